From an optimization exercise on the open Yosys and OpenROAD flow, aimed at a short achievable clock period and few clock cycles per item; shortcuts taken in it are not production practice.
At most, simulation tests tie the RTL to the original design; equivalence was not proved.
The runs stand in the order in which they began. Some may have run side by side, so a run need not build on the results above it, and the first need not be the original design.
Not every run is shown, and edits may drop behaviour that the tests do not exercise.
The RTL of runs 5, 6, 10, 12, 14 to 17 and 19 was laid out without a check of its function.

$ cat design.v
`default_nettype none
module req_credit_fifo #(
    parameter int REQ_DEPTH = 4,
    parameter int REQ_W     = 42
) (
    input  logic             clk,
    input  logic             rst,
    input  logic             push,
    input  logic [REQ_W-1:0] push_req,
    output logic             credit,
    output logic             q_avail,
    output logic [REQ_W-1:0] q_req,
    input  logic             q_take
);
    localparam int PTR_W = (REQ_DEPTH > 1) ? $clog2(REQ_DEPTH) : 1;
    localparam int CNT_W = $clog2(REQ_DEPTH + 1);
    logic [REQ_W-1:0] entries [REQ_DEPTH];    
    logic [PTR_W-1:0] wr_ptr;
    logic [PTR_W-1:0] rd_ptr;
    logic [CNT_W-1:0] count;                  
    logic             pop;
    logic [PTR_W-1:0] wr_ptr_nxt;
    logic [PTR_W-1:0] rd_ptr_nxt;
    assign wr_ptr_nxt = (wr_ptr == PTR_W'(REQ_DEPTH - 1)) ? '0 : wr_ptr + 1'b1;
    assign rd_ptr_nxt = (rd_ptr == PTR_W'(REQ_DEPTH - 1)) ? '0 : rd_ptr + 1'b1;
    assign pop     = q_take;
    assign q_avail = (count != '0);
    assign q_req   = entries[rd_ptr];       
    always_ff @(posedge clk) begin
        if (push) begin
            entries[wr_ptr] <= push_req;
        end
    end
    always_ff @(posedge clk) begin
        if (rst) begin
            wr_ptr <= '0;
            rd_ptr <= '0;
            count  <= '0;
            credit <= 1'b0;
        end else begin
            if (push) begin
                wr_ptr <= wr_ptr_nxt;
            end
            if (pop) begin
                rd_ptr <= rd_ptr_nxt;
            end
            case ({push, pop})
                2'b10:   count <= count + 1'b1;
                2'b01:   count <= count - 1'b1;
                default: count <= count;      
            endcase
            credit <= pop;                    
        end
    end
endmodule
`default_nettype wire
`default_nettype none
module wbe_sram #(
    parameter int ADDR_W = 6,
    parameter int DATA_W = 32,
    parameter int LANES  = DATA_W / 8
) (
    input  logic              clk,
    input  logic              rst,
    input  logic              en,
    input  logic [ADDR_W-1:0] addr,
    input  logic [LANES-1:0]  be,
    input  logic [DATA_W-1:0] wdata,
    output logic [DATA_W-1:0] rdata
);
    localparam int DEPTH = 2 ** ADDR_W;
    logic [DATA_W-1:0] mem [DEPTH];    
    always_ff @(posedge clk) begin
        if (en) begin
            for (int i = 0; i < LANES; i++) begin
                if (be[i]) begin
                    mem[addr][i*8 +: 8] <= wdata[i*8 +: 8];
                end
            end
        end
    end
    always_ff @(posedge clk) begin
        if (rst) begin
            rdata <= '0;
        end else if (en) begin
            rdata <= mem[addr];      
        end
    end
endmodule
`default_nettype wire
`default_nettype none
module mem_issue_ctrl #(
    parameter int RSP_CREDITS = 2,
    parameter int ADDR_W      = 6,
    parameter int DATA_W      = 32,
    parameter int LANES       = DATA_W / 8,
    parameter int REQ_W       = ADDR_W + LANES + DATA_W
) (
    input  logic              clk,
    input  logic              rst,
    input  logic              q_avail,
    input  logic [REQ_W-1:0]  q_req,      
    output logic              q_take,
    input  logic              rsp_credit,
    input  logic [DATA_W-1:0] ram_rdata,
    output logic              ram_en,
    output logic [ADDR_W-1:0] ram_addr,
    output logic [LANES-1:0]  ram_be,
    output logic [DATA_W-1:0] ram_wdata,
    output logic              rsp_valid,
    output logic [DATA_W-1:0] rsp_rdata
);
    localparam int CNT_W = $clog2(RSP_CREDITS + 1);
    logic [CNT_W-1:0] credit_cnt;    
    logic             issue;
    assign issue  = q_avail && (credit_cnt != '0);
    assign q_take = issue;           
    assign ram_en    = issue;
    assign ram_addr  = q_req[REQ_W-1 -: ADDR_W];
    assign ram_be    = q_req[DATA_W +: LANES];
    assign ram_wdata = q_req[DATA_W-1:0];
    assign rsp_rdata = ram_rdata;
    always_ff @(posedge clk) begin
        if (rst) begin
            credit_cnt <= CNT_W'(RSP_CREDITS);
            rsp_valid  <= 1'b0;
        end else begin
            case ({issue, rsp_credit})
                2'b10:   credit_cnt <= credit_cnt - 1'b1;    
                2'b01:   credit_cnt <= credit_cnt + 1'b1;    
                default: credit_cnt <= credit_cnt;
            endcase
            rsp_valid <= issue;      
        end
    end
endmodule
`default_nettype wire
`default_nettype none
module wbe_mem_top #(
    parameter int ADDR_W      = 6,
    parameter int DATA_W      = 32,
    parameter int REQ_DEPTH   = 4,
    parameter int RSP_CREDITS = 2,
    parameter int LANES       = DATA_W / 8
) (
    input  logic              clk,
    input  logic              rst,
    input  logic              req_valid,
    input  logic [ADDR_W-1:0] req_addr,
    input  logic [LANES-1:0]  req_be,
    input  logic [DATA_W-1:0] req_wdata,
    input  logic              rsp_credit,
    output logic              req_credit,
    output logic              rsp_valid,
    output logic [DATA_W-1:0] rsp_rdata
);
    localparam int REQ_W = ADDR_W + LANES + DATA_W;
    logic [REQ_W-1:0]  push_req;
    logic              q_avail;
    logic [REQ_W-1:0]  q_req;
    logic              q_take;
    logic              ram_en;
    logic [ADDR_W-1:0] ram_addr;
    logic [LANES-1:0]  ram_be;
    logic [DATA_W-1:0] ram_wdata;
    logic [DATA_W-1:0] ram_rdata;
    assign push_req = {req_addr, req_be, req_wdata};
    req_credit_fifo #(
        .REQ_DEPTH (REQ_DEPTH),
        .REQ_W     (REQ_W)
    ) u_fifo (
        .clk      (clk),
        .rst      (rst),
        .push     (req_valid),       
        .push_req (push_req),
        .credit   (req_credit),
        .q_avail  (q_avail),
        .q_req    (q_req),
        .q_take   (q_take)
    );
    mem_issue_ctrl #(
        .RSP_CREDITS (RSP_CREDITS),
        .ADDR_W      (ADDR_W),
        .DATA_W      (DATA_W)
    ) u_ctrl (
        .clk        (clk),
        .rst        (rst),
        .q_avail    (q_avail),
        .q_req      (q_req),
        .q_take     (q_take),
        .rsp_credit (rsp_credit),
        .ram_rdata  (ram_rdata),
        .ram_en     (ram_en),
        .ram_addr   (ram_addr),
        .ram_be     (ram_be),
        .ram_wdata  (ram_wdata),
        .rsp_valid  (rsp_valid),
        .rsp_rdata  (rsp_rdata)
    );
    wbe_sram #(
        .ADDR_W (ADDR_W),
        .DATA_W (DATA_W)
    ) u_sram (
        .clk   (clk),
        .rst   (rst),
        .en    (ram_en),
        .addr  (ram_addr),
        .be    (ram_be),
        .wdata (ram_wdata),
        .rdata (ram_rdata)
    );
endmodule
`default_nettype wire
$ cat run.sh
#!/bin/bash
# synth_recipe.tcl (not shown) runs the flow's synth.tcl, then flattens the netlist and writes it again
# the make line also repeats each setting of config.mk as NAME=value (left out here)
make -C /OpenROAD-flow-scripts/flow DESIGN_CONFIG=/design/flow/config.mk WORK_HOME=/design/flow/orfs CLKGATE_MAP_FILE= SYNTH_SCRIPT=/design/flow/synth_recipe.tcl finish
$ cat config.mk
export PLATFORM = sky130hd
export DESIGN_NAME = wbe_mem_top
export DESIGN_NICKNAME = wbe_mem_top
export VERILOG_FILES = /design/flow/design.v
export SDC_FILE = /design/flow/constraint.sdc
export NUM_CORES = 4
export LEC_CHECK = 0
export CAP_MARGIN = 20
export CORE_MARGIN = 2
export CORE_UTILIZATION = 40
export SLEW_MARGIN = 20
$ cat constraint.sdc
create_clock -name core_clock -period 4.3 [get_ports {clk}]
set_input_delay 0.8600 -clock core_clock [delete_from_list [all_inputs] [get_ports {clk}]]
set_output_delay 0.8600 -clock core_clock [all_outputs]
set_load 0.01 [all_outputs]
==> results of run 1 <==
-- placed cells by master, fill, tap and decap left out, types with 15 or more instances in the layout --
cell type           n
a222oi_1           21
a41oi_1            30
o2bb2ai_1          26
a221oi_1          197
nor4_1             16
a211oi_1           21
mux2i_1           144
buf_4             463
o21bai_1           15
mux4_2            102
clkbuf_16         223
bufinv_16          32
nor2_1            347
a22oi_1           360
a22o_1             21
a221o_1            29
clkdlybuf4s50_1    78
edfxtp_1         2216
clkbuf_1           49
nand4_1            18
o21ai_0            92
a311oi_1           17
buf_12             43
o22ai_1            50
a21oi_1           113
dfxtp_1            42
mux2_2            170
clkinv_2           41
clkinv_1           48
nand2_1           151
nor3_1             31
a31oi_1            40
-- cells by family (layout without fill, tap and decap cells) --
group / count (synthesis) / after routing / synth area share, %
other: 0 / 5 / 0
XOR/XNOR: 5 / 5 / 0.0510
AO/OA/AOI/OAI: 1104 / 1104 / 9.59
buffers and inverters: 343 / 1011 / 1.72
multiplexers: 428 / 428 / 6.79
flip-flops: 2260 / 2260 / 78.5
AND/OR/NAND/NOR: 651 / 651 / 3.26
adder cells (fa/ha/maj): 7 / 7 / 0.111
-- worst paths after layout --
| check | startpoint | endpoint | slack [ns] | cells past startpoint |
|---|---|---|---|---|
| setup / recovery | register | u_sram.rdata[14] | 0.30 | 8 |
| hold / removal | u_fifo.rd_ptr[1] | register | 0.49 | 2 |
| setup reg to reg | register | u_sram.rdata[14] | 0.30 | 8 |
| hold reg to reg | u_fifo.rd_ptr[1] | register | 0.49 | 2 |
-- final cells by class --
| type | instances | area, sq um | share of cell area [%] |
|---|---|---|---|
| Antenna cell | 5 | 12.5 | 0.0124 |
| Clock buffer | 275 | 5810 | 5.75 |
| Clock inverter | 147 | 1780 | 1.76 |
| Inverter | 4 | 15.0 | 0.0149 |
| Multi-Input combinational cell | 2195 | 17200 | 17.0 |
| Sequential cell | 2260 | 67400 | 66.8 |
| Tap cell | 2838 | 3550 | 3.52 |
| Timing Repair Buffer | 585 | 5120 | 5.08 |
-- worst reg2reg max path, cell delays in order, from the launching register on --
cell and delay, ns:
dfxtp_4 0.50, mux4_4 0.95, buf_12 0.30, mux2i_1 0.57
nor2_1 0.28, a221oi_1 0.28, a31oi_1 0.12, a211oi_1 0.72
a31oi_1 0.15
-- flip-flops by register name, indices dropped and copies added, names as in the netlist, named ones only --
signal	count
u_fifo.entries	168
u_fifo.rd_ptr	2
u_fifo.count	3
u_sram.rdata	32
u_ctrl.credit_cnt	2
u_fifo.wr_ptr	2
u_sram.mem	2048
u_ctrl.rsp_valid	1
-- per-layer routing --
metal / GRT usage, % / routed length [microns] / vias up
li1: - / - / 20700
met1: 34.3 / 107000 / 26500
met2: 37.6 / 124000 / 3290
met4: 8.27 / 9470 / 8
met3: 4.46 / 28200 / 517
met5: 0 / 58 / -
-- metrics by stage --
| step | hold WS [ns] | instances | utilization [%] | worst slack [ns] | area, sq um |
|---|---|---|---|---|---|
| 3_5_place_dp | 0.476 | 7882 | 43.6 | 0.327 | 93300 |
| 6_report | 0.488 | 8309 | 47.2 | 0.301 | 101000 |
| 4_1_cts | 0.485 | 8304 | 47.2 | 0.327 | 101000 |
| 5_1_grt | 0.511 | 8304 | 47.2 | 0.170 | 101000 |
| 3_3_place_gp | 0.471 | 7882 | 43.6 | 0.272 | 93300 |
| 2_1_floorplan | 0.462 | 4798 | - | 1.18 | 85900 |
==> run_results.csv, run 1 <==
group,metric,value,unit
grt,maximum_number_of_pins_on_one_net_before_global_route_repair,65,
synth,synth_cell_types,72,
setup_path,worst-path-buf-inv,1,
finish,syn_to_final_growth,17.5,%
synth,share_of_synthesized_area_occupied_by_flip_flops_and_latches,78.5,%
finish,fillerInstances,18100,
die,core,214000,sq um
synth,ys_ff_latch,2260,
cts,clockRootBuffer,"clkbuf_16",
cts,tritoncts,"done",
cts,post_cts.resized_instances,0,
run,maxCapViolCount,0,
cts,cts_hold_repair.buffers,0,
timing,max_freq,250,MHz
timing,min_period_over_period,93.0,%
timing,finalMaxSlewViolations,0,
setup_path,critical_path.cell_chain,"mux4_4, buf_12, mux2i_1, nor2_1, a221oi_1, a31oi_1, a211oi_1, a31oi_1",
detailed_routing,drt_iter0_markers,8596,
hold_path,min-delay-path-class,"register to register",
detailed_routing,route.detailed.wl_per_inst,32.3,microns
cts,clk_pin_slew,0.07,ns
cts,htreeDepth,4,
die,floorplan.initialDensity,40.2,%
synth,synth_most_common_cell,"edfxtp_1",
cts,cts_max_path_buffers,3,
cts,worstSkewPairLatency,0.89,ns
synth,yosysWarningCount,3,
place,post-dp-hpwl,168000,microns
detailed_routing,dr_total_vias,51000,
setup_path,maximum_fanout_encountered_on_the_critical_timing_path,51,
synth,yosys-top-cells-area,"edfxtp_1, a22oi_1, mux4_2",
synth,syn-mean-instance-area,17.9,sq um
grt,groute.usage.overall,24.2,%
grt,number_of_global_route_vias_before_repair,49400,
detailed_routing,postRouteAntennaNets,0,
setup_path,cpPeakStageDelay,0.95,ns
grt,remaining_overflow_grt,0,
timing,tightestPinTransition,1.14,ns
place,finalWeightedCongestion,0.865,
detailed_routing,route.detailed.vias_per_inst,6.14,
synth,netlist_area,85900,sq um
synth,synthDominantCellAreaShare,77.5,%
synth,post_synth_edffs,2216,
synth,synth_top_flop_cell,"edfxtp_1",
setup_path,cpMaxStageDelayCell,"mux4_4",
cts,clock_buffers_created_by_tritoncts,223,
timing,min_period,4.00,ns
detailed_routing,totalWireLength,269000,microns
timing,final-setup-viol-count,0,
finish,nets,5322,
cts,cts_setup_buffers,0,
cts,cts_num_sinks,2260,
grt,grt_first_pass_wirelength,377000,microns
die,io_pins,80,
setup_path,worst-endpoint-arrival,4.73,ns
synth,yosys.area.top_type,"edfxtp_1",
setup_path,worst_setup_path_start_kind,"register",
setup_path,worstSetupPathType,"register to register",
timing,slew-limit-headroom,23.8,%
detailed_routing,remaining_drc_errors,0,
die,fp.dieArea,219000,sq um
setup_path,most_common_cell_on_crit_path,"a31oi_1",
die,die_width,467,microns
setup_path,cp-end-kind,"register",
die,placement_rows,170,
synth,post_syn_instances,4798,
finish,drive_gt1_share,21.2,%
timing,finalHoldViolCount,0,
timing,fin_skew,0.0449,ns
setup_path,cp_data_required_time,5.03,ns
die,floorplan.die.height,467,microns
synth,syn_nets,4851,
synth,synth-async-reset-ratio,0,%
outcome,status,"complete, no violations",
setup_path,critical-path-top-delay-family,"multiplexers",
synth,cell_types_with_the_highest_counts_after_synthesis,"edfxtp_1, a22oi_1, nor2_1, a221oi_1, clkbuf_1",
timing,fin_setup_tns,0,ns
detailed_routing,detailedRoute.firstPassIterationCount,8,
place,numPortBuffers,79,
timing,setup_repair_after_global_routing_missed_its_margin,"false",
grt,antenna_violations_before_repair,16,
Testbench counts, summed over its fixed seeds: cycles 6,152, items 4,096.
Power of run 1 is not shown: the default activity estimate is doubtful for this run.
==> run 2: changes to the inputs <==
==> design.v (replaced) <==
`default_nettype none
module req_credit_fifo #(
    parameter int ADDR_W = 6,
    parameter int DATA_W = 32,
    parameter int LANES  = DATA_W / 8,
    parameter int DEPTH  = 2 ** ADDR_W
) (
    input  logic              clk,
    input  logic              rst,
    input  logic              req_valid,
    input  logic [ADDR_W-1:0] req_addr,
    input  logic [LANES-1:0]  req_be,
    input  logic [DATA_W-1:0] req_wdata,
    output logic              s_valid,    
    output logic [DEPTH-1:0]  s_sel,      
    output logic [LANES-1:0]  s_be,       
    output logic [DATA_W-1:0] s_wdata
);
    always_ff @(posedge clk) begin
        for (int i = 0; i < DEPTH; i++) begin
            s_sel[i] <= (req_addr == ADDR_W'(i));
        end
        s_be    <= req_be & {LANES{req_valid}};
        s_wdata <= req_wdata;
    end
    always_ff @(posedge clk) begin
        if (rst) begin
            s_valid <= 1'b0;
        end else begin
            s_valid <= req_valid;
        end
    end
endmodule
`default_nettype wire
`default_nettype none
module wbe_sram #(
    parameter int ADDR_W = 6,
    parameter int DATA_W = 32,
    parameter int LANES  = DATA_W / 8,
    parameter int DEPTH  = 2 ** ADDR_W,
    parameter int GROUPS = 4
) (
    input  logic                     clk,
    input  logic [DEPTH-1:0]         sel,
    input  logic [LANES-1:0]         be,
    input  logic [DATA_W-1:0]        wdata,
    output logic [GROUPS*DATA_W-1:0] part
);
    localparam int PER_GROUP = DEPTH / GROUPS;
    logic [DATA_W-1:0] words [DEPTH];    
    for (genvar w = 0; w < DEPTH; w++) begin : g_word
        for (genvar l = 0; l < LANES; l++) begin : g_lane
            always_ff @(posedge clk) begin
                if (sel[w] && be[l]) begin
                    words[w][l*8 +: 8] <= wdata[l*8 +: 8];
                end
            end
        end
    end
    always_ff @(posedge clk) begin
        for (int g = 0; g < GROUPS; g++) begin
            logic [DATA_W-1:0] acc;
            acc = '0;
            for (int k = 0; k < PER_GROUP; k++) begin
                acc = acc | ({DATA_W{sel[g*PER_GROUP + k]}} & words[g*PER_GROUP + k]);
            end
            part[g*DATA_W +: DATA_W] <= acc;
        end
    end
endmodule
`default_nettype wire
`default_nettype none
module mem_issue_ctrl #(
    parameter int RSP_CREDITS = 2,
    parameter int DATA_W      = 32,
    parameter int GROUPS      = 4,
    parameter int QDEPTH      = 3
) (
    input  logic                     clk,
    input  logic                     rst,
    input  logic                     s_valid,    
    input  logic [GROUPS*DATA_W-1:0] part,       
    input  logic                     rsp_credit,
    output logic                     req_credit,
    output logic                     rsp_valid,
    output logic [DATA_W-1:0]        rsp_rdata
);
    localparam int CNT_W = $clog2(RSP_CREDITS + 1);
    localparam int QN_W  = $clog2(QDEPTH + 1);
    logic              r_valid;                  
    logic [DATA_W-1:0] r_data;
    logic              head_valid;               
    logic [DATA_W-1:0] q_data [QDEPTH];          
    logic [QN_W-1:0]   q_cnt;
    logic [CNT_W-1:0]  slots;                    
    logic              head_free;
    logic              head_valid_nxt;
    logic              slot_left;
    always_comb begin
        r_data = '0;
        for (int g = 0; g < GROUPS; g++) begin
            r_data = r_data | part[g*DATA_W +: DATA_W];
        end
    end
    assign head_free      = !head_valid || rsp_valid;
    assign head_valid_nxt = !head_free || (q_cnt != '0) || r_valid;
    assign slot_left      = (slots != CNT_W'(rsp_valid));
    assign req_credit = rsp_valid;
    always_ff @(posedge clk) begin
        if (head_free) begin
            rsp_rdata <= (q_cnt != '0) ? q_data[0] : r_data;
        end
        for (int k = 0; k < QDEPTH; k++) begin
            if (head_free && q_cnt != '0) begin
                if (r_valid && q_cnt == QN_W'(k + 1)) begin
                    q_data[k] <= r_data;
                end else if (k + 1 < QDEPTH) begin
                    q_data[k] <= q_data[k + 1];
                end
            end else if (!head_free && r_valid && q_cnt == QN_W'(k)) begin
                q_data[k] <= r_data;
            end
        end
    end
    always_ff @(posedge clk) begin
        if (rst) begin
            r_valid    <= 1'b0;
            head_valid <= 1'b0;
            q_cnt      <= '0;
            slots      <= CNT_W'(RSP_CREDITS);
            rsp_valid  <= 1'b0;
        end else begin
            r_valid    <= s_valid;
            head_valid <= head_valid_nxt;
            if (head_free) begin
                if (q_cnt != '0 && !r_valid) q_cnt <= q_cnt - 1'b1;
            end else if (r_valid) begin
                q_cnt <= q_cnt + 1'b1;
            end
            slots     <= slots - CNT_W'(rsp_valid) + CNT_W'(rsp_credit);
            rsp_valid <= head_valid_nxt && (slot_left || rsp_credit);
        end
    end
endmodule
`default_nettype wire
`default_nettype none
module wbe_mem_top #(
    parameter int ADDR_W      = 6,
    parameter int DATA_W      = 32,
    parameter int REQ_DEPTH   = 4,
    parameter int RSP_CREDITS = 2,
    parameter int LANES       = DATA_W / 8
) (
    input  logic              clk,
    input  logic              rst,
    input  logic              req_valid,
    input  logic [ADDR_W-1:0] req_addr,
    input  logic [LANES-1:0]  req_be,
    input  logic [DATA_W-1:0] req_wdata,
    input  logic              rsp_credit,
    output logic              req_credit,
    output logic              rsp_valid,
    output logic [DATA_W-1:0] rsp_rdata
);
    localparam int DEPTH  = 2 ** ADDR_W;
    localparam int GROUPS = 4;
    logic                     s_valid;
    logic [DEPTH-1:0]         s_sel;
    logic [LANES-1:0]         s_be;
    logic [DATA_W-1:0]        s_wdata;
    logic [GROUPS*DATA_W-1:0] part;
    req_credit_fifo #(
        .ADDR_W (ADDR_W),
        .DATA_W (DATA_W)
    ) u_fifo (
        .clk       (clk),
        .rst       (rst),
        .req_valid (req_valid),
        .req_addr  (req_addr),
        .req_be    (req_be),
        .req_wdata (req_wdata),
        .s_valid   (s_valid),
        .s_sel     (s_sel),
        .s_be      (s_be),
        .s_wdata   (s_wdata)
    );
    wbe_sram #(
        .ADDR_W (ADDR_W),
        .DATA_W (DATA_W),
        .GROUPS (GROUPS)
    ) u_sram (
        .clk   (clk),
        .sel   (s_sel),
        .be    (s_be),
        .wdata (s_wdata),
        .part  (part)
    );
    mem_issue_ctrl #(
        .RSP_CREDITS (RSP_CREDITS),
        .DATA_W      (DATA_W),
        .GROUPS      (GROUPS),
        .QDEPTH      (REQ_DEPTH - 1)
    ) u_ctrl (
        .clk        (clk),
        .rst        (rst),
        .s_valid    (s_valid),
        .part       (part),
        .rsp_credit (rsp_credit),
        .req_credit (req_credit),
        .rsp_valid  (rsp_valid),
        .rsp_rdata  (rsp_rdata)
    );
endmodule
`default_nettype wire
==> run 2 against run 1 <==
Still clean on timing, DRC and antenna. Clock skew is 0.024 ns higher. Via count down 13%. Worst hold slack got worse by 0.085 ns. Critical path depth fell by 7. Fmax grew 51%. Non-clock buffer count shrank 388. Cell count is 9.4% lower. Flip-flop and latch count rose by 152. Register-to-register slack better by 1.5 ns. Critical path type is now register to primary output. Largest cell class unchanged.
==> run_results.csv, run 2 <==
group,metric,value,unit
finish,syn_to_final_growth,14.2,%
finish,most-common-layout-cells,"edfxtp_1, a221oi_1, a22o_1, and2_1, clkbuf_16",
setup_path,rr_endpoint,"u_ctrl.q_data[0][4]",
hold_path,hold_depth,1,
setup_path,worst-endpoint-arrival,1.78,ns
setup_path,critical_path.cell_chain,"clkdlybuf4s50_1",
timing,min_period_over_period,61.5,%
timing,min_period,2.64,ns
finish,largest_register_ffs,2048,
finish,layout.cells.most_common,"edfxtp_1",
die,fp.dieArea,215000,sq um
grt,maximum_number_of_pins_on_one_net_before_global_route_repair,65,
setup_path,worstSetupPathType,"register to primary output",
synth,synth_comb_area_leader,"compound AO/OA/AOI/OAI gates",
cts,cts_setup_buffers,0,
timing,slew-limit-headroom,18.1,%
synth,synthDominantCellAreaShare,77.1,%
place,post-dp-hpwl,137000,microns
setup_path,worst-path-buf-inv,1,
setup_path,cp_data_required_time,3.44,ns
synth,synth_top_flop_cell,"edfxtp_1",
setup_path,cpMaxStageDelayCell,"clkdlybuf4s50_1",
grt,groute.usage.overall,20.1,%
grt,number_of_global_route_vias_before_repair,43100,
die,io_pins,80,
detailed_routing,postRouteAntennaNets,0,
grt,grt_first_pass_wirelength,317000,microns
die,core,210000,sq um
synth,post_synthesis_share_of_cell_area_spent_on_and_or_nand_and_nor_gates,3.66,%
synth,yosys.area_share.adder,0.0886,%
hold_path,worstHoldEndpoint,"u_fifo.s_wdata[17]",
synth,share_of_synthesized_area_occupied_by_flip_flops_and_latches,82.7,%
synth,synth_cell_types,32,
cts,cts_max_path_buffers,3,
die,floorplan.die.height,464,microns
die,floorplan.initialDensity,40.3,%
die,die_width,464,microns
setup_path,critical-path-top-delay-family,"buffers and inverters",
synth,synth_compound_area_share,10.7,%
setup_path,r2r.worst_path.cells,4,
synth,syn_nets,4439,
synth,post_syn_instances,4387,
synth,synth_most_common_cell,"edfxtp_1",
setup_path,worstSetupStartpoint,"u_ctrl.rsp_rdata[24]",
die,placement_rows,168,
synth,synth_mux_area_share,1.31,%
timing,setup_repair_after_global_routing_missed_its_margin,"false",
setup_path,reg2reg_from,"u_ctrl.q_cnt[0]",
timing,final-setup-viol-count,0,
timing,finalHoldViolCount,0,
setup_path,reg2reg_slack,1.83,ns
run,maxCapViolCount,0,
synth,netlist_area,84700,sq um
synth,ys_ff_latch,2412,
cts,htreeDepth,4,
place,numPortBuffers,79,
outcome,status,"complete, no violations",
detailed_routing,route.detailed.wl_per_inst,29.4,microns
detailed_routing,dr_total_vias,44400,
hold_path,min-delay-path-class,"input port to register",
detailed_routing,totalWireLength,222000,microns
cts,clock_buffers_created_by_tritoncts,230,
cts,clk_pin_slew,0.06,ns
grt,antenna_violations_before_repair,14,
synth,yosysWarningCount,5,
detailed_routing,drt_iter0_markers,5342,
synth,yosys.area.top_type,"edfxtp_1",
finish,nets,4563,
synth,cell_types_with_the_highest_counts_after_synthesis,"edfxtp_1, a221oi_1, a22o_1, and2_1, clkbuf_1",
synth,yosys-top-cells-area,"edfxtp_1, dfxtp_1, a221oi_1",
setup_path,cp-end-kind,"primary output",
place,finalWeightedCongestion,0.836,
synth,syn-mean-instance-area,19.3,sq um
hold_path,beginning_of_the_worst_hold_path,"req_wdata[17]",
cts,clockRootBuffer,"clkbuf_16",
detailed_routing,remaining_drc_errors,0,
finish,drive_gt1_share,13.7,%
timing,max_freq,378,MHz
finish,biggestRegsByFlops,"u_sram.words (2048), u_sram.part (128), u_ctrl.q_data (96)",
detailed_routing,route.detailed.vias_per_inst,5.89,
finish,fillerInstances,17400,
setup_path,cpPeakStageDelay,0.56,ns
detailed_routing,detailedRoute.firstPassIterationCount,5,
cts,post_cts.resized_instances,0,
synth,synth-async-reset-ratio,0,%
cts,tritoncts,"done",
cts,cts_num_sinks,2412,
timing,tightestPinTransition,1.23,ns
timing,fin_skew,0.0685,ns
setup_path,maximum_fanout_encountered_on_the_critical_timing_path,1,
timing,finalMaxSlewViolations,0,
grt,remaining_overflow_grt,0,
timing,fin_setup_tns,0,ns
cts,cts_hold_repair.buffers,0,
timing,timing.hold.ws,0.404,ns
setup_path,worst_setup_path_start_kind,"register",
synth,synth_xor_area_share,0.0207,%
finish,regMostFlops,"u_sram.words",
synth,post_synth_edffs,2176,
cts,worstSkewPairLatency,0.90,ns
## run 2: cell families (layout without fill, tap and decap cells)
kind of cell             Yosys count  after routing
AND/OR/NAND/NOR                  523            523
adder cells (fa/ha/maj)            6              6
buffers and inverters            311            642
XOR/XNOR                           2              2
AO/OA/AOI/OAI                   1034           1034
multiplexers                      99             99
other                              0              6
flip-flops                      2412           2412
## run 2: routing by layer
layer  wire [microns]  part of all wire [%]  track usage, %  vias to the layer above
met2           104000                    47            31.4                     1980
met4             4980                   2.2            5.22                        8
li1                 -                     -               -                    18700
met5               56                 0.025               0                        -
met1            95000                    43            29.1                    23400
met3            17600                   8.0            3.49                      292
## run 2: stage by stage
step,instances,area (sq um),utilization (%),setup WS [ns]
2_1_floorplan,4387,84700,-,0.400
3_3_place_gp,7082,88800,42.3,1.73
3_5_place_dp,7082,88800,42.3,1.71
4_1_cts,7521,96600,46.0,1.56
5_1_grt,7525,96700,46.0,1.56
6_report,7529,96700,46.1,1.66
## run 2: worst max-delay path by stage
stage	end	slack, ns	cells past startpoint
CTS	rsp_rdata[24]	1.56	1
floorplan	u_ctrl.q_data[0][0]	0.40	6
finish	rsp_rdata[24]	1.66	1
global route	rsp_rdata[24]	1.56	1
global placement	u_ctrl.q_data[2][20]	1.73	4
detailed placement	u_ctrl.q_data[2][11]	1.71	4
## run 2: cell type report
| class | instances | area, sq um | share of cell area [%] |
|---|---|---|---|
| clock inverters | 128 | 1510 | 1.56 |
| well taps | 2805 | 3510 | 3.63 |
| multi-input cells | 1664 | 13400 | 13.9 |
| flip-flops and latches | 2412 | 70200 | 72.5 |
| inverters | 6 | 22.5 | 0.0233 |
| diodes | 6 | 15.0 | 0.0155 |
| clock buffers | 311 | 6350 | 6.56 |
| repair buffers | 197 | 1750 | 1.81 |
Testbench counts for the RTL of run 2, summed over its fixed seeds: cycles 4,120, items 4,096.
Power of run 2 is not shown: the default activity estimate is doubtful for this run.
==> run 3: changes to the inputs <==
--- a/config.mk
+++ b/config.mk
@@ -5,7 +5,9 @@
 export SDC_FILE = /design/flow/constraint.sdc
 export NUM_CORES = 4
 export LEC_CHECK = 0
+export ABC_CLOCK_PERIOD_IN_PS = 2000
 export CAP_MARGIN = 20
 export CORE_MARGIN = 2
 export CORE_UTILIZATION = 40
+export SETUP_SLACK_MARGIN = 2.3
 export SLEW_MARGIN = 20
==> run 3 against run 2 <==
Register-to-register slack better by 0.48 ns. Synthesized area unchanged. Cell area shrank 0.40%. Critical path type unchanged. Fmax rose by 6.6%. Non-clock buffer count fell by 8. Utilization is 0.18 points lower. Worst setup slack gained 0.16 ns. Via count is 0.57% lower. Clock skew fell by 0.032 ns. Routed wire length up 0.32%.
==> run_results.csv, run 3 <==
group,metric,value,unit
grt,grt_first_pass_wirelength,317000,microns
synth,yosys-top-cells-area,"edfxtp_1, dfxtp_1, a221oi_1",
cts,cts_hold_repair.buffers,0,
detailed_routing,totalWireLength,222000,microns
grt,groute.usage.overall,20.2,%
place,post-dp-hpwl,137000,microns
setup_path,cpMaxStageDelayCell,"edfxtp_1",
synth,synth_most_common_cell,"edfxtp_1",
synth,synth-async-reset-ratio,0,%
timing,finalHoldViolCount,0,
cts,clk_pin_slew,0.07,ns
setup_path,cp-end-kind,"primary output",
cts,worstSkewPairLatency,0.86,ns
timing,final-setup-viol-count,0,
run,maxCapViolCount,0,
synth,synth_cell_types,32,
finish,layout.cells.most_common,"edfxtp_1",
finish,finalCoreUtilization,45.9,%
outcome,status,"complete, no violations",
setup_path,cp_data_required_time,3.44,ns
setup_path,maximum_fanout_encountered_on_the_critical_timing_path,1,
finish,regMostFlops,"u_sram.words",
detailed_routing,remaining_drc_errors,0,
finish,nets,4553,
die,core,210000,sq um
timing,finalMaxSlewViolations,0,
die,fp.dieArea,215000,sq um
synth,post_synth_edffs,2176,
cts,tritoncts,"done",
timing,max_freq,403,MHz
place,numPortBuffers,79,
cts,clockRootBuffer,"clkbuf_16",
die,io_pins,80,
detailed_routing,drt_iter0_markers,5691,
finish,largest_register_ffs,2048,
hold_path,min-delay-path-class,"register to register",
grt,maximum_number_of_pins_on_one_net_before_global_route_repair,65,
setup_path,critical-path-top-delay-family,"flip-flops",
setup_path,critical_path.cell_chain,"buf_2",
place,finalWeightedCongestion,0.844,
timing,timing.hold.ws,0.442,ns
cts,cts_max_path_buffers,3,
synth,cell_types_with_the_highest_counts_after_synthesis,"edfxtp_1, a221oi_1, a22o_1, and2_1, clkbuf_1",
detailed_routing,detailedRoute.firstPassIterationCount,6,
timing,tightestPinTransition,1.02,ns
die,die_width,464,microns
grt,number_of_global_route_vias_before_repair,42900,
synth,yosysWarningCount,5,
cts,cts_num_sinks,2412,
finish,biggestRegsByFlops,"u_sram.words (2048), u_sram.part (128), u_ctrl.q_data (96)",
timing,min_period_over_period,57.7,%
synth,syn_nets,4439,
timing,slew-limit-headroom,31.8,%
synth,synthDominantCellAreaShare,77.1,%
synth,post_syn_instances,4387,
cts,clock_buffers_created_by_tritoncts,225,
die,placement_rows,168,
detailed_routing,postRouteAntennaNets,0,
synth,syn-mean-instance-area,19.3,sq um
synth,netlist_area,84700,sq um
setup_path,worst-endpoint-arrival,1.62,ns
grt,remaining_overflow_grt,0,
synth,yosys.area.top_type,"edfxtp_1",
detailed_routing,route.detailed.wl_per_inst,29.6,microns
die,floorplan.die.height,464,microns
synth,share_of_synthesized_area_occupied_by_flip_flops_and_latches,82.7,%
setup_path,worst-path-buf-inv,1,
timing,fin_setup_tns,0,ns
place,number_of_instances_in_the_placed_design,7066,
detailed_routing,dr_total_vias,44100,
cts,htreeDepth,4,
timing,setup_repair_after_global_routing_missed_its_margin,"true",
finish,finish.cell_count_without_fillers,7508,
synth,synth_top_flop_cell,"edfxtp_1",
die,floorplan.initialDensity,40.3,%
synth,ys_ff_latch,2412,
finish,drive_gt1_share,15.2,%
finish,most-common-layout-cells,"edfxtp_1, a22o_1, a221oi_1, and2_1, clkbuf_16",
detailed_routing,route.detailed.vias_per_inst,5.87,
timing,min_period,2.48,ns
grt,antenna_violations_before_repair,15,
setup_path,worstSetupPathType,"register to primary output",
setup_path,cpPeakStageDelay,0.55,ns
timing,fin_skew,0.0361,ns
setup_path,worst_setup_path_start_kind,"register",
finish,syn_to_final_growth,13.7,%
-- run 3: timing repair --
item                       CTS  global route
resized for setup          166            36
pin swaps                    7             5
cloned                       3             0
setup buffers                7             3
setup endpoints to repair  851           295
-- run 3: cell type report --
cell class	instances	area [sq um]
clock buffer	320	6360
timing repair buffer	189	1550
sequential	2412	70200
clock inverter	107	1070
fill	17400	114000
multi-input combinational	1667	13600
tap	2805	3510
inverter	6	35.0
antenna	2	5.00
-- run 3: final timing paths --
| path | start | to | slack [ns] | cells past startpoint |
|---|---|---|---|---|
| max | u_ctrl.rsp_rdata[26] | rsp_rdata[26] | 1.82 | 1 |
| max reg2reg | u_fifo.s_sel[16] | u_sram.part[32] | 2.31 | 4 |
| min reg2reg | u_fifo.s_valid | u_ctrl.r_valid | 0.44 | 1 |
| min | u_fifo.s_valid | u_ctrl.r_valid | 0.44 | 1 |
-- run 3: through the flow --
step	setup WS (ns)	cell area, sq um
after global routing	1.77	96300
final	1.82	96300
after global placement	1.91	88700
after floorplan	2.17	84800
after detailed placement	1.83	88700
after CTS	1.74	96100
-- run 3: logic make-up after synthesis --
group           after synthesis  share of synthesized area [%]
simple gates                523                           3.66
compound gates             1034                           10.7
mux                          99                           1.31
xor+xnor                      2                         0.0207
buf+inv                     311                           1.50
fa+ha+maj                     6                         0.0886
flops                      2412                           82.7
-- run 3: metal layers --
| metal | GRT usage, % | up-vias | part of all wire [%] |
|---|---|---|---|
| met5 | 0 | - | 0.021 |
| met4 | 5.58 | 8 | 2.6 |
| met3 | 4.40 | 309 | 8.6 |
| met2 | 32.1 | 1987 | 47 |
| met1 | 28.1 | 23100 | 41 |
| li1 | - | 18600 | - |
Power of run 3 is not shown: the default activity estimate is doubtful for this run.
==> run 4: changes to the inputs <==
--- a/config.mk
+++ b/config.mk
@@ -8,6 +8,7 @@
 export ABC_CLOCK_PERIOD_IN_PS = 2000
 export CAP_MARGIN = 20
 export CORE_MARGIN = 2
-export CORE_UTILIZATION = 40
+export CORE_UTILIZATION = 65
+export PLACE_DENSITY = 0.75
 export SETUP_SLACK_MARGIN = 2.3
 export SLEW_MARGIN = 20
==> run 4 against run 3 <==
Still clean on timing, DRC and antenna. Synthesized cell count unchanged. Worst setup slack improved by 0.21 ns. Synthesized area unchanged. Flip-flop and latch count unchanged. Critical path type unchanged. Critical endpoint is now rsp_rdata[25]. Largest cell class unchanged.
==> run_results.csv, run 4 <==
group,metric,value,unit
outcome,status,"complete, no violations",
grt,groute.usage.overall,31.2,%
detailed_routing,drt_iter0_markers,6189,
cts,cts_max_path_buffers,3,
die,fp.dieArea,133000,sq um
synth,yosys-top-cells-area,"edfxtp_1, dfxtp_1, a221oi_1",
setup_path,cpMaxStageDelayCell,"edfxtp_1",
synth,share_of_synthesized_area_occupied_by_flip_flops_and_latches,82.7,%
synth,synth-async-reset-ratio,0,%
setup_path,cp_data_required_time,3.44,ns
synth,syn_nets,4439,
detailed_routing,route.detailed.wl_per_inst,32.2,microns
place,post-dp-hpwl,124000,microns
die,core,129000,sq um
finish,drive_gt1_share,14.3,%
cts,cts_hold_repair.buffers,0,
grt,antenna_violations_before_repair,14,
cts,tritoncts,"done",
grt,maximum_number_of_pins_on_one_net_before_global_route_repair,65,
die,floorplan.initialDensity,65.4,%
setup_path,maximum_fanout_encountered_on_the_critical_timing_path,1,
setup_path,worst-path-buf-inv,1,
finish,layout.cells.most_common,"edfxtp_1",
cts,clockRootBuffer,"clkbuf_16",
die,io_pins,80,
synth,synth_most_common_cell,"edfxtp_1",
cts,clock_buffers_created_by_tritoncts,220,
timing,final-setup-viol-count,0,
run,maxCapViolCount,0,
place,numPortBuffers,79,
setup_path,worstSetupPathType,"register to primary output",
detailed_routing,postRouteAntennaNets,0,
die,placement_rows,132,
timing,max_freq,441,MHz
die,die_width,365,microns
hold_path,min-delay-path-class,"input port to register",
detailed_routing,route.detailed.vias_per_inst,7.04,
finish,nets,4553,
setup_path,worst-endpoint-arrival,1.41,ns
timing,finalHoldViolCount,0,
place,finalWeightedCongestion,0.904,
finish,most-common-layout-cells,"edfxtp_1, a22o_1, a221oi_1, and2_1, clkbuf_16",
synth,yosysWarningCount,5,
finish,largest_register_ffs,2048,
synth,ys_ff_latch,2412,
synth,netlist_area,84700,sq um
setup_path,cp-end-kind,"primary output",
grt,grt_first_pass_wirelength,298000,microns
synth,synthDominantCellAreaShare,77.1,%
timing,setup_repair_after_global_routing_missed_its_margin,"true",
synth,synth_cell_types,32,
grt,number_of_global_route_vias_before_repair,43500,
die,floorplan.die.height,365,microns
synth,yosys.area.top_type,"edfxtp_1",
synth,post_syn_instances,4387,
setup_path,critical_path.cell_chain,"buf_2",
finish,syn_to_final_growth,11.8,%
detailed_routing,detailedRoute.firstPassIterationCount,7,
timing,min_period_over_period,52.7,%
setup_path,worst_setup_path_start_kind,"register",
detailed_routing,remaining_drc_errors,0,
synth,synth_top_flop_cell,"edfxtp_1",
finish,biggestRegsByFlops,"u_sram.words (2048), u_sram.part (128), u_ctrl.q_data (96)",
cts,cts_num_sinks,2412,
timing,fin_setup_tns,0,ns
timing,min_period,2.27,ns
cts,htreeDepth,4,
cts,worstSkewPairLatency,0.86,ns
timing,fin_skew,0.0267,ns
synth,post_synth_edffs,2176,
grt,remaining_overflow_grt,0,
timing,tightestPinTransition,0.855,ns
cts,clk_pin_slew,0.06,ns
setup_path,cpPeakStageDelay,0.40,ns
setup_path,critical-path-top-delay-family,"flip-flops",
timing,finalMaxSlewViolations,0,
timing,slew-limit-headroom,43.0,%
finish,regMostFlops,"u_sram.words",
synth,syn-mean-instance-area,19.3,sq um
detailed_routing,dr_total_vias,45300,
detailed_routing,totalWireLength,207000,microns
synth,cell_types_with_the_highest_counts_after_synthesis,"edfxtp_1, a221oi_1, a22o_1, and2_1, clkbuf_1",
-- run 4: cell counts after synthesis --
No cell type changed its count.
-- run 4: final cells by class --
cell class	count	area, sq um
well taps	1742	2180
diodes	2	5.00
fillers	7269	34800
inverters	6	30.0
multi-input cells	1667	13500
clock inverters	107	965
clock buffers	304	6210
repair buffers	194	1590
flip-flops and latches	2412	70200
-- run 4: worst paths after layout --
check / slack, ns / from / to / depth (start not counted)
worst max-delay path: 2.03 / u_ctrl.rsp_rdata[25] / rsp_rdata[25] / 1
worst min register to register: 0.47 / u_fifo.s_valid / u_ctrl.r_valid / 1
worst max register to register: 2.29 / u_fifo.s_sel[53] / u_sram.part[101] / 4
worst min-delay path: 0.44 / req_wdata[18] / u_fifo.s_wdata[18] / 1
-- run 4: cells by family (layout without fill, tap and decap cells) --
logic type,Yosys count,in the layout,synth area share (%)
buf+inv,311,611,1.50
mux,99,99,1.31
compound gates,1034,1037,10.7
flops,2412,2412,82.7
fa+ha+maj,6,6,0.0886
xor+xnor,2,2,0.0207
other cells,0,2,0
simple gates,523,523,3.66
-- run 4: per-layer routing --
| metal | vias up | track usage (%) | routed length, microns |
|---|---|---|---|
| li1 | 18600 | - | - |
| met1 | 23100 | 44.3 | 77700 |
| met2 | 3186 | 47.4 | 96900 |
| met3 | 361 | 9.93 | 27300 |
| met4 | 16 | 8.58 | 5360 |
| met5 | - | 0 | 95 |
-- run 4: timing repair --
item                                    CTS  global route
endpoints found under the setup margin  570           300
pin swaps                                 9             7
gates cloned                              3             1
setup buffers                             7             2
resized for setup                       175            24
-- run 4: through the flow --
stage	util, %	std cells	setup WS (ns)	cell area, sq um	hold slack (ns)
finish	73.1	6434	2.03	94700	0.445
global route	73.1	6433	1.99	94700	0.426
CTS	73.0	6429	1.97	94600	0.397
detailed placement	67.5	6008	1.90	87300	0.461
global placement	67.5	6008	1.95	87300	0.437
floorplan	-	4387	2.17	84800	0.414
Power of run 4 is not shown: the default activity estimate is doubtful for this run.
==> run 5: changes to the inputs <==
--- a/design.v
+++ b/design.v
@@ -90,6 +90,8 @@
     logic              r_valid;                  
     logic [DATA_W-1:0] r_data;
     logic              head_valid;               
+    logic [DATA_W-1:0] head_keep;                
+    logic [DATA_W-1:0] head_nxt;
     logic [DATA_W-1:0] q_data [QDEPTH];          
     logic [QN_W-1:0]   q_cnt;
     logic [CNT_W-1:0]  slots;                    
@@ -106,9 +108,11 @@
     assign head_valid_nxt = !head_free || (q_cnt != '0) || r_valid;
     assign slot_left      = (slots != CNT_W'(rsp_valid));
     assign req_credit = rsp_valid;
-    always_ff @(posedge clk) begin
+    assign head_nxt = (q_cnt != '0) ? q_data[0] : r_data;
+    always_ff @(posedge clk) begin
+        rsp_rdata <= head_free ? head_nxt : head_keep;
         if (head_free) begin
-            rsp_rdata <= (q_cnt != '0) ? q_data[0] : r_data;
+            head_keep <= head_nxt;
         end
         for (int k = 0; k < QDEPTH; k++) begin
             if (head_free && q_cnt != '0) begin
==> run 5 against run 4 <==
Worst setup slack worse by 0.020 ns. Non-clock buffer count grew 4. Flip-flop and latch count did not move. Cell area increased by 0.23%. Synthesized area is the same. Cell count is 0.20% higher. Routed wire length decreased by 0.14%. Clock skew up 0.0021 ns. Count of clock-buffer cells in the layout decreased by 6. Die area is the same. Highest routed layer unchanged. Via count is 0.34% higher.
==> run_results.csv, run 5 <==
group,metric,value,unit
cts,clk_pin_slew,0.06,ns
finish,nets,4558,
die,placement_rows,132,
synth,synth_cell_types,32,
grt,antenna_violations_before_repair,13,
cts,clockRootBuffer,"clkbuf_16",
timing,fin_skew,0.0288,ns
timing,tightestPinTransition,1.11,ns
finish,biggestRegsByFlops,"u_sram.words (2048), u_sram.part (128), u_ctrl.q_data (96)",
place,numPortBuffers,79,
run,maxCapViolCount,0,
grt,globalRouteMet3Util,7.83,%
timing,finalHoldViolCount,0,
synth,yosys-top-cells-area,"edfxtp_1, dfxtp_1, a221oi_1",
finish,regMostFlops,"u_sram.words",
timing,final_critical_path_setup_slack,2.01,ns
cts,clock_buffers_created_by_tritoncts,221,
cts,tritoncts,"done",
synth,synth_comb_area_leader,"compound AO/OA/AOI/OAI gates",
detailed_routing,detailedRoute.firstPassIterationCount,6,
finish,fillerInstances,7285,
synth,post_syn_instances,4387,
finish,most-common-layout-cells,"edfxtp_1, a22o_1, a221oi_1, and2_1, clkbuf_16",
setup_path,critical-path-top-delay-family,"flip-flops",
finish,layout.cells.most_common,"edfxtp_1",
setup_path,worst-path-buf-inv,1,
cts,cts_max_path_buffers,3,
die,floorplan.die.height,365,microns
synth,synth_compound_area_share,10.7,%
setup_path,cp_data_required_time,3.44,ns
synth,synth_xor_area_share,0.0207,%
detailed_routing,dr_total_vias,45500,
setup_path,worst_setup_path_start_kind,"register",
setup_path,maximum_fanout_encountered_on_the_critical_timing_path,1,
setup_path,critical_path.cell_chain,"buf_2",
die,floorplan.initialDensity,65.4,%
finish,largest_register_ffs,2048,
synth,ys_ff_latch,2412,
setup_path,worstSetupPathType,"register to primary output",
detailed_routing,drt_iter0_markers,6819,
synth,synth_top_flop_cell,"edfxtp_1",
grt,grt_most_used_layer,"met2",
cts,htreeDepth,4,
synth,synth_mux_area_share,1.31,%
timing,min_period,2.29,ns
grt,maximum_number_of_pins_on_one_net_before_global_route_repair,65,
place,preCtsSetupSlack,1.90,ns
die,io_pins,80,
synth,share_of_synthesized_area_occupied_by_flip_flops_and_latches,82.7,%
setup_path,cpMaxStageDelayCell,"edfxtp_1",
timing,min_period_over_period,53.1,%
finish,multi_input_comb_area,13500,sq um
synth,syn-mean-instance-area,19.3,sq um
grt,number_of_global_route_vias_before_repair,43600,
hold_path,min-delay-path-class,"input port to register",
synth,yosys.area.top_type,"edfxtp_1",
synth,post_synth_edffs,2176,
finish,area.sequential,70200,sq um
synth,netlist_area,84700,sq um
die,fp.dieArea,133000,sq um
grt,use_met2,47.7,%
timing,slew-limit-headroom,26.1,%
detailed_routing,route.detailed.vias_per_inst,7.05,
timing,setup_repair_after_global_routing_missed_its_margin,"true",
grt,remaining_overflow_grt,0,
die,die_width,365,microns
synth,synth-async-reset-ratio,0,%
detailed_routing,remaining_drc_errors,0,
timing,max_freq,438,MHz
die,core,129000,sq um
detailed_routing,route.detailed.wl_per_inst,32.1,microns
outcome,status,"complete, no violations",
synth,yosys.area_share.adder,0.0886,%
cts,cts_hold_repair.buffers,0,
synth,yosysWarningCount,5,
detailed_routing,totalWireLength,207000,microns
finish,drive_gt1_share,14.7,%
grt,groute.usage.overall,31.3,%
place,finalWeightedCongestion,0.890,
place,post-dp-hpwl,124000,microns
timing,finalMaxSlewViolations,0,
detailed_routing,postRouteAntennaNets,0,
grt,groute.layer.met1.usage,46.5,%
timing,final-setup-viol-count,0,
synth,post_synthesis_share_of_cell_area_spent_on_and_or_nand_and_nor_gates,3.66,%
grt,grt_first_pass_wirelength,301000,microns
setup_path,cp-end-kind,"primary output",
cts,worstSkewPairLatency,0.86,ns
synth,synthDominantCellAreaShare,77.1,%
finish,syn_to_final_growth,12.1,%
setup_path,worst-endpoint-arrival,1.43,ns
synth,cell_types_with_the_highest_counts_after_synthesis,"edfxtp_1, a221oi_1, a22o_1, and2_1, clkbuf_1",
cts,cts_num_sinks,2412,
timing,fin_setup_tns,0,ns
setup_path,cpPeakStageDelay,0.42,ns
synth,synth_most_common_cell,"edfxtp_1",
synth,syn_nets,4439,
[run 5: cell counts after synthesis]
No cell type changed its count.
[run 5: per-stage QoR]
step | area [sq um] | util (%) | cells | hold slack (ns)
after global routing | 94900 | 73.3 | 6445 | 0.404
after detailed placement | 87400 | 67.5 | 6016 | 0.451
after global placement | 87400 | 67.5 | 6016 | 0.425
final | 94900 | 73.3 | 6447 | 0.432
after CTS | 94800 | 73.2 | 6444 | 0.379
after floorplan | 84800 | - | 4387 | 0.414
[run 5: cells by family (layout without fill, tap and decap cells)]
logic type               count (synthesis)  after routing
AO/OA/AOI/OAI                         1034           1037
XOR/XNOR                                 2              2
adder cells (fa/ha/maj)                  6              6
buffers and inverters                  311            623
flip-flops                            2412           2412
multiplexers                            99             99
other                                    0              3
AND/OR/NAND/NOR                        523            523
[run 5: metal layers]
metal / share of wire (%) / wire (microns)
met5: 0.031 / 65
met4: 2.1 / 4250
met3: 13 / 26700
met2: 46 / 96100
met1: 39 / 80000
[run 5: what timing repair did]
action,4_1_cts,5_1_grt
resized for setup,166,23
cloned,3,0
pin swaps,5,5
setup buffers,6,0
hold endpoints to repair,0,0
endpoints found under the setup margin,725,252
[run 5: area by class of cell]
cell class | count | share of cell area, %
clock inverters | 121 | 1.27
flip-flops and latches | 2412 | 73.9
inverters | 6 | 0.0369
clock buffers | 298 | 6.56
multi-input cells | 1667 | 14.2
diodes | 3 | 0.00791
well taps | 1742 | 2.30
repair buffers | 198 | 1.64
[run 5: path summary, 6_finish.rpt]
path	start	to	slack, ns	cells after the start
max reg2reg	u_fifo.s_sel[52]	u_sram.part[126]	2.29	4
max	u_ctrl.rsp_rdata[25]	rsp_rdata[25]	2.01	1
min	req_wdata[7]	u_fifo.s_wdata[7]	0.43	1
min reg2reg	u_fifo.s_valid	u_ctrl.r_valid	0.46	1
Power of run 5 is not shown: the default activity estimate is doubtful for this run.
==> run 6: changes to the inputs <==
--- a/design.v
+++ b/design.v
@@ -37,16 +37,14 @@
     parameter int ADDR_W = 6,
     parameter int DATA_W = 32,
     parameter int LANES  = DATA_W / 8,
-    parameter int DEPTH  = 2 ** ADDR_W,
-    parameter int GROUPS = 4
-) (
-    input  logic                     clk,
-    input  logic [DEPTH-1:0]         sel,
-    input  logic [LANES-1:0]         be,
-    input  logic [DATA_W-1:0]        wdata,
-    output logic [GROUPS*DATA_W-1:0] part
-);
-    localparam int PER_GROUP = DEPTH / GROUPS;
+    parameter int DEPTH  = 2 ** ADDR_W
+) (
+    input  logic              clk,
+    input  logic [DEPTH-1:0]  sel,
+    input  logic [LANES-1:0]  be,
+    input  logic [DATA_W-1:0] wdata,
+    output logic [DATA_W-1:0] rdata
+);
     logic [DATA_W-1:0] words [DEPTH];    
     for (genvar w = 0; w < DEPTH; w++) begin : g_word
         for (genvar l = 0; l < LANES; l++) begin : g_lane
@@ -57,14 +55,10 @@
             end
         end
     end
-    always_ff @(posedge clk) begin
-        for (int g = 0; g < GROUPS; g++) begin
-            logic [DATA_W-1:0] acc;
-            acc = '0;
-            for (int k = 0; k < PER_GROUP; k++) begin
-                acc = acc | ({DATA_W{sel[g*PER_GROUP + k]}} & words[g*PER_GROUP + k]);
-            end
-            part[g*DATA_W +: DATA_W] <= acc;
+    always_comb begin
+        rdata = '0;
+        for (int k = 0; k < DEPTH; k++) begin
+            rdata = rdata | ({DATA_W{sel[k]}} & words[k]);
         end
     end
 endmodule
@@ -73,49 +67,47 @@
 module mem_issue_ctrl #(
     parameter int RSP_CREDITS = 2,
     parameter int DATA_W      = 32,
-    parameter int GROUPS      = 4,
     parameter int QDEPTH      = 3
 ) (
-    input  logic                     clk,
-    input  logic                     rst,
-    input  logic                     s_valid,    
-    input  logic [GROUPS*DATA_W-1:0] part,       
-    input  logic                     rsp_credit,
-    output logic                     req_credit,
-    output logic                     rsp_valid,
-    output logic [DATA_W-1:0]        rsp_rdata
+    input  logic              clk,
+    input  logic              rst,
+    input  logic              s_valid,    
+    input  logic [DATA_W-1:0] s_rdata,    
+    input  logic              rsp_credit,
+    output logic              req_credit,
+    output logic              rsp_valid,
+    output logic [DATA_W-1:0] rsp_rdata
 );
     localparam int CNT_W = $clog2(RSP_CREDITS + 1);
     localparam int QN_W  = $clog2(QDEPTH + 1);
     logic              r_valid;                  
-    logic [DATA_W-1:0] r_data;
+    logic [DATA_W-1:0] r_data;                   
     logic              head_valid;               
     logic [DATA_W-1:0] head_keep;                
-    logic [DATA_W-1:0] head_nxt;
     logic [DATA_W-1:0] q_data [QDEPTH];          
     logic [QN_W-1:0]   q_cnt;
     logic [CNT_W-1:0]  slots;                    
     logic              head_free;
+    logic              q_any;
+    logic              direct;                   
     logic              head_valid_nxt;
     logic              slot_left;
-    always_comb begin
-        r_data = '0;
-        for (int g = 0; g < GROUPS; g++) begin
-            r_data = r_data | part[g*DATA_W +: DATA_W];
-        end
-    end
+    logic [DATA_W-1:0] head_alt;
     assign head_free      = !head_valid || rsp_valid;
-    assign head_valid_nxt = !head_free || (q_cnt != '0) || r_valid;
+    assign q_any          = (q_cnt != '0);
+    assign direct         = head_free && !q_any && !r_valid;
+    assign head_valid_nxt = !head_free || q_any || r_valid || s_valid;
     assign slot_left      = (slots != CNT_W'(rsp_valid));
     assign req_credit = rsp_valid;
-    assign head_nxt = (q_cnt != '0) ? q_data[0] : r_data;
-    always_ff @(posedge clk) begin
-        rsp_rdata <= head_free ? head_nxt : head_keep;
-        if (head_free) begin
-            head_keep <= head_nxt;
-        end
+    assign head_alt = !head_free ? head_keep : (q_any ? q_data[0] : r_data);
+    always_ff @(posedge clk) begin
+        rsp_rdata <= direct ? s_rdata : head_alt;
+        if (head_free && head_valid_nxt) begin
+            head_keep <= direct ? s_rdata : head_alt;
+        end
+        r_data <= s_rdata;
         for (int k = 0; k < QDEPTH; k++) begin
-            if (head_free && q_cnt != '0) begin
+            if (head_free && q_any) begin
                 if (r_valid && q_cnt == QN_W'(k + 1)) begin
                     q_data[k] <= r_data;
                 end else if (k + 1 < QDEPTH) begin
@@ -134,10 +126,10 @@
             slots      <= CNT_W'(RSP_CREDITS);
             rsp_valid  <= 1'b0;
         end else begin
-            r_valid    <= s_valid;
+            r_valid    <= s_valid && !direct;
             head_valid <= head_valid_nxt;
             if (head_free) begin
-                if (q_cnt != '0 && !r_valid) q_cnt <= q_cnt - 1'b1;
+                if (q_any && !r_valid) q_cnt <= q_cnt - 1'b1;
             end else if (r_valid) begin
                 q_cnt <= q_cnt + 1'b1;
             end
@@ -167,12 +159,11 @@
     output logic [DATA_W-1:0] rsp_rdata
 );
     localparam int DEPTH  = 2 ** ADDR_W;
-    localparam int GROUPS = 4;
     logic                     s_valid;
     logic [DEPTH-1:0]         s_sel;
     logic [LANES-1:0]         s_be;
     logic [DATA_W-1:0]        s_wdata;
-    logic [GROUPS*DATA_W-1:0] part;
+    logic [DATA_W-1:0]        s_rdata;
     req_credit_fifo #(
         .ADDR_W (ADDR_W),
         .DATA_W (DATA_W)
@@ -190,25 +181,23 @@
     );
     wbe_sram #(
         .ADDR_W (ADDR_W),
-        .DATA_W (DATA_W),
-        .GROUPS (GROUPS)
+        .DATA_W (DATA_W)
     ) u_sram (
         .clk   (clk),
         .sel   (s_sel),
         .be    (s_be),
         .wdata (s_wdata),
-        .part  (part)
+        .rdata (s_rdata)
     );
     mem_issue_ctrl #(
         .RSP_CREDITS (RSP_CREDITS),
         .DATA_W      (DATA_W),
-        .GROUPS      (GROUPS),
         .QDEPTH      (REQ_DEPTH - 1)
     ) u_ctrl (
         .clk        (clk),
         .rst        (rst),
         .s_valid    (s_valid),
-        .part       (part),
+        .s_rdata    (s_rdata),
         .rsp_credit (rsp_credit),
         .req_credit (req_credit),
         .rsp_valid  (rsp_valid),
==> run 6 against run 5 <==
Via count grew 16%. Synthesized cell count grew 2.6%. First-iteration DRC count rose by 57%. Global-route usage rose by 11 points. Register-to-register slack got worse by 1.1 ns. Count of clock-buffer cells in the layout shrank 16. Critical endpoint is now u_ctrl.head_keep[9]. Synthesized area fell by 0.30%. Critical path depth up 5.
==> run_results.csv, run 6 <==
group,metric,value,unit
outcome,status,"complete, no violations",
grt,remaining_overflow_grt,0,
detailed_routing,detailedRoute.firstPassIterationCount,9,
die,fp.dieArea,133000,sq um
synth,synth_most_common_cell,"edfxtp_1",
run,maxCapViolCount,0,
synth,synthDominantCellAreaShare,77.4,%
die,floorplan.initialDensity,65.4,%
detailed_routing,drt_iter0_markers,10700,
setup_path,maximum_fanout_encountered_on_the_critical_timing_path,6,
die,floorplan.die.height,364,microns
grt,antenna_violations_before_repair,25,
synth,synth_comb_area_leader,"compound AO/OA/AOI/OAI gates",
timing,slew-limit-headroom,32.2,%
finish,largest_register_ffs,2048,
hold_path,worstHoldEndpoint,"u_fifo.s_wdata[15]",
finish,most-common-layout-cells,"edfxtp_1, a22o_1, and2_1, clkbuf_16, buf_4",
hold_path,hold_depth,1,
cts,clk_pin_slew,0.08,ns
timing,tightestPinTransition,0.989,ns
finish,layout.cells.most_common,"edfxtp_1",
setup_path,cp-end-kind,"register",
timing,fin_setup_tns,0,ns
synth,synth-async-reset-ratio,0,%
detailed_routing,dr_total_vias,52900,
grt,grt_first_pass_wirelength,383000,microns
synth,synth_mux_area_share,1.51,%
cts,htreeDepth,4,
timing,finalHoldViolCount,0,
place,finalWeightedCongestion,0.920,
synth,share_of_synthesized_area_occupied_by_flip_flops_and_latches,81.5,%
timing,fin_skew,0.0521,ns
synth,syn-mean-instance-area,18.8,sq um
setup_path,worst_setup_path_start_kind,"register",
cts,worstSkewPairLatency,0.90,ns
synth,yosys.area.top_type,"edfxtp_1",
hold_path,beginning_of_the_worst_hold_path,"req_wdata[15]",
finish,syn_to_final_growth,19.9,%
setup_path,r2r.worst_path.cells,6,
finish,drive_gt1_share,27.1,%
die,core,129000,sq um
synth,synth_cell_types,38,
finish,regMostFlops,"u_sram.words",
timing,min_period_over_period,71.6,%
timing,setup_repair_after_global_routing_missed_its_margin,"true",
detailed_routing,remaining_drc_errors,0,
synth,post_synth_edffs,2176,
die,placement_rows,132,
synth,synth_top_flop_cell,"edfxtp_1",
cts,tritoncts,"done",
setup_path,worst-endpoint-arrival,3.70,ns
setup_path,cp_data_required_time,4.92,ns
synth,ys_ff_latch,2348,
die,io_pins,80,
place,post-dp-hpwl,138000,microns
cts,cts_num_sinks,2348,
setup_path,worstSetupPathType,"register to register",
cts,clockRootBuffer,"clkbuf_16",
synth,yosys-top-cells-area,"edfxtp_1, a221oi_1, a22o_1",
detailed_routing,totalWireLength,292000,microns
grt,groute.usage.overall,42.1,%
timing,final-setup-viol-count,0,
synth,syn_nets,4555,
hold_path,min-delay-path-class,"input port to register",
setup_path,reg2reg_from,"u_fifo.s_sel[55]",
die,die_width,364,microns
grt,number_of_global_route_vias_before_repair,49500,
detailed_routing,postRouteAntennaNets,0,
synth,post_syn_instances,4503,
detailed_routing,route.detailed.wl_per_inst,42.6,microns
synth,netlist_area,84400,sq um
place,numPortBuffers,79,
synth,post_synthesis_share_of_cell_area_spent_on_and_or_nand_and_nor_gates,4.38,%
synth,synth_compound_area_share,10.7,%
timing,max_freq,325,MHz
setup_path,reg2reg_slack,1.22,ns
detailed_routing,route.detailed.vias_per_inst,7.73,
finish,nets,4953,
synth,yosys.area_share.adder,0.0889,%
cts,cts_max_path_buffers,3,
timing,min_period,3.08,ns
cts,clock_buffers_created_by_tritoncts,214,
synth,cell_types_with_the_highest_counts_after_synthesis,"edfxtp_1, a221oi_1, a22o_1, and2_1, clkbuf_1",
timing,finalMaxSlewViolations,0,
finish,biggestRegsByFlops,"u_sram.words (2048), u_ctrl.q_data (96), u_fifo.s_sel (64)",
synth,yosysWarningCount,5,
grt,maximum_number_of_pins_on_one_net_before_global_route_repair,65,
setup_path,rr_endpoint,"u_ctrl.head_keep[9]",
synth,synth_xor_area_share,0.0311,%
==> run 6: cell types whose count changed in the layout (fill, tap and decap cells not counted), sizes merged, moves of 13 or more <==
| cell | before | now |
|---|---|---|
| a221oi | 513 | 408 |
| a22o | 512 | 408 |
| a22oi | 0 | 208 |
| buf | 153 | 446 |
| clkbuf | 298 | 285 |
| dfxtp | 236 | 172 |
| mux2i | 2 | 26 |
| nand2 | 11 | 101 |
| o21ai | 5 | 27 |
| or3 | 0 | 26 |
==> run 6: cells by family (layout without fill, tap and decap cells) <==
group           Yosys count  after routing
xor+xnor                  3              3
buf+inv                 318            899
flops                  2348           2348
mux                     116            116
simple gates            643            644
compound gates         1069           1070
fa+ha+maj                 6              6
other cells               0             14
==> run 6: final cells by class <==
cell class                 instances  area [sq um]
timing repair buffer             494          6190
clock buffer                     282          5720
fill                            6078         27900
tap                             1742          2180
inverter                           4          15.0
sequential                      2348         69200
multi-input combinational       1839         16800
antenna                           14          35.0
clock inverter                   119          1090
==> run 6: routing by layer <==
metal  routed length [microns]  track usage [%]  up-vias
li1                          -                -    19600
met1                     87800             51.1    26000
met2                    124000             61.0     5667
met3                     49400             18.0     1580
met4                     30200             30.0       31
met5                       301            0.690        -
==> run 6: critical path, stage by stage (launching register included) <==
cell and delay (ns):
dfxtp_4 0.41, buf_12 0.15, a22oi_2 0.46, nand4_1 0.39
or3_4 0.53, or4_4 0.57, mux2_4 0.29
==> run 6: timing repair <==
action,in CTS,in global routing
cloned,9,3
endpoints found under the hold margin,0,0
hold buffers,0,0
setup buffers,266,62
pin swaps,64,81
endpoints found under the setup margin,1344,329
resized for setup,658,151
==> run 6: metrics by stage <==
step	instance area, sq um	hold slack (ns)	util, %	instances	setup WS (ns)
2_1_floorplan	84900	0.444	-	4503	2.14
3_3_place_gp	86700	0.465	67.1	6086	1.21
3_5_place_dp	86800	0.477	67.2	6087	1.07
4_1_cts	99700	0.422	77.2	6763	1.74
5_1_grt	101000	0.410	78.3	6830	1.44
6_report	101000	0.411	78.4	6842	1.22
==> run 6: worst max path at each step <==
stage	startpoint	endpoint	slack, ns	cells after the start
after floorplan	u_fifo.s_sel[41]	u_ctrl.head_keep[10]	2.14	7
after global routing	u_fifo.s_sel[55]	u_ctrl.head_keep[9]	1.44	6
after detailed placement	u_fifo.s_sel[43]	u_ctrl.head_keep[1]	1.07	5
after CTS	u_fifo.s_sel[17]	u_ctrl.head_keep[25]	1.74	6
final	u_fifo.s_sel[55]	u_ctrl.head_keep[9]	1.22	6
after global placement	u_fifo.s_sel[43]	u_ctrl.head_keep[1]	1.21	5
Power of run 6 is not shown: the default activity estimate is doubtful for this run.
==> run 7: changes to the inputs <==
--- a/design.v
+++ b/design.v
@@ -37,14 +37,16 @@
     parameter int ADDR_W = 6,
     parameter int DATA_W = 32,
     parameter int LANES  = DATA_W / 8,
-    parameter int DEPTH  = 2 ** ADDR_W
-) (
-    input  logic              clk,
-    input  logic [DEPTH-1:0]  sel,
-    input  logic [LANES-1:0]  be,
-    input  logic [DATA_W-1:0] wdata,
-    output logic [DATA_W-1:0] rdata
-);
+    parameter int DEPTH  = 2 ** ADDR_W,
+    parameter int GROUPS = 4
+) (
+    input  logic                     clk,
+    input  logic [DEPTH-1:0]         sel,
+    input  logic [LANES-1:0]         be,
+    input  logic [DATA_W-1:0]        wdata,
+    output logic [GROUPS*DATA_W-1:0] part
+);
+    localparam int PER_GROUP = DEPTH / GROUPS;
     logic [DATA_W-1:0] words [DEPTH];    
     for (genvar w = 0; w < DEPTH; w++) begin : g_word
         for (genvar l = 0; l < LANES; l++) begin : g_lane
@@ -55,10 +57,14 @@
             end
         end
     end
-    always_comb begin
-        rdata = '0;
-        for (int k = 0; k < DEPTH; k++) begin
-            rdata = rdata | ({DATA_W{sel[k]}} & words[k]);
+    always_ff @(posedge clk) begin
+        for (int g = 0; g < GROUPS; g++) begin
+            logic [DATA_W-1:0] acc;
+            acc = '0;
+            for (int k = 0; k < PER_GROUP; k++) begin
+                acc = acc | ({DATA_W{sel[g*PER_GROUP + k]}} & words[g*PER_GROUP + k]);
+            end
+            part[g*DATA_W +: DATA_W] <= acc;
         end
     end
 endmodule
@@ -67,47 +73,49 @@
 module mem_issue_ctrl #(
     parameter int RSP_CREDITS = 2,
     parameter int DATA_W      = 32,
+    parameter int GROUPS      = 4,
     parameter int QDEPTH      = 3
 ) (
-    input  logic              clk,
-    input  logic              rst,
-    input  logic              s_valid,    
-    input  logic [DATA_W-1:0] s_rdata,    
-    input  logic              rsp_credit,
-    output logic              req_credit,
-    output logic              rsp_valid,
-    output logic [DATA_W-1:0] rsp_rdata
+    input  logic                     clk,
+    input  logic                     rst,
+    input  logic                     s_valid,    
+    input  logic [GROUPS*DATA_W-1:0] part,       
+    input  logic                     rsp_credit,
+    output logic                     req_credit,
+    output logic                     rsp_valid,
+    output logic [DATA_W-1:0]        rsp_rdata
 );
     localparam int CNT_W = $clog2(RSP_CREDITS + 1);
     localparam int QN_W  = $clog2(QDEPTH + 1);
     logic              r_valid;                  
-    logic [DATA_W-1:0] r_data;                   
+    logic [DATA_W-1:0] r_data;
     logic              head_valid;               
     logic [DATA_W-1:0] head_keep;                
+    logic [DATA_W-1:0] head_nxt;
     logic [DATA_W-1:0] q_data [QDEPTH];          
     logic [QN_W-1:0]   q_cnt;
     logic [CNT_W-1:0]  slots;                    
     logic              head_free;
-    logic              q_any;
-    logic              direct;                   
     logic              head_valid_nxt;
     logic              slot_left;
-    logic [DATA_W-1:0] head_alt;
+    always_comb begin
+        r_data = '0;
+        for (int g = 0; g < GROUPS; g++) begin
+            r_data = r_data | part[g*DATA_W +: DATA_W];
+        end
+    end
     assign head_free      = !head_valid || rsp_valid;
-    assign q_any          = (q_cnt != '0);
-    assign direct         = head_free && !q_any && !r_valid;
-    assign head_valid_nxt = !head_free || q_any || r_valid || s_valid;
+    assign head_valid_nxt = !head_free || (q_cnt != '0) || r_valid;
     assign slot_left      = (slots != CNT_W'(rsp_valid));
     assign req_credit = rsp_valid;
-    assign head_alt = !head_free ? head_keep : (q_any ? q_data[0] : r_data);
-    always_ff @(posedge clk) begin
-        rsp_rdata <= direct ? s_rdata : head_alt;
+    assign head_nxt = (q_cnt != '0) ? q_data[0] : r_data;
+    always_ff @(posedge clk) begin
+        rsp_rdata <= head_free ? head_nxt : head_keep;
         if (head_free && head_valid_nxt) begin
-            head_keep <= direct ? s_rdata : head_alt;
-        end
-        r_data <= s_rdata;
+            head_keep <= head_nxt;
+        end
         for (int k = 0; k < QDEPTH; k++) begin
-            if (head_free && q_any) begin
+            if (head_free && q_cnt != '0) begin
                 if (r_valid && q_cnt == QN_W'(k + 1)) begin
                     q_data[k] <= r_data;
                 end else if (k + 1 < QDEPTH) begin
@@ -126,10 +134,10 @@
             slots      <= CNT_W'(RSP_CREDITS);
             rsp_valid  <= 1'b0;
         end else begin
-            r_valid    <= s_valid && !direct;
+            r_valid    <= s_valid;
             head_valid <= head_valid_nxt;
             if (head_free) begin
-                if (q_any && !r_valid) q_cnt <= q_cnt - 1'b1;
+                if (q_cnt != '0 && !r_valid) q_cnt <= q_cnt - 1'b1;
             end else if (r_valid) begin
                 q_cnt <= q_cnt + 1'b1;
             end
@@ -159,11 +167,12 @@
     output logic [DATA_W-1:0] rsp_rdata
 );
     localparam int DEPTH  = 2 ** ADDR_W;
+    localparam int GROUPS = 4;
     logic                     s_valid;
     logic [DEPTH-1:0]         s_sel;
     logic [LANES-1:0]         s_be;
     logic [DATA_W-1:0]        s_wdata;
-    logic [DATA_W-1:0]        s_rdata;
+    logic [GROUPS*DATA_W-1:0] part;
     req_credit_fifo #(
         .ADDR_W (ADDR_W),
         .DATA_W (DATA_W)
@@ -181,23 +190,25 @@
     );
     wbe_sram #(
         .ADDR_W (ADDR_W),
-        .DATA_W (DATA_W)
+        .DATA_W (DATA_W),
+        .GROUPS (GROUPS)
     ) u_sram (
         .clk   (clk),
         .sel   (s_sel),
         .be    (s_be),
         .wdata (s_wdata),
-        .rdata (s_rdata)
+        .part  (part)
     );
     mem_issue_ctrl #(
         .RSP_CREDITS (RSP_CREDITS),
         .DATA_W      (DATA_W),
+        .GROUPS      (GROUPS),
         .QDEPTH      (REQ_DEPTH - 1)
     ) u_ctrl (
         .clk        (clk),
         .rst        (rst),
         .s_valid    (s_valid),
-        .s_rdata    (s_rdata),
+        .part       (part),
         .rsp_credit (rsp_credit),
         .req_credit (req_credit),
         .rsp_valid  (rsp_valid),
--- a/config.mk
+++ b/config.mk
@@ -9,6 +9,8 @@
 export CAP_MARGIN = 20
 export CORE_MARGIN = 2
 export CORE_UTILIZATION = 65
+export CTS_CLUSTER_DIAMETER = 60
+export CTS_CLUSTER_SIZE = 34
 export PLACE_DENSITY = 0.75
 export SETUP_SLACK_MARGIN = 2.3
 export SLEW_MARGIN = 20
==> run 7 against run 6 <==
Now fails the layout checks on antenna violations. Register-to-register slack improved by 1.0 ns. Via count fell by 13%. Critical path type is now register to primary output. Worst setup slack improved by 0.94 ns. Largest cell class unchanged. Synthesized cell count fell by 1.1%. Cell area fell by 7.0%. Worst hold slack improved by 0.037 ns. Die area rose by 1.8%. Highest routed layer unchanged. Sequential share of layout area rose by 6.9 points. Global-route usage fell by 10 points. Flip-flop and latch count rose by 96.
==> run_results.csv, run 7 <==
group,metric,value,unit
synth,post_syn_instances,4454,
hold_path,hold_depth,2,
finish,syn_to_final_growth,9.49,%
place,numPortBuffers,79,
die,die_width,368,microns
cts,clock_buffers_created_by_tritoncts,137,
die,floorplan.initialDensity,65.4,%
setup_path,worst_setup_path_start_kind,"register",
detailed_routing,detailedRoute.firstPassIterationCount,9,
outcome,check-failures,"antenna violations",
setup_path,critical_path.cell_chain,"buf_6",
finish,most-common-layout-cells,"edfxtp_1, a22o_1, a221oi_1, and2_1, dfxtp_1",
setup_path,maximum_fanout_encountered_on_the_critical_timing_path,4,
setup_path,cp-end-kind,"primary output",
setup_path,worstSetupPathType,"register to primary output",
grt,grt_first_pass_wirelength,307000,microns
synth,netlist_area,86000,sq um
die,placement_rows,133,
grt,number_of_global_route_vias_before_repair,43300,
place,number_of_instances_in_the_placed_design,6092,
synth,synth-async-reset-ratio,0,%
finish,biggestRegsByFlops,"u_sram.words (2048), u_sram.part (128), u_ctrl.q_data (96)",
cts,worstSkewPairLatency,0.82,ns
timing,finalMaxSlewViolations,0,
finish,regMostFlops,"u_sram.words",
outcome,status,"complete, but fails checks",
synth,synthDominantCellAreaShare,76.0,%
die,core,131000,sq um
cts,htreeDepth,4,
finish,finish.cell_count_without_fillers,6373,
timing,setup_repair_after_global_routing_missed_its_margin,"true",
timing,min_period,2.13,ns
timing,finalHoldViolCount,0,
synth,syn-mean-instance-area,19.3,sq um
setup_path,r2r.worst_path.cells,3,
setup_path,worst-endpoint-arrival,1.27,ns
detailed_routing,totalWireLength,217000,microns
detailed_routing,drt_iter0_markers,7062,
grt,remaining_overflow_grt,0,
finish,finalCoreUtilization,71.6,%
die,io_pins,80,
grt,antenna_violations_before_repair,23,
synth,cell_types_with_the_highest_counts_after_synthesis,"edfxtp_1, a221oi_1, a22o_1, dfxtp_1, clkbuf_1",
die,floorplan.die.height,368,microns
timing,final-setup-viol-count,0,
synth,share_of_synthesized_area_occupied_by_flip_flops_and_latches,82.2,%
place,finalWeightedCongestion,0.898,
synth,yosysWarningCount,5,
timing,fin_skew,0.0582,ns
setup_path,cp_num_cells,1,
setup_path,cpMaxStageDelayCell,"dfxtp_4",
timing,fin_setup_tns,0,ns
cts,clk_pin_slew,0.10,ns
cts,cts_num_sinks,2444,
hold_path,min-delay-path-class,"register to register",
grt,maximum_number_of_pins_on_one_net_before_global_route_repair,65,
finish,drive_gt1_share,15.0,%
finish,nets,4545,
setup_path,critical-path-top-delay-family,"flip-flops",
cts,clockRootBuffer,"clkbuf_16",
die,fp.dieArea,135000,sq um
setup_path,worst-path-buf-inv,1,
timing,min_period_over_period,49.6,%
setup_path,cp_data_required_time,3.44,ns
timing,slew-limit-headroom,33.1,%
cts,tritoncts,"done",
run,maxCapViolCount,0,
synth,yosys.area.top_type,"edfxtp_1",
detailed_routing,route.detailed.vias_per_inst,7.22,
synth,ys_ff_latch,2444,
detailed_routing,dr_total_vias,46000,
finish,largest_register_ffs,2048,
detailed_routing,route.detailed.wl_per_inst,34.1,microns
detailed_routing,postRouteAntennaNets,1,
grt,groute.usage.overall,31.6,%
synth,synth_most_common_cell,"edfxtp_1",
synth,synth_top_flop_cell,"edfxtp_1",
synth,yosys-top-cells-area,"edfxtp_1, dfxtp_1, a221oi_1",
synth,syn_nets,4506,
finish,layout.cells.most_common,"edfxtp_1",
synth,post_synth_edffs,2176,
timing,tightestPinTransition,1.00,ns
synth,synth_cell_types,32,
cts,cts_max_path_buffers,3,
place,post-dp-hpwl,133000,microns
detailed_routing,remaining_drc_errors,0,
setup_path,cpPeakStageDelay,0.37,ns
timing,max_freq,469,MHz
==> run 7: changes by cell type after synthesis, moves of 30 or more <==
cell	delta
mux2_2	-30
buf_2	-37
buf_6	-32
a22oi_1	-198
a221oi_1	+104
a22o_1	+104
nand2_1	-91
mux2_4	+64
clkbuf_1	+53
dfxtp_1	+96
==> run 7: kinds of logic (layout without fill, tap and decap cells) <==
group	count (synthesis)	count (layout)	synth area share (%)
AO/OA/AOI/OAI	1036	1038	10.5
XOR/XNOR	3	3	0.0306
buffers and inverters	312	462	1.42
flip-flops	2444	2444	82.2
other	0	10	0
adder cells (fa/ha/maj)	6	6	0.0873
AND/OR/NAND/NOR	524	526	3.76
multiplexers	129	129	1.97
==> run 7: final cells by class <==
cell class	instances	area, sq um
Inverter	4	15.0
Tap cell	1755	2200
Antenna cell	10	25.0
Timing Repair Buffer	204	1780
Multi-Input combinational cell	1702	14300
Sequential cell	2444	70900
Clock buffer	149	3640
Fill cell	7601	37300
Clock inverter	105	1370
==> run 7: what timing repair did <==
item | in CTS | in global routing
hold buffers | 0 | 0
setup buffers | 4 | 9
setup endpoints to repair | 986 | 341
pin swaps | 6 | 2
resized for setup | 186 | 35
gates cloned | 4 | 0
==> run 7: stage by stage <==
stage                     setup WS, ns  hold slack (ns)  area, sq um
after detailed placement          1.94            0.433        88800
after global placement            1.98            0.426        88800
after floorplan                   2.30            0.414        86100
after global routing              2.13            0.454        94100
final                             2.17            0.448        94200
after CTS                         2.01            0.432        93900
==> run 7: layer usage <==
| layer | up-vias | track usage, % | share of wire (%) |
|---|---|---|---|
| met5 | - | 0 | 0.10 |
| met4 | 32 | 10.4 | 3.8 |
| met3 | 486 | 7.37 | 13 |
| met2 | 3403 | 49.0 | 47 |
| met1 | 23400 | 45.3 | 37 |
| li1 | 18700 | - | - |
==> run 7: worst paths after layout <==
path                         from          endpoint  slack, ns
max reg2reg      u_fifo.s_sel[62]  u_sram.part[114]       2.24
min          u_sram.words[46][23]   u_sram.part[87]       0.45
max              u_ctrl.rsp_valid         rsp_valid       2.17
min reg2reg  u_sram.words[46][23]   u_sram.part[87]       0.45
Testbench counts for the RTL of run 7, summed over its fixed seeds: cycles 4,120, items 4,096.
Power of run 7 is not shown: the default activity estimate is doubtful for this run.
==> run 8: changes to the inputs <==
--- a/config.mk
+++ b/config.mk
@@ -9,8 +9,8 @@
 export CAP_MARGIN = 20
 export CORE_MARGIN = 2
 export CORE_UTILIZATION = 65
-export CTS_CLUSTER_DIAMETER = 60
-export CTS_CLUSTER_SIZE = 34
+export CTS_CLUSTER_DIAMETER = 100
+export CTS_CLUSTER_SIZE = 28
 export PLACE_DENSITY = 0.75
 export SETUP_SLACK_MARGIN = 2.3
 export SLEW_MARGIN = 20
==> run 8 against run 7 <==
Now clean on timing, DRC and antenna. Via count down 1.3%. Worst hold slack gained 0.011 ns. Fmax increased by 1.3%. Flip-flop and latch count is the same. Largest cell class unchanged.
==> run_results.csv, run 8 <==
group,metric,value,unit
detailed_routing,drt_iter0_markers,7514,
cts,clock_buffers_created_by_tritoncts,98,
finish,biggestRegsByFlops,"u_sram.words (2048), u_sram.part (128), u_ctrl.q_data (96)",
setup_path,cp-end-kind,"primary output",
synth,synth_comb_area_leader,"compound AO/OA/AOI/OAI gates",
detailed_routing,detailedRoute.firstPassIterationCount,10,
die,placement_rows,133,
setup_path,maximum_fanout_encountered_on_the_critical_timing_path,4,
cts,tritoncts,"done",
cts,cts_num_sinks,2444,
finish,most-common-layout-cells,"edfxtp_1, a22o_1, a221oi_1, and2_1, dfxtp_1",
finish,fin_area,92100,sq um
setup_path,r2r.worst_path.cells,2,
synth,netlist_area,86000,sq um
synth,synth_xor_area_share,0.0306,%
synth,synth_mux_area_share,1.97,%
timing,fin_setup_tns,0,ns
synth,synthDominantCellAreaShare,76.0,%
die,core,131000,sq um
synth,post_synth_edffs,2176,
grt,number_of_global_route_vias_before_repair,43000,
hold_path,beginning_of_the_worst_hold_path,"u_fifo.s_valid",
setup_path,worst-endpoint-arrival,1.25,ns
grt,groute.usage.overall,31.4,%
setup_path,rr_endpoint,"u_sram.words[58][18]",
detailed_routing,route.detailed.wl_per_inst,34.2,microns
finish,layout.cells.most_common,"edfxtp_1",
timing,finalMaxSlewViolations,0,
detailed_routing,dr_total_vias,45400,
synth,yosysWarningCount,5,
detailed_routing,postRouteAntennaNets,0,
synth,share_of_synthesized_area_occupied_by_flip_flops_and_latches,82.2,%
grt,maximum_number_of_pins_on_one_net_before_global_route_repair,65,
grt,grt_first_pass_wirelength,305000,microns
finish,regMostFlops,"u_sram.words",
timing,min_period,2.11,ns
synth,synth_compound_area_share,10.5,%
outcome,status,"complete, no violations",
cts,clockRootBuffer,"clkbuf_16",
synth,cell_types_with_the_highest_counts_after_synthesis,"edfxtp_1, a221oi_1, a22o_1, dfxtp_1, clkbuf_1",
die,floorplan.die.height,368,microns
place,finalWeightedCongestion,0.898,
hold_path,min-delay-path-class,"register to register",
synth,syn_nets,4506,
timing,final_critical_path_setup_slack,2.19,ns
synth,synth_top_flop_cell,"edfxtp_1",
synth,yosys-top-cells-area,"edfxtp_1, dfxtp_1, a221oi_1",
finish,fillerInstances,7898,
die,die_width,368,microns
detailed_routing,totalWireLength,215000,microns
place,placed_cell_area,88800,sq um
finish,drive_gt1_share,12.2,%
die,io_pins,80,
timing,finalHoldViolCount,0,
grt,antenna_violations_before_repair,22,
cts,clk_pin_slew,0.10,ns
timing,final-setup-viol-count,0,
die,fp.dieArea,135000,sq um
synth,synth_cell_types,32,
setup_path,worstSetupPathType,"register to primary output",
setup_path,reg2reg_from,"u_fifo.s_be[2]",
run,maxCapViolCount,0,
setup_path,worst-path-buf-inv,1,
synth,post_synthesis_share_of_cell_area_spent_on_and_or_nand_and_nor_gates,3.76,%
cts,htreeDepth,3,
timing,slew-limit-headroom,32.6,%
detailed_routing,remaining_drc_errors,0,
setup_path,cpPeakStageDelay,0.37,ns
grt,remaining_overflow_grt,0,
cts,worstSkewPairLatency,0.77,ns
synth,yosys.area_share.adder,0.0873,%
finish,syn_to_final_growth,7.04,%
synth,synth_most_common_cell,"edfxtp_1",
setup_path,critical-path-top-delay-family,"flip-flops",
setup_path,cp_num_cells,1,
setup_path,worst_setup_path_start_kind,"register",
cts,cts_max_path_buffers,3,
place,preCtsSetupSlack,1.94,ns
synth,syn-mean-instance-area,19.3,sq um
finish,largest_register_ffs,2048,
timing,max_freq,475,MHz
timing,min_period_over_period,49.0,%
setup_path,reg2reg_slack,2.26,ns
hold_path,hold_depth,1,
setup_path,critical_path.cell_chain,"buf_6",
timing,setup_repair_after_global_routing_missed_its_margin,"true",
detailed_routing,route.detailed.vias_per_inst,7.21,
synth,post_syn_instances,4454,
setup_path,cp_data_required_time,3.44,ns
place,numPortBuffers,79,
timing,fin_skew,0.0391,ns
finish,nets,4506,
synth,yosys.area.top_type,"edfxtp_1",
setup_path,cpMaxStageDelayCell,"dfxtp_4",
die,floorplan.initialDensity,65.4,%
finish,finalCoreUtilization,70.0,%
synth,ys_ff_latch,2444,
hold_path,worstHoldEndpoint,"u_ctrl.r_valid",
timing,tightestPinTransition,1.01,ns
place,post-dp-hpwl,133000,microns
synth,synth-async-reset-ratio,0,%
-- run 8: cell type report --
class	instances	area, sq um	area share, %
clock inverter	7	100	0.109
multi-input combinational	1702	14300	15.5
clock buffer	176	2810	3.05
timing repair buffer	204	1760	1.91
tap	1755	2200	2.39
sequential	2444	70900	77.0
inverter	4	15.0	0.0163
antenna	6	15.0	0.0163
-- run 8: worst max-delay path by stage --
| stage | from | end | slack, ns |
|---|---|---|---|
| floorplan | u_ctrl.q_cnt[1] | u_ctrl.q_data[2][0] | 2.30 |
| global placement | u_ctrl.q_cnt[1] | u_ctrl.q_data[2][17] | 1.98 |
| detailed placement | u_ctrl.q_cnt[1] | u_ctrl.q_data[2][19] | 1.94 |
| CTS | u_ctrl.rsp_valid | rsp_valid | 2.05 |
| global route | u_ctrl.rsp_valid | req_credit | 2.16 |
| finish | u_ctrl.rsp_valid | rsp_valid | 2.19 |
-- run 8: kinds of logic (layout without fill, tap and decap cells) --
| kind of cell | count (synthesis) | count (layout) |
|---|---|---|
| flip-flops | 2444 | 2444 |
| AO/OA/AOI/OAI | 1036 | 1038 |
| AND/OR/NAND/NOR | 524 | 526 |
| buffers and inverters | 312 | 391 |
| multiplexers | 129 | 129 |
| adder cells (fa/ha/maj) | 6 | 6 |
| XOR/XNOR | 3 | 3 |
| other | 0 | 6 |
-- run 8: what timing repair did --
| item | 4_1_cts | 5_1_grt |
|---|---|---|
| gates resized for setup | 189 | 36 |
| pin swaps | 5 | 3 |
| cloned | 4 | 0 |
| setup buffers | 6 | 7 |
| hold buffers | 0 | 0 |
| hold endpoints to repair | 0 | 0 |
| endpoints found under the setup margin | 1021 | 232 |
-- run 8: worst reg2reg max path, stage by stage, from the launching register on --
cell and delay, ns:
dfxtp_4 0.84, buf_16 0.34, and2_1 0.51
-- run 8: metrics by stage --
step | cells | hold WS [ns]
after floorplan | 4454 | 0.414
after global placement | 6092 | 0.426
after detailed placement | 6092 | 0.433
after CTS | 6285 | 0.460
after global routing | 6292 | 0.488
final | 6298 | 0.459
-- run 8: layer usage --
metal | GRT usage [%] | share of wire, %
met1 | 45.6 | 37
met2 | 49.1 | 47
met3 | 6.40 | 13
met4 | 9.38 | 3.3
met5 | 0 | 0.072
Power of run 8 is not shown: the default activity estimate is doubtful for this run.
==> run 9: changes to the inputs <==
==> flow/run.sh (new file) <==
#!/bin/bash
# Standard ORFS layout, with the clock tree routed on the thick upper
# metal layers. Each tool's output stays in orfs/logs; make's own
# output goes to flow_make.log.
set -euo pipefail
bash standard.sh MIN_CLK_ROUTING_LAYER=met4 finish > flow_make.log 2>&1
==> standard.sh (new file) <==
#!/bin/bash
# synth_recipe.tcl (not shown) runs the flow's synth.tcl, then flattens the netlist and writes it again
# the make line also repeats each setting of config.mk as NAME=value (left out here)
make -C /OpenROAD-flow-scripts/flow DESIGN_CONFIG=/design/flow/config.mk WORK_HOME=/design/flow/orfs CLKGATE_MAP_FILE= SYNTH_SCRIPT=/design/flow/synth_recipe.tcl "${@:-finish}"
removed: run.sh
==> run 9 against run 8 <==
Still clean. Worst hold slack about the same. Synthesized area did not move. Via count is 0.40% higher. Count of clock-buffer cells in the layout unchanged. Fmax up 0.37%. Cell area hardly changed. Routed wire length up 0.92%. Die area stayed put. Clock skew decreased by 0.0043 ns. Global-route usage up 0.47 points. Critical path type unchanged. Largest cell class unchanged. Highest routed layer unchanged.
==> run_results.csv, run 9 <==
group,metric,value,unit
outcome,status,"complete, no violations",
synth,post_synth_edffs,2176,
synth,syn-mean-instance-area,19.3,sq um
synth,syn_nets,4506,
detailed_routing,detailedRoute.firstPassIterationCount,7,
die,floorplan.die.height,368,microns
synth,netlist_area,86000,sq um
die,fp.dieArea,135000,sq um
place,preCtsSetupSlack,1.94,ns
grt,grt_first_pass_wirelength,315000,microns
place,placed_cell_area,88800,sq um
setup_path,worst_setup_path_start_kind,"register",
setup_path,worstSetupPathType,"register to primary output",
detailed_routing,drt_iter0_markers,6886,
timing,slew-limit-headroom,33.4,%
grt,antenna_violations_before_repair,17,
detailed_routing,dr_total_vias,45600,
hold_path,min-delay-path-class,"register to register",
timing,finalMaxSlewViolations,0,
detailed_routing,postRouteAntennaNets,0,
die,die_width,368,microns
timing,min_period_over_period,48.8,%
detailed_routing,route.detailed.vias_per_inst,7.24,
synth,synth_top_flop_cell,"edfxtp_1",
finish,biggestRegsByFlops,"u_sram.words (2048), u_sram.part (128), u_ctrl.q_data (96)",
setup_path,critical-path-top-delay-family,"flip-flops",
synth,yosys-top-cells-area,"edfxtp_1, dfxtp_1, a221oi_1",
synth,synth-async-reset-ratio,0,%
setup_path,maximum_fanout_encountered_on_the_critical_timing_path,4,
timing,fin_skew,0.0347,ns
cts,clock_buffers_created_by_tritoncts,98,
synth,cell_types_with_the_highest_counts_after_synthesis,"edfxtp_1, a221oi_1, a22o_1, dfxtp_1, clkbuf_1",
synth,synth_cell_types,32,
synth,synth_most_common_cell,"edfxtp_1",
finish,layout.cells.most_common,"edfxtp_1",
setup_path,cpMaxStageDelayCell,"dfxtp_4",
finish,most-common-layout-cells,"edfxtp_1, a22o_1, a221oi_1, and2_1, dfxtp_1",
timing,tightestPinTransition,1.00,ns
timing,final_critical_path_setup_slack,2.20,ns
timing,setup_repair_after_global_routing_missed_its_margin,"true",
cts,clockRootBuffer,"clkbuf_16",
synth,synthDominantCellAreaShare,76.0,%
finish,syn_to_final_growth,7.06,%
cts,cts_max_path_buffers,3,
setup_path,worst-endpoint-arrival,1.24,ns
synth,yosys.area.top_type,"edfxtp_1",
place,finalWeightedCongestion,0.898,
die,core,131000,sq um
grt,groute.usage.overall,31.9,%
cts,htreeDepth,3,
cts,clk_pin_slew,0.10,ns
setup_path,critical_path.cell_chain,"buf_6",
timing,finalHoldViolCount,0,
setup_path,cpPeakStageDelay,0.37,ns
setup_path,worst-path-buf-inv,1,
run,maxCapViolCount,0,
finish,finalCoreUtilization,70.0,%
finish,fin_area,92100,sq um
grt,maximum_number_of_pins_on_one_net_before_global_route_repair,65,
synth,ys_ff_latch,2444,
timing,final-setup-viol-count,0,
finish,drive_gt1_share,12.3,%
finish,nets,4503,
cts,worstSkewPairLatency,0.76,ns
finish,fillerInstances,7904,
die,floorplan.initialDensity,65.4,%
grt,remaining_overflow_grt,0,
synth,post_syn_instances,4454,
finish,regMostFlops,"u_sram.words",
setup_path,cp-end-kind,"primary output",
grt,number_of_global_route_vias_before_repair,43800,
finish,largest_register_ffs,2048,
place,numPortBuffers,79,
detailed_routing,route.detailed.wl_per_inst,34.5,microns
cts,cts_num_sinks,2444,
die,placement_rows,133,
detailed_routing,remaining_drc_errors,0,
setup_path,cp_data_required_time,3.44,ns
die,io_pins,80,
timing,fin_setup_tns,0,ns
timing,min_period,2.10,ns
place,post-dp-hpwl,133000,microns
synth,share_of_synthesized_area_occupied_by_flip_flops_and_latches,82.2,%
synth,yosysWarningCount,5,
timing,max_freq,477,MHz
cts,tritoncts,"done",
detailed_routing,totalWireLength,217000,microns
-- run 9: final timing paths --
path                                        end        startpoint  cells past startpoint  slack [ns]
worst min register to register   u_ctrl.r_valid    u_fifo.s_valid                      1        0.46
worst min-delay path             u_ctrl.r_valid    u_fifo.s_valid                      1        0.46
worst max register to register  u_sram.part[45]  u_fifo.s_sel[23]                      4        2.26
worst max-delay path                  rsp_valid  u_ctrl.rsp_valid                      1        2.20
-- run 9: logic make-up (layout without fill, tap and decap cells) --
kind of cell    Yosys count  after routing  share of synthesized area [%]
flops                  2444           2444                           82.2
compound gates         1036           1038                           10.5
simple gates            524            526                           3.76
buf+inv                 312            388                           1.42
mux                     129            129                           1.97
fa+ha+maj                 6              6                         0.0873
xor+xnor                  3              3                         0.0306
other cells               0              9                              0
-- run 9: worst register-to-register path, cell delays in order, from the launching register on --
cell	delay, ns
dfxtp_2	0.49
buf_4	0.34
a22o_1	0.26
a221oi_1	0.48
nand4_1	0.30
-- run 9: area by class of cell --
class / instances / area, sq um / area share, %
sequential: 2444 / 70900 / 77.0
multi-input combinational: 1702 / 14300 / 15.6
clock buffer: 176 / 2810 / 3.05
tap: 1755 / 2200 / 2.38
timing repair buffer: 201 / 1730 / 1.87
clock inverter: 7 / 100 / 0.109
antenna: 9 / 22.5 / 0.0245
inverter: 4 / 15.0 / 0.0163
-- run 9: metal layers --
metal  share of wire [%]  global-route usage (%)
met3                  12                    7.79
met5                0.50                    10.4
met2                  47                    51.0
met1                  37                    44.2
met4                 3.0                    7.26
-- run 9: what timing repair did --
action                                   CTS  global route
pin swaps                                  5             3
gates resized for setup                  189            48
endpoints found under the setup margin  1021           237
cloned                                     4             0
setup buffers                              6             4
hold buffers                               0             0
-- run 9: metrics by stage --
step / std cells / hold slack, ns
2_1_floorplan: 4454 / 0.414
3_3_place_gp: 6092 / 0.426
3_5_place_dp: 6092 / 0.433
4_1_cts: 6285 / 0.460
5_1_grt: 6290 / 0.489
6_report: 6298 / 0.460
Power of run 9 is not shown: the default activity estimate is doubtful for this run.
==> run 10: changes to the inputs <==
--- a/design.v
+++ b/design.v
@@ -14,14 +14,20 @@
     output logic              s_valid,    
     output logic [DEPTH-1:0]  s_sel,      
     output logic [LANES-1:0]  s_be,       
-    output logic [DATA_W-1:0] s_wdata
-);
+    output logic [DATA_W-1:0] s_wdata,
+    output logic [LANES-1:0]  f_be,       
+    output logic [DATA_W-1:0] f_wdata     
+);
+    logic [ADDR_W-1:0] s_addr;
     always_ff @(posedge clk) begin
         for (int i = 0; i < DEPTH; i++) begin
             s_sel[i] <= (req_addr == ADDR_W'(i));
         end
+        s_addr  <= req_addr;
         s_be    <= req_be & {LANES{req_valid}};
         s_wdata <= req_wdata;
+        f_be    <= (req_addr == s_addr) ? s_be : '0;
+        f_wdata <= s_wdata;
     end
     always_ff @(posedge clk) begin
         if (rst) begin
@@ -44,10 +50,12 @@
     input  logic [DEPTH-1:0]         sel,
     input  logic [LANES-1:0]         be,
     input  logic [DATA_W-1:0]        wdata,
+    input  logic [ADDR_W-1:0]        raddr,
     output logic [GROUPS*DATA_W-1:0] part
 );
     localparam int PER_GROUP = DEPTH / GROUPS;
     logic [DATA_W-1:0] words [DEPTH];    
+    logic [DEPTH-1:0]  rsel;
     for (genvar w = 0; w < DEPTH; w++) begin : g_word
         for (genvar l = 0; l < LANES; l++) begin : g_lane
             always_ff @(posedge clk) begin
@@ -57,12 +65,17 @@
             end
         end
     end
+    always_comb begin
+        for (int i = 0; i < DEPTH; i++) begin
+            rsel[i] = (raddr == ADDR_W'(i));
+        end
+    end
     always_ff @(posedge clk) begin
         for (int g = 0; g < GROUPS; g++) begin
             logic [DATA_W-1:0] acc;
             acc = '0;
             for (int k = 0; k < PER_GROUP; k++) begin
-                acc = acc | ({DATA_W{sel[g*PER_GROUP + k]}} & words[g*PER_GROUP + k]);
+                acc = acc | ({DATA_W{rsel[g*PER_GROUP + k]}} & words[g*PER_GROUP + k]);
             end
             part[g*DATA_W +: DATA_W] <= acc;
         end
@@ -80,6 +93,8 @@
     input  logic                     rst,
     input  logic                     s_valid,    
     input  logic [GROUPS*DATA_W-1:0] part,       
+    input  logic [DATA_W/8-1:0]      f_be,       
+    input  logic [DATA_W-1:0]        f_wdata,
     input  logic                     rsp_credit,
     output logic                     req_credit,
     output logic                     rsp_valid,
@@ -88,6 +103,7 @@
     localparam int CNT_W = $clog2(RSP_CREDITS + 1);
     localparam int QN_W  = $clog2(QDEPTH + 1);
     logic              r_valid;                  
+    logic [DATA_W-1:0] r_read;
     logic [DATA_W-1:0] r_data;
     logic              head_valid;               
     logic [DATA_W-1:0] head_keep;                
@@ -99,11 +115,15 @@
     logic              head_valid_nxt;
     logic              slot_left;
     always_comb begin
-        r_data = '0;
+        r_read = '0;
         for (int g = 0; g < GROUPS; g++) begin
-            r_data = r_data | part[g*DATA_W +: DATA_W];
-        end
-    end
+            r_read = r_read | part[g*DATA_W +: DATA_W];
+        end
+        for (int l = 0; l < DATA_W / 8; l++) begin
+            r_data[l*8 +: 8] = f_be[l] ? f_wdata[l*8 +: 8] : r_read[l*8 +: 8];
+        end
+    end
+    assign r_valid = s_valid;
     assign head_free      = !head_valid || rsp_valid;
     assign head_valid_nxt = !head_free || (q_cnt != '0) || r_valid;
     assign slot_left      = (slots != CNT_W'(rsp_valid));
@@ -128,13 +148,11 @@
     end
     always_ff @(posedge clk) begin
         if (rst) begin
-            r_valid    <= 1'b0;
             head_valid <= 1'b0;
             q_cnt      <= '0;
             slots      <= CNT_W'(RSP_CREDITS);
             rsp_valid  <= 1'b0;
         end else begin
-            r_valid    <= s_valid;
             head_valid <= head_valid_nxt;
             if (head_free) begin
                 if (q_cnt != '0 && !r_valid) q_cnt <= q_cnt - 1'b1;
@@ -172,6 +190,8 @@
     logic [DEPTH-1:0]         s_sel;
     logic [LANES-1:0]         s_be;
     logic [DATA_W-1:0]        s_wdata;
+    logic [LANES-1:0]         f_be;
+    logic [DATA_W-1:0]        f_wdata;
     logic [GROUPS*DATA_W-1:0] part;
     req_credit_fifo #(
         .ADDR_W (ADDR_W),
@@ -186,7 +206,9 @@
         .s_valid   (s_valid),
         .s_sel     (s_sel),
         .s_be      (s_be),
-        .s_wdata   (s_wdata)
+        .s_wdata   (s_wdata),
+        .f_be      (f_be),
+        .f_wdata   (f_wdata)
     );
     wbe_sram #(
         .ADDR_W (ADDR_W),
@@ -197,6 +219,7 @@
         .sel   (s_sel),
         .be    (s_be),
         .wdata (s_wdata),
+        .raddr (req_addr),
         .part  (part)
     );
     mem_issue_ctrl #(
@@ -209,6 +232,8 @@
         .rst        (rst),
         .s_valid    (s_valid),
         .part       (part),
+        .f_be       (f_be),
+        .f_wdata    (f_wdata),
         .rsp_credit (rsp_credit),
         .req_credit (req_credit),
         .rsp_valid  (rsp_valid),
==> run.sh (new file) <==
#!/bin/bash
# synth_recipe.tcl (not shown) runs the flow's synth.tcl, then flattens the netlist and writes it again
# the make line also repeats each setting of config.mk as NAME=value (left out here)
make -C /OpenROAD-flow-scripts/flow DESIGN_CONFIG=/design/flow/config.mk WORK_HOME=/design/flow/orfs CLKGATE_MAP_FILE= SYNTH_SCRIPT=/design/flow/synth_recipe.tcl finish
removed: flow/run.sh
removed: standard.sh
==> run 10 against run 9 <==
Critical path depth unchanged. First-iteration DRC count up 5.9%. Routed wire length up 6.2%. Still clean. Highest routed layer unchanged. Non-clock buffer count up 63. Synthesized cell count up 20%. Worst setup slack worse by 0.023 ns. Largest cell class unchanged. Via count up 9.6%.
==> run_results.csv, run 10 <==
group,metric,value,unit
outcome,status,"complete, no violations",
timing,slew-limit-headroom,39.2,%
synth,synth_mux_area_share,3.65,%
setup_path,r2r.worst_path.cells,5,
detailed_routing,postRouteAntennaNets,0,
setup_path,cp-end-kind,"primary output",
die,floorplan.die.height,376,microns
synth,synth_most_common_cell,"edfxtp_1",
finish,nets,5432,
setup_path,maximum_fanout_encountered_on_the_critical_timing_path,5,
timing,timing.hold.ws,0.350,ns
die,die_width,376,microns
finish,biggestRegsByFlops,"u_sram.words (2048), u_sram.part (128), u_ctrl.q_data (96)",
timing,fin_setup_tns,0,ns
cts,clk_pin_slew,0.11,ns
synth,syn-mean-instance-area,16.8,sq um
cts,cts_num_sinks,2485,
synth,yosys.area.top_type,"edfxtp_1",
detailed_routing,detailedRoute.firstPassIterationCount,8,
cts,cts_max_path_buffers,3,
synth,synth_cell_types,46,
timing,min_period,2.12,ns
detailed_routing,route.detailed.vias_per_inst,6.87,
setup_path,worst_setup_path_start_kind,"register",
grt,number_of_global_route_vias_before_repair,47500,
setup_path,worstSetupPathType,"register to primary output",
synth,post_synth_edffs,2176,
timing,fin_skew,0.0514,ns
finish,most-common-layout-cells,"edfxtp_1, nor2_1, and2_1, dfxtp_1, mux2i_1",
synth,netlist_area,89900,sq um
setup_path,worst-path-buf-inv,1,
cts,tritoncts,"done",
detailed_routing,totalWireLength,230000,microns
timing,setup_repair_after_global_routing_missed_its_margin,"true",
synth,ys_ff_latch,2485,
synth,synth-async-reset-ratio,0,%
synth,yosysWarningCount,5,
synth,post_synthesis_share_of_cell_area_spent_on_and_or_nand_and_nor_gates,5.66,%
cts,clockRootBuffer,"clkbuf_16",
cts,clock_buffers_created_by_tritoncts,98,
detailed_routing,route.detailed.wl_per_inst,31.7,microns
die,placement_rows,136,
cts,worstSkewPairLatency,0.78,ns
setup_path,cpMaxStageDelayCell,"dfxtp_4",
timing,max_freq,471,MHz
synth,synth_xor_area_share,0.0877,%
cts,htreeDepth,3,
die,fp.dieArea,141000,sq um
synth,syn_nets,5401,
finish,drive_gt1_share,12.8,%
die,floorplan.initialDensity,65.5,%
grt,remaining_overflow_grt,0,
die,core,137000,sq um
die,io_pins,80,
synth,yosys-top-cells-area,"edfxtp_1, dfxtp_1, a221oi_1",
synth,cell_types_with_the_highest_counts_after_synthesis,"edfxtp_1, nor2_1, a221oi_1, dfxtp_1, and2_1",
synth,share_of_synthesized_area_occupied_by_flip_flops_and_latches,79.6,%
grt,maximum_number_of_pins_on_one_net_before_global_route_repair,113,
place,finalWeightedCongestion,0.888,
grt,groute.usage.overall,32.2,%
setup_path,critical_path.cell_chain,"buf_6",
setup_path,cp_data_required_time,3.44,ns
timing,finalMaxSlewViolations,0,
cts,cts_hold_repair.buffers,0,
timing,tightestPinTransition,0.912,ns
detailed_routing,drt_iter0_markers,7291,
setup_path,critical-path-top-delay-family,"flip-flops",
synth,post_syn_instances,5349,
setup_path,cp_num_cells,1,
detailed_routing,dr_total_vias,50000,
finish,syn_to_final_growth,8.61,%
detailed_routing,remaining_drc_errors,0,
grt,grt_first_pass_wirelength,327000,microns
grt,antenna_violations_before_repair,25,
place,numPortBuffers,79,
hold_path,min-delay-path-class,"input port to register",
synth,synth_top_flop_cell,"edfxtp_1",
finish,layout.cells.most_common,"edfxtp_1",
setup_path,cpPeakStageDelay,0.38,ns
hold_path,hold_depth,1,
synth,synth_compound_area_share,9.09,%
timing,finalHoldViolCount,0,
run,maxCapViolCount,0,
place,post-dp-hpwl,144000,microns
finish,largest_register_ffs,2048,
timing,final-setup-viol-count,0,
setup_path,worst-endpoint-arrival,1.26,ns
synth,yosys.area_share.adder,0.0835,%
synth,synthDominantCellAreaShare,72.7,%
timing,min_period_over_period,49.3,%
synth,synth_comb_area_leader,"compound AO/OA/AOI/OAI gates",
finish,regMostFlops,"u_sram.words",
==> run 10: routing by layer <==
metal  part of all wire (%)  wire, microns  track usage, %
met3                     12          28000            6.16
met4                    4.1           9450            13.5
met5                  0.072            166               0
met2                     47         108000            49.6
met1                     37          85300            45.9
==> run 10: path summary, 6_finish.rpt <==
| path | startpoint | end | slack, ns |
|---|---|---|---|
| min | req_addr[4] | u_fifo.s_addr[4] | 0.35 |
| max | u_ctrl.rsp_valid | rsp_valid | 2.18 |
| min reg2reg | u_ctrl.head_keep[9] | u_ctrl.rsp_rdata[9] | 0.47 |
| max reg2reg | u_sram.part[95] | u_ctrl.rsp_rdata[31] | 2.32 |
==> run 10: kinds of logic after synthesis <==
group                    Yosys count
AND/OR/NAND/NOR                 1029
flip-flops                      2485
XOR/XNOR                           9
AO/OA/AOI/OAI                   1129
adder cells (fa/ha/maj)            6
buffers and inverters            371
multiplexers                     320
==> run 10: layout make-up <==
cell class	instances	area [sq um]
flip-flops and latches	2485	71600
clock buffers	178	2800
diodes	21	52.6
repair buffers	264	2570
fillers	8367	39700
inverters	37	151
multi-input cells	2494	18200
well taps	1794	2240
clock inverters	3	33.8
==> run 10: metrics by stage <==
| step | instances | utilization [%] | instance area [sq um] | setup WS, ns |
|---|---|---|---|---|
| final | 7276 | 71.1 | 97600 | 2.18 |
| after global routing | 7255 | 71.1 | 97600 | 2.15 |
| after CTS | 7250 | 70.6 | 97000 | 2.14 |
| after detailed placement | 7043 | 67.9 | 93300 | 0.572 |
| after global placement | 7043 | 67.9 | 93300 | 0.732 |
| after floorplan | 5349 | - | 90600 | 2.16 |
==> run 10: repair_timing <==
| item | 4_1_cts | 5_1_grt |
|---|---|---|
| setup buffers | 23 | 3 |
| setup endpoints to repair | 984 | 554 |
| endpoints found under the hold margin | 0 | 0 |
| cloned | 3 | 2 |
| resized for setup | 323 | 99 |
| pin swaps | 7 | 1 |
Power of run 10 is not shown: the default activity estimate is doubtful for this run.
==> run 11: changes to the inputs <==
==> design.v: back to that of run 7 <==
--- a/config.mk
+++ b/config.mk
@@ -9,8 +9,8 @@
 export CAP_MARGIN = 20
 export CORE_MARGIN = 2
 export CORE_UTILIZATION = 65
-export CTS_CLUSTER_DIAMETER = 100
-export CTS_CLUSTER_SIZE = 28
+export CTS_CLUSTER_DIAMETER = 80
+export CTS_CLUSTER_SIZE = 32
 export PLACE_DENSITY = 0.75
 export SETUP_SLACK_MARGIN = 2.3
 export SLEW_MARGIN = 20
==> run 11 against run 10 <==
Critical path depth is the same. Clock skew shrank 0.014 ns. Still clean. Sequential share of layout area grew 3.5 points. First-iteration DRC count grew 0.74%. Flip-flop and latch count shrank 41. Highest routed layer unchanged. Synthesized area shrank 4.3%.
==> run_results.csv, run 11 <==
group,metric,value,unit
cts,cts_max_path_buffers,3,
cts,clk_pin_slew,0.12,ns
cts,clockRootBuffer,"clkbuf_16",
setup_path,worst-endpoint-arrival,1.25,ns
synth,syn_nets,4506,
synth,synth_most_common_cell,"edfxtp_1",
setup_path,critical-path-top-delay-family,"flip-flops",
finish,finalCoreUtilization,70.2,%
finish,largest_register_ffs,2048,
grt,remaining_overflow_grt,0,
die,placement_rows,133,
timing,max_freq,473,MHz
synth,syn-mean-instance-area,19.3,sq um
die,floorplan.die.height,368,microns
finish,fillerInstances,7856,
setup_path,cp-end-kind,"primary output",
place,numPortBuffers,79,
detailed_routing,drt_iter0_markers,7345,
finish,layout.cells.most_common,"edfxtp_1",
timing,tightestPinTransition,0.997,ns
synth,yosys-top-cells-area,"edfxtp_1, dfxtp_1, a221oi_1",
hold_path,min-delay-path-class,"register to register",
synth,share_of_synthesized_area_occupied_by_flip_flops_and_latches,82.2,%
synth,post_syn_instances,4454,
setup_path,cpMaxStageDelayCell,"dfxtp_4",
synth,synth_top_flop_cell,"edfxtp_1",
cts,clock_buffers_created_by_tritoncts,96,
grt,maximum_number_of_pins_on_one_net_before_global_route_repair,65,
detailed_routing,postRouteAntennaNets,0,
cts,tritoncts,"done",
finish,regMostFlops,"u_sram.words",
timing,min_period_over_period,49.1,%
cts,htreeDepth,3,
grt,antenna_violations_before_repair,21,
timing,min_period,2.11,ns
timing,final-setup-viol-count,0,
finish,most-common-layout-cells,"edfxtp_1, a22o_1, a221oi_1, and2_1, dfxtp_1",
detailed_routing,route.detailed.vias_per_inst,7.19,
timing,setup_repair_after_global_routing_missed_its_margin,"true",
finish,nets,4501,
setup_path,cp_data_required_time,3.44,ns
synth,cell_types_with_the_highest_counts_after_synthesis,"edfxtp_1, a221oi_1, a22o_1, dfxtp_1, clkbuf_1",
detailed_routing,totalWireLength,215000,microns
cts,worstSkewPairLatency,0.76,ns
die,core,131000,sq um
timing,finalMaxSlewViolations,0,
synth,yosysWarningCount,5,
timing,finalHoldViolCount,0,
synth,yosys.area.top_type,"edfxtp_1",
detailed_routing,route.detailed.wl_per_inst,34.2,microns
finish,drive_gt1_share,12.8,%
setup_path,critical_path.cell_chain,"buf_6",
setup_path,worst-path-buf-inv,1,
die,die_width,368,microns
die,io_pins,80,
place,finalWeightedCongestion,0.898,
run,maxCapViolCount,0,
cts,cts_num_sinks,2444,
timing,slew-limit-headroom,33.5,%
timing,fin_setup_tns,0,ns
detailed_routing,detailedRoute.firstPassIterationCount,6,
detailed_routing,dr_total_vias,45200,
detailed_routing,remaining_drc_errors,0,
synth,ys_ff_latch,2444,
grt,number_of_global_route_vias_before_repair,43000,
finish,syn_to_final_growth,7.31,%
synth,synth-async-reset-ratio,0,%
outcome,status,"complete, no violations",
synth,netlist_area,86000,sq um
setup_path,cpPeakStageDelay,0.38,ns
grt,grt_first_pass_wirelength,305000,microns
synth,synth_cell_types,32,
setup_path,maximum_fanout_encountered_on_the_critical_timing_path,4,
place,post-dp-hpwl,133000,microns
timing,fin_skew,0.0370,ns
die,fp.dieArea,135000,sq um
synth,synthDominantCellAreaShare,76.0,%
synth,post_synth_edffs,2176,
die,floorplan.initialDensity,65.4,%
grt,groute.usage.overall,31.4,%
finish,biggestRegsByFlops,"u_sram.words (2048), u_sram.part (128), u_ctrl.q_data (96)",
setup_path,worst_setup_path_start_kind,"register",
timing,timing.hold.ws,0.462,ns
setup_path,worstSetupPathType,"register to primary output",
-- run 11: worst paths after layout --
path | from | to | slack [ns] | cells after the start
worst max-delay path | u_ctrl.rsp_valid | rsp_valid | 2.19 | 1
worst min-delay path | u_fifo.s_valid | u_ctrl.r_valid | 0.46 | 1
worst max register to register | u_fifo.s_sel[49] | u_sram.part[115] | 2.22 | 4
worst min register to register | u_fifo.s_valid | u_ctrl.r_valid | 0.46 | 1
-- run 11: kinds of logic (layout without fill, tap and decap cells) --
group                      Yosys count  after routing  synth area share, %
buffers and inverters              312            384                 1.42
AOI/OAI and AO/OA                 1036           1038                 10.5
other                                0              7                    0
xor gates and xnor gates             3              3               0.0306
adders and majority gates            6              6               0.0873
and+or+nand+nor                    524            526                 3.76
DFF                               2444           2444                 82.2
muxes                              129            129                 1.97
-- run 11: cell type report --
| type | count | area [sq um] | area share, % |
|---|---|---|---|
| Multi-Input combinational cell | 1702 | 14300 | 15.5 |
| Timing Repair Buffer | 201 | 1750 | 1.89 |
| Antenna cell | 7 | 17.5 | 0.0190 |
| Tap cell | 1755 | 2200 | 2.38 |
| Clock buffer | 142 | 2700 | 2.93 |
| Inverter | 4 | 15.0 | 0.0163 |
| Sequential cell | 2444 | 70900 | 76.8 |
| Clock inverter | 37 | 472 | 0.511 |
-- run 11: per-stage QoR --
step                      area, sq um  std cells  worst slack, ns
after floorplan                 86100       4454             2.30
after global placement          88800       6092             1.98
after detailed placement        88800       6092             1.94
after CTS                       92000       6279             2.06
after global routing            92300       6285             2.15
final                           92300       6292             2.19
-- run 11: what timing repair did --
action	in CTS	in global routing
setup endpoints to repair	1026	257
setup buffers	4	6
pin swaps	5	2
gates cloned	4	0
gates resized for setup	188	36
hold buffers	0	0
-- run 11: metal layers --
metal / track usage [%] / routed length, microns / share of wire (%)
met1: 44.8 / 79500 / 37
met2: 48.7 / 101000 / 47
met3: 7.73 / 27400 / 13
met4: 9.80 / 7320 / 3.4
met5: 0 / 159 / 0.074
Testbench counts for the RTL of run 11, summed over its fixed seeds: cycles 4,120, items 4,096.
Power of run 11 is not shown: the default activity estimate is doubtful for this run.
==> run 12: changes to the inputs <==
--- a/design.v
+++ b/design.v
@@ -14,14 +14,20 @@
     output logic              s_valid,    
     output logic [DEPTH-1:0]  s_sel,      
     output logic [LANES-1:0]  s_be,       
-    output logic [DATA_W-1:0] s_wdata
-);
+    output logic [DATA_W-1:0] s_wdata,
+    output logic [LANES-1:0]  f_be,       
+    output logic [DATA_W-1:0] f_wdata     
+);
+    logic [ADDR_W-1:0] s_addr;
     always_ff @(posedge clk) begin
         for (int i = 0; i < DEPTH; i++) begin
             s_sel[i] <= (req_addr == ADDR_W'(i));
         end
+        s_addr  <= req_addr;
         s_be    <= req_be & {LANES{req_valid}};
         s_wdata <= req_wdata;
+        f_be    <= (req_addr == s_addr) ? s_be : '0;
+        f_wdata <= s_wdata;
     end
     always_ff @(posedge clk) begin
         if (rst) begin
@@ -44,10 +50,12 @@
     input  logic [DEPTH-1:0]         sel,
     input  logic [LANES-1:0]         be,
     input  logic [DATA_W-1:0]        wdata,
+    input  logic [ADDR_W-1:0]        raddr,
     output logic [GROUPS*DATA_W-1:0] part
 );
     localparam int PER_GROUP = DEPTH / GROUPS;
     logic [DATA_W-1:0] words [DEPTH];    
+    logic [DEPTH-1:0]  rsel;
     for (genvar w = 0; w < DEPTH; w++) begin : g_word
         for (genvar l = 0; l < LANES; l++) begin : g_lane
             always_ff @(posedge clk) begin
@@ -57,12 +65,17 @@
             end
         end
     end
+    always_comb begin
+        for (int i = 0; i < DEPTH; i++) begin
+            rsel[i] = (raddr == ADDR_W'(i));
+        end
+    end
     always_ff @(posedge clk) begin
         for (int g = 0; g < GROUPS; g++) begin
             logic [DATA_W-1:0] acc;
             acc = '0;
             for (int k = 0; k < PER_GROUP; k++) begin
-                acc = acc | ({DATA_W{sel[g*PER_GROUP + k]}} & words[g*PER_GROUP + k]);
+                acc = acc | ({DATA_W{rsel[g*PER_GROUP + k]}} & words[g*PER_GROUP + k]);
             end
             part[g*DATA_W +: DATA_W] <= acc;
         end
@@ -80,6 +93,8 @@
     input  logic                     rst,
     input  logic                     s_valid,    
     input  logic [GROUPS*DATA_W-1:0] part,       
+    input  logic [DATA_W/8-1:0]      f_be,       
+    input  logic [DATA_W-1:0]        f_wdata,
     input  logic                     rsp_credit,
     output logic                     req_credit,
     output logic                     rsp_valid,
@@ -88,6 +103,7 @@
     localparam int CNT_W = $clog2(RSP_CREDITS + 1);
     localparam int QN_W  = $clog2(QDEPTH + 1);
     logic              r_valid;                  
+    logic [DATA_W-1:0] r_read;
     logic [DATA_W-1:0] r_data;
     logic              head_valid;               
     logic [DATA_W-1:0] head_keep;                
@@ -99,11 +115,15 @@
     logic              head_valid_nxt;
     logic              slot_left;
     always_comb begin
-        r_data = '0;
+        r_read = '0;
         for (int g = 0; g < GROUPS; g++) begin
-            r_data = r_data | part[g*DATA_W +: DATA_W];
-        end
-    end
+            r_read = r_read | part[g*DATA_W +: DATA_W];
+        end
+        for (int l = 0; l < DATA_W / 8; l++) begin
+            r_data[l*8 +: 8] = f_be[l] ? f_wdata[l*8 +: 8] : r_read[l*8 +: 8];
+        end
+    end
+    assign r_valid = s_valid;
     assign head_free      = !head_valid || rsp_valid;
     assign head_valid_nxt = !head_free || (q_cnt != '0) || r_valid;
     assign slot_left      = (slots != CNT_W'(rsp_valid));
@@ -128,13 +148,11 @@
     end
     always_ff @(posedge clk) begin
         if (rst) begin
-            r_valid    <= 1'b0;
             head_valid <= 1'b0;
             q_cnt      <= '0;
             slots      <= CNT_W'(RSP_CREDITS);
             rsp_valid  <= 1'b0;
         end else begin
-            r_valid    <= s_valid;
             head_valid <= head_valid_nxt;
             if (head_free) begin
                 if (q_cnt != '0 && !r_valid) q_cnt <= q_cnt - 1'b1;
@@ -167,11 +185,13 @@
     output logic [DATA_W-1:0] rsp_rdata
 );
     localparam int DEPTH  = 2 ** ADDR_W;
-    localparam int GROUPS = 4;
+    localparam int GROUPS = 8;
     logic                     s_valid;
     logic [DEPTH-1:0]         s_sel;
     logic [LANES-1:0]         s_be;
     logic [DATA_W-1:0]        s_wdata;
+    logic [LANES-1:0]         f_be;
+    logic [DATA_W-1:0]        f_wdata;
     logic [GROUPS*DATA_W-1:0] part;
     req_credit_fifo #(
         .ADDR_W (ADDR_W),
@@ -186,7 +206,9 @@
         .s_valid   (s_valid),
         .s_sel     (s_sel),
         .s_be      (s_be),
-        .s_wdata   (s_wdata)
+        .s_wdata   (s_wdata),
+        .f_be      (f_be),
+        .f_wdata   (f_wdata)
     );
     wbe_sram #(
         .ADDR_W (ADDR_W),
@@ -197,6 +219,7 @@
         .sel   (s_sel),
         .be    (s_be),
         .wdata (s_wdata),
+        .raddr (req_addr),
         .part  (part)
     );
     mem_issue_ctrl #(
@@ -209,6 +232,8 @@
         .rst        (rst),
         .s_valid    (s_valid),
         .part       (part),
+        .f_be       (f_be),
+        .f_wdata    (f_wdata),
         .rsp_credit (rsp_credit),
         .req_credit (req_credit),
         .rsp_valid  (rsp_valid),
--- a/config.mk
+++ b/config.mk
@@ -9,8 +9,8 @@
 export CAP_MARGIN = 20
 export CORE_MARGIN = 2
 export CORE_UTILIZATION = 65
-export CTS_CLUSTER_DIAMETER = 80
-export CTS_CLUSTER_SIZE = 32
+export CTS_CLUSTER_DIAMETER = 100
+export CTS_CLUSTER_SIZE = 28
 export PLACE_DENSITY = 0.75
 export SETUP_SLACK_MARGIN = 2.3
 export SLEW_MARGIN = 20
==> run 12 against run 11 <==
Critical path depth up 3. Synthesized area grew 7.3%. Routed wire length up 25%. Utilization grew 2.6 points. Sequential share of layout area shrank 4.6 points. Count of clock-buffer cells in the layout rose by 44. Clock skew increased by 0.020 ns. Fmax is 1.1% lower. Via count grew 18%. Still clean.
==> run_results.csv, run 12 <==
group,metric,value,unit
detailed_routing,drt_iter0_markers,9706,
finish,biggestRegsByFlops,"u_sram.words (2048), u_sram.part (256), u_ctrl.q_data (96)",
grt,antenna_violations_before_repair,19,
timing,fin_setup_tns,0,ns
cts,cts_max_path_buffers,3,
finish,largest_register_ffs,2048,
grt,maximum_number_of_pins_on_one_net_before_global_route_repair,66,
cts,clock_buffers_created_by_tritoncts,104,
place,post-dp-hpwl,161000,microns
cts,clockRootBuffer,"clkbuf_16",
synth,yosys-top-cells-area,"edfxtp_1, dfxtp_1, a22oi_1",
cts,clk_pin_slew,0.11,ns
detailed_routing,route.detailed.vias_per_inst,7.23,
place,numPortBuffers,79,
cts,tritoncts,"done",
die,die_width,381,microns
timing,finalHoldViolCount,0,
setup_path,worst_setup_path_start_kind,"register",
detailed_routing,remaining_drc_errors,0,
synth,yosysWarningCount,5,
synth,ys_ff_latch,2613,
setup_path,worstSetupPathType,"register to register",
cts,cts_hold_repair.buffers,0,
finish,fillerInstances,8359,
grt,remaining_overflow_grt,0,
hold_path,worstHoldEndpoint,"u_fifo.s_addr[5]",
timing,slew-limit-headroom,18.3,%
synth,cell_types_with_the_highest_counts_after_synthesis,"edfxtp_1, a22oi_1, dfxtp_1, and3_1, and2_1",
finish,nets,5431,
synth,netlist_area,92300,sq um
hold_path,min-delay-path-class,"input port to register",
finish,layout.cells.most_common,"edfxtp_1",
synth,share_of_synthesized_area_occupied_by_flip_flops_and_latches,80.3,%
detailed_routing,route.detailed.wl_per_inst,36.6,microns
synth,post_syn_instances,5211,
synth,syn_nets,5263,
grt,groute.usage.overall,36.7,%
timing,fin_skew,0.0571,ns
synth,yosys.area.top_type,"edfxtp_1",
timing,max_freq,468,MHz
synth,synth-async-reset-ratio,0,%
detailed_routing,detailedRoute.firstPassIterationCount,7,
synth,synth_most_common_cell,"edfxtp_1",
setup_path,cp-end-kind,"register",
finish,most-common-layout-cells,"edfxtp_1, a22oi_1, dfxtp_1, and3_1, nand3_1",
cts,htreeDepth,3,
detailed_routing,dr_total_vias,53200,
setup_path,worst-endpoint-arrival,2.76,ns
finish,regMostFlops,"u_sram.words",
setup_path,cp_data_required_time,4.93,ns
timing,finalMaxSlewViolations,0,
grt,grt_first_pass_wirelength,375000,microns
detailed_routing,postRouteAntennaNets,0,
setup_path,rr_endpoint,"u_ctrl.rsp_rdata[4]",
outcome,status,"complete, no violations",
synth,syn-mean-instance-area,17.7,sq um
detailed_routing,totalWireLength,270000,microns
synth,synthDominantCellAreaShare,70.8,%
hold_path,beginning_of_the_worst_hold_path,"req_addr[5]",
die,floorplan.die.height,381,microns
place,finalWeightedCongestion,0.922,
setup_path,reg2reg_slack,2.16,ns
setup_path,reg2reg_from,"u_sram.part[196]",
cts,cts_num_sinks,2613,
setup_path,maximum_fanout_encountered_on_the_critical_timing_path,4,
die,fp.dieArea,145000,sq um
finish,drive_gt1_share,20.4,%
timing,final-setup-viol-count,0,
hold_path,hold_depth,1,
synth,synth_top_flop_cell,"edfxtp_1",
grt,number_of_global_route_vias_before_repair,50200,
synth,post_synth_edffs,2176,
run,maxCapViolCount,0,
die,core,141000,sq um
timing,setup_repair_after_global_routing_missed_its_margin,"true",
setup_path,r2r.worst_path.cells,4,
die,placement_rows,138,
die,io_pins,80,
timing,min_period_over_period,49.7,%
die,floorplan.initialDensity,65.3,%
synth,synth_cell_types,65,
timing,min_period,2.14,ns
finish,syn_to_final_growth,11.4,%
cts,worstSkewPairLatency,0.79,ns
timing,tightestPinTransition,1.22,ns
## run 12: changes by cell type after synthesis, moves of 101 or more
cell      change
a221oi_1    -370
and3_1      +283
buf_2       +113
clkbuf_1    -110
a32o_1      +101
dfxtp_1     +169
a22oi_1     +618
nand3_1     +229
a22o_1      -512
## run 12: worst max-delay path by stage
stage,to,slack [ns],start,depth (start not counted)
3_3_place_gp,u_sram.part[93],0.87,req_addr[0],7
6_report,u_ctrl.rsp_rdata[4],2.16,u_sram.part[196],4
4_1_cts,rsp_valid,2.11,u_ctrl.rsp_valid,1
3_5_place_dp,u_sram.part[93],0.88,req_addr[0],7
5_1_grt,rsp_valid,2.13,u_ctrl.rsp_valid,1
2_1_floorplan,u_sram.part[65],2.08,req_addr[3],7
## run 12: final cells by class
type	instances	area, sq um	share of cell area [%]
diodes	7	17.5	0.0170
clock inverters	5	95.1	0.0925
multi-input cells	2244	19200	18.6
flip-flops and latches	2613	74200	72.2
repair buffers	369	3770	3.67
inverters	47	176	0.172
clock buffers	186	2970	2.89
well taps	1890	2360	2.30
## run 12: layer usage
layer  vias up  global-route usage (%)  routed length (microns)  share of wire, %
met2      4260                    52.9                   118000                44
met4         0                    16.9                    14000               5.2
met1     27000                    53.0                    95800                36
met5         -                       0                        0                 0
met3       617                    9.74                    41700                15
li1      21300                       -                        -                 -
## run 12: per-stage QoR
| step | utilization (%) | worst slack, ns | hold WS [ns] | area, sq um | instances |
|---|---|---|---|---|---|
| 2_1_floorplan | - | 2.08 | 0.437 | 94700 | 5211 |
| 3_3_place_gp | 68.7 | 0.865 | 0.448 | 97000 | 7022 |
| 3_5_place_dp | 68.8 | 0.876 | 0.455 | 97100 | 7025 |
| 4_1_cts | 72.2 | 2.11 | 0.288 | 102000 | 7316 |
| 5_1_grt | 72.8 | 2.13 | 0.309 | 103000 | 7354 |
| 6_report | 72.8 | 2.16 | 0.340 | 103000 | 7361 |
## run 12: kinds of logic after synthesis
group,after synthesis,synth area share [%]
AOI/OAI and AO/OA,1005,8.67
xor gates and xnor gates,8,0.0759
buffers and inverters,370,1.86
DFF,2613,80.3
and+or+nand+nor,1080,7.39
adders and majority gates,6,0.0814
muxes,129,1.64
## run 12: critical path, stage by stage (launching register included)
cell	delay [ns]
dfxtp_4	0.40
or4_4	0.56
o32a_1	0.46
mux2_4	0.30
mux2_4	0.26
## run 12: timing repair
action	4_1_cts	5_1_grt
setup endpoints to repair	1986	488
gates resized for setup	345	105
cloned	16	4
setup buffers	84	34
pin swaps	56	30
Power of run 12 is not shown: the default activity estimate is doubtful for this run.
==> run 13: changes to the inputs <==
--- a/design.v
+++ b/design.v
@@ -14,20 +14,14 @@
     output logic              s_valid,    
     output logic [DEPTH-1:0]  s_sel,      
     output logic [LANES-1:0]  s_be,       
-    output logic [DATA_W-1:0] s_wdata,
-    output logic [LANES-1:0]  f_be,       
-    output logic [DATA_W-1:0] f_wdata     
-);
-    logic [ADDR_W-1:0] s_addr;
+    output logic [DATA_W-1:0] s_wdata
+);
     always_ff @(posedge clk) begin
         for (int i = 0; i < DEPTH; i++) begin
             s_sel[i] <= (req_addr == ADDR_W'(i));
         end
-        s_addr  <= req_addr;
         s_be    <= req_be & {LANES{req_valid}};
         s_wdata <= req_wdata;
-        f_be    <= (req_addr == s_addr) ? s_be : '0;
-        f_wdata <= s_wdata;
     end
     always_ff @(posedge clk) begin
         if (rst) begin
@@ -50,12 +44,10 @@
     input  logic [DEPTH-1:0]         sel,
     input  logic [LANES-1:0]         be,
     input  logic [DATA_W-1:0]        wdata,
-    input  logic [ADDR_W-1:0]        raddr,
     output logic [GROUPS*DATA_W-1:0] part
 );
     localparam int PER_GROUP = DEPTH / GROUPS;
     logic [DATA_W-1:0] words [DEPTH];    
-    logic [DEPTH-1:0]  rsel;
     for (genvar w = 0; w < DEPTH; w++) begin : g_word
         for (genvar l = 0; l < LANES; l++) begin : g_lane
             always_ff @(posedge clk) begin
@@ -65,17 +57,12 @@
             end
         end
     end
-    always_comb begin
-        for (int i = 0; i < DEPTH; i++) begin
-            rsel[i] = (raddr == ADDR_W'(i));
-        end
-    end
     always_ff @(posedge clk) begin
         for (int g = 0; g < GROUPS; g++) begin
             logic [DATA_W-1:0] acc;
             acc = '0;
             for (int k = 0; k < PER_GROUP; k++) begin
-                acc = acc | ({DATA_W{rsel[g*PER_GROUP + k]}} & words[g*PER_GROUP + k]);
+                acc = acc | ({DATA_W{sel[g*PER_GROUP + k]}} & words[g*PER_GROUP + k]);
             end
             part[g*DATA_W +: DATA_W] <= acc;
         end
@@ -93,8 +80,6 @@
     input  logic                     rst,
     input  logic                     s_valid,    
     input  logic [GROUPS*DATA_W-1:0] part,       
-    input  logic [DATA_W/8-1:0]      f_be,       
-    input  logic [DATA_W-1:0]        f_wdata,
     input  logic                     rsp_credit,
     output logic                     req_credit,
     output logic                     rsp_valid,
@@ -103,30 +88,25 @@
     localparam int CNT_W = $clog2(RSP_CREDITS + 1);
     localparam int QN_W  = $clog2(QDEPTH + 1);
     logic              r_valid;                  
-    logic [DATA_W-1:0] r_read;
     logic [DATA_W-1:0] r_data;
-    logic              head_valid;               
+    logic              head_wait;                
     logic [DATA_W-1:0] head_keep;                
     logic [DATA_W-1:0] head_nxt;
     logic [DATA_W-1:0] q_data [QDEPTH];          
     logic [QN_W-1:0]   q_cnt;
-    logic [CNT_W-1:0]  slots;                    
+    logic [CNT_W-1:0]  slots_left;               
     logic              head_free;
     logic              head_valid_nxt;
-    logic              slot_left;
+    logic              send_nxt;
     always_comb begin
-        r_read = '0;
+        r_data = '0;
         for (int g = 0; g < GROUPS; g++) begin
-            r_read = r_read | part[g*DATA_W +: DATA_W];
-        end
-        for (int l = 0; l < DATA_W / 8; l++) begin
-            r_data[l*8 +: 8] = f_be[l] ? f_wdata[l*8 +: 8] : r_read[l*8 +: 8];
-        end
-    end
-    assign r_valid = s_valid;
-    assign head_free      = !head_valid || rsp_valid;
-    assign head_valid_nxt = !head_free || (q_cnt != '0) || r_valid;
-    assign slot_left      = (slots != CNT_W'(rsp_valid));
+            r_data = r_data | part[g*DATA_W +: DATA_W];
+        end
+    end
+    assign head_free      = !head_wait;
+    assign head_valid_nxt = head_wait || (q_cnt != '0) || r_valid;
+    assign send_nxt       = head_valid_nxt && ((slots_left != '0) || rsp_credit);
     assign req_credit = rsp_valid;
     assign head_nxt = (q_cnt != '0) ? q_data[0] : r_data;
     always_ff @(posedge clk) begin
@@ -148,19 +128,21 @@
     end
     always_ff @(posedge clk) begin
         if (rst) begin
-            head_valid <= 1'b0;
+            r_valid    <= 1'b0;
+            head_wait  <= 1'b0;
             q_cnt      <= '0;
-            slots      <= CNT_W'(RSP_CREDITS);
+            slots_left <= CNT_W'(RSP_CREDITS);
             rsp_valid  <= 1'b0;
         end else begin
-            head_valid <= head_valid_nxt;
+            r_valid    <= s_valid;
+            head_wait  <= head_valid_nxt && !send_nxt;
             if (head_free) begin
                 if (q_cnt != '0 && !r_valid) q_cnt <= q_cnt - 1'b1;
             end else if (r_valid) begin
                 q_cnt <= q_cnt + 1'b1;
             end
-            slots     <= slots - CNT_W'(rsp_valid) + CNT_W'(rsp_credit);
-            rsp_valid <= head_valid_nxt && (slot_left || rsp_credit);
+            slots_left <= slots_left + CNT_W'(rsp_credit) - CNT_W'(send_nxt);
+            rsp_valid  <= send_nxt;
         end
     end
 endmodule
@@ -185,13 +167,11 @@
     output logic [DATA_W-1:0] rsp_rdata
 );
     localparam int DEPTH  = 2 ** ADDR_W;
-    localparam int GROUPS = 8;
+    localparam int GROUPS = 4;
     logic                     s_valid;
     logic [DEPTH-1:0]         s_sel;
     logic [LANES-1:0]         s_be;
     logic [DATA_W-1:0]        s_wdata;
-    logic [LANES-1:0]         f_be;
-    logic [DATA_W-1:0]        f_wdata;
     logic [GROUPS*DATA_W-1:0] part;
     req_credit_fifo #(
         .ADDR_W (ADDR_W),
@@ -206,9 +186,7 @@
         .s_valid   (s_valid),
         .s_sel     (s_sel),
         .s_be      (s_be),
-        .s_wdata   (s_wdata),
-        .f_be      (f_be),
-        .f_wdata   (f_wdata)
+        .s_wdata   (s_wdata)
     );
     wbe_sram #(
         .ADDR_W (ADDR_W),
@@ -219,7 +197,6 @@
         .sel   (s_sel),
         .be    (s_be),
         .wdata (s_wdata),
-        .raddr (req_addr),
         .part  (part)
     );
     mem_issue_ctrl #(
@@ -232,8 +209,6 @@
         .rst        (rst),
         .s_valid    (s_valid),
         .part       (part),
-        .f_be       (f_be),
-        .f_wdata    (f_wdata),
         .rsp_credit (rsp_credit),
         .req_credit (req_credit),
         .rsp_valid  (rsp_valid),
==> run 13 against run 12 <==
Flip-flop and latch count decreased by 169. Sequential share of layout area up 5.0 points. Register-to-register slack improved by 0.12 ns. Cell count fell by 15%. Clock skew is 0.024 ns lower. Synthesized area decreased by 6.9%. Critical path depth fell by 3. Highest routed layer is now met5. Via count decreased by 15%. Critical path type is now register to primary output. Worst hold slack better by 0.13 ns.
==> run_results.csv, run 13 <==
group,metric,value,unit
finish,layout.cells.most_common,"edfxtp_1",
cts,clk_pin_slew,0.10,ns
detailed_routing,route.detailed.wl_per_inst,33.5,microns
timing,setup_repair_after_global_routing_missed_its_margin,"true",
cts,cts_max_path_buffers,3,
finish,drive_gt1_share,12.3,%
hold_path,hold_depth,1,
synth,post_synth_edffs,2176,
die,core,131000,sq um
hold_path,beginning_of_the_worst_hold_path,"u_fifo.s_valid",
synth,ys_ff_latch,2444,
grt,groute.usage.overall,30.7,%
finish,biggestRegsByFlops,"u_sram.words (2048), u_sram.part (128), u_ctrl.q_data (96)",
setup_path,critical_path.cell_chain,"buf_6",
cts,htreeDepth,3,
synth,yosysWarningCount,5,
finish,nets,4495,
timing,fin_skew,0.0334,ns
place,numPortBuffers,79,
cts,worstSkewPairLatency,0.77,ns
detailed_routing,dr_total_vias,45000,
synth,synth_most_common_cell,"edfxtp_1",
grt,number_of_global_route_vias_before_repair,42500,
setup_path,rr_endpoint,"u_sram.words[20][1]",
timing,finalMaxSlewViolations,0,
timing,finalHoldViolCount,0,
finish,regMostFlops,"u_sram.words",
setup_path,reg2reg_slack,2.28,ns
hold_path,min-delay-path-class,"register to register",
synth,netlist_area,85900,sq um
setup_path,cpPeakStageDelay,0.37,ns
timing,fin_setup_tns,0,ns
die,placement_rows,133,
synth,syn-mean-instance-area,19.3,sq um
synth,synth_cell_types,33,
timing,slew-limit-headroom,35.4,%
setup_path,reg2reg_from,"u_fifo.s_sel[20]",
synth,yosys.area.top_type,"edfxtp_1",
synth,share_of_synthesized_area_occupied_by_flip_flops_and_latches,82.3,%
cts,clock_buffers_created_by_tritoncts,97,
setup_path,cp-end-kind,"primary output",
hold_path,worstHoldEndpoint,"u_ctrl.r_valid",
die,floorplan.die.height,368,microns
detailed_routing,drt_iter0_markers,7290,
detailed_routing,detailedRoute.firstPassIterationCount,6,
setup_path,r2r.worst_path.cells,2,
finish,most-common-layout-cells,"edfxtp_1, a22o_1, a221oi_1, and2_1, dfxtp_1",
grt,use_met2,47.2,%
synth,synth_top_flop_cell,"edfxtp_1",
cts,cts_hold_repair.buffers,0,
cts,clockRootBuffer,"clkbuf_16",
setup_path,worst_setup_path_start_kind,"register",
grt,grt_first_pass_wirelength,300000,microns
grt,grt_most_used_layer,"met2",
setup_path,worst-path-buf-inv,1,
finish,largest_register_ffs,2048,
timing,min_period_over_period,48.9,%
synth,cell_types_with_the_highest_counts_after_synthesis,"edfxtp_1, a221oi_1, a22o_1, clkbuf_1, dfxtp_1",
die,floorplan.initialDensity,65.4,%
place,post-dp-hpwl,130000,microns
setup_path,maximum_fanout_encountered_on_the_critical_timing_path,1,
synth,synth-async-reset-ratio,0,%
synth,yosys-top-cells-area,"edfxtp_1, dfxtp_1, a221oi_1",
die,fp.dieArea,135000,sq um
detailed_routing,route.detailed.vias_per_inst,7.16,
die,io_pins,80,
run,maxCapViolCount,0,
timing,min_period,2.10,ns
detailed_routing,postRouteAntennaNets,0,
grt,groute.layer.met1.usage,45.9,%
synth,post_syn_instances,4454,
setup_path,cp_num_cells,1,
cts,tritoncts,"done",
die,die_width,368,microns
cts,cts_num_sinks,2444,
detailed_routing,remaining_drc_errors,0,
synth,synthDominantCellAreaShare,76.1,%
outcome,status,"complete, no violations",
grt,antenna_violations_before_repair,17,
place,finalWeightedCongestion,0.876,
detailed_routing,totalWireLength,210000,microns
setup_path,worstSetupStartpoint,"u_ctrl.rsp_rdata[8]",
setup_path,cp_data_required_time,3.44,ns
grt,maximum_number_of_pins_on_one_net_before_global_route_repair,65,
setup_path,worst-endpoint-arrival,1.24,ns
synth,syn_nets,4506,
timing,final-setup-viol-count,0,
grt,globalRouteMet3Util,5.55,%
grt,remaining_overflow_grt,0,
timing,tightestPinTransition,0.969,ns
timing,max_freq,476,MHz
setup_path,worstSetupPathType,"register to primary output",
setup_path,cpMaxStageDelayCell,"dfxtp_2",
finish,syn_to_final_growth,6.96,%
setup_path,critical-path-top-delay-family,"flip-flops",
## run 13: cell types whose count changed after synthesis, moves of 120 or more
cell,change
a22oi_1,-617
a22o_1,+512
a221oi_1,+370
and3_1,-283
nand3_1,-230
dfxtp_1,-169
buf_2,-120
## run 13: layout make-up
class,count,area (sq um)
antenna,2,5.00
clock buffer,179,2820
clock inverter,4,40.0
fill,7832,39400
inverter,4,15.0
multi-input combinational,1702,14200
sequential,2444,70900
tap,1755,2200
timing repair buffer,194,1740
## run 13: cell families (layout without fill, tap and decap cells)
logic type / after synthesis / after routing / share of synthesized area (%)
adder cells (fa/ha/maj): 6 / 6 / 0.0874
AO/OA/AOI/OAI: 1031 / 1033 / 10.5
other: 0 / 2 / 0
buffers and inverters: 312 / 381 / 1.42
AND/OR/NAND/NOR: 530 / 532 / 3.80
flip-flops: 2444 / 2444 / 82.3
XOR/XNOR: 2 / 2 / 0.0204
multiplexers: 129 / 129 / 1.83
## run 13: through the flow
step	instances	worst slack, ns	hold slack [ns]	cell area (sq um)	util, %
final	6284	2.20	0.471	91900	70.0
after detailed placement	6080	1.58	0.455	88600	67.5
after global routing	6282	2.18	0.486	91900	70.0
after global placement	6080	1.55	0.432	88600	67.4
after CTS	6280	2.15	0.468	91700	69.8
after floorplan	4454	2.23	0.414	86000	-
## run 13: timing repair
action / 4_1_cts / 5_1_grt
gates cloned: 4 / 0
setup endpoints to repair: 1143 / 259
setup buffers: 13 / 2
gates resized for setup: 214 / 37
pin swaps: 5 / 4
## run 13: worst max-delay path by stage
| stage | endpoint | slack, ns |
|---|---|---|
| 3_5_place_dp | u_ctrl.q_data[1][27] | 1.58 |
| 5_1_grt | rsp_rdata[8] | 2.18 |
| 3_3_place_gp | u_ctrl.slots_left[1] | 1.55 |
| 2_1_floorplan | u_ctrl.slots_left[1] | 2.23 |
| 4_1_cts | rsp_rdata[8] | 2.15 |
| 6_report | rsp_rdata[8] | 2.20 |
## run 13: layer usage
layer | part of all wire, % | vias up | wire, microns
met2 | 47 | 2987 | 98300
met4 | 2.8 | 14 | 5950
met5 | 0.045 | - | 95
li1 | - | 18500 | -
met1 | 38 | 23200 | 80600
met3 | 12 | 307 | 25400
Testbench counts for the RTL of run 13, summed over its fixed seeds: cycles 4,120, items 4,096.
Power of run 13 is not shown: the default activity estimate is doubtful for this run.
==> run 14: changes to the inputs <==
--- a/design.v
+++ b/design.v
@@ -5,22 +5,24 @@
     parameter int LANES  = DATA_W / 8,
     parameter int DEPTH  = 2 ** ADDR_W
 ) (
-    input  logic              clk,
-    input  logic              rst,
-    input  logic              req_valid,
-    input  logic [ADDR_W-1:0] req_addr,
-    input  logic [LANES-1:0]  req_be,
-    input  logic [DATA_W-1:0] req_wdata,
-    output logic              s_valid,    
-    output logic [DEPTH-1:0]  s_sel,      
-    output logic [LANES-1:0]  s_be,       
-    output logic [DATA_W-1:0] s_wdata
+    input  logic                   clk,
+    input  logic                   rst,
+    input  logic                   req_valid,
+    input  logic [ADDR_W-1:0]      req_addr,
+    input  logic [LANES-1:0]       req_be,
+    input  logic [DATA_W-1:0]      req_wdata,
+    output logic                   s_valid,    
+    output logic [DEPTH-1:0]       s_sel,      
+    output logic [DEPTH*LANES-1:0] s_we,       
+    output logic [DATA_W-1:0]      s_wdata
 );
     always_ff @(posedge clk) begin
         for (int i = 0; i < DEPTH; i++) begin
             s_sel[i] <= (req_addr == ADDR_W'(i));
-        end
-        s_be    <= req_be & {LANES{req_valid}};
+            for (int l = 0; l < LANES; l++) begin
+                s_we[i*LANES + l] <= req_valid && req_be[l] && (req_addr == ADDR_W'(i));
+            end
+        end
         s_wdata <= req_wdata;
     end
     always_ff @(posedge clk) begin
@@ -42,7 +44,7 @@
 ) (
     input  logic                     clk,
     input  logic [DEPTH-1:0]         sel,
-    input  logic [LANES-1:0]         be,
+    input  logic [DEPTH*LANES-1:0]   we,
     input  logic [DATA_W-1:0]        wdata,
     output logic [GROUPS*DATA_W-1:0] part
 );
@@ -51,7 +53,7 @@
     for (genvar w = 0; w < DEPTH; w++) begin : g_word
         for (genvar l = 0; l < LANES; l++) begin : g_lane
             always_ff @(posedge clk) begin
-                if (sel[w] && be[l]) begin
+                if (we[w*LANES + l]) begin
                     words[w][l*8 +: 8] <= wdata[l*8 +: 8];
                 end
             end
@@ -167,10 +169,10 @@
     output logic [DATA_W-1:0] rsp_rdata
 );
     localparam int DEPTH  = 2 ** ADDR_W;
-    localparam int GROUPS = 4;
+    localparam int GROUPS = 8;
     logic                     s_valid;
     logic [DEPTH-1:0]         s_sel;
-    logic [LANES-1:0]         s_be;
+    logic [DEPTH*LANES-1:0]   s_we;
     logic [DATA_W-1:0]        s_wdata;
     logic [GROUPS*DATA_W-1:0] part;
     req_credit_fifo #(
@@ -185,7 +187,7 @@
         .req_wdata (req_wdata),
         .s_valid   (s_valid),
         .s_sel     (s_sel),
-        .s_be      (s_be),
+        .s_we      (s_we),
         .s_wdata   (s_wdata)
     );
     wbe_sram #(
@@ -195,7 +197,7 @@
     ) u_sram (
         .clk   (clk),
         .sel   (s_sel),
-        .be    (s_be),
+        .we    (s_we),
         .wdata (s_wdata),
         .part  (part)
     );
==> run 14 against run 13 <==
Largest cell class unchanged. Via count increased by 8.7%. Worst hold slack got worse by 0.021 ns. Routed wire length increased by 14%. Fmax decreased by 4.7%. Clock skew decreased by 0.0043 ns. Cell area increased by 8.4%. Sequential share of layout area increased by 1.6 points. Critical path type unchanged. Worst setup slack got worse by 0.10 ns. First-iteration DRC count increased by 8.1%.
==> run_results.csv, run 14 <==
group,metric,value,unit
die,floorplan.initialDensity,65.4,%
timing,finalHoldViolCount,0,
synth,post_synth_edffs,2176,
finish,most-common-layout-cells,"edfxtp_1, a22oi_1, dfxtp_1, nor2_1, nand4_1",
finish,drive_gt1_share,10.2,%
synth,synth_top_flop_cell,"edfxtp_1",
outcome,status,"complete, no violations",
finish,regMostFlops,"u_sram.words",
setup_path,cpPeakStageDelay,0.43,ns
detailed_routing,dr_total_vias,48900,
setup_path,worst-path-buf-inv,1,
synth,yosysWarningCount,5,
synth,syn_nets,5112,
timing,max_freq,453,MHz
timing,tightestPinTransition,1.07,ns
setup_path,cpMaxStageDelayCell,"dfxtp_4",
timing,min_period_over_period,51.3,%
cts,clk_pin_slew,0.11,ns
synth,synth-async-reset-ratio,0,%
die,fp.dieArea,146000,sq um
cts,clockRootBuffer,"clkbuf_16",
setup_path,cp_data_required_time,3.44,ns
setup_path,worst_setup_path_start_kind,"register",
setup_path,cp-end-kind,"primary output",
die,io_pins,80,
grt,groute.usage.overall,32.7,%
synth,synthDominantCellAreaShare,70.5,%
die,placement_rows,138,
synth,share_of_synthesized_area_occupied_by_flip_flops_and_latches,84.5,%
cts,clock_buffers_created_by_tritoncts,111,
detailed_routing,detailedRoute.firstPassIterationCount,6,
setup_path,critical-path-top-delay-family,"flip-flops",
synth,syn-mean-instance-area,18.3,sq um
grt,remaining_overflow_grt,0,
timing,timing.hold.ws,0.450,ns
finish,area.sequential,78500,sq um
timing,slew-limit-headroom,28.5,%
detailed_routing,route.detailed.vias_per_inst,6.89,
cts,tritoncts,"done",
timing,min_period,2.21,ns
finish,biggestRegsByFlops,"u_sram.words (2048), u_fifo.s_we (256), u_sram.part (256)",
finish,syn_to_final_growth,7.51,%
timing,final-setup-viol-count,0,
timing,fin_setup_tns,0,ns
cts,cts_num_sinks,2824,
timing,fin_skew,0.0291,ns
grt,number_of_global_route_vias_before_repair,46100,
synth,post_syn_instances,5060,
synth,ys_ff_latch,2824,
die,die_width,382,microns
hold_path,min-delay-path-class,"register to register",
cts,htreeDepth,3,
die,core,142000,sq um
timing,final_critical_path_setup_slack,2.09,ns
timing,setup_repair_after_global_routing_missed_its_margin,"true",
place,finalWeightedCongestion,0.892,
detailed_routing,remaining_drc_errors,0,
grt,maximum_number_of_pins_on_one_net_before_global_route_repair,65,
setup_path,critical_path.cell_chain,"buf_6",
synth,synth_most_common_cell,"edfxtp_1",
finish,nets,5161,
synth,yosys.area.top_type,"edfxtp_1",
synth,cell_types_with_the_highest_counts_after_synthesis,"edfxtp_1, a22oi_1, dfxtp_1, nor2_1, nand4_1",
timing,finalMaxSlewViolations,0,
detailed_routing,totalWireLength,241000,microns
cts,cts_hold_repair.buffers,0,
place,numPortBuffers,79,
setup_path,worstSetupPathType,"register to primary output",
place,post-dp-hpwl,146000,microns
detailed_routing,drt_iter0_markers,7877,
finish,largest_register_ffs,2048,
grt,grt_first_pass_wirelength,336000,microns
finish,fillerInstances,8636,
synth,netlist_area,92700,sq um
setup_path,maximum_fanout_encountered_on_the_critical_timing_path,1,
cts,cts_max_path_buffers,3,
run,maxCapViolCount,0,
grt,antenna_violations_before_repair,16,
setup_path,worst-endpoint-arrival,1.35,ns
detailed_routing,route.detailed.wl_per_inst,33.9,microns
place,preCtsSetupSlack,1.07,ns
die,floorplan.die.height,382,microns
finish,multi_input_comb_area,13500,sq um
synth,yosys-top-cells-area,"edfxtp_1, dfxtp_1, a22oi_1",
synth,synth_cell_types,39,
detailed_routing,postRouteAntennaNets,0,
finish,layout.cells.most_common,"edfxtp_1",
cts,worstSkewPairLatency,0.79,ns
-- run 14: cell types whose count changed after synthesis, sizes merged, moves of 36 or more --
cell | previous run | this run
nor4 | 0 | 65
a221oi | 512 | 0
dfxtp | 268 | 648
a22o | 512 | 0
nand2 | 11 | 101
nand4 | 129 | 256
clkbuf | 268 | 232
nor2 | 69 | 292
inv | 4 | 69
a22oi | 1 | 1024
and2 | 261 | 2
-- run 14: layout make-up --
| cell class | count | share of cell area, % |
|---|---|---|
| clock buffer | 207 | 3.26 |
| clock inverter | 5 | 0.0703 |
| inverter | 69 | 0.263 |
| timing repair buffer | 184 | 1.72 |
| antenna | 7 | 0.0176 |
| multi-input combinational | 1919 | 13.5 |
| sequential | 2824 | 78.8 |
| tap | 1890 | 2.37 |
-- run 14: path summary, 6_finish.rpt --
path	start	to	slack, ns	depth (start not counted)
setup / recovery	u_ctrl.rsp_rdata[14]	rsp_rdata[14]	2.09	1
hold / removal	u_fifo.s_valid	u_ctrl.r_valid	0.45	1
setup reg to reg	u_sram.part[190]	u_ctrl.q_data[0][30]	2.21	3
hold reg to reg	u_fifo.s_valid	u_ctrl.r_valid	0.45	1
-- run 14: through the flow --
step           cells  utilization, %  cell area (sq um)
6_report        7105            70.4              99600
5_1_grt         7099            70.3              99600
4_1_cts         7088            70.2              99400
3_5_place_dp    6854            67.6              95600
3_3_place_gp    6853            67.5              95600
2_1_floorplan   5060               -              92700
-- run 14: layer usage --
metal	track usage [%]	up-vias	wire length, microns
li1	-	20300	-
met5	0	-	33
met2	51.1	3284	113000
met4	14.9	4	13000
met3	6.93	485	27700
met1	45.1	24900	86700
-- run 14: cells by family after synthesis --
family                   count (synthesis)  share of synthesized area [%]
flip-flops                            2824                           84.5
AND/OR/NAND/NOR                        747                           4.09
buffers and inverters                  318                           1.39
XOR/XNOR                                 2                         0.0189
AO/OA/AOI/OAI                         1066                           8.60
multiplexers                            97                           1.30
adder cells (fa/ha/maj)                  6                         0.0810
-- run 14: worst reg2reg max path, cell delays in order, from the launching register on --
cell and delay (ns):
dfxtp_1 0.40, nor4_1 0.86, nand2_1 0.25, mux2_4 0.34
-- run 14: repair_timing --
action,CTS,global route
endpoints found under the setup margin,586,207
gates resized for setup,197,40
cloned,2,0
setup buffers,20,10
pin swaps,7,8
Power of run 14 is not shown: the default activity estimate is doubtful for this run.
==> run 15: changes to the inputs <==
--- a/design.v
+++ b/design.v
@@ -169,7 +169,7 @@
     output logic [DATA_W-1:0] rsp_rdata
 );
     localparam int DEPTH  = 2 ** ADDR_W;
-    localparam int GROUPS = 8;
+    localparam int GROUPS = 4;
     logic                     s_valid;
     logic [DEPTH-1:0]         s_sel;
     logic [DEPTH*LANES-1:0]   s_we;
==> run 15 against run 14 <==
Fmax increased by 5.7%. Global-route usage increased by 0.34 points. Cell area decreased by 2.6%. Utilization increased by 0.098 points. Count of clock-buffer cells in the layout decreased by 13. Synthesized cell count decreased by 7.1%. Die area decreased by 2.4%. Clock skew increased by 0.0086 ns. Sequential share of layout area decreased by 0.47 points. Flip-flop and latch count decreased by 128. Cell count decreased by 6.5%. Highest routed layer unchanged.
==> run_results.csv, run 15 <==
group,metric,value,unit
detailed_routing,drt_iter0_markers,7764,
synth,post_syn_instances,4701,
cts,tritoncts,"done",
timing,final-setup-viol-count,0,
finish,layout.cells.most_common,"edfxtp_1",
outcome,status,"complete, no violations",
cts,cts_max_path_buffers,3,
detailed_routing,detailedRoute.firstPassIterationCount,6,
timing,fin_setup_tns,0,ns
synth,yosys-top-cells-area,"edfxtp_1, dfxtp_1, a221oi_1",
timing,min_period,2.09,ns
run,maxCapViolCount,0,
die,die_width,377,microns
die,floorplan.initialDensity,65.7,%
grt,antenna_violations_before_repair,15,
die,io_pins,80,
synth,share_of_synthesized_area_occupied_by_flip_flops_and_latches,83.8,%
grt,number_of_global_route_vias_before_repair,44200,
detailed_routing,dr_total_vias,47600,
grt,remaining_overflow_grt,0,
synth,netlist_area,90400,sq um
grt,maximum_number_of_pins_on_one_net_before_global_route_repair,65,
place,finalWeightedCongestion,0.882,
setup_path,reg2reg_from,"u_fifo.s_sel[30]",
timing,min_period_over_period,48.5,%
setup_path,cpPeakStageDelay,0.34,ns
timing,setup_repair_after_global_routing_missed_its_margin,"true",
finish,most-common-layout-cells,"edfxtp_1, a22o_1, a221oi_1, dfxtp_1, nor2_1",
finish,biggestRegsByFlops,"u_sram.words (2048), u_fifo.s_we (256), u_sram.part (128)",
setup_path,cp_num_cells,1,
cts,cts_num_sinks,2696,
setup_path,cp-end-kind,"primary output",
place,preCtsSetupSlack,1.07,ns
timing,final_critical_path_setup_slack,2.21,ns
setup_path,cpMaxStageDelayCell,"dfxtp_2",
synth,synth_most_common_cell,"edfxtp_1",
synth,synthDominantCellAreaShare,72.3,%
setup_path,critical_path.cell_chain,"buf_6",
die,floorplan.die.height,377,microns
die,placement_rows,136,
detailed_routing,remaining_drc_errors,0,
cts,clockRootBuffer,"clkbuf_16",
synth,yosys.area.top_type,"edfxtp_1",
setup_path,cp_data_required_time,3.44,ns
synth,cell_types_with_the_highest_counts_after_synthesis,"edfxtp_1, dfxtp_1, a221oi_1, a22o_1, nor2_1",
synth,synth-async-reset-ratio,0,%
synth,yosysWarningCount,5,
timing,fin_skew,0.0377,ns
cts,clock_buffers_created_by_tritoncts,106,
detailed_routing,totalWireLength,236000,microns
timing,finalHoldViolCount,0,
grt,grt_first_pass_wirelength,329000,microns
place,numPortBuffers,79,
cts,worstSkewPairLatency,0.77,ns
detailed_routing,route.detailed.vias_per_inst,7.17,
finish,largest_register_ffs,2048,
setup_path,reg2reg_slack,2.26,ns
detailed_routing,postRouteAntennaNets,0,
setup_path,worstSetupPathType,"register to primary output",
setup_path,critPathCapture,"rsp_valid",
timing,max_freq,479,MHz
setup_path,maximum_fanout_encountered_on_the_critical_timing_path,2,
timing,slew-limit-headroom,23.4,%
die,fp.dieArea,142000,sq um
die,core,138000,sq um
synth,synth_top_flop_cell,"edfxtp_1",
synth,syn-mean-instance-area,19.2,sq um
setup_path,r2r.worst_path.cells,3,
setup_path,worst-path-buf-inv,1,
timing,tightestPinTransition,1.15,ns
place,post-dp-hpwl,148000,microns
hold_path,min-delay-path-class,"register to register",
cts,clk_pin_slew,0.11,ns
synth,post_synth_edffs,2176,
setup_path,worst_setup_path_start_kind,"register",
synth,synth_cell_types,37,
setup_path,rr_endpoint,"u_sram.part[35]",
grt,groute.usage.overall,33.1,%
setup_path,worst-endpoint-arrival,1.23,ns
finish,drive_gt1_share,12.0,%
setup_path,critical-path-top-delay-family,"flip-flops",
detailed_routing,route.detailed.wl_per_inst,35.6,microns
cts,htreeDepth,3,
timing,finalMaxSlewViolations,0,
setup_path,worstSetupStartpoint,"u_ctrl.rsp_valid",
synth,ys_ff_latch,2696,
synth,syn_nets,4753,
finish,regMostFlops,"u_sram.words",
finish,nets,4808,
finish,syn_to_final_growth,7.31,%
run 15: layer usage:
layer  vias to the layer above  share of wire (%)  GRT usage [%]
li1                      19300                  -              -
met1                     24500                 37           46.7
met2                      3349                 47           52.1
met3                       424                 12           6.77
met4                        20                3.8           11.6
met5                         -              0.060              0
run 15: what timing repair did:
item | in CTS | in global routing
cloned | 4 | 0
hold buffers | 0 | 0
pin swaps | 21 | 9
gates resized for setup | 220 | 37
setup buffers | 30 | 7
setup endpoints to repair | 386 | 149
run 15: kinds of logic after synthesis:
logic type	after synthesis	synth area share, %
flip-flops	2696	83.8
AO/OA/AOI/OAI	1031	10.0
AND/OR/NAND/NOR	524	3.00
buffers and inverters	313	1.35
multiplexers	129	1.74
adder cells (fa/ha/maj)	6	0.0831
XOR/XNOR	2	0.0194
run 15: stage by stage:
stage	hold slack, ns	cell area [sq um]	std cells	util, %
after global routing	0.461	97000	6641	70.4
final	0.456	97000	6646	70.5
after detailed placement	0.423	93200	6401	67.7
after global placement	0.426	93200	6401	67.7
after CTS	0.454	96700	6634	70.3
after floorplan	0.414	90400	4701	-
run 15: layout make-up:
| type | instances | area (sq um) |
|---|---|---|
| clock inverter | 5 | 51.3 |
| inverter | 68 | 255 |
| clock buffer | 194 | 3000 |
| multi-input combinational | 1696 | 13800 |
| antenna | 5 | 12.5 |
| timing repair buffer | 188 | 1710 |
| fill | 7998 | 40700 |
| tap | 1794 | 2240 |
| sequential | 2696 | 76000 |
run 15: worst register-to-register path, delay by kind of cell, from the launching register on:
| family | cells | cell delay (ns) |
|---|---|---|
| flip-flops | 1 | 0.62 |
| AND/OR/NAND/NOR | 1 | 0.37 |
| AO/OA/AOI/OAI | 2 | 0.83 |
run 15: worst min-delay path by stage:
stage / start / end / cells after the start
6_report: u_fifo.s_valid / u_ctrl.r_valid / 1
4_1_cts: u_fifo.s_valid / u_ctrl.r_valid / 1
3_5_place_dp: u_fifo.s_valid / u_ctrl.r_valid / 1
3_3_place_gp: u_fifo.s_valid / u_ctrl.r_valid / 1
2_1_floorplan: u_fifo.s_valid / u_ctrl.r_valid / 1
5_1_grt: u_fifo.s_valid / u_ctrl.r_valid / 1
Power of run 15 is not shown: the default activity estimate is doubtful for this run.
==> run 16: changes to the inputs <==
==> flow/run.sh (new file) <==
#!/bin/bash
# The standard layout, with one step added after placement: each
# flip-flop that drives an output port's buffer is moved next to that
# buffer and the placement legalised again, before clock tree synthesis.
# Each tool keeps its own log under orfs/logs; make's output and the
# added step's output go to the log files named below.
set -euo pipefail
R=orfs/results/$FLOW_PLATFORM/wbe_mem_top/base
bash standard.sh place > make_place.log 2>&1
PULL_DB=$R/3_place.odb PULL_OUT=$R/3_place.odb \
  openroad -no_init -exit flow/pull_out_flops.tcl > pull_out_flops.log 2>&1
bash standard.sh finish > make_finish.log 2>&1
==> flow/pull_out_flops.tcl (new file) <==
# Move each flip-flop that drives an output port's buffer next to that
# buffer, then legalise. Reads and writes the placed design given in
# PULL_DB.
read_db $::env(PULL_DB)
set block [ord::get_db_block]
set moved 0
foreach bterm [$block getBTerms] {
  if {[$bterm getIoType] ne "OUTPUT"} { continue }
  set net [$bterm getNet]
  foreach it [$net getITerms] {
    if {![$it isOutputSignal]} { continue }
    set buf [$it getInst]
    foreach bi [$buf getITerms] {
      if {![$bi isInputSignal]} { continue }
      set n2 [$bi getNet]
      if {$n2 eq "NULL"} { continue }
      foreach di [$n2 getITerms] {
        if {![$di isOutputSignal]} { continue }
        set ff [$di getInst]
        if {![$ff isPlaced] || [$ff isFixed]} { continue }
        if {![string match "*df*" [[$ff getMaster] getName]]} { continue }
        lassign [$buf getLocation] bx by
        $ff setLocation $bx $by
        incr moved
        puts "moved [$ff getName] to $bx $by (buffer [$buf getName])"
      }
    }
  }
}
puts "moved $moved flip-flops"
detailed_placement
check_placement -verbose
write_db $::env(PULL_OUT)
==> standard.sh (new file) <==
#!/bin/bash
# synth_recipe.tcl (not shown) runs the flow's synth.tcl, then flattens the netlist and writes it again
# the make line also repeats each setting of config.mk as NAME=value (left out here)
make -C /OpenROAD-flow-scripts/flow DESIGN_CONFIG=/design/flow/config.mk WORK_HOME=/design/flow/orfs CLKGATE_MAP_FILE= SYNTH_SCRIPT=/design/flow/synth_recipe.tcl "${@:-finish}"
removed: run.sh
==> run 16 against run 15 <==
Still clean. First-iteration DRC count down 0.17%. Synthesized area unchanged. Routed wire length up 0.28%. Die area unchanged. Cell count down 0.12%. Global-route usage about the same. Non-clock buffer count down 10. Clock skew up 0.0026 ns. Synthesized cell count unchanged. Highest routed layer unchanged.
==> run_results.csv, run 16 <==
group,metric,value,unit
outcome,status,"complete, no violations",
timing,min_period_over_period,48.6,%
setup_path,cpMaxStageDelayCell,"dfxtp_2",
synth,post_syn_instances,4701,
timing,final_critical_path_setup_slack,2.21,ns
cts,worstSkewPairLatency,0.77,ns
setup_path,critical_path.cell_chain,"buf_6",
run,maxCapViolCount,0,
finish,biggestRegsByFlops,"u_sram.words (2048), u_fifo.s_we (256), u_sram.part (128)",
timing,tightestPinTransition,1.12,ns
detailed_routing,dr_total_vias,47700,
finish,layout.cells.most_common,"edfxtp_1",
synth,synth-async-reset-ratio,0,%
place,preCtsSetupSlack,1.07,ns
grt,number_of_global_route_vias_before_repair,44500,
setup_path,maximum_fanout_encountered_on_the_critical_timing_path,2,
synth,synth_most_common_cell,"edfxtp_1",
cts,cts_num_sinks,2696,
synth,yosys.area.top_type,"edfxtp_1",
detailed_routing,totalWireLength,237000,microns
cts,clock_buffers_created_by_tritoncts,106,
grt,remaining_overflow_grt,0,
synth,share_of_synthesized_area_occupied_by_flip_flops_and_latches,83.8,%
die,floorplan.initialDensity,65.7,%
cts,htreeDepth,3,
synth,netlist_area,90400,sq um
synth,synth_cell_types,37,
detailed_routing,route.detailed.vias_per_inst,7.19,
setup_path,cpPeakStageDelay,0.36,ns
synth,ys_ff_latch,2696,
place,post-dp-hpwl,148000,microns
finish,nets,4798,
cts,clk_pin_slew,0.11,ns
synth,syn_nets,4753,
die,fp.dieArea,142000,sq um
setup_path,worst-endpoint-arrival,1.23,ns
timing,setup_repair_after_global_routing_missed_its_margin,"true",
finish,regMostFlops,"u_sram.words",
cts,cts_hold_repair.buffers,0,
timing,finalMaxSlewViolations,0,
die,placement_rows,136,
setup_path,cp_data_required_time,3.44,ns
finish,drive_gt1_share,12.1,%
place,placed_cell_area,93200,sq um
timing,min_period,2.09,ns
place,finalWeightedCongestion,0.882,
synth,cell_types_with_the_highest_counts_after_synthesis,"edfxtp_1, dfxtp_1, a221oi_1, a22o_1, nor2_1",
setup_path,worstSetupPathType,"register to primary output",
place,numPortBuffers,79,
die,die_width,377,microns
timing,max_freq,478,MHz
setup_path,cp-end-kind,"primary output",
detailed_routing,route.detailed.wl_per_inst,35.7,microns
finish,largest_register_ffs,2048,
cts,clockRootBuffer,"clkbuf_16",
synth,synth_top_flop_cell,"edfxtp_1",
finish,syn_to_final_growth,7.40,%
timing,final-setup-viol-count,0,
die,core,138000,sq um
setup_path,worst-path-buf-inv,1,
synth,yosys-top-cells-area,"edfxtp_1, dfxtp_1, a221oi_1",
finish,fin_area,97100,sq um
timing,fin_setup_tns,0,ns
timing,finalHoldViolCount,0,
synth,syn-mean-instance-area,19.2,sq um
grt,groute.usage.overall,33.1,%
detailed_routing,postRouteAntennaNets,0,
hold_path,min-delay-path-class,"register to register",
detailed_routing,detailedRoute.firstPassIterationCount,6,
synth,post_synth_edffs,2176,
die,io_pins,80,
grt,maximum_number_of_pins_on_one_net_before_global_route_repair,65,
cts,tritoncts,"done",
grt,grt_first_pass_wirelength,330000,microns
cts,cts_max_path_buffers,3,
grt,antenna_violations_before_repair,18,
setup_path,critical-path-top-delay-family,"flip-flops",
die,floorplan.die.height,377,microns
timing,fin_skew,0.0403,ns
setup_path,worst_setup_path_start_kind,"register",
detailed_routing,remaining_drc_errors,0,
timing,slew-limit-headroom,25.1,%
synth,synthDominantCellAreaShare,72.3,%
detailed_routing,drt_iter0_markers,7751,
finish,most-common-layout-cells,"edfxtp_1, a22o_1, a221oi_1, dfxtp_1, nor2_1",
synth,yosysWarningCount,5,
==> run 16: cell counts after synthesis <==
No cell type changed its count.
==> run 16: repair_timing <==
item / 4_1_cts / 5_1_grt
pin swaps: 20 / 10
setup buffers: 23 / 4
cloned: 4 / 0
endpoints found under the setup margin: 387 / 142
resized for setup: 229 / 53
==> run 16: final cells by class <==
class | instances | area, sq um
sequential | 2696 | 76000
fill | 7988 | 40600
multi-input combinational | 1696 | 13700
clock buffer | 195 | 3040
tap | 1794 | 2240
timing repair buffer | 178 | 1750
inverter | 68 | 255
clock inverter | 4 | 47.5
antenna | 7 | 17.5
==> run 16: through the flow <==
stage                     util [%]  cells  hold slack (ns)
after global placement        67.7   6401            0.426
after CTS                     70.3   6627            0.455
final                         70.5   6638            0.460
after detailed placement      67.7   6401            0.423
after floorplan                  -   4701            0.414
after global routing          70.5   6631            0.462
==> run 16: kinds of logic (layout without fill, tap and decap cells) <==
logic type / after synthesis / count (layout) / share of synthesized area [%]
XOR/XNOR: 2 / 2 / 0.0194
AO/OA/AOI/OAI: 1031 / 1033 / 10.0
adder cells (fa/ha/maj): 6 / 6 / 0.0831
other: 0 / 7 / 0
multiplexers: 129 / 129 / 1.74
buffers and inverters: 313 / 445 / 1.35
AND/OR/NAND/NOR: 524 / 526 / 3.00
flip-flops: 2696 / 2696 / 83.8
==> run 16: path summary, 6_finish.rpt <==
check / start / end / slack (ns) / cells past startpoint
setup / recovery: u_ctrl.rsp_valid / rsp_valid / 2.21 / 1
hold / removal: u_fifo.s_valid / u_ctrl.r_valid / 0.46 / 1
setup reg to reg: u_ctrl.q_cnt[0] / u_ctrl.slots_left[1] / 2.26 / 10
hold reg to reg: u_fifo.s_valid / u_ctrl.r_valid / 0.46 / 1
==> run 16: routing by layer <==
| metal | share of wire [%] | vias up | wire length (microns) | global-route usage (%) |
|---|---|---|---|---|
| li1 | - | 19300 | - | - |
| met2 | 48 | 3444 | 113000 | 52.6 |
| met5 | 0.054 | - | 128 | 0 |
| met1 | 36 | 24500 | 86300 | 46.8 |
| met3 | 12 | 461 | 28200 | 6.01 |
| met4 | 4.0 | 18 | 9440 | 11.9 |
Power of run 16 is not shown: the default activity estimate is doubtful for this run.
==> run 17: changes to the inputs <==
--- a/flow/run.sh
+++ b/flow/run.sh
@@ -6,7 +6,7 @@
 # added step's output go to the log files named below.
 set -euo pipefail
 R=orfs/results/$FLOW_PLATFORM/wbe_mem_top/base
-bash standard.sh place > make_place.log 2>&1
+bash standard.sh MATCH_CELL_FOOTPRINT=0 place > make_place.log 2>&1
 PULL_DB=$R/3_place.odb PULL_OUT=$R/3_place.odb \
   openroad -no_init -exit flow/pull_out_flops.tcl > pull_out_flops.log 2>&1
-bash standard.sh finish > make_finish.log 2>&1
+bash standard.sh MATCH_CELL_FOOTPRINT=0 finish > make_finish.log 2>&1
--- a/config.mk
+++ b/config.mk
@@ -12,5 +12,5 @@
 export CTS_CLUSTER_DIAMETER = 100
 export CTS_CLUSTER_SIZE = 28
 export PLACE_DENSITY = 0.75
-export SETUP_SLACK_MARGIN = 2.3
+export SETUP_SLACK_MARGIN = 2.5
 export SLEW_MARGIN = 20
==> run 17 against run 16 <==
Now fails the layout checks on antenna violations. Die area unchanged. Synthesized area unchanged. Via count increased by 1.2%. Global-route usage decreased by 0.069 points. First-iteration DRC count increased by 11%. Flip-flop and latch count unchanged.
==> run_results.csv, run 17 <==
group,metric,value,unit
finish,syn_to_final_growth,8.20,%
detailed_routing,dr_total_vias,48300,
timing,min_period,2.11,ns
detailed_routing,met2_wirelength,110000,microns
setup_path,critPathCapture,"rsp_valid",
detailed_routing,route.detailed.wl_per_inst,35.8,microns
place,numPortBuffers,79,
finish,nets,4812,
timing,max_freq,475,MHz
die,io_pins,80,
synth,cell_types_with_the_highest_counts_after_synthesis,"edfxtp_1, dfxtp_1, a221oi_1, a22o_1, nor2_1",
grt,grt_first_pass_wirelength,330000,microns
timing,tightestPinTransition,1.07,ns
cts,tritoncts,"done",
setup_path,worst-endpoint-arrival,1.25,ns
synth,synth_cell_types,37,
timing,min_period_over_period,49.0,%
die,die_width,377,microns
finish,layout.cells.most_common,"edfxtp_1",
setup_path,maximum_fanout_encountered_on_the_critical_timing_path,2,
finish,largest_register_ffs,2048,
synth,yosysWarningCount,5,
cts,cts_max_path_buffers,3,
synth,syn_nets,4753,
detailed_routing,detailedRoute.firstPassIterationCount,6,
synth,synth_top_flop_cell,"edfxtp_1",
cts,worstSkewPairLatency,0.78,ns
place,finalWeightedCongestion,0.938,
setup_path,r2r.worst_path.cells,6,
grt,number_of_global_route_vias_before_repair,44600,
detailed_routing,totalWireLength,239000,microns
detailed_routing,remaining_drc_errors,0,
setup_path,cpMaxStageDelayCell,"dfxtp_2",
detailed_routing,route.detailed.vias_per_inst,7.24,
run,maxCapViolCount,0,
cts,clock_buffers_created_by_tritoncts,106,
setup_path,cp_num_cells,1,
setup_path,cp_data_required_time,3.44,ns
die,floorplan.die.height,377,microns
die,core,138000,sq um
finish,most-common-layout-cells,"edfxtp_1, a22o_1, a221oi_1, dfxtp_1, nor2_1",
setup_path,rr_endpoint,"u_ctrl.q_data[1][14]",
place,post-dp-hpwl,143000,microns
synth,yosys.area.top_type,"edfxtp_1",
cts,cts_num_sinks,2696,
detailed_routing,wl_met3,32800,microns
die,placement_rows,136,
die,fp.dieArea,142000,sq um
outcome,check-failures,"antenna violations",
timing,final-setup-viol-count,0,
cts,cts_hold_repair.buffers,0,
setup_path,cpPeakStageDelay,0.36,ns
synth,synth_most_common_cell,"edfxtp_1",
setup_path,cp-end-kind,"primary output",
cts,htreeDepth,3,
synth,synth-async-reset-ratio,0,%
setup_path,critical_path.cell_chain,"buf_6",
finish,drive_gt1_share,12.6,%
grt,maximum_number_of_pins_on_one_net_before_global_route_repair,65,
synth,share_of_synthesized_area_occupied_by_flip_flops_and_latches,83.8,%
detailed_routing,met1_length,86500,microns
setup_path,critical-path-top-delay-family,"flip-flops",
timing,setup_repair_after_global_routing_missed_its_margin,"true",
setup_path,reg2reg_slack,2.40,ns
setup_path,worst-path-buf-inv,1,
detailed_routing,postRouteAntennaNets,1,
die,floorplan.initialDensity,65.7,%
cts,clockRootBuffer,"clkbuf_16",
hold_path,min-delay-path-class,"register to register",
synth,syn-mean-instance-area,19.2,sq um
synth,netlist_area,90400,sq um
timing,fin_skew,0.0448,ns
setup_path,reg2reg_from,"u_ctrl.q_cnt[1]",
setup_path,worstSetupPathType,"register to primary output",
setup_path,worst_setup_path_start_kind,"register",
timing,finalMaxSlewViolations,0,
timing,fin_setup_tns,0,ns
synth,post_synth_edffs,2176,
detailed_routing,top_signal_layer_used,"met5",
detailed_routing,drt_iter0_markers,8632,
grt,antenna_violations_before_repair,21,
outcome,status,"complete, but fails checks",
timing,finalHoldViolCount,0,
cts,clk_pin_slew,0.11,ns
finish,regMostFlops,"u_sram.words",
grt,groute.usage.overall,33.1,%
grt,remaining_overflow_grt,0,
setup_path,worstSetupStartpoint,"u_ctrl.rsp_valid",
timing,slew-limit-headroom,28.7,%
synth,synthDominantCellAreaShare,72.3,%
synth,yosys-top-cells-area,"edfxtp_1, dfxtp_1, a221oi_1",
finish,biggestRegsByFlops,"u_sram.words (2048), u_fifo.s_we (256), u_sram.part (128)",
synth,ys_ff_latch,2696,
synth,post_syn_instances,4701,
==> run 17: how the worst min path moves through the flow <==
stage	start	to	cells after the start
floorplan	u_fifo.s_valid	u_ctrl.r_valid	1
detailed placement	u_fifo.s_valid	u_ctrl.r_valid	1
CTS	u_fifo.s_valid	u_ctrl.r_valid	1
finish	u_fifo.s_valid	u_ctrl.r_valid	1
global route	req_wdata[22]	u_fifo.s_wdata[22]	1
global placement	u_fifo.s_valid	u_ctrl.r_valid	1
==> run 17: worst reg2reg max path, cell delays in order (launching register included) <==
cell and delay [ns]:
dfxtp_4 0.37, inv_4 0.04, ha_4 0.18, or2_4 0.30, a21oi_4 0.23, clkbuf_16 0.23
mux2_4 0.30
==> run 17: final cells by class <==
| class | instances | area, sq um |
|---|---|---|
| flip-flops and latches | 2696 | 76000 |
| clock inverters | 2 | 36.3 |
| repair buffers | 192 | 2060 |
| multi-input cells | 1696 | 14100 |
| clock buffers | 198 | 3080 |
| well taps | 1794 | 2240 |
| fillers | 8055 | 39900 |
| diodes | 22 | 55.1 |
| inverters | 68 | 260 |
==> run 17: kinds of logic (layout without fill, tap and decap cells) <==
group | after synthesis | in the layout | share of synthesized area, %
compound gates | 1031 | 1033 | 10.0
xor+xnor | 2 | 2 | 0.0194
fa+ha+maj | 6 | 6 | 0.0831
buf+inv | 313 | 460 | 1.35
flops | 2696 | 2696 | 83.8
mux | 129 | 129 | 1.74
other cells | 0 | 22 | 0
simple gates | 524 | 526 | 3.00
==> run 17: stage by stage <==
step / instance area [sq um] / util (%) / instances / hold slack, ns / setup slack (ns)
2_1_floorplan: 90500 / - / 4701 / 0.414 / 2.23
3_3_place_gp: 93100 / 67.6 / 6390 / 0.423 / 1.38
3_5_place_dp: 93100 / 67.6 / 6390 / 0.440 / 1.32
4_1_cts: 97000 / 70.5 / 6621 / 0.461 / 2.16
5_1_grt: 97700 / 71.0 / 6646 / 0.497 / 2.16
6_report: 97800 / 71.0 / 6668 / 0.457 / 2.19
==> run 17: routing by layer <==
metal  vias up  global-route usage, %
met4        20                   11.8
met1     24700                   47.4
met5         -                      0
met3       474                   7.46
li1      19400                      -
met2      3734                   50.7
==> run 17: timing repair <==
action / CTS / global route
endpoints found under the setup margin: 595 / 249
cloned: 5 / 5
resized for setup: 266 / 89
pin swaps: 11 / 7
setup buffers: 26 / 20
endpoints found under the hold margin: 0 / 0
Power of run 17 is not shown: the default activity estimate is doubtful for this run.
==> run 18: changes to the inputs <==
==> design.v: back to that of run 13 <==
==> run.sh (new file) <==
#!/bin/bash
# synth_recipe.tcl (not shown) runs the flow's synth.tcl, then flattens the netlist and writes it again
# the make line also repeats each setting of config.mk as NAME=value (left out here)
make -C /OpenROAD-flow-scripts/flow DESIGN_CONFIG=/design/flow/config.mk WORK_HOME=/design/flow/orfs CLKGATE_MAP_FILE= SYNTH_SCRIPT=/design/flow/synth_recipe.tcl finish
removed: flow/run.sh
removed: flow/pull_out_flops.tcl
removed: standard.sh
==> run 18 against run 17 <==
The run now finishes clean. Worst hold slack improved by 0.013 ns. Sequential share of layout area fell by 1.7 points. Worst setup slack improved by 0.013 ns. Fmax rose by 0.61%. Cell area fell by 4.5%. Non-clock buffer count rose by 45. Highest routed layer unchanged. Die area fell by 4.9%. Critical path type unchanged. Utilization rose by 0.073 points. Largest cell class unchanged. First-iteration DRC count fell by 15%.
==> run_results.csv, run 18 <==
group,metric,value,unit
synth,yosys-top-cells-area,"edfxtp_1, dfxtp_1, a221oi_1",
finish,drive_gt1_share,16.6,%
hold_path,min-delay-path-class,"register to register",
detailed_routing,totalWireLength,216000,microns
timing,fin_skew,0.0278,ns
setup_path,worst-endpoint-arrival,1.23,ns
setup_path,worstSetupPathType,"register to primary output",
finish,most-common-layout-cells,"edfxtp_1, a22o_1, a221oi_1, dfxtp_1, and2_1",
synth,synth-async-reset-ratio,0,%
timing,final-setup-viol-count,0,
cts,clock_buffers_created_by_tritoncts,97,
die,die_width,368,microns
grt,maximum_number_of_pins_on_one_net_before_global_route_repair,65,
cts,worstSkewPairLatency,0.77,ns
grt,number_of_global_route_vias_before_repair,43300,
cts,tritoncts,"done",
setup_path,cp-end-kind,"primary output",
synth,synth_most_common_cell,"edfxtp_1",
setup_path,critical-path-top-delay-family,"flip-flops",
die,placement_rows,133,
detailed_routing,dr_total_vias,45600,
timing,fin_setup_tns,0,ns
grt,antenna_violations_before_repair,18,
cts,cts_max_path_buffers,3,
finish,largest_register_ffs,2048,
synth,yosysWarningCount,5,
finish,nets,4541,
finish,layout.cells.most_common,"edfxtp_1",
cts,htreeDepth,3,
timing,tightestPinTransition,0.874,ns
setup_path,maximum_fanout_encountered_on_the_critical_timing_path,1,
timing,finalHoldViolCount,0,
detailed_routing,remaining_drc_errors,0,
timing,min_period_over_period,48.7,%
place,numPortBuffers,79,
finish,syn_to_final_growth,8.69,%
setup_path,cpMaxStageDelayCell,"dfxtp_2",
synth,share_of_synthesized_area_occupied_by_flip_flops_and_latches,82.3,%
run,maxCapViolCount,0,
die,io_pins,80,
synth,post_synth_edffs,2176,
cts,clockRootBuffer,"clkbuf_16",
setup_path,worst_setup_path_start_kind,"register",
outcome,status,"complete, no violations",
synth,synth_top_flop_cell,"edfxtp_1",
synth,syn-mean-instance-area,19.3,sq um
grt,groute.usage.overall,31.3,%
synth,syn_nets,4506,
timing,slew-limit-headroom,41.8,%
finish,fin_area,93400,sq um
die,fp.dieArea,135000,sq um
detailed_routing,detailedRoute.firstPassIterationCount,6,
detailed_routing,drt_iter0_markers,7295,
detailed_routing,route.detailed.wl_per_inst,34.1,microns
synth,synth_cell_types,33,
cts,cts_num_sinks,2444,
grt,grt_first_pass_wirelength,305000,microns
synth,synthDominantCellAreaShare,76.1,%
place,finalWeightedCongestion,0.858,
synth,ys_ff_latch,2444,
timing,finalMaxSlewViolations,0,
setup_path,critical_path.cell_chain,"buf_6",
setup_path,cp_data_required_time,3.44,ns
die,core,131000,sq um
synth,yosys.area.top_type,"edfxtp_1",
finish,regMostFlops,"u_sram.words",
finish,biggestRegsByFlops,"u_sram.words (2048), u_sram.part (128), u_ctrl.q_data (96)",
setup_path,worst-path-buf-inv,1,
cts,clk_pin_slew,0.11,ns
grt,remaining_overflow_grt,0,
detailed_routing,route.detailed.vias_per_inst,7.20,
detailed_routing,postRouteAntennaNets,0,
die,floorplan.initialDensity,65.4,%
synth,post_syn_instances,4454,
setup_path,cpPeakStageDelay,0.37,ns
synth,netlist_area,85900,sq um
place,placed_cell_area,88600,sq um
place,post-dp-hpwl,129000,microns
timing,setup_repair_after_global_routing_missed_its_margin,"true",
synth,cell_types_with_the_highest_counts_after_synthesis,"edfxtp_1, a221oi_1, a22o_1, clkbuf_1, dfxtp_1",
timing,max_freq,478,MHz
finish,finalCoreUtilization,71.1,%
die,floorplan.die.height,368,microns
timing,min_period,2.09,ns
==> run 18: final cells by class <==
cell class	instances	area [sq um]
sequential	2444	71000
fill	7607	37900
multi-input combinational	1705	14800
clock buffer	177	2860
timing repair buffer	237	2460
tap	1755	2200
clock inverter	4	38.8
inverter	4	20.0
antenna	4	10.0
==> run 18: worst reg2reg max path, stage by stage, from the launching register on <==
cell and delay, ns:
dfxtp_4 0.38, inv_4 0.05, ha_4 0.18, or2_4 0.27
buf_12 0.14, a21oi_4 0.16, buf_12 0.13, buf_16 0.14
mux2_4 0.31
==> run 18: what timing repair did <==
item | 4_1_cts | 5_1_grt
hold buffers | 0 | 0
setup buffers | 34 | 21
cloned | 8 | 3
endpoints found under the hold margin | 0 | 0
pin swaps | 15 | 23
endpoints found under the setup margin | 2091 | 618
resized for setup | 408 | 109
==> run 18: metal layers <==
layer | up-vias | track usage, % | routed length, microns
met3 | 336 | 7.23 | 27300
li1 | 18600 | - | -
met4 | 14 | 8.36 | 5620
met2 | 3166 | 48.5 | 102000
met1 | 23500 | 45.6 | 80900
met5 | - | 0 | 78
==> run 18: path summary, 6_finish.rpt <==
path,startpoint,slack [ns],depth (start not counted),end
setup / recovery,u_ctrl.rsp_rdata[7],2.21,1,rsp_rdata[7]
hold / removal,u_fifo.s_valid,0.47,1,u_ctrl.r_valid
setup reg to reg,u_ctrl.q_cnt[0],2.31,8,u_ctrl.q_data[0][6]
hold reg to reg,u_fifo.s_valid,0.47,1,u_ctrl.r_valid
==> run 18: cell families (layout without fill, tap and decap cells) <==
kind of cell	Yosys count	count (layout)	synth area share, %
other	0	4	0
flip-flops	2444	2444	82.3
buffers and inverters	312	422	1.42
adder cells (fa/ha/maj)	6	6	0.0874
AO/OA/AOI/OAI	1031	1036	10.5
XOR/XNOR	2	2	0.0204
multiplexers	129	129	1.83
AND/OR/NAND/NOR	530	532	3.80
==> run 18: stage by stage <==
step	instances	hold WS (ns)	setup slack (ns)
finish	6330	0.470	2.21
global route	6326	0.481	2.18
detailed placement	6079	0.446	1.56
CTS	6302	0.453	2.15
floorplan	4454	0.414	2.23
global placement	6079	0.436	1.58
Testbench counts for the RTL of run 18, summed over its fixed seeds: cycles 4,120, items 4,096.
Power of run 18 is not shown: the default activity estimate is doubtful for this run.
==> run 19: changes to the inputs <==
--- a/design.v
+++ b/design.v
@@ -14,14 +14,20 @@
     output logic              s_valid,    
     output logic [DEPTH-1:0]  s_sel,      
     output logic [LANES-1:0]  s_be,       
-    output logic [DATA_W-1:0] s_wdata
-);
+    output logic [DATA_W-1:0] s_wdata,
+    output logic [LANES-1:0]  f_be,       
+    output logic [DATA_W-1:0] f_wdata     
+);
+    logic [ADDR_W-1:0] s_addr;
     always_ff @(posedge clk) begin
         for (int i = 0; i < DEPTH; i++) begin
             s_sel[i] <= (req_addr == ADDR_W'(i));
         end
+        s_addr  <= req_addr;
         s_be    <= req_be & {LANES{req_valid}};
         s_wdata <= req_wdata;
+        f_be    <= (req_addr == s_addr) ? s_be : '0;
+        f_wdata <= s_wdata;
     end
     always_ff @(posedge clk) begin
         if (rst) begin
@@ -44,10 +50,12 @@
     input  logic [DEPTH-1:0]         sel,
     input  logic [LANES-1:0]         be,
     input  logic [DATA_W-1:0]        wdata,
+    input  logic [ADDR_W-1:0]        raddr,
     output logic [GROUPS*DATA_W-1:0] part
 );
     localparam int PER_GROUP = DEPTH / GROUPS;
     logic [DATA_W-1:0] words [DEPTH];    
+    logic [DEPTH-1:0]  rsel;
     for (genvar w = 0; w < DEPTH; w++) begin : g_word
         for (genvar l = 0; l < LANES; l++) begin : g_lane
             always_ff @(posedge clk) begin
@@ -57,12 +65,17 @@
             end
         end
     end
+    always_comb begin
+        for (int i = 0; i < DEPTH; i++) begin
+            rsel[i] = (raddr == ADDR_W'(i));
+        end
+    end
     always_ff @(posedge clk) begin
         for (int g = 0; g < GROUPS; g++) begin
             logic [DATA_W-1:0] acc;
             acc = '0;
             for (int k = 0; k < PER_GROUP; k++) begin
-                acc = acc | ({DATA_W{sel[g*PER_GROUP + k]}} & words[g*PER_GROUP + k]);
+                acc = acc | ({DATA_W{rsel[g*PER_GROUP + k]}} & words[g*PER_GROUP + k]);
             end
             part[g*DATA_W +: DATA_W] <= acc;
         end
@@ -80,6 +93,8 @@
     input  logic                     rst,
     input  logic                     s_valid,    
     input  logic [GROUPS*DATA_W-1:0] part,       
+    input  logic [DATA_W/8-1:0]      f_be,       
+    input  logic [DATA_W-1:0]        f_wdata,
     input  logic                     rsp_credit,
     output logic                     req_credit,
     output logic                     rsp_valid,
@@ -88,6 +103,7 @@
     localparam int CNT_W = $clog2(RSP_CREDITS + 1);
     localparam int QN_W  = $clog2(QDEPTH + 1);
     logic              r_valid;                  
+    logic [DATA_W-1:0] r_read;
     logic [DATA_W-1:0] r_data;
     logic              head_wait;                
     logic [DATA_W-1:0] head_keep;                
@@ -99,11 +115,15 @@
     logic              head_valid_nxt;
     logic              send_nxt;
     always_comb begin
-        r_data = '0;
+        r_read = '0;
         for (int g = 0; g < GROUPS; g++) begin
-            r_data = r_data | part[g*DATA_W +: DATA_W];
-        end
-    end
+            r_read = r_read | part[g*DATA_W +: DATA_W];
+        end
+        for (int l = 0; l < DATA_W / 8; l++) begin
+            r_data[l*8 +: 8] = f_be[l] ? f_wdata[l*8 +: 8] : r_read[l*8 +: 8];
+        end
+    end
+    assign r_valid = s_valid;
     assign head_free      = !head_wait;
     assign head_valid_nxt = head_wait || (q_cnt != '0) || r_valid;
     assign send_nxt       = head_valid_nxt && ((slots_left != '0) || rsp_credit);
@@ -128,13 +148,11 @@
     end
     always_ff @(posedge clk) begin
         if (rst) begin
-            r_valid    <= 1'b0;
             head_wait  <= 1'b0;
             q_cnt      <= '0;
             slots_left <= CNT_W'(RSP_CREDITS);
             rsp_valid  <= 1'b0;
         end else begin
-            r_valid    <= s_valid;
             head_wait  <= head_valid_nxt && !send_nxt;
             if (head_free) begin
                 if (q_cnt != '0 && !r_valid) q_cnt <= q_cnt - 1'b1;
@@ -167,11 +185,13 @@
     output logic [DATA_W-1:0] rsp_rdata
 );
     localparam int DEPTH  = 2 ** ADDR_W;
-    localparam int GROUPS = 4;
+    localparam int GROUPS = 8;
     logic                     s_valid;
     logic [DEPTH-1:0]         s_sel;
     logic [LANES-1:0]         s_be;
     logic [DATA_W-1:0]        s_wdata;
+    logic [LANES-1:0]         f_be;
+    logic [DATA_W-1:0]        f_wdata;
     logic [GROUPS*DATA_W-1:0] part;
     req_credit_fifo #(
         .ADDR_W (ADDR_W),
@@ -186,7 +206,9 @@
         .s_valid   (s_valid),
         .s_sel     (s_sel),
         .s_be      (s_be),
-        .s_wdata   (s_wdata)
+        .s_wdata   (s_wdata),
+        .f_be      (f_be),
+        .f_wdata   (f_wdata)
     );
     wbe_sram #(
         .ADDR_W (ADDR_W),
@@ -197,6 +219,7 @@
         .sel   (s_sel),
         .be    (s_be),
         .wdata (s_wdata),
+        .raddr (req_addr),
         .part  (part)
     );
     mem_issue_ctrl #(
@@ -209,6 +232,8 @@
         .rst        (rst),
         .s_valid    (s_valid),
         .part       (part),
+        .f_be       (f_be),
+        .f_wdata    (f_wdata),
         .rsp_credit (rsp_credit),
         .req_credit (req_credit),
         .rsp_valid  (rsp_valid),
==> run 19 against run 18 <==
Routed wire length up 33%. Cell area rose by 14%. Via count rose by 21%. Cell count grew 20%. Non-clock buffer count is 273 higher. First-iteration DRC count up 27%. Flip-flop and latch count increased by 169. Critical path depth did not move. Synthesized cell count is 19% higher. Count of clock-buffer cells in the layout increased by 10. Fmax fell by 0.53%. Critical path type unchanged. Highest routed layer unchanged.
==> run_results.csv, run 19 <==
group,metric,value,unit
setup_path,critical_path.cell_chain,"buf_6",
setup_path,critical-path-top-delay-family,"flip-flops",
grt,maximum_number_of_pins_on_one_net_before_global_route_repair,66,
cts,clk_pin_slew,0.11,ns
die,fp.dieArea,145000,sq um
timing,min_period,2.10,ns
synth,share_of_synthesized_area_occupied_by_flip_flops_and_latches,80.5,%
synth,syn_nets,5333,
synth,ys_ff_latch,2613,
synth,syn-mean-instance-area,17.4,sq um
place,finalWeightedCongestion,0.956,
detailed_routing,detailedRoute.firstPassIterationCount,7,
finish,layout.cells.most_common,"edfxtp_1",
synth,yosys-top-cells-area,"edfxtp_1, dfxtp_1, a22oi_1",
die,placement_rows,138,
setup_path,worst_setup_path_start_kind,"register",
detailed_routing,totalWireLength,287000,microns
place,post-dp-hpwl,164000,microns
timing,timing.hold.ws,0.310,ns
synth,synth_top_flop_cell,"edfxtp_1",
synth,synthDominantCellAreaShare,71.0,%
synth,yosys.area.top_type,"edfxtp_1",
timing,tightestPinTransition,0.974,ns
grt,groute.usage.overall,38.2,%
setup_path,cp_data_required_time,3.44,ns
die,floorplan.die.height,380,microns
cts,cts_num_sinks,2613,
run,maxCapViolCount,0,
setup_path,worst-path-buf-inv,1,
detailed_routing,dr_total_vias,55000,
setup_path,worst-endpoint-arrival,1.24,ns
synth,post_synth_edffs,2176,
die,die_width,380,microns
finish,most-common-layout-cells,"edfxtp_1, a22oi_1, dfxtp_1, buf_4, and3_1",
finish,syn_to_final_growth,15.3,%
synth,synth-async-reset-ratio,0,%
finish,nets,5639,
timing,finalHoldViolCount,0,
die,io_pins,80,
detailed_routing,remaining_drc_errors,0,
detailed_routing,route.detailed.vias_per_inst,7.27,
hold_path,hold_depth,1,
setup_path,reg2reg_slack,2.33,ns
place,numPortBuffers,79,
cts,clockRootBuffer,"clkbuf_16",
synth,netlist_area,92000,sq um
setup_path,worstSetupPathType,"register to primary output",
timing,max_freq,475,MHz
outcome,status,"complete, no violations",
synth,post_syn_instances,5281,
finish,largest_register_ffs,2048,
setup_path,reg2reg_from,"u_sram.part[87]",
timing,slew-limit-headroom,35.1,%
detailed_routing,drt_iter0_markers,9297,
cts,clock_buffers_created_by_tritoncts,103,
hold_path,beginning_of_the_worst_hold_path,"req_addr[3]",
timing,min_period_over_period,48.9,%
die,floorplan.initialDensity,65.3,%
die,core,141000,sq um
setup_path,cpPeakStageDelay,0.35,ns
setup_path,cpMaxStageDelayCell,"dfxtp_2",
cts,worstSkewPairLatency,0.79,ns
grt,antenna_violations_before_repair,13,
setup_path,r2r.worst_path.cells,5,
cts,tritoncts,"done",
synth,synth_cell_types,63,
synth,yosysWarningCount,5,
synth,cell_types_with_the_highest_counts_after_synthesis,"edfxtp_1, a22oi_1, dfxtp_1, and3_1, and2_1",
detailed_routing,postRouteAntennaNets,0,
cts,htreeDepth,3,
finish,drive_gt1_share,25.5,%
setup_path,cp-end-kind,"primary output",
hold_path,worstHoldEndpoint,"u_fifo.s_addr[3]",
timing,finalMaxSlewViolations,0,
finish,regMostFlops,"u_sram.words",
cts,cts_max_path_buffers,3,
finish,biggestRegsByFlops,"u_sram.words (2048), u_sram.part (256), u_ctrl.q_data (96)",
timing,fin_skew,0.0606,ns
synth,synth_most_common_cell,"edfxtp_1",
timing,fin_setup_tns,0,ns
grt,number_of_global_route_vias_before_repair,51200,
setup_path,maximum_fanout_encountered_on_the_critical_timing_path,1,
grt,remaining_overflow_grt,0,
timing,setup_repair_after_global_routing_missed_its_margin,"true",
grt,grt_first_pass_wirelength,388000,microns
hold_path,min-delay-path-class,"input port to register",
detailed_routing,route.detailed.wl_per_inst,38.0,microns
setup_path,rr_endpoint,"u_ctrl.rsp_rdata[23]",
timing,final-setup-viol-count,0,
-- run 19: cell families after synthesis --
| logic type | synth area share (%) |
|---|---|
| XOR/XNOR | 0.0856 |
| flip-flops | 80.5 |
| buffers and inverters | 1.87 |
| AO/OA/AOI/OAI | 9.12 |
| adder cells (fa/ha/maj) | 0.0816 |
| multiplexers | 0.783 |
| AND/OR/NAND/NOR | 7.57 |
-- run 19: per-stage QoR --
stage / setup WS [ns] / util, % / cell area (sq um) / instances
6_report: 2.20 / 75.2 / 106000 / 7572
5_1_grt: 2.17 / 75.2 / 106000 / 7562
4_1_cts: 2.17 / 73.9 / 104000 / 7485
3_5_place_dp: 0.907 / 68.8 / 97000 / 7079
3_3_place_gp: 0.961 / 68.7 / 96900 / 7077
2_1_floorplan: 2.12 / - / 94900 / 5281
-- run 19: routing by layer --
metal	track usage (%)	part of all wire (%)	up-vias
li1	-	-	21800
met1	53.5	34	27700
met2	56.1	44	4678
met3	11.2	16	805
met4	17.6	5.9	2
met5	0	0.0045	-
-- run 19: how the worst max path moves through the flow --
stage	slack, ns	to	startpoint	cells past startpoint
after floorplan	2.12	u_sram.part[71]	req_addr[5]	7
after global placement	0.96	u_sram.part[86]	req_addr[3]	6
after detailed placement	0.91	u_sram.part[249]	req_addr[3]	7
after CTS	2.17	rsp_rdata[23]	u_ctrl.rsp_rdata[23]	1
after global routing	2.17	rsp_valid	u_ctrl.rsp_valid	1
final	2.20	rsp_rdata[20]	u_ctrl.rsp_rdata[20]	1
-- run 19: worst register-to-register path: cells and delay by family (launching register included) --
kind | cells | cell delay, ns
mux | 2 | 0.58
simple gates | 1 | 0.52
flops | 1 | 0.43
compound gates | 1 | 0.29
buf+inv | 1 | 0.05
-- run 19: area by class of cell --
| cell class | count | area (sq um) |
|---|---|---|
| Multi-Input combinational cell | 2318 | 20300 |
| Fill cell | 7701 | 34900 |
| Clock inverter | 3 | 45.0 |
| Tap cell | 1890 | 2360 |
| Timing Repair Buffer | 510 | 5810 |
| Antenna cell | 10 | 25.0 |
| Clock buffer | 187 | 3000 |
| Inverter | 41 | 164 |
| Sequential cell | 2613 | 74400 |
-- run 19: timing repair --
action	CTS	global route
endpoints found under the setup margin	2767	534
pin swaps	121	115
hold buffers	0	0
gates resized for setup	662	223
setup buffers	182	57
cloned	34	20
Power of run 19 is not shown: the default activity estimate is doubtful for this run.
==> run 20: changes to the inputs <==
==> design.v: back to that of run 13 <==
==> flow/run.sh (new file) <==
#!/bin/bash
# The standard layout, with the clock tree's root buffer a buf_16
# (a stronger driver than clkbuf_16 for the root's long nets); the other
# clock tree settings are those of config.mk. Each tool keeps its own log
# under orfs/logs; make's output goes to make_finish.log.
set -euo pipefail
bash standard.sh \
  "CTS_ARGS=-sink_clustering_enable -repair_clock_nets -sink_clustering_size 28 -sink_clustering_max_diameter 100 -buf_list sky130_fd_sc_hd__clkbuf_16 -root_buf sky130_fd_sc_hd__buf_16" \
  finish > make_finish.log 2>&1
==> standard.sh (new file) <==
#!/bin/bash
# synth_recipe.tcl (not shown) runs the flow's synth.tcl, then flattens the netlist and writes it again
# the make line also repeats each setting of config.mk as NAME=value (left out here)
make -C /OpenROAD-flow-scripts/flow DESIGN_CONFIG=/design/flow/config.mk WORK_HOME=/design/flow/orfs CLKGATE_MAP_FILE= SYNTH_SCRIPT=/design/flow/synth_recipe.tcl "${@:-finish}"
removed: run.sh
==> run 20 against run 19 <==
Utilization down 4.2 points. Non-clock buffer count fell by 277. Worst hold slack better by 0.14 ns. Flip-flop and latch count fell by 169. Die area shrank 6.6%. Cell area is 12% lower. Worst setup slack improved by 0.032 ns. Sequential share of layout area increased by 6.0 points. Synthesized cell count down 16%. Critical path depth did not move. Routed wire length is 25% lower. Critical path type unchanged. Critical endpoint is now rsp_rdata[7]. Largest cell class unchanged.
==> run_results.csv, run 20 <==
group,metric,value,unit
setup_path,critical_path.cell_chain,"buf_6",
grt,groute.usage.overall,31.4,%
synth,synthDominantCellAreaShare,76.1,%
setup_path,worst_setup_path_start_kind,"register",
synth,syn-mean-instance-area,19.3,sq um
finish,biggestRegsByFlops,"u_sram.words (2048), u_sram.part (128), u_ctrl.q_data (96)",
timing,final-setup-viol-count,0,
synth,netlist_area,85900,sq um
run,maxCapViolCount,0,
detailed_routing,route.detailed.vias_per_inst,7.18,
setup_path,worst-endpoint-arrival,1.21,ns
timing,min_period,2.07,ns
die,io_pins,80,
finish,largest_register_ffs,2048,
timing,final_critical_path_setup_slack,2.23,ns
timing,slew-limit-headroom,40.3,%
setup_path,maximum_fanout_encountered_on_the_critical_timing_path,1,
cts,htreeDepth,3,
timing,finalMaxSlewViolations,0,
timing,setup_repair_after_global_routing_missed_its_margin,"true",
detailed_routing,dr_total_vias,45400,
setup_path,worstSetupPathType,"register to primary output",
synth,synth-async-reset-ratio,0,%
cts,clk_pin_slew,0.11,ns
synth,synth_most_common_cell,"edfxtp_1",
finish,nets,4534,
cts,worstSkewPairLatency,0.74,ns
die,die_width,368,microns
synth,synth_top_flop_cell,"edfxtp_1",
die,floorplan.die.height,368,microns
synth,yosys-top-cells-area,"edfxtp_1, dfxtp_1, a221oi_1",
grt,remaining_overflow_grt,0,
finish,fillerInstances,7600,
place,numPortBuffers,79,
synth,synth_cell_types,33,
timing,min_period_over_period,48.2,%
synth,post_syn_instances,4454,
die,fp.dieArea,135000,sq um
detailed_routing,route.detailed.wl_per_inst,34.0,microns
hold_path,min-delay-path-class,"register to register",
timing,fin_setup_tns,0,ns
timing,finalHoldViolCount,0,
finish,regMostFlops,"u_sram.words",
synth,share_of_synthesized_area_occupied_by_flip_flops_and_latches,82.3,%
setup_path,cp-end-kind,"primary output",
setup_path,critical-path-top-delay-family,"flip-flops",
detailed_routing,remaining_drc_errors,0,
place,preCtsSetupSlack,1.56,ns
synth,yosysWarningCount,5,
timing,timing.hold.ws,0.449,ns
detailed_routing,postRouteAntennaNets,0,
setup_path,cpMaxStageDelayCell,"dfxtp_2",
grt,number_of_global_route_vias_before_repair,43400,
finish,drive_gt1_share,16.5,%
cts,cts_hold_repair.buffers,0,
detailed_routing,detailedRoute.firstPassIterationCount,6,
cts,cts_num_sinks,2444,
timing,max_freq,483,MHz
setup_path,cp_data_required_time,3.44,ns
synth,post_synth_edffs,2176,
setup_path,worst-path-buf-inv,1,
synth,cell_types_with_the_highest_counts_after_synthesis,"edfxtp_1, a221oi_1, a22o_1, clkbuf_1, dfxtp_1",
timing,tightestPinTransition,0.896,ns
finish,most-common-layout-cells,"edfxtp_1, a22o_1, a221oi_1, dfxtp_1, and2_1",
synth,yosys.area.top_type,"edfxtp_1",
die,floorplan.initialDensity,65.4,%
timing,fin_skew,0.0293,ns
finish,syn_to_final_growth,8.61,%
finish,layout.cells.most_common,"edfxtp_1",
grt,maximum_number_of_pins_on_one_net_before_global_route_repair,65,
detailed_routing,totalWireLength,215000,microns
detailed_routing,drt_iter0_markers,7660,
cts,clockRootBuffer,"buf_16",
die,core,131000,sq um
setup_path,cpPeakStageDelay,0.37,ns
place,post-dp-hpwl,129000,microns
grt,grt_first_pass_wirelength,306000,microns
synth,ys_ff_latch,2444,
die,placement_rows,133,
synth,syn_nets,4506,
cts,cts_max_path_buffers,3,
cts,tritoncts,"done",
cts,clock_buffers_created_by_tritoncts,97,
outcome,status,"complete, no violations",
place,finalWeightedCongestion,0.858,
grt,antenna_violations_before_repair,22,
[run 20: changes by cell type after synthesis, sizes merged, moves of 115 or more]
cell	change
buf	-115
nand3	-208
and3	-274
a221oi	+375
a22oi	-636
a22o	+512
dfxtp	-169
[run 20: stage by stage]
step | util [%] | area, sq um | std cells
floorplan | - | 86000 | 4454
global placement | 67.4 | 88600 | 6079
detailed placement | 67.4 | 88600 | 6079
CTS | 70.6 | 92700 | 6302
global route | 71.0 | 93300 | 6319
finish | 71.1 | 93300 | 6325
[run 20: kinds of logic (layout without fill, tap and decap cells)]
| family | Yosys count | after routing | synth area share, % |
|---|---|---|---|
| DFF | 2444 | 2444 | 82.3 |
| AOI/OAI and AO/OA | 1031 | 1033 | 10.5 |
| and+or+nand+nor | 530 | 532 | 3.80 |
| buffers and inverters | 312 | 418 | 1.42 |
| muxes | 129 | 129 | 1.83 |
| adders and majority gates | 6 | 6 | 0.0874 |
| xor gates and xnor gates | 2 | 2 | 0.0204 |
| other | 0 | 6 | 0 |
[run 20: area by class of cell]
type / count / area (sq um) / area share, %
Antenna cell: 6 / 15.0 / 0.0161
Sequential cell: 2444 / 71000 / 76.1
Clock inverter: 78 / 317 / 0.339
Tap cell: 1755 / 2200 / 2.35
Timing Repair Buffer: 233 / 2380 / 2.55
Clock buffer: 103 / 2600 / 2.79
Inverter: 4 / 20.0 / 0.0215
Multi-Input combinational cell: 1702 / 14800 / 15.9
[run 20: per-layer routing]
layer	global-route usage (%)	wire (microns)	up-vias
met4	8.35	5610	18
met1	45.5	80500	23300
li1	-	-	18600
met5	0	120	-
met2	48.8	101000	3144
met3	7.57	27500	353
[run 20: path summary, 6_finish.rpt]
path | startpoint | end | slack, ns | cells past startpoint
max | u_ctrl.rsp_rdata[7] | rsp_rdata[7] | 2.23 | 1
min | u_fifo.s_valid | u_ctrl.r_valid | 0.45 | 1
max reg2reg | u_ctrl.q_cnt[0] | u_ctrl.q_data[1][3] | 2.29 | 8
min reg2reg | u_fifo.s_valid | u_ctrl.r_valid | 0.45 | 1
[run 20: repair_timing]
item                                    4_1_cts  5_1_grt
endpoints found under the setup margin     2087      624
setup buffers                                35       17
endpoints found under the hold margin         0        0
cloned                                        7        0
gates resized for setup                     409      112
pin swaps                                    15       17
Testbench counts for the RTL of run 20, summed over its fixed seeds: cycles 4,120, items 4,096.
Power of run 20 is not shown: the default activity estimate is doubtful for this run.
==> run 21: changes to the inputs <==
==> run.sh (new file) <==
#!/bin/bash
# synth_recipe.tcl (not shown) runs the flow's synth.tcl, then flattens the netlist and writes it again
# the make line also repeats each setting of config.mk as NAME=value (left out here)
make -C /OpenROAD-flow-scripts/flow DESIGN_CONFIG=/design/flow/config.mk WORK_HOME=/design/flow/orfs CLKGATE_MAP_FILE= SYNTH_SCRIPT=/design/flow/synth_recipe.tcl finish
--- a/config.mk
+++ b/config.mk
@@ -8,9 +8,9 @@
 export ABC_CLOCK_PERIOD_IN_PS = 2000
 export CAP_MARGIN = 20
 export CORE_MARGIN = 2
-export CORE_UTILIZATION = 65
+export CORE_UTILIZATION = 72
 export CTS_CLUSTER_DIAMETER = 100
 export CTS_CLUSTER_SIZE = 28
-export PLACE_DENSITY = 0.75
+export PLACE_DENSITY = 0.8
 export SETUP_SLACK_MARGIN = 2.5
 export SLEW_MARGIN = 20
removed: flow/run.sh
removed: standard.sh
==> run 21 against run 20 <==
Still clean on timing, DRC and antenna. Fmax increased by 0.25%. Count of clock-buffer cells in the layout increased by 77. Flip-flop and latch count unchanged. Cell count down 3.4%. Critical path depth stayed put. Worst setup slack improved by 0.0052 ns. Via count is 3.4% higher. Largest cell class unchanged.
==> run_results.csv, run 21 <==
group,metric,value,unit
place,numPortBuffers,79,
setup_path,worst-path-buf-inv,1,
grt,grt_first_pass_wirelength,313000,microns
detailed_routing,remaining_drc_errors,0,
cts,clock_buffers_created_by_tritoncts,97,
timing,max_freq,484,MHz
die,floorplan.initialDensity,72.6,%
synth,post_synth_edffs,2176,
timing,fin_setup_tns,0,ns
grt,remaining_overflow_grt,0,
finish,drive_gt1_share,14.9,%
synth,syn_nets,4506,
timing,setup_repair_after_global_routing_missed_its_margin,"true",
setup_path,cp_data_required_time,3.44,ns
setup_path,cpPeakStageDelay,0.34,ns
cts,htreeDepth,3,
finish,fin_area,93000,sq um
synth,cell_types_with_the_highest_counts_after_synthesis,"edfxtp_1, a221oi_1, a22o_1, clkbuf_1, dfxtp_1",
die,floorplan.die.height,349,microns
setup_path,critical_path.cell_chain,"buf_2",
detailed_routing,totalWireLength,226000,microns
finish,syn_to_final_growth,8.21,%
cts,clockRootBuffer,"clkbuf_16",
place,placed_cell_area,88300,sq um
synth,syn-mean-instance-area,19.3,sq um
die,fp.dieArea,122000,sq um
detailed_routing,dr_total_vias,47000,
synth,synth_most_common_cell,"edfxtp_1",
cts,worstSkewPairLatency,0.75,ns
timing,tightestPinTransition,0.887,ns
detailed_routing,drt_iter0_markers,8071,
detailed_routing,route.detailed.wl_per_inst,36.9,microns
grt,number_of_global_route_vias_before_repair,44200,
setup_path,maximum_fanout_encountered_on_the_critical_timing_path,1,
timing,slew-limit-headroom,40.9,%
synth,yosysWarningCount,5,
synth,ys_ff_latch,2444,
timing,min_period,2.07,ns
synth,synth_cell_types,33,
synth,yosys-top-cells-area,"edfxtp_1, dfxtp_1, a221oi_1",
die,io_pins,80,
finish,largest_register_ffs,2048,
grt,antenna_violations_before_repair,14,
timing,final-setup-viol-count,0,
setup_path,worst-endpoint-arrival,1.21,ns
die,placement_rows,126,
synth,post_syn_instances,4454,
finish,most-common-layout-cells,"edfxtp_1, a22o_1, a221oi_1, and2_1, dfxtp_1",
place,finalWeightedCongestion,0.905,
synth,synth-async-reset-ratio,0,%
synth,share_of_synthesized_area_occupied_by_flip_flops_and_latches,82.3,%
grt,groute.usage.overall,36.2,%
place,post-dp-hpwl,134000,microns
cts,cts_hold_repair.buffers,0,
cts,tritoncts,"done",
finish,regMostFlops,"u_sram.words",
die,die_width,349,microns
synth,netlist_area,85900,sq um
synth,yosys.area.top_type,"edfxtp_1",
setup_path,cpMaxStageDelayCell,"dfxtp_1",
run,maxCapViolCount,0,
timing,timing.hold.ws,0.473,ns
timing,finalMaxSlewViolations,0,
setup_path,cp-end-kind,"primary output",
setup_path,worstSetupPathType,"register to primary output",
hold_path,min-delay-path-class,"register to register",
die,core,118000,sq um
outcome,status,"complete, no violations",
finish,nets,4539,
grt,maximum_number_of_pins_on_one_net_before_global_route_repair,65,
cts,cts_max_path_buffers,3,
cts,cts_num_sinks,2444,
timing,fin_skew,0.0404,ns
timing,min_period_over_period,48.1,%
detailed_routing,postRouteAntennaNets,0,
finish,layout.cells.most_common,"edfxtp_1",
cts,clk_pin_slew,0.12,ns
finish,biggestRegsByFlops,"u_sram.words (2048), u_sram.part (128), u_ctrl.q_data (96)",
timing,finalHoldViolCount,0,
detailed_routing,detailedRoute.firstPassIterationCount,6,
setup_path,critical-path-top-delay-family,"flip-flops",
synth,synthDominantCellAreaShare,76.1,%
synth,synth_top_flop_cell,"edfxtp_1",
setup_path,worst_setup_path_start_kind,"register",
detailed_routing,route.detailed.vias_per_inst,7.68,
finish,finalCoreUtilization,78.6,%
[run 21: path summary, 6_finish.rpt]
path                            start             endpoint  slack (ns)  cells past startpoint
hold reg to reg        u_fifo.s_valid       u_ctrl.r_valid        0.47                      1
setup reg to reg      u_ctrl.q_cnt[1]  u_ctrl.q_data[0][4]        2.27                      7
setup / recovery  u_ctrl.rsp_rdata[5]         rsp_rdata[5]        2.23                      1
hold / removal         u_fifo.s_valid       u_ctrl.r_valid        0.47                      1
[run 21: through the flow]
stage,setup slack (ns),std cells
2_1_floorplan,2.23,4454
3_3_place_gp,1.60,5871
3_5_place_dp,1.58,5871
4_1_cts,2.21,6098
5_1_grt,2.19,6107
6_report,2.23,6111
[run 21: repair_timing]
action	4_1_cts	5_1_grt
endpoints found under the setup margin	2142	393
endpoints found under the hold margin	0	0
pin swaps	9	11
resized for setup	372	103
cloned	8	3
setup buffers	36	6
[run 21: layout make-up]
class / instances / area [sq um]
flip-flops and latches: 2444 / 70900
fillers: 5729 / 25300
multi-input cells: 1702 / 14800
clock buffers: 180 / 2830
repair buffers: 238 / 2440
well taps: 1536 / 1920
clock inverters: 3 / 37.5
inverters: 4 / 17.5
diodes: 4 / 10.0
[run 21: kinds of logic (layout without fill, tap and decap cells)]
family / after synthesis / after routing / share of synthesized area, %
other: 0 / 4 / 0
XOR/XNOR: 2 / 2 / 0.0204
AO/OA/AOI/OAI: 1031 / 1033 / 10.5
adder cells (fa/ha/maj): 6 / 6 / 0.0874
AND/OR/NAND/NOR: 530 / 532 / 3.80
flip-flops: 2444 / 2444 / 82.3
multiplexers: 129 / 129 / 1.83
buffers and inverters: 312 / 425 / 1.42
[run 21: routing by layer]
layer	track usage [%]	vias up	wire, microns
met1	51.9	23800	78900
met2	56.0	4102	106000
met3	7.98	515	31000
met4	13.2	20	9280
met5	0	-	131
li1	-	18600	-
Power of run 21 is not shown: the default activity estimate is doubtful for this run.
==> run 22: changes to the inputs <==
--- a/config.mk
+++ b/config.mk
@@ -5,12 +5,13 @@
 export SDC_FILE = /design/flow/constraint.sdc
 export NUM_CORES = 4
 export LEC_CHECK = 0
+export ABC_AREA = 1
 export ABC_CLOCK_PERIOD_IN_PS = 2000
 export CAP_MARGIN = 20
 export CORE_MARGIN = 2
-export CORE_UTILIZATION = 72
+export CORE_UTILIZATION = 65
 export CTS_CLUSTER_DIAMETER = 100
 export CTS_CLUSTER_SIZE = 28
-export PLACE_DENSITY = 0.8
+export PLACE_DENSITY = 0.75
 export SETUP_SLACK_MARGIN = 2.5
 export SLEW_MARGIN = 20
==> run 22 against run 21 <==
Still clean. Flip-flop and latch count stayed put. Sequential share of layout area fell by 3.7 points. Worst setup slack worse by 0.089 ns. Fmax decreased by 4.1%. Synthesized area up 6.2%. Critical path depth did not move. Worst hold slack got worse by 0.051 ns. Utilization shrank 8.5 points. Register-to-register slack better by 0.22 ns. Die area grew 17%.
==> run_results.csv, run 22 <==
group,metric,value,unit
synth,synth_mux_area_share,0,%
grt,remaining_overflow_grt,0,
setup_path,worstSetupPathType,"register to primary output",
grt,groute.usage.overall,31.6,%
place,numPortBuffers,79,
setup_path,maximum_fanout_encountered_on_the_critical_timing_path,1,
detailed_routing,remaining_drc_errors,0,
detailed_routing,drt_iter0_markers,8083,
detailed_routing,detailedRoute.firstPassIterationCount,7,
setup_path,worst-path-buf-inv,1,
finish,nets,7646,
place,post-dp-hpwl,144000,microns
synth,synth-async-reset-ratio,0,%
synth,post_synth_edffs,2176,
detailed_routing,totalWireLength,228000,microns
synth,synth_compound_area_share,0.221,%
synth,cell_types_with_the_highest_counts_after_synthesis,"nand2_1, edfxtp_1, nand3_1, inv_1, nor2_1",
synth,post_synthesis_share_of_cell_area_spent_on_and_or_nand_and_nor_gates,18.5,%
die,placement_rows,137,
synth,yosys.area.top_type,"edfxtp_1",
timing,tightestPinTransition,1.14,ns
outcome,status,"complete, no violations",
cts,tritoncts,"done",
setup_path,cp-end-kind,"primary output",
timing,finalMaxSlewViolations,0,
cts,worstSkewPairLatency,0.78,ns
timing,fin_setup_tns,0,ns
synth,netlist_area,91200,sq um
setup_path,worst_setup_path_start_kind,"register",
die,die_width,379,microns
die,floorplan.die.height,379,microns
die,floorplan.initialDensity,65.5,%
synth,synthDominantCellAreaShare,71.6,%
die,io_pins,80,
cts,clk_pin_slew,0.11,ns
timing,finalHoldViolCount,0,
finish,drive_gt1_share,5.77,%
finish,biggestRegsByFlops,"u_sram.words (2048), u_sram.part (128), u_ctrl.q_data (96)",
grt,number_of_global_route_vias_before_repair,51600,
detailed_routing,route.detailed.vias_per_inst,5.79,
cts,cts_max_path_buffers,3,
synth,synth_top_flop_cell,"edfxtp_1",
synth,synth_comb_area_leader,"simple AND/OR/NAND/NOR gates",
grt,antenna_violations_before_repair,19,
grt,maximum_number_of_pins_on_one_net_before_global_route_repair,65,
cts,cts_num_sinks,2444,
grt,grt_first_pass_wirelength,329000,microns
timing,fin_skew,0.0328,ns
cts,clock_buffers_created_by_tritoncts,97,
synth,share_of_synthesized_area_occupied_by_flip_flops_and_latches,77.5,%
finish,largest_register_ffs,2048,
setup_path,cpMaxStageDelayCell,"dfxtp_4",
setup_path,cpPeakStageDelay,0.41,ns
place,finalWeightedCongestion,0.907,
finish,syn_to_final_growth,7.12,%
detailed_routing,route.detailed.wl_per_inst,23.9,microns
synth,syn_nets,7633,
setup_path,critical-path-top-delay-family,"flip-flops",
setup_path,cp_data_required_time,3.44,ns
run,maxCapViolCount,0,
timing,max_freq,464,MHz
hold_path,min-delay-path-class,"register to register",
setup_path,worst-endpoint-arrival,1.30,ns
timing,min_period_over_period,50.1,%
timing,slew-limit-headroom,23.7,%
synth,post_syn_instances,7581,
synth,synth_most_common_cell,"nand2_1",
detailed_routing,postRouteAntennaNets,0,
die,fp.dieArea,143000,sq um
timing,min_period,2.16,ns
synth,syn-mean-instance-area,12.0,sq um
cts,htreeDepth,3,
synth,ys_ff_latch,2444,
die,core,139000,sq um
synth,yosys.area_share.adder,0.0823,%
synth,synth_xor_area_share,0.0192,%
setup_path,reg2reg_slack,2.49,ns
setup_path,critical_path.cell_chain,"buf_6",
detailed_routing,dr_total_vias,55300,
synth,yosys-top-cells-area,"edfxtp_1, nand2_1, dfxtp_1",
timing,setup_repair_after_global_routing_missed_its_margin,"true",
timing,final-setup-viol-count,0,
synth,synth_cell_types,24,
cts,clockRootBuffer,"clkbuf_16",
synth,yosysWarningCount,5,
finish,regMostFlops,"u_sram.words",
finish,layout.cells.most_common,"nand2_1",
finish,most-common-layout-cells,"nand2_1, edfxtp_1, nand3_1, inv_1, nor2_1",
## run 22: layer usage
| metal | track usage [%] | share of wire (%) | vias to the layer above |
|---|---|---|---|
| met5 | 0 | 0.042 | - |
| met4 | 9.66 | 3.1 | 14 |
| met3 | 6.01 | 12 | 370 |
| met2 | 48.6 | 46 | 3176 |
| met1 | 46.6 | 39 | 26800 |
| li1 | - | - | 25000 |
## run 22: worst paths after layout
path	startpoint	to	cells past startpoint
setup / recovery	u_ctrl.rsp_rdata[4]	rsp_rdata[4]	1
hold / removal	u_fifo.s_valid	u_ctrl.r_valid	2
setup reg to reg	u_ctrl.q_cnt[0]	u_ctrl.slots_left[0]	11
hold reg to reg	u_fifo.s_valid	u_ctrl.r_valid	2
## run 22: worst reg2reg max path: cells and delay by family (launching register included)
| family | cells | cell delay (ns) |
|---|---|---|
| fa+ha+maj | 3 | 0.65 |
| buf+inv | 5 | 0.25 |
| flops | 1 | 0.34 |
| simple gates | 3 | 0.47 |
## run 22: layout make-up
class | count | area (sq um)
diodes | 2 | 5.00
clock buffers | 176 | 2810
clock inverters | 5 | 42.5
fillers | 9277 | 41600
inverters | 538 | 2030
multi-input cells | 4287 | 17400
flip-flops and latches | 2444 | 70900
well taps | 1876 | 2350
repair buffers | 226 | 2210
## run 22: timing repair
| item | 4_1_cts | 5_1_grt |
|---|---|---|
| cloned | 4 | 11 |
| setup buffers | 21 | 9 |
| gates resized for setup | 259 | 28 |
| pin swaps | 13 | 6 |
| endpoints found under the setup margin | 1456 | 392 |
| hold buffers | 0 | 0 |
## run 22: kinds of logic after synthesis
kind of cell             count (synthesis)
buffers and inverters                  856
AND/OR/NAND/NOR                       4235
flip-flops                            2444
adder cells (fa/ha/maj)                  6
XOR/XNOR                                 2
AO/OA/AOI/OAI                           38
## run 22: metrics by stage
stage	instance area [sq um]	util [%]	instances	hold slack, ns	setup slack, ns
finish	97700	70.1	9554	0.422	2.14
floorplan	91300	-	7581	0.388	2.43
detailed placement	94000	67.4	9326	0.421	1.47
global route	97700	70.1	9552	0.469	2.14
global placement	94000	67.4	9326	0.423	1.60
CTS	97300	69.8	9532	0.431	2.13
Power of run 22 is not shown: the default activity estimate is doubtful for this run.

## port drivers added, routing unchanged
How much do the figures lean on ideal ports? The routed layouts below were timed once more, with nothing changed but the port constraints. Step 1 (the two cells are an assumption about what drives the block):
set clk [get_ports {clk}]
set_driving_cell -lib_cell sky130_fd_sc_hd__clkbuf_16 $clk
set_driving_cell -lib_cell sky130_fd_sc_hd__buf_2 [delete_from_list [all_inputs] $clk]
Step 2 moves the port delays by t, midway between the first and last clock arrival at a register: inputs arrive t later, outputs are due t later. That takes back most of the time a late clock gives input paths. Three values: ideal, step 1, step 2; two values: the first two.
run | shift t [ns] | setup slack, ns | hold WS [ns] | worst setup path after step 2
run 1 | 0.954 | 0.301 / 0.301 / 0.301 | 0.488 / 0.488 / 0.488 | register to register
run 2 | 0.962 | 1.656 / 1.562 / 1.768 | 0.404 / 0.331 / 0.440 | input to register
run 3 | 0.934 | 1.820 / 1.732 / 1.900 | 0.442 / 0.381 / 0.442 | input to register
run 4 | 0.917 | 2.035 / 1.959 / 1.727 | 0.445 / 0.393 / 0.466 | input to register
run 5 | 0.933 | 2.015 / 1.934 / 1.826 | 0.432 / 0.375 / 0.456 | input to register
run 6 | 0.956 | 1.223 / 1.223 / 1.223 | 0.411 / 0.351 / 0.498 | register to register
run 7 | 0.869 | 2.166 / 2.085 / 1.886 | 0.448 / 0.418 / 0.448 | input to register
run 8 | 0.834 | 2.194 / 2.111 / 1.856 | 0.459 / 0.459 / 0.459 | input to register
run 9 | 0.820 | 2.201 / 2.122 / 1.782 | 0.460 / 0.460 / 0.460 | input to register
run 10 | 0.841 | 2.178 / 2.059 / 1.219 | 0.350 / 0.290 / 0.466 | input to register
run 11 | 0.824 | 2.187 / 2.108 / 1.839 | 0.462 / 0.459 / 0.462 | input to register
run 12 | 0.838 | 2.164 / 2.098 / 1.322 | 0.340 / 0.356 / 0.470 | input to register
run 13 | 0.828 | 2.199 / 2.126 / 1.581 | 0.471 / 0.465 / 0.471 | input to register
run 14 | 0.854 | 2.094 / 2.014 / 1.501 | 0.450 / 0.446 / 0.450 | input to register
run 15 | 0.830 | 2.214 / 2.137 / 1.407 | 0.456 / 0.456 / 0.456 | input to register
run 16 | 0.832 | 2.209 / 2.133 / 1.359 | 0.460 / 0.456 / 0.460 | input to register
run 17 | 0.843 | 2.195 / 2.111 / 1.572 | 0.457 / 0.444 / 0.457 | input to register
run 18 | 0.839 | 2.207 / 2.126 / 1.597 | 0.470 / 0.461 / 0.470 | input to register
run 19 | 0.843 | 2.196 / 2.116 / 1.455 | 0.310 / 0.364 / 0.477 | input to register
run 20 | 0.814 | 2.228 / 2.142 / 1.570 | 0.449 / 0.449 / 0.449 | input to register
run 21 | 0.814 | 2.234 / 2.148 / 1.794 | 0.473 / 0.473 / 0.473 | input to register
run 22 | 0.847 | 2.145 / 2.061 / 1.829 | 0.422 / 0.422 / 0.422 | input to register
For run 10, which loses most, drivers alone change the setup slack by -0.119 ns; drivers and shift together by -0.959 ns.
